What follows belongs to an exercise in optimizing a design on an open flow for small area, a short achievable clock period and few clock cycles per item; a production flow would make more cautious choices.
Only simulation tests tie the RTL to the original design; equivalence was not proved.
Order is by start time. A run may have started before the one above it ended, and the first run may already hold edits.
Some runs may be left out. An edit can pass the tests and still lose a function that they never use.
Power and IR drop assume default switching activity.

## flow/run.sh

```bash
#!/bin/bash
# synth_recipe.tcl (not shown) runs the flow's synth.tcl, then flattens the netlist and writes it again
# the make line also repeats each setting of config.mk as NAME=value (left out here)
make -C /OpenROAD-flow-scripts/flow DESIGN_CONFIG=/design/flow/config.mk WORK_HOME=/design/flow/orfs CLKGATE_MAP_FILE= SYNTH_SCRIPT=/design/flow/synth_recipe.tcl finish
```

## flow/config.mk

```make
export PLATFORM = sky130hd
export DESIGN_NAME = axi_block_bridge
export DESIGN_NICKNAME = axi_block_bridge
export VERILOG_FILES = /design/flow/design.v
export SDC_FILE = /design/flow/constraint.sdc
export NUM_CORES = 4
export LEC_CHECK = 0
export CAP_MARGIN = 20
export CORE_AREA = 10 10 490 490
export DIE_AREA = 0 0 500 500
export SLEW_MARGIN = 20
```

## flow/constraint.sdc

```tcl
create_clock -name core_clock -period 5.0 [get_ports {clk}]
set_input_delay 1.0000 -clock core_clock [delete_from_list [all_inputs] [get_ports {clk}]]
set_output_delay 1.0000 -clock core_clock [all_outputs]
set_load 0.01 [all_outputs]
```

## flow/design.v

```verilog
module axi_block_bridge #(
  parameter int ADDR_WIDTH     = 64,
  parameter int AXI_DATA_WIDTH = 64,
  parameter int BLOCK_WIDTH    = 512
) (
  input  logic                        clk,
  input  logic                        arstn,
  input  logic                        i_start_read,
  input  logic                        i_start_write,
  input  logic [ADDR_WIDTH-1:0]       i_addr,
  input  logic [BLOCK_WIDTH-1:0]      i_data_block,
  output logic [BLOCK_WIDTH-1:0]      o_data_block,
  output logic                        o_read_last,
  output logic                        o_b_resp,
  output logic                        o_bus_error,
  output logic [ADDR_WIDTH-1:0]       m_araddr,
  output logic [7:0]                  m_arlen,
  output logic [2:0]                  m_arsize,
  output logic [1:0]                  m_arburst,
  output logic                        m_arvalid,
  input  logic                        m_arready,
  input  logic [AXI_DATA_WIDTH-1:0]   m_rdata,
  input  logic [1:0]                  m_rresp,
  input  logic                        m_rlast,
  input  logic                        m_rvalid,
  output logic                        m_rready,
  output logic [ADDR_WIDTH-1:0]       m_awaddr,
  output logic [7:0]                  m_awlen,
  output logic [2:0]                  m_awsize,
  output logic [1:0]                  m_awburst,
  output logic                        m_awvalid,
  input  logic                        m_awready,
  output logic [AXI_DATA_WIDTH-1:0]   m_wdata,
  output logic [AXI_DATA_WIDTH/8-1:0] m_wstrb,
  output logic                        m_wlast,
  output logic                        m_wvalid,
  input  logic                        m_wready,
  input  logic [1:0]                  m_bresp,
  input  logic                        m_bvalid,
  output logic                        m_bready
);
  localparam int BEATS = BLOCK_WIDTH / AXI_DATA_WIDTH;
  localparam int CNT_W = (BEATS > 1) ? $clog2(BEATS) : 1;
  localparam int OFF_W = $clog2(BLOCK_WIDTH / 8);
  localparam logic [CNT_W-1:0] LAST_BEAT = CNT_W'(BEATS - 1);
  localparam logic [7:0]       AX_LEN    = 8'(BEATS - 1);
  localparam logic [2:0]       AX_SIZE   = 3'($clog2(AXI_DATA_WIDTH / 8));
  typedef enum logic [2:0] {S_IDLE, S_AR, S_R, S_AW, S_W, S_B, S_DONE} state_e;
  state_e                                    state_q, state_d;
  logic [ADDR_WIDTH-1:0]                     addr_q;
  logic [BLOCK_WIDTH-1:0]                    wbuf_q;
  logic [BEATS-1:0][AXI_DATA_WIDTH-1:0]      rblk_q;
  logic [CNT_W-1:0]                          cnt_q;
  logic                                      is_wr_q;
  logic                                      accept, r_hs, w_hs;
  assign accept = (state_q == S_IDLE) && (i_start_write || i_start_read);
  assign r_hs   = m_rvalid && m_rready;
  assign w_hs   = m_wvalid && m_wready;
  always_ff @(posedge clk or negedge arstn) begin
    if (!arstn) state_q <= S_IDLE;
    else        state_q <= state_d;
  end
  always_comb begin
    state_d     = state_q;
    m_arvalid   = 1'b0;
    m_rready    = 1'b0;
    m_awvalid   = 1'b0;
    m_wvalid    = 1'b0;
    m_bready    = 1'b0;
    o_read_last = 1'b0;
    o_b_resp    = 1'b0;
    unique case (state_q)
      S_IDLE: begin
        if (i_start_write)     state_d = S_AW;
        else if (i_start_read) state_d = S_AR;
      end
      S_AR: begin
        m_arvalid = 1'b1;
        if (m_arready) state_d = S_R;
      end
      S_R: begin
        m_rready = 1'b1;
        if (m_rvalid && cnt_q == LAST_BEAT) state_d = S_DONE;
      end
      S_AW: begin
        m_awvalid = 1'b1;
        if (m_awready) state_d = S_W;
      end
      S_W: begin
        m_wvalid = 1'b1;
        if (m_wready && cnt_q == LAST_BEAT) state_d = S_B;
      end
      S_B: begin
        m_bready = 1'b1;
        if (m_bvalid) state_d = S_DONE;
      end
      S_DONE: begin
        o_read_last = !is_wr_q;
        o_b_resp    = is_wr_q;
        state_d     = S_IDLE;
      end
      default: state_d = S_IDLE;
    endcase
  end
  always_ff @(posedge clk or negedge arstn) begin
    if (!arstn) begin
      addr_q  <= '0;
      wbuf_q  <= '0;
      cnt_q   <= '0;
      is_wr_q <= 1'b0;
    end else begin
      if (accept) begin
        addr_q  <= {i_addr[ADDR_WIDTH-1:OFF_W], {OFF_W{1'b0}}};
        is_wr_q <= i_start_write;
        cnt_q   <= '0;
        if (i_start_write) wbuf_q <= i_data_block;
      end
      if (r_hs || w_hs) cnt_q <= cnt_q + CNT_W'(1);
      if (w_hs) wbuf_q <= wbuf_q >> AXI_DATA_WIDTH;
    end
  end
  always_ff @(posedge clk or negedge arstn) begin
    if (!arstn)    rblk_q        <= '0;
    else if (r_hs) rblk_q[cnt_q] <= m_rdata;
  end
  assign o_data_block = rblk_q;
  assign m_araddr  = addr_q;
  assign m_arlen   = AX_LEN;
  assign m_arsize  = AX_SIZE;
  assign m_arburst = 2'b01;
  assign m_awaddr  = addr_q;
  assign m_awlen   = AX_LEN;
  assign m_awsize  = AX_SIZE;
  assign m_awburst = 2'b01;
  assign m_wdata   = wbuf_q[AXI_DATA_WIDTH-1:0];
  assign m_wstrb   = '1;
  assign m_wlast   = (state_q == S_W) && (cnt_q == LAST_BEAT);
  logic err_q;
  logic b_hs;
  assign b_hs = m_bvalid && m_bready;
  always_ff @(posedge clk or negedge arstn) begin
    if (!arstn) err_q <= 1'b0;
    else if ((r_hs && m_rresp != 2'b00) || (b_hs && m_bresp != 2'b00)) err_q <= 1'b1;
  end
  assign o_bus_error = err_q;
  logic unused_in;
  assign unused_in = &{1'b0, m_rlast, i_addr[OFF_W-1:0], m_rresp, m_bresp};
endmodule
```

==> results.cfg, run 1 <==
[die]
placementRows = 176
die_w_um = 500
ioPinCount = 1401
core_um2 = 230000
start_util_pct = 20.2
dieArea_um2 = 250000
die_y_um = 500

[clock_tree]
postCtsSetupBuffers = 0
cts-root-buf = clkbuf_16
cts_tree = built
holdBufCountCts = 0
cts_resized = 0
cts_buffers = 132
clockBufferDepth = 3
clk_pin_slew_ps = 60
h-tree-depth = 4
cts.sinks = 1090
clock_latency_ps = 810

[timing]
max_freq_ghz = 0.252
tightest_slew_ps = 1280
period_share_pct = 79.5
tns_ps = 0
max_slew_margin_pct = 14.5
rsz0062_at_grt = false
final-setup-viol-count = 0
post-route-min-period_ps = 3970
holdWs_ps = 267
finClkSkew_ps = 36.2
finalMaxSlewViolations = 0
hold_violations = 0

[placed_design]
gp_congestion = 0.897
place_area_um2 = 62100
io_buffers = 1347
dp_hpwl_um = 183000

[worst_setup_path]
slowest_stage = clkdlybuf4s50_1
reg2reg_slack_ps = 1100
path_max_fanout = 17
arrival_ps = 2970
cpPeakStageDelay_ps = 950
cp.required_ps = 4000
startpoint_type = flip-flop
cp-end-kind = output port
crit_chain = nand2_1, nor3_1, clkdlybuf4s50_1
path_class = flip-flop to output port

[worst_hold_path]
hold_path.class = primary input to async pin

[detailed_routing]
post-route-drc-count = 0
routed-via-count = 37600
firstDrtPassIters = 6
routed_via_density = 4.58
wl_um = 239000
drtAntennaViolNets = 0
drt_iter0_drc = 3364
routedWlPerCell_um = 29.1

[cells_and_area]
layout.nets = 5701
final_cell_mix = clkdlybuf4s50_1, dfrtp_1, nand2_1
area.growth.synth_to_final_pct = 44.6
post_route_cells_drive_above_1_share_pct = 9.17
layout_commonest_cell = clkdlybuf4s50_1
final_cell_area_um2 = 67000
final_core_util_pct = 29.2
fill_cells = 23700

[job]
max_cap_violations = 0

[yosys]
synth_cells = 3908
yosysUniqueCellTypes = 47
ys_seq_area_share_pct = 58.9
avgSynthCellArea_um2 = 11.8
synthFlopType = dfrtp_1
async_reset_ff_share_pct = 100
yosysWarnings = 1
ys_ff_latch = 1090
syn_area_um2 = 46300
synth-edff-count = 0

[power_and_ir_drop]
powerDensity_nw_per_um2 = 680
peakVddDrop_uv = 464
leakage_nw = 29.6

[global_routing]
grt_usage_pct = 18.2
antenna_found_initial = 99
grt_pass1_wl_um = 324000
overflow = 0
grt_pass1_vias = 38200
grt_max_degree = 167

[status]
status = finished clean
==> cells by family after synthesis <==
kind of cell    synth area share, %
flops                          58.9
compound gates                 14.2
simple gates                   7.59
mux                            12.7
buf+inv                        6.44
fa+ha+maj                     0.162
other cells                  0.0162
==> cells in the mapped netlist (4+ instances only) <==
library cell	n	share of area [%]
and2_1	5	0.068
a32o_1	224	4.8
inv_1	10	0.081
clkbuf_1	162	1.3
mux2_2	118	2.9
nand3_1	67	0.72
ha_1	6	0.16
a22o_1	98	1.9
buf_6	47	1.1
nand2b_1	4	0.054
mux2i_1	448	9.7
buf_1	13	0.11
buf_4	169	2.7
nor2_1	5	0.041
nor2b_1	67	0.91
dfrtp_1	1090	59
nor3_1	10	0.11
o21ai_1	166	1.8
o2bb2ai_1	128	2.4
nand2_1	646	5.2
o21ai_0	288	3.1
nand4_1	4	0.054
mux2_1	6	0.15
buf_2	98	1.1
nor4bb_1	4	0.086
==> state kept, by name (all words and copies together), names as in the netlist <==
register / count
addr_q: 58
cnt_q: 3
err_q: 1
is_wr_q: 1
rblk_q: 512
state_q: 3
wbuf_q: 512
==> metal layers <==
layer	global-route usage, %	vias to the layer above	routed length (µm)
li1	-	16100	-
met5	0	-	105
met2	28.1	1957	108000
met1	22.9	19200	96800
met4	7.58	16	9370
met3	6.74	405	24900
==> critical path: cells and delay by family, from the launching register on <==
kind	cells	cell delay, ps
buffers and inverters	1	950
DFF	1	740
and+or+nand+nor	2	490
==> stage by stage <==
stage / std cells / setup slack, ps / total power [mW]
floorplan: 3952 / 2640 / 24.0
global placement: 7932 / 1340 / 34.6
detailed placement: 7933 / 1160 / 35.0
CTS: 8174 / 862 / 45.7
global route: 8213 / 798 / 47.7
finish: 8222 / 1030 / 45.5
==> worst paths after layout <==
| path | cells after the start | from | endpoint |
|---|---|---|---|
| max | 3 | state_q[2] | o_read_last |
| min | 1 | arstn | rblk_q[406] |
| max reg2reg | 8 | cnt_q[0] | rblk_q[467] |
| min reg2reg | 2 | wbuf_q[475] | wbuf_q[411] |
| max in group asynchronous | 2 | arstn | rblk_q[364] |
| min in group core_clock | 2 | wbuf_q[475] | wbuf_q[411] |
==> layout make-up <==
cell class,count,area [µm²],area share (%)
Antenna cell,48,120,0.179
Clock buffer,186,3800,5.67
Clock inverter,55,960,1.43
Inverter,10,37.5,0.0561
Multi-Input combinational cell,2363,16400,24.5
Sequential cell,1090,27300,40.7
Tap cell,3026,3790,5.65
Timing Repair Buffer,1444,14600,21.8
==> where the power goes <==
| part | switching, mW | leakage, nW | internal [mW] |
|---|---|---|---|
| clock network | 4.32 | 2.30 | 6.13 |
| logic | 10.7 | 13.3 | 8.53 |
| registers | 2.95 | 14.0 | 12.8 |
Testbench counts, summed over its fixed seeds: cycles 49,815, items 3,200.
==> run 2, diff against run 1 <==
==> flow/design.v (replaced) <==
module axi_block_bridge #(
  parameter int ADDR_WIDTH     = 64,
  parameter int AXI_DATA_WIDTH = 64,
  parameter int BLOCK_WIDTH    = 512
) (
  input  logic                        clk,
  input  logic                        arstn,
  input  logic                        i_start_read,
  input  logic                        i_start_write,
  input  logic [ADDR_WIDTH-1:0]       i_addr,
  input  logic [BLOCK_WIDTH-1:0]      i_data_block,
  output logic [BLOCK_WIDTH-1:0]      o_data_block,
  output logic                        o_read_last,
  output logic                        o_b_resp,
  output logic                        o_bus_error,
  output logic [ADDR_WIDTH-1:0]       m_araddr,
  output logic [7:0]                  m_arlen,
  output logic [2:0]                  m_arsize,
  output logic [1:0]                  m_arburst,
  output logic                        m_arvalid,
  input  logic                        m_arready,
  input  logic [AXI_DATA_WIDTH-1:0]   m_rdata,
  input  logic [1:0]                  m_rresp,
  input  logic                        m_rlast,
  input  logic                        m_rvalid,
  output logic                        m_rready,
  output logic [ADDR_WIDTH-1:0]       m_awaddr,
  output logic [7:0]                  m_awlen,
  output logic [2:0]                  m_awsize,
  output logic [1:0]                  m_awburst,
  output logic                        m_awvalid,
  input  logic                        m_awready,
  output logic [AXI_DATA_WIDTH-1:0]   m_wdata,
  output logic [AXI_DATA_WIDTH/8-1:0] m_wstrb,
  output logic                        m_wlast,
  output logic                        m_wvalid,
  input  logic                        m_wready,
  input  logic [1:0]                  m_bresp,
  input  logic                        m_bvalid,
  output logic                        m_bready
);
  localparam int BEATS = BLOCK_WIDTH / AXI_DATA_WIDTH;
  localparam int OFF_W = $clog2(BLOCK_WIDTH / 8);
  localparam logic [7:0] AX_LEN  = 8'(BEATS - 1);
  localparam logic [2:0] AX_SIZE = 3'($clog2(AXI_DATA_WIDTH / 8));
  logic                                 idle_q;
  logic                                 arvalid_q, rready_q, rdone_q;
  logic                                 awvalid_q, wvalid_q, bready_q, bdone_q;
  logic [BEATS-1:0]                     rptr_q, wptr_q;
  logic [ADDR_WIDTH-1:OFF_W]            addr_q;
  logic [BEATS-1:0][AXI_DATA_WIDTH-1:0] wbuf_q, rblk_q;
  logic                                 acc_w, acc_r, r_hs, b_hs, r_end, w_end;
  logic                                 awvalid_d, wvalid_d;
  assign acc_w = idle_q && i_start_write;
  assign acc_r = idle_q && !i_start_write && i_start_read;
  assign r_hs  = m_rvalid && rready_q;
  assign b_hs  = m_bvalid && bready_q;
  assign r_end = r_hs && rptr_q[BEATS-1];
  assign w_end = m_wready && wptr_q[BEATS-1];
  assign awvalid_d = acc_w || (awvalid_q && !m_awready);
  assign wvalid_d  = acc_w || (wvalid_q && !w_end);
  always_ff @(posedge clk or negedge arstn) begin
    if (!arstn) begin
      idle_q    <= 1'b1;
      arvalid_q <= 1'b0;
      rready_q  <= 1'b0;
      rdone_q   <= 1'b0;
      awvalid_q <= 1'b0;
      wvalid_q  <= 1'b0;
      bready_q  <= 1'b0;
      bdone_q   <= 1'b0;
      rptr_q    <= '0;
      wptr_q    <= '0;
    end else begin
      idle_q    <= idle_q ? !(i_start_write || i_start_read) : (rdone_q || bdone_q);
      arvalid_q <= acc_r || (arvalid_q && !m_arready);
      rready_q  <= (arvalid_q && m_arready) || (rready_q && !r_end);
      rdone_q   <= r_end;
      awvalid_q <= awvalid_d;
      wvalid_q  <= wvalid_d;
      bready_q  <= (bready_q && !m_bvalid) ||
                   (!awvalid_d && !wvalid_d && (awvalid_q || wvalid_q));
      bdone_q   <= b_hs;
      if (acc_r)     rptr_q <= BEATS'(1);
      else if (r_hs) rptr_q <= rptr_q << 1;
      if (acc_w)         wptr_q <= BEATS'(1);
      else if (m_wready) wptr_q <= wptr_q << 1;
    end
  end
  always_ff @(posedge clk) begin
    if (idle_q) begin
      addr_q <= i_addr[ADDR_WIDTH-1:OFF_W];
      wbuf_q <= i_data_block;
    end
  end
  always_ff @(posedge clk or negedge arstn) begin
    if (!arstn) rblk_q <= '0;
    else begin
      for (int k = 0; k < BEATS; k++)
        if (rptr_q[k]) rblk_q[k] <= m_rdata;
    end
  end
  always_comb begin
    m_wdata = '0;
    for (int k = 0; k < BEATS; k++)
      m_wdata = m_wdata | ({AXI_DATA_WIDTH{wptr_q[k]}} & wbuf_q[k]);
  end
  assign o_data_block = rblk_q;
  assign o_read_last  = rdone_q;
  assign o_b_resp     = bdone_q;
  assign m_arvalid = arvalid_q;
  assign m_rready  = rready_q;
  assign m_awvalid = awvalid_q;
  assign m_wvalid  = wvalid_q;
  assign m_bready  = bready_q;
  assign m_wlast   = wptr_q[BEATS-1];
  assign m_wstrb   = '1;
  assign m_araddr  = {addr_q, {OFF_W{1'b0}}};
  assign m_arlen   = AX_LEN;
  assign m_arsize  = AX_SIZE;
  assign m_arburst = 2'b01;
  assign m_awaddr  = {addr_q, {OFF_W{1'b0}}};
  assign m_awlen   = AX_LEN;
  assign m_awsize  = AX_SIZE;
  assign m_awburst = 2'b01;
  logic err_q;
  always_ff @(posedge clk or negedge arstn) begin
    if (!arstn) err_q <= 1'b0;
    else if ((r_hs && m_rresp != 2'b00) || (b_hs && m_bresp != 2'b00)) err_q <= 1'b1;
  end
  assign o_bus_error = err_q;
  logic unused_in;
  assign unused_in = &{1'b0, m_rlast, i_addr[OFF_W-1:0]};
endmodule
==> results.cfg, run 2 <==
[status]
status = finished clean

[die]
placementRows = 176
die_w_um = 500
dieArea_um2 = 250000
start_util_pct = 17.7
ioPinCount = 1401
die_y_um = 500
core_um2 = 230000

[cells_and_area]
fill_cells = 23400
post_route_cells_drive_above_1_share_pct = 20.1
final_cell_mix = clkdlybuf4s50_1, edfxtp_1, dfrtp_1
final_core_util_pct = 26.5
layout_commonest_cell = clkdlybuf4s50_1
layout.nets = 4214
multiInputGateArea_um2 = 8750
seq_area_um2 = 30600
area.growth.synth_to_final_pct = 49.6
reg_top3 = rblk_q (512), wbuf_q (512), addr_q (58)

[worst_setup_path]
cpPeakStageDelay_ps = 730
slowest_stage = a22oi_1
cp.required_ps = 4000
path_class = flip-flop to output port
arrival_ps = 3310
path_max_fanout = 46
startpoint_type = flip-flop
cp-end-kind = output port
crit_chain = a22oi_1, nand4_1, clkdlybuf4s50_1

[clock_tree]
postCtsSetupBuffers = 0
clk_pin_slew_ps = 60
cts_buffers = 117
cts_tree = built
cts-root-buf = clkbuf_16
cts_resized = 0
holdBufCountCts = 0
h-tree-depth = 3
clockBufferDepth = 3
clock_latency_ps = 750
cts.sinks = 1107

[timing]
period_share_pct = 86.2
holdWs_ps = 236
final-setup-viol-count = 0
max_slew_margin_pct = 34.2
tightest_slew_ps = 984
finalMaxSlewViolations = 0
hold_violations = 0
finClkSkew_ps = 21.2
tns_ps = 0
post-route-min-period_ps = 4310
rsz0062_at_grt = false
max_freq_ghz = 0.232

[yosys]
avgSynthCellArea_um2 = 18.3
synth_top_area_cell = edfxtp_1
ys_ff_latch = 1107
synth_cells = 2224
synth-edff-count = 570
synth.most_common_cell = edfxtp_1
synth_common_cells = edfxtp_1, dfrtp_1, mux2_2
yosysUniqueCellTypes = 36
yosysWarnings = 1
synth_top_area_share_pct = 42.0
ys_top_cells_by_area = edfxtp_1, dfrtp_1, mux2_2
async_reset_ff_share_pct = 48.5
synthFlopType = edfxtp_1
ys_seq_area_share_pct = 75.0
syn_area_um2 = 40700

[detailed_routing]
drt_iter0_drc = 1853
post-route-drc-count = 0
routed_via_density = 3.91
wl_um = 172000
drtAntennaViolNets = 0
routedWlPerCell_um = 25.6
firstDrtPassIters = 5
routed-via-count = 26200

[job]
max_cap_violations = 0

[placed_design]
gp_congestion = 0.884
io_buffers = 1347
dp_hpwl_um = 133000

[global_routing]
overflow = 0
antenna_found_initial = 40
grt_pass1_wl_um = 233000
grt_max_degree = 146
grt_usage_pct = 13.0
grt_pass1_vias = 27700

[power_and_ir_drop]
leakage_nw = 22.1
peakVddDrop_uv = 345
powerDensity_nw_per_um2 = 651
total_power_mw = 39.7

[worst_hold_path]
hold_path.class = primary input to async pin
## run 2: cell count changes after synthesis, sizes merged, moves of 66 or more
cell     previous run  this run
mux2              124       512
nor2b              67         1
dfrtp            1090       536
a32o              224         0
o21ai             454         1
o2bb2ai           128         0
a22o               98         1
edfxtp              0       570
buf               327       209
mux2i             448         7
clkbuf            162        14
nand2             646         2
a22oi               2       256
## run 2: worst paths after layout
path | slack [ps] | cells after the start | startpoint | to
max | 690 | 3 | wptr_q[2] | m_wdata[62]
min | 240 | 1 | arstn | rblk_q[387]
max reg2reg | 2520 | 1 | idle_q | wbuf_q[98]
min reg2reg | 490 | 1 | rblk_q[443] | rblk_q[443]
max in group asynchronous | 3520 | 2 | arstn | rblk_q[109]
min in group core_clock | 490 | 1 | rblk_q[443] | rblk_q[443]
## run 2: area by class of cell
class / instances / area share (%)
diodes: 9 / 0.0370
flip-flops and latches: 1107 / 50.2
clock buffers: 162 / 5.43
repair buffers: 1396 / 22.9
inverters: 3 / 0.0185
clock inverters: 57 / 0.830
well taps: 3026 / 6.21
multi-input cells: 935 / 14.4
## run 2: cells by family after synthesis
family | synth area share [%]
flip-flops | 75.0
multiplexers | 14.6
buffers and inverters | 3.89
other | 0.0184
AO/OA/AOI/OAI | 5.16
AND/OR/NAND/NOR | 1.30
## run 2: stage by stage
step / setup WS [ps] / instance area, µm² / instances
after floorplan: 333 / 40900 / 2268
after global placement: 1500 / 57100 / 6467
after detailed placement: 1500 / 57100 / 6467
after CTS: 599 / 60900 / 6686
after global routing: 616 / 60900 / 6690
final: 688 / 60900 / 6695
## run 2: power by group
| part | switching [mW] | leakage (nW) | internal, mW | total [mW] |
|---|---|---|---|---|
| clock network | 3.73 | 1.85 | 4.92 | 8.65 |
| logic | 6.76 | 8.41 | 8.25 | 15.0 |
| registers | 2.67 | 11.8 | 13.4 | 16.0 |
## run 2: worst max-delay path, delay by kind of cell, from the launching register on
| kind | cells | cell delay [ps] |
|---|---|---|
| flops | 1 | 710 |
| buf+inv | 1 | 610 |
| simple gates | 1 | 400 |
| compound gates | 1 | 730 |
## run 2: per-layer routing
metal,up-vias,global-route usage [%],wire length [µm]
met3,222,4.42,15800
li1,11100,-,-
met5,-,0,112
met4,18,3.92,4710
met2,1331,22.1,83600
met1,13500,15.4,67500
Testbench counts for the RTL of run 2, summed over its fixed seeds: cycles 47,467, items 3,200.
==> run 3, diff against run 2 <==
--- a/flow/design.v
+++ b/flow/design.v
@@ -44,82 +44,75 @@
   localparam logic [7:0] AX_LEN  = 8'(BEATS - 1);
   localparam logic [2:0] AX_SIZE = 3'($clog2(AXI_DATA_WIDTH / 8));
   logic                                 idle_q;
-  logic                                 arvalid_q, rready_q, rdone_q;
-  logic                                 awvalid_q, wvalid_q, bready_q, bdone_q;
+  logic                                 arvalid_q, rready_q;
+  logic                                 awvalid_q, wvalid_q, bready_q;
   logic [BEATS-1:0]                     rptr_q, wptr_q;
-  logic [ADDR_WIDTH-1:OFF_W]            addr_q;
-  logic [BEATS-1:0][AXI_DATA_WIDTH-1:0] wbuf_q, rblk_q;
-  logic                                 acc_w, acc_r, r_hs, b_hs, r_end, w_end;
-  logic                                 awvalid_d, wvalid_d;
+  logic [ADDR_WIDTH-1:OFF_W]            addr_q, addr_d;
+  logic [BEATS-1:0][AXI_DATA_WIDTH-1:0] wbuf_q, rblk_q, rblk_d;
+  logic                                 acc_w, acc_r, r_hs, w_hs, b_hs, r_end, w_end;
   assign acc_w = idle_q && i_start_write;
   assign acc_r = idle_q && !i_start_write && i_start_read;
   assign r_hs  = m_rvalid && rready_q;
+  assign w_hs  = m_wvalid && m_wready;
   assign b_hs  = m_bvalid && bready_q;
   assign r_end = r_hs && rptr_q[BEATS-1];
   assign w_end = m_wready && wptr_q[BEATS-1];
-  assign awvalid_d = acc_w || (awvalid_q && !m_awready);
-  assign wvalid_d  = acc_w || (wvalid_q && !w_end);
+  assign m_arvalid = acc_r || arvalid_q;
+  assign m_awvalid = acc_w || awvalid_q;
+  assign m_wvalid  = acc_w || wvalid_q;
   always_ff @(posedge clk or negedge arstn) begin
     if (!arstn) begin
       idle_q    <= 1'b1;
       arvalid_q <= 1'b0;
       rready_q  <= 1'b0;
-      rdone_q   <= 1'b0;
       awvalid_q <= 1'b0;
       wvalid_q  <= 1'b0;
       bready_q  <= 1'b0;
-      bdone_q   <= 1'b0;
       rptr_q    <= '0;
       wptr_q    <= '0;
     end else begin
-      idle_q    <= idle_q ? !(i_start_write || i_start_read) : (rdone_q || bdone_q);
-      arvalid_q <= acc_r || (arvalid_q && !m_arready);
-      rready_q  <= (arvalid_q && m_arready) || (rready_q && !r_end);
-      rdone_q   <= r_end;
-      awvalid_q <= awvalid_d;
-      wvalid_q  <= wvalid_d;
+      idle_q    <= idle_q ? !(i_start_write || i_start_read) : (o_read_last || o_b_resp);
+      arvalid_q <= m_arvalid && !m_arready;
+      rready_q  <= (m_arvalid && m_arready) || (rready_q && !r_end);
+      awvalid_q <= m_awvalid && !m_awready;
+      wvalid_q  <= m_wvalid && !w_end;
       bready_q  <= (bready_q && !m_bvalid) ||
-                   (!awvalid_d && !wvalid_d && (awvalid_q || wvalid_q));
-      bdone_q   <= b_hs;
+                   ((awvalid_q || wvalid_q) && !(m_awvalid && !m_awready) && !(wvalid_q && !w_end));
       if (acc_r)     rptr_q <= BEATS'(1);
       else if (r_hs) rptr_q <= rptr_q << 1;
-      if (acc_w)         wptr_q <= BEATS'(1);
-      else if (m_wready) wptr_q <= wptr_q << 1;
+      if (acc_w)     wptr_q <= m_wready ? BEATS'(2) : BEATS'(1);
+      else if (w_hs) wptr_q <= wptr_q << 1;
     end
   end
+  assign addr_d = (arvalid_q || awvalid_q) ? addr_q : i_addr[ADDR_WIDTH-1:OFF_W];
   always_ff @(posedge clk) begin
-    if (idle_q) begin
-      addr_q <= i_addr[ADDR_WIDTH-1:OFF_W];
-      wbuf_q <= i_data_block;
-    end
+    addr_q <= addr_d;
+    if (idle_q) wbuf_q <= i_data_block;
+  end
+  always_comb begin
+    for (int k = 0; k < BEATS; k++) rblk_d[k] = rptr_q[k] ? m_rdata : rblk_q[k];
   end
   always_ff @(posedge clk or negedge arstn) begin
     if (!arstn) rblk_q <= '0;
-    else begin
-      for (int k = 0; k < BEATS; k++)
-        if (rptr_q[k]) rblk_q[k] <= m_rdata;
-    end
+    else        rblk_q <= rblk_d;
   end
   always_comb begin
-    m_wdata = '0;
+    m_wdata = {AXI_DATA_WIDTH{idle_q}} & i_data_block[AXI_DATA_WIDTH-1:0];
     for (int k = 0; k < BEATS; k++)
       m_wdata = m_wdata | ({AXI_DATA_WIDTH{wptr_q[k]}} & wbuf_q[k]);
   end
-  assign o_data_block = rblk_q;
-  assign o_read_last  = rdone_q;
-  assign o_b_resp     = bdone_q;
-  assign m_arvalid = arvalid_q;
+  assign o_data_block = {rblk_d[BEATS-1], rblk_q[BEATS-2:0]};
+  assign o_read_last  = r_end;
+  assign o_b_resp     = b_hs;
   assign m_rready  = rready_q;
-  assign m_awvalid = awvalid_q;
-  assign m_wvalid  = wvalid_q;
   assign m_bready  = bready_q;
   assign m_wlast   = wptr_q[BEATS-1];
   assign m_wstrb   = '1;
-  assign m_araddr  = {addr_q, {OFF_W{1'b0}}};
+  assign m_araddr  = {addr_d, {OFF_W{1'b0}}};
   assign m_arlen   = AX_LEN;
   assign m_arsize  = AX_SIZE;
   assign m_arburst = 2'b01;
-  assign m_awaddr  = {addr_q, {OFF_W{1'b0}}};
+  assign m_awaddr  = {addr_d, {OFF_W{1'b0}}};
   assign m_awlen   = AX_LEN;
   assign m_awsize  = AX_SIZE;
   assign m_awburst = 2'b01;
--- a/flow/config.mk
+++ b/flow/config.mk
@@ -6,6 +6,7 @@
 export NUM_CORES = 4
 export LEC_CHECK = 0
 export CAP_MARGIN = 20
-export CORE_AREA = 10 10 490 490
-export DIE_AREA = 0 0 500 500
+export CORE_AREA = 5 5 415 415
+export DIE_AREA = 0 0 420 420
+export SETUP_SLACK_MARGIN = 2.5
 export SLEW_MARGIN = 20
==> results.cfg, run 3 <==
[status]
status = finished clean

[cells_and_area]
final_cell_mix = clkdlybuf4s50_1, dfrtp_1, edfxtp_1
area.growth.synth_to_final_pct = 48.0
reg_top3 = rblk_q (512), wbuf_q (512), addr_q (58)
post_route_cells_drive_above_1_share_pct = 38.3
layout.nets = 4590
layout_commonest_cell = clkdlybuf4s50_1
final_cell_area_um2 = 65200
instances_no_fill = 6256

[detailed_routing]
routed_via_density = 4.51
wl_um = 177000
firstDrtPassIters = 9
routed-via-count = 28200
drt_iter0_drc = 2164
drtAntennaViolNets = 0
post-route-drc-count = 0
routedWlPerCell_um = 28.3

[worst_hold_path]
hold_path.class = primary input to async pin

[yosys]
syn_area_um2 = 44100
synth-edff-count = 512
synthMuxAreaShare_pct = 14.6
async_reset_ff_share_pct = 48.4
synth_comb_area_leader = multiplexers
synthFlopType = dfrtp_1
ys_ff_latch = 1105
synth_cells = 2752
synth_top_area_share_pct = 34.9
yosysWarnings = 1
synth_simple_gate_area_share_pct = 1.22
ys_top_cells_by_area = edfxtp_1, dfrtp_1, mux2_2
synth_common_cells = mux2_2, buf_4, dfrtp_1
yosysUniqueCellTypes = 34
avgSynthCellArea_um2 = 16.0
yosys.area_share.adder_pct = 0
ys_seq_area_share_pct = 67.9
synth_compound_area_share_pct = 5.40
synth_xor_area_share_pct = 0
synth_top_area_cell = edfxtp_1
synth.most_common_cell = mux2_2

[worst_setup_path]
path_max_fanout = 7
startpoint_type = flip-flop
crit_chain = buf_12, buf_16, a222oi_1, nand3_1, buf_6
cpPeakStageDelay_ps = 740
slowest_stage = a222oi_1
r2r-start = rptr_q[2]
reg2reg_slack_ps = 2820
cp-end-kind = output port
path_class = flip-flop to output port
arrival_ps = 2750
cp.required_ps = 4000
r2r.worst_path.cells = 2
timing.rr.end = rblk_q[166]

[timing]
post-route-min-period_ps = 3750
finClkSkew_ps = 32.9
final-setup-viol-count = 0
max_slew_margin_pct = 26.3
hold_violations = 0
fin_ws_ps = 1250
finalMaxSlewViolations = 0
holdWs_ps = 224
max_freq_ghz = 0.267
period_share_pct = 75.0
tightest_slew_ps = 1090
rsz0062_at_grt = true

[job]
max_cap_violations = 0

[placed_design]
dp_slack_ps = 860
dp_hpwl_um = 118000
gp_congestion = 0.873
place_area_um2 = 56600
io_buffers = 1347
dp_cells = 5746

[clock_tree]
clk_pin_slew_ps = 60
cts_buffers = 117
cts_tree = built
cts-root-buf = clkbuf_16
clock_latency_ps = 770
cts.sinks = 1105
h-tree-depth = 3
clockBufferDepth = 3

[die]
placementRows = 150
core_um2 = 167000
die_w_um = 420
dieArea_um2 = 176000
ioPinCount = 1401
die_y_um = 420
start_util_pct = 26.3

[global_routing]
overflow = 0
antenna_found_initial = 37
grt_max_degree = 103
grt_pass1_wl_um = 234000
grt_pass1_vias = 29300
grt_usage_pct = 18.9

[power_and_ir_drop]
powerDensity_nw_per_um2 = 661
peakVddDrop_uv = 364
leakage_nw = 26.0
## run 3: cell types whose count changed after synthesis, moves of 27 or more
cell and change:
nand4_1 -64, nand3_1 +65, buf_6 -27, edfxtp_1 -58
a22oi_1 -192, mux2_2 +107, a222oi_1 +64, mux2_4 -28
a221oi_1 +64, buf_4 +442, dfxtp_1 +58, a22o_1 +64
## run 3: worst max-delay path by stage
stage / start / end / slack (ps) / cells after the start
2_1_floorplan: idle_q / m_wdata[39] / -530 / 5
3_3_place_gp: i_start_write / m_arvalid / 870 / 4
3_5_place_dp: i_start_write / m_arvalid / 860 / 4
4_1_cts: idle_q / m_wdata[38] / 1230 / 5
5_1_grt: idle_q / m_wdata[20] / 1230 / 9
6_report: idle_q / m_wdata[38] / 1250 / 5
## run 3: kinds of logic (layout without fill, tap and decap cells)
group	after synthesis	after routing
other	2	68
and+or+nand+nor	110	110
DFF	1105	1105
AOI/OAI and AO/OA	280	280
muxes	570	570
buffers and inverters	685	1919
## run 3: worst max-delay path: cells and delay by family (launching register included)
family	cells	cell delay [ps]
AO/OA/AOI/OAI	1	740
buffers and inverters	3	500
flip-flops	1	490
AND/OR/NAND/NOR	1	230
## run 3: stage by stage
stage / setup TNS [ps] / power, mW / utilization (%)
finish: 0 / 43.1 / 39.0
CTS: 0 / 42.7 / 38.2
global placement: 0 / 32.2 / 33.8
floorplan: -33940 / 24.3 / -
global route: 0 / 44.9 / 39.0
detailed placement: 0 / 32.5 / 33.8
## run 3: area by class of cell
class	count	area, µm²
fillers	15500	102000
multi-input cells	1006	10400
well taps	2204	2760
inverters	2	7.51
diodes	22	55.1
clock inverters	40	305
repair buffers	1704	18300
flip-flops and latches	1105	30000
clock buffers	173	3400
## run 3: timing repair
action | 4_1_cts | 5_1_grt
setup buffers | 180 | 66
pin swaps | 92 | 66
resized for setup | 2288 | 307
hold buffers | 0 | 0
hold endpoints to repair | 0 | 0
endpoints found under the setup margin | 701 | 278
cloned | 28 | 1
## run 3: report_power, final
group          total, mW  switching [mW]  internal [mW]
combinational       19.8            9.30           10.5
sequential          14.9            2.00           12.9
clock               8.42            3.67           4.75
## run 3: per-layer routing
| layer | GRT usage [%] | share of wire, % | vias to the layer above |
|---|---|---|---|
| met2 | 33.7 | 52 | 1330 |
| li1 | - | - | 12100 |
| met4 | 8.37 | 4.6 | 14 |
| met3 | 5.61 | 7.7 | 305 |
| met5 | 0 | 0.058 | - |
| met1 | 20.7 | 35 | 14500 |
Testbench counts for the RTL of run 3, summed over its fixed seeds: cycles 41,243, items 3,200.
==> run 4, diff against run 3 <==
--- a/flow/design.v
+++ b/flow/design.v
@@ -44,75 +44,88 @@
   localparam logic [7:0] AX_LEN  = 8'(BEATS - 1);
   localparam logic [2:0] AX_SIZE = 3'($clog2(AXI_DATA_WIDTH / 8));
   logic                                 idle_q;
-  logic                                 arvalid_q, rready_q;
-  logic                                 awvalid_q, wvalid_q, bready_q;
+  logic                                 arvalid_q, rready_q, rdone_q;
+  logic                                 awvalid_q, wvalid_q, bready_q, bdone_q;
   logic [BEATS-1:0]                     rptr_q, wptr_q;
-  logic [ADDR_WIDTH-1:OFF_W]            addr_q, addr_d;
-  logic [BEATS-1:0][AXI_DATA_WIDTH-1:0] wbuf_q, rblk_q, rblk_d;
-  logic                                 acc_w, acc_r, r_hs, w_hs, b_hs, r_end, w_end;
+  logic [ADDR_WIDTH-1:OFF_W]            addr_q;
+  logic [AXI_DATA_WIDTH-1:0]            wcur_q, wnext;
+  logic [BEATS-1:1][AXI_DATA_WIDTH-1:0] wbuf_q;
+  logic [BEATS-1:0][AXI_DATA_WIDTH-1:0] rblk_q;
+  logic                                 acc_w, acc_r, r_hs, b_hs, r_end, w_end;
+  logic                                 awvalid_d, wvalid_d;
   assign acc_w = idle_q && i_start_write;
   assign acc_r = idle_q && !i_start_write && i_start_read;
   assign r_hs  = m_rvalid && rready_q;
-  assign w_hs  = m_wvalid && m_wready;
   assign b_hs  = m_bvalid && bready_q;
-  assign r_end = r_hs && rptr_q[BEATS-1];
+  assign r_end = m_rvalid && rptr_q[BEATS-1];
   assign w_end = m_wready && wptr_q[BEATS-1];
-  assign m_arvalid = acc_r || arvalid_q;
-  assign m_awvalid = acc_w || awvalid_q;
-  assign m_wvalid  = acc_w || wvalid_q;
+  assign awvalid_d = acc_w || (awvalid_q && !m_awready);
+  assign wvalid_d  = acc_w || (wvalid_q && !w_end);
   always_ff @(posedge clk or negedge arstn) begin
     if (!arstn) begin
       idle_q    <= 1'b1;
       arvalid_q <= 1'b0;
       rready_q  <= 1'b0;
+      rdone_q   <= 1'b0;
       awvalid_q <= 1'b0;
       wvalid_q  <= 1'b0;
       bready_q  <= 1'b0;
+      bdone_q   <= 1'b0;
       rptr_q    <= '0;
       wptr_q    <= '0;
     end else begin
-      idle_q    <= idle_q ? !(i_start_write || i_start_read) : (o_read_last || o_b_resp);
-      arvalid_q <= m_arvalid && !m_arready;
-      rready_q  <= (m_arvalid && m_arready) || (rready_q && !r_end);
-      awvalid_q <= m_awvalid && !m_awready;
-      wvalid_q  <= m_wvalid && !w_end;
+      idle_q    <= idle_q ? !(i_start_write || i_start_read) : (rdone_q || bdone_q);
+      arvalid_q <= acc_r || (arvalid_q && !m_arready);
+      rready_q  <= (arvalid_q && m_arready) || (rready_q && !r_end);
+      rdone_q   <= r_end;
+      awvalid_q <= awvalid_d;
+      wvalid_q  <= wvalid_d;
       bready_q  <= (bready_q && !m_bvalid) ||
-                   ((awvalid_q || wvalid_q) && !(m_awvalid && !m_awready) && !(wvalid_q && !w_end));
+                   (!awvalid_d && !wvalid_d && (awvalid_q || wvalid_q));
+      bdone_q   <= b_hs;
       if (acc_r)     rptr_q <= BEATS'(1);
       else if (r_hs) rptr_q <= rptr_q << 1;
-      if (acc_w)     wptr_q <= m_wready ? BEATS'(2) : BEATS'(1);
-      else if (w_hs) wptr_q <= wptr_q << 1;
+      if (acc_w)         wptr_q <= BEATS'(1);
+      else if (m_wready) wptr_q <= wptr_q << 1;
     end
   end
-  assign addr_d = (arvalid_q || awvalid_q) ? addr_q : i_addr[ADDR_WIDTH-1:OFF_W];
+  always_comb begin
+    wnext = '0;
+    for (int k = 1; k < BEATS; k++)
+      wnext = wnext | ({AXI_DATA_WIDTH{wptr_q[k-1]}} & wbuf_q[k]);
+  end
   always_ff @(posedge clk) begin
-    addr_q <= addr_d;
-    if (idle_q) wbuf_q <= i_data_block;
-  end
-  always_comb begin
-    for (int k = 0; k < BEATS; k++) rblk_d[k] = rptr_q[k] ? m_rdata : rblk_q[k];
+    if (idle_q) begin
+      addr_q <= i_addr[ADDR_WIDTH-1:OFF_W];
+      wbuf_q <= i_data_block[BLOCK_WIDTH-1:AXI_DATA_WIDTH];
+      wcur_q <= i_data_block[AXI_DATA_WIDTH-1:0];
+    end else if (m_wready) begin
+      wcur_q <= wnext;
+    end
   end
   always_ff @(posedge clk or negedge arstn) begin
     if (!arstn) rblk_q <= '0;
-    else        rblk_q <= rblk_d;
+    else begin
+      for (int k = 0; k < BEATS; k++)
+        if (rptr_q[k]) rblk_q[k] <= m_rdata;
+    end
   end
-  always_comb begin
-    m_wdata = {AXI_DATA_WIDTH{idle_q}} & i_data_block[AXI_DATA_WIDTH-1:0];
-    for (int k = 0; k < BEATS; k++)
-      m_wdata = m_wdata | ({AXI_DATA_WIDTH{wptr_q[k]}} & wbuf_q[k]);
-  end
-  assign o_data_block = {rblk_d[BEATS-1], rblk_q[BEATS-2:0]};
-  assign o_read_last  = r_end;
-  assign o_b_resp     = b_hs;
+  assign o_data_block = rblk_q;
+  assign o_read_last  = rdone_q;
+  assign o_b_resp     = bdone_q;
+  assign m_arvalid = arvalid_q;
   assign m_rready  = rready_q;
+  assign m_awvalid = awvalid_q;
+  assign m_wvalid  = wvalid_q;
   assign m_bready  = bready_q;
+  assign m_wdata   = wcur_q;
   assign m_wlast   = wptr_q[BEATS-1];
   assign m_wstrb   = '1;
-  assign m_araddr  = {addr_d, {OFF_W{1'b0}}};
+  assign m_araddr  = {addr_q, {OFF_W{1'b0}}};
   assign m_arlen   = AX_LEN;
   assign m_arsize  = AX_SIZE;
   assign m_arburst = 2'b01;
-  assign m_awaddr  = {addr_d, {OFF_W{1'b0}}};
+  assign m_awaddr  = {addr_q, {OFF_W{1'b0}}};
   assign m_awlen   = AX_LEN;
   assign m_awsize  = AX_SIZE;
   assign m_awburst = 2'b01;
==> flow/flow/run.sh (new file) <==
#!/bin/bash
# The standard ORFS layout, with plain buffers on the ports (instead of the delay cells
# buffer_ports picks by default) and the pins on the top and bottom edges only, one met2
# track apart, so the die can be small. Every ORFS step keeps its own log under orfs/logs/;
# make's output goes to make.log.
set -euo pipefail
bash standard.sh \
  BUFFER_PORTS_ARGS="-buffer_cell sky130_fd_sc_hd__buf_1" \
  PLACE_PINS_ARGS="-min_distance 1 -min_distance_in_tracks -exclude left:* -exclude right:*" \
  finish > make.log 2>&1
==> flow/standard.sh (new file) <==
#!/bin/bash
# synth_recipe.tcl (not shown) runs the flow's synth.tcl, then flattens the netlist and writes it again
# the make line also repeats each setting of config.mk as NAME=value (left out here)
make -C /OpenROAD-flow-scripts/flow DESIGN_CONFIG=/design/flow/config.mk WORK_HOME=/design/flow/orfs CLKGATE_MAP_FILE= SYNTH_SCRIPT=/design/flow/synth_recipe.tcl "${@:-finish}"
--- a/flow/config.mk
+++ b/flow/config.mk
@@ -6,7 +6,9 @@
 export NUM_CORES = 4
 export LEC_CHECK = 0
 export CAP_MARGIN = 20
-export CORE_AREA = 5 5 415 415
-export DIE_AREA = 0 0 420 420
-export SETUP_SLACK_MARGIN = 2.5
+export CORE_AREA = 3 3 337 227
+export CTS_CLUSTER_DIAMETER = 80
+export CTS_CLUSTER_SIZE = 30
+export DIE_AREA = 0 0 340 230
+export SETUP_SLACK_MARGIN = 2.7
 export SLEW_MARGIN = 20
removed: flow/run.sh
==> results.cfg, run 4 <==
[yosys]
synth.most_common_cell = mux2_2
yosysUniqueCellTypes = 24
ys_seq_area_share_pct = 75.1
ys_top_cells_by_area = edfxtp_1, dfrtp_1, mux2_2
synth_common_cells = mux2_2, edfxtp_1, dfrtp_1
avgSynthCellArea_um2 = 18.3
async_reset_ff_share_pct = 48.5
synthFlopType = edfxtp_1
syn_area_um2 = 40700
synth-edff-count = 570
ys_ff_latch = 1107
synth_top_area_share_pct = 42.1
synth_cells = 2227
yosysWarnings = 1
synth_top_area_cell = edfxtp_1

[global_routing]
grt_pass1_wl_um = 228000
grt_usage_pct = 42.8
overflow = 2
grt_pass1_vias = 29400
grt_max_degree = 134

[placed_design]
dp_cells = 4422
io_buffers = 1347
dp_hpwl_um = 116000
dp_slack_ps = 2060
gp_congestion = 1.01

[clock_tree]
cts.sinks = 1107
cts_buffers = 43
clockBufferDepth = 3
h-tree-depth = 2
cts-root-buf = clkbuf_16

[die]
die_y_um = 230
ioPinCount = 1401
placementRows = 81
start_util_pct = 55.4
die_w_um = 340

[status]
error_message = [ERROR GRT-0116] Global routing finished with congestion. Check the congestion regions in the DRC Viewer.
status = did not finish
lastStage = global routing
-- run 4: cell families after synthesis --
| kind of cell | count (synthesis) | synth area share (%) |
|---|---|---|
| AOI/OAI and AO/OA | 209 | 4.17 |
| buffers and inverters | 226 | 3.40 |
| DFF | 1107 | 75.1 |
| muxes | 584 | 16.1 |
| other | 2 | 0.0185 |
| and+or+nand+nor | 99 | 1.16 |
-- run 4: power by group through the flow --
stage | Sequential (mW) | Combinational [mW] | Clock, mW
global placement | 15.6 | 10.9 | 0
floorplan | 16.6 | 5.16 | 0
detailed placement | 15.8 | 11.2 | 0
CTS | 15.5 | 11.5 | 4.54
-- run 4: what timing repair did --
action                     in CTS
gates cloned                    2
pin swaps                       0
resized for setup             173
setup buffers                   2
setup endpoints to repair     484
hold buffers                    0
-- run 4: worst max-delay path by stage --
stage / start / endpoint / slack, ps / depth (start not counted)
3_3_place_gp: m_wready / wcur_q[37] / 2090 / 3
4_1_cts: addr_q[25] / m_awaddr[25] / 2620 / 1
2_1_floorplan: idle_q / wcur_q[0] / -120 / 3
3_5_place_dp: m_wready / wcur_q[38] / 2060 / 3
-- run 4: routing by layer --
layer  GRT overflow  track usage, %
met1              0            38.9
met2              2            67.1
met3              0            11.1
met4              0            61.1
met5              0            1.35
-- run 4: stage by stage --
step	instance area, µm²	util [%]	TNS (ps)	hold WS (ps)	power [mW]
CTS	47800	65.0	0	488	31.6
detailed placement	46200	62.8	0	480	27.0
global placement	46200	62.8	0	462	26.5
floorplan	40900	-	-7970	506	21.7
Testbench counts for the RTL of run 4, summed over its fixed seeds: cycles 47,467, items 3,200.
==> run 5, diff against run 4 <==
--- a/flow/config.mk
+++ b/flow/config.mk
@@ -10,5 +10,5 @@
 export CTS_CLUSTER_DIAMETER = 80
 export CTS_CLUSTER_SIZE = 30
 export DIE_AREA = 0 0 340 230
-export SETUP_SLACK_MARGIN = 2.7
+export SETUP_SLACK_MARGIN = 3.0
 export SLEW_MARGIN = 20
==> results.cfg, run 5 <==
[placed_design]
io_buffers = 1347
dp_slack_ps = 2060
gp_congestion = 1.01
dp_hpwl_um = 116000

[yosys]
yosysUniqueCellTypes = 24
synth_top_area_share_pct = 42.1
ys_top_cells_by_area = edfxtp_1, dfrtp_1, mux2_2
async_reset_ff_share_pct = 48.5
ys_seq_area_share_pct = 75.1
synthFlopType = edfxtp_1
syn_area_um2 = 40700
synth_common_cells = mux2_2, edfxtp_1, dfrtp_1
synth-edff-count = 570
synth_cells = 2227
yosysWarnings = 1
avgSynthCellArea_um2 = 18.3
synth_top_area_cell = edfxtp_1
ys_ff_latch = 1107
synth.most_common_cell = mux2_2

[global_routing]
grt_pass1_vias = 30600
grt_pass1_wl_um = 237000
grt_usage_pct = 44.5
overflow = 2
grt_max_degree = 107

[clock_tree]
cts.sinks = 1107
cts_buffers = 43
cts-root-buf = clkbuf_16
clockBufferDepth = 3
h-tree-depth = 2

[die]
die_y_um = 230
ioPinCount = 1401
die_w_um = 340
start_util_pct = 55.4
placementRows = 81

[status]
error_message = [ERROR GRT-0116] Global routing finished with congestion. Check the congestion regions in the DRC Viewer.
lastStage = global routing
status = did not finish
-- run 5: worst max path at each step --
stage / from / slack, ps / end
4_1_cts: wcur_q[30] / 2620 / m_wdata[30]
3_5_place_dp: m_wready / 2060 / wcur_q[38]
3_3_place_gp: m_wready / 2090 / wcur_q[37]
2_1_floorplan: idle_q / -120 / wcur_q[0]
-- run 5: what timing repair did --
action	in CTS
setup buffers	127
pin swaps	1
hold buffers	0
cloned	5
endpoints found under the setup margin	1504
gates resized for setup	1399
-- run 5: kinds of logic after synthesis --
kind of cell	after synthesis	synth area share, %
compound gates	209	4.17
buf+inv	226	3.40
flops	1107	75.1
mux	584	16.1
other cells	2	0.0185
simple gates	99	1.16
-- run 5: layer usage --
metal  GRT overflow  GRT usage, %
met1              0          41.9
met3              1          11.7
met5              0         0.797
met4              0          61.7
met2              1          69.0
-- run 5: power groups by stage --
stage	registers [mW]	clock network, mW	logic [mW]
3_5_place_dp	15.8	0	11.2
3_3_place_gp	15.6	0	10.9
2_1_floorplan	16.6	0	5.16
4_1_cts	15.7	4.54	15.1
-- run 5: per-stage QoR --
| stage | util [%] | instance area [µm²] | cells | hold WS, ps | TNS (ps) |
|---|---|---|---|---|---|
| after floorplan | - | 40900 | 2271 | 506 | -7970 |
| after global placement | 62.8 | 46200 | 4422 | 462 | 0 |
| after detailed placement | 62.8 | 46200 | 4422 | 480 | 0 |
| after CTS | 71.1 | 52200 | 4626 | 488 | 0 |
==> run 6, diff against run 5 <==
==> flow/flow/run.sh (replaced) <==
#!/bin/bash
# The standard ORFS layout, with plain buffers on the ports instead of the delay cells
# buffer_ports picks by default, and the top and bottom pins on met2 and met4, so the die
# can be small. Every ORFS step keeps its own log under orfs/logs/; make's output goes to
# make.log.
set -euo pipefail
bash standard.sh \
  BUFFER_PORTS_ARGS="-buffer_cell sky130_fd_sc_hd__buf_1" \
  IO_PLACER_V="met2 met4" \
  finish > make.log 2>&1
--- a/flow/config.mk
+++ b/flow/config.mk
@@ -6,9 +6,9 @@
 export NUM_CORES = 4
 export LEC_CHECK = 0
 export CAP_MARGIN = 20
-export CORE_AREA = 3 3 337 227
+export CORE_AREA = 3 3 307 307
 export CTS_CLUSTER_DIAMETER = 80
 export CTS_CLUSTER_SIZE = 30
-export DIE_AREA = 0 0 340 230
-export SETUP_SLACK_MARGIN = 3.0
+export DIE_AREA = 0 0 310 310
+export SETUP_SLACK_MARGIN = 2.7
 export SLEW_MARGIN = 20
==> results.cfg, run 6 <==
[status]
status = finished clean

[yosys]
yosysWarnings = 1
avgSynthCellArea_um2 = 18.3
synth_cells = 2227
yosysUniqueCellTypes = 24
synth-edff-count = 570
synthFlopType = edfxtp_1
synth_top_area_cell = edfxtp_1
ys_seq_area_share_pct = 75.1
async_reset_ff_share_pct = 48.5
synth_common_cells = mux2_2, edfxtp_1, dfrtp_1
ys_top_cells_by_area = edfxtp_1, dfrtp_1, mux2_2
synth_top_area_share_pct = 42.1
ys_ff_latch = 1107
synth.most_common_cell = mux2_2
syn_area_um2 = 40700

[global_routing]
grt_pass1_wl_um = 206000
overflow = 0
grt_pass1_vias = 26700
antenna_found_initial = 87
grt_usage_pct = 30.5
grt_max_degree = 104

[cells_and_area]
seq_area_um2 = 30600
reg_top3 = rblk_q (512), wbuf_q (448), wcur_q (64)
fill_cells = 7741
post_route_cells_drive_above_1_share_pct = 26.2
area.growth.synth_to_final_pct = 19.6
final_cell_mix = buf_1, mux2_2, edfxtp_1
layout_commonest_cell = buf_1
regMostFlops = rblk_q
largest_reg_flops = 512
multiInputGateArea_um2 = 8930
layout.nets = 4146
instances_no_fill = 4767

[timing]
finClkSkew_ps = 24.8
max_freq_ghz = 0.428
max_slew_margin_pct = 34.0
finalMaxSlewViolations = 0
rsz0062_at_grt = true
period_share_pct = 46.7
final-setup-viol-count = 0
post-route-min-period_ps = 2340
tightest_slew_ps = 990
hold_violations = 0
tns_ps = 0

[clock_tree]
cts-root-buf = clkbuf_16
clk_pin_slew_ps = 110
clock_latency_ps = 650
cts_buffers = 49
cts_tree = built
clockBufferDepth = 3
h-tree-depth = 2
cts.sinks = 1107

[job]
max_cap_violations = 0

[die]
core_um2 = 90800
ioPinCount = 1401
placementRows = 110
die_y_um = 310
start_util_pct = 44.8
die_w_um = 310
dieArea_um2 = 96100

[power_and_ir_drop]
powerDensity_nw_per_um2 = 659
leakage_nw = 18.2
intPower_mw = 20.2
combPwrFrac_pct = 36.4
p_sw_share_pct = 36.9
seqPwrFrac_pct = 48.1
peakVddDrop_uv = 401
p_sw_mw = 11.8
clockPowerShare_pct = 15.5

[detailed_routing]
routedWlPerCell_um = 32.2
firstDrtPassIters = 7
post-route-drc-count = 0
routed-via-count = 26300
routed_via_density = 5.53
drt_iter0_drc = 2780
wl_um = 153000
drtAntennaViolNets = 0

[worst_setup_path]
cp_top_family = flip-flops
crit_chain = clkbuf_2
cp-end-kind = output port
cp.required_ps = 4000
startpoint_type = flip-flop
arrival_ps = 1340
path_max_fanout = 2
path_class = flip-flop to output port
cpPeakStageDelay_ps = 510
worst-path-buf-inv = 1
slowest_stage = edfxtp_1

[placed_design]
dp_hpwl_um = 115000
gp_congestion = 0.973
io_buffers = 1347
dp_cells = 4606

[worst_hold_path]
hold_path.class = primary input to async pin
==> run 6: cell counts after synthesis <==
Identical to the previous run, type by type.
==> run 6: cell type report <==
type	instances	area share, %
Antenna cell	66	0.339
Clock buffer	59	2.64
Clock inverter	25	0.597
Inverter	5	0.0386
Multi-Input combinational cell	940	18.4
Sequential cell	1107	62.9
Tap cell	1176	3.02
Timing Repair Buffer	1389	12.1
==> run 6: path summary, 6_finish.rpt <==
check / to / cells past startpoint / startpoint / slack, ps
worst max-delay path: m_araddr[26] / 1 / addr_q[26] / 2660
worst min-delay path: rblk_q[15] / 1 / arstn / 450
worst max register to register: wcur_q[33] / 4 / wptr_q[3] / 2670
worst min register to register: err_q / 2 / err_q / 490
max in group asynchronous: rblk_q[18] / 2 / arstn / 3420
min in group core_clock: err_q / 2 / err_q / 490
==> run 6: power groups by stage <==
stage                     Clock (mW)  Combinational (mW)  Sequential, mW
final                           4.96                11.7            15.4
after global routing            5.39                12.3            15.8
after CTS                       5.09                11.7            15.4
after detailed placement           0                11.3            15.7
after global placement             0                11.0            15.6
after floorplan                    0                5.16            16.6
==> run 6: logic make-up (layout without fill, tap and decap cells) <==
group | count (synthesis) | in the layout | share of synthesized area (%)
other | 2 | 112 | 0.0185
buffers and inverters | 226 | 1478 | 3.40
AO/OA/AOI/OAI | 209 | 209 | 4.17
multiplexers | 584 | 584 | 16.1
AND/OR/NAND/NOR | 99 | 101 | 1.16
flip-flops | 1107 | 1107 | 75.1
==> run 6: what timing repair did <==
action | 4_1_cts | 5_1_grt
gates resized for setup | 194 | 32
hold buffers | 0 | 0
setup buffers | 6 | 1
cloned | 4 | 0
pin swaps | 2 | 2
setup endpoints to repair | 411 | 41
==> run 6: metal layers <==
metal  GRT usage [%]  share of wire (%)
met3            8.58                8.6
met5           0.693              0.089
met1            32.0                 32
met4            28.1                 11
met2            49.7                 48
==> run 6: metrics by stage <==
stage	area [µm²]	power, mW	hold WS (ps)	util, %	setup WS [ps]
after floorplan	40900	21.7	506	-	-124
after global placement	46400	26.6	466	51.1	1850
after detailed placement	46400	27.0	469	51.1	1780
after CTS	48400	32.2	442	53.3	2630
after global routing	48600	33.5	465	53.5	2630
final	48700	32.1	449	53.6	2660
==> run 7, diff against run 6 <==
==> flow/flow/run.sh (replaced) <==
#!/bin/bash
# The standard ORFS layout, with plain buffers on the ports instead of the delay cells
# buffer_ports picks by default. Every ORFS step keeps its own log under orfs/logs/;
# make's output goes to make.log.
set -euo pipefail
bash standard.sh \
  BUFFER_PORTS_ARGS="-buffer_cell sky130_fd_sc_hd__buf_1" \
  finish > make.log 2>&1
--- a/flow/config.mk
+++ b/flow/config.mk
@@ -6,9 +6,9 @@
 export NUM_CORES = 4
 export LEC_CHECK = 0
 export CAP_MARGIN = 20
-export CORE_AREA = 3 3 307 307
+export CORE_AREA = 3 3 407 407
 export CTS_CLUSTER_DIAMETER = 80
 export CTS_CLUSTER_SIZE = 30
-export DIE_AREA = 0 0 310 310
+export DIE_AREA = 0 0 410 410
 export SETUP_SLACK_MARGIN = 2.7
 export SLEW_MARGIN = 20
==> results.cfg, run 7 <==
[power_and_ir_drop]
seqPwrFrac_pct = 44.6
peakVddDrop_uv = 381
leakage_nw = 20.9
powerDensity_nw_per_um2 = 662
p_sw_mw = 12.5
combPwrFrac_pct = 38.4
intPower_mw = 23.1
p_sw_share_pct = 35.2
clockPowerShare_pct = 17.0

[global_routing]
overflow = 0
grt_pass1_wl_um = 205000
grt_max_degree = 138
grt_pass1_vias = 26000
antenna_found_initial = 52
grt_usage_pct = 17.1

[yosys]
synth_cells = 2227
synthFlopType = edfxtp_1
synth_top_area_cell = edfxtp_1
ys_top_cells_by_area = edfxtp_1, dfrtp_1, mux2_2
synth_common_cells = mux2_2, edfxtp_1, dfrtp_1
yosysWarnings = 1
ys_ff_latch = 1107
synth-edff-count = 570
syn_area_um2 = 40700
ys_seq_area_share_pct = 75.1
async_reset_ff_share_pct = 48.5
synth_top_area_share_pct = 42.1
yosysUniqueCellTypes = 24
avgSynthCellArea_um2 = 18.3
synth.most_common_cell = mux2_2

[cells_and_area]
regMostFlops = rblk_q
final_cell_mix = buf_1, mux2_2, edfxtp_1
reg_top3 = rblk_q (512), wbuf_q (448), wcur_q (64)
largest_reg_flops = 512
layout.nets = 4273
fill_cells = 15800
layout_commonest_cell = buf_1
post_route_cells_drive_above_1_share_pct = 40.4
final_core_util_pct = 33.3
seq_area_um2 = 30600
multiInputGateArea_um2 = 8950
area.growth.synth_to_final_pct = 32.1

[detailed_routing]
top_layer = met5
wl_um = 152000
m1WireLength_um = 54200
wl_met3_um = 12100
drt_iter0_drc = 2438
routed_via_density = 4.47
post-route-drc-count = 0
drtAntennaViolNets = 0
routedWlPerCell_um = 26.0
firstDrtPassIters = 6
dr_wl_met2_um = 79100
routed-via-count = 26100

[clock_tree]
h-tree-depth = 2
holdBufCountCts = 0
clk_pin_slew_ps = 100
cts_tree = built
clockBufferDepth = 3
cts.sinks = 1107
clock_latency_ps = 720
cts_buffers = 60
cts-root-buf = clkbuf_16

[worst_setup_path]
path_max_fanout = 1
startpoint_type = flip-flop
cp-end-kind = output port
path_class = flip-flop to output port
crit_chain = buf_1
cpPeakStageDelay_ps = 520
cp_top_family = flip-flops
arrival_ps = 1450
cp.required_ps = 4000
worst-path-buf-inv = 1
slowest_stage = edfxtp_1

[timing]
finalMaxSlewViolations = 0
post-route-min-period_ps = 2450
rsz0062_at_grt = true
period_share_pct = 49.0
max_slew_margin_pct = 30.5
fin_ws_ps = 2550
tightest_slew_ps = 1040
holdWs_ps = 412
hold_violations = 0
finClkSkew_ps = 34.4
final-setup-viol-count = 0
max_freq_ghz = 0.408

[die]
placementRows = 147
die_y_um = 410
die_w_um = 410
start_util_pct = 25.2
dieArea_um2 = 168000
core_um2 = 161000
ioPinCount = 1401

[placed_design]
dp_slack_ps = 1900
io_buffers = 1347
gp_congestion = 0.880
dp_hpwl_um = 112000

[status]
status = finished clean

[worst_hold_path]
hold_path.class = primary input to async pin

[job]
max_cap_violations = 0
## run 7: changes by cell type in the layout (fill, tap and decap cells not counted), sizes merged
cell | before | now
buf | 1354 | 1244
diode | 66 | 18
clkinv | 11 | 19
inv | 14 | 30
bufinv | 1 | 0
clkbuf | 92 | 324
bufbuf | 2 | 1
## run 7: cell type report
class	instances	share of cell area [%]
inverters	5	0.0349
flip-flops and latches	1107	57.0
diodes	18	0.0838
repair buffers	1505	17.1
well taps	2160	5.03
clock buffers	64	2.90
clock inverters	48	1.27
multi-input cells	940	16.7
## run 7: per-stage QoR
step                TNS (ps)  power [mW]  std cells  instance area [µm²]
floorplan              -7970        21.7       2271                40900
global placement           0        26.6       5600                47700
detailed placement         0        26.8       5600                47700
CTS                        0        35.3       5782                52900
global route               0        37.2       5838                53700
finish                     0        35.6       5847                53700
## run 7: final timing paths
check / from / endpoint / slack, ps / cells past startpoint
min: arstn / rblk_q[478] / 410 / 1
min reg2reg: rblk_q[295] / rblk_q[295] / 510 / 1
min in group core_clock: i_data_block[412] / wbuf_q[348] / 440 / 1
max reg2reg: wptr_q[2] / wcur_q[5] / 2690 / 4
max: wcur_q[14] / m_wdata[14] / 2550 / 1
max in group asynchronous: arstn / rblk_q[317] / 3250 / 2
## run 7: routing by layer
layer	track usage (%)	vias to the layer above
met1	19.6	13500
met2	30.5	1214
met3	4.04	242
li1	-	11100
met5	0	-
met4	6.95	32
## run 7: power by group through the flow
stage / clock network, mW / logic [mW] / registers (mW)
floorplan: 0 / 5.16 / 16.6
global placement: 0 / 10.7 / 15.8
detailed placement: 0 / 10.9 / 15.9
CTS: 6.21 / 13.3 / 15.9
global route: 6.53 / 14.4 / 16.2
finish: 6.04 / 13.7 / 15.9
## run 7: cells by family (layout without fill, tap and decap cells)
kind of cell           after synthesis  in the layout  synth area share, %
AOI/OAI and AO/OA                  209            209                 4.17
buffers and inverters              226           1622                 3.40
DFF                               1107           1107                 75.1
muxes                              584            584                 16.1
other                                2             64               0.0185
and+or+nand+nor                     99            101                 1.16
## run 7: repair_timing
item	4_1_cts	5_1_grt
resized for setup	847	308
endpoints found under the setup margin	793	646
setup buffers	68	46
gates cloned	2	1
pin swaps	4	4
==> run 8, diff against run 7 <==
==> flow/flow/run.sh (replaced) <==
#!/bin/bash
# The standard ORFS layout, with plain buffers on the ports instead of the delay cells
# buffer_ports picks by default, and the top and bottom pins on met2 and met4, so the die
# can be small. Every ORFS step keeps its own log under orfs/logs/; make's output goes to
# make.log.
set -euo pipefail
bash standard.sh \
  BUFFER_PORTS_ARGS="-buffer_cell sky130_fd_sc_hd__buf_1" \
  IO_PLACER_V="met2 met4" \
  finish > make.log 2>&1
--- a/flow/config.mk
+++ b/flow/config.mk
@@ -6,9 +6,9 @@
 export NUM_CORES = 4
 export LEC_CHECK = 0
 export CAP_MARGIN = 20
-export CORE_AREA = 3 3 407 407
+export CORE_AREA = 3 3 307 307
 export CTS_CLUSTER_DIAMETER = 80
 export CTS_CLUSTER_SIZE = 30
-export DIE_AREA = 0 0 410 410
-export SETUP_SLACK_MARGIN = 2.7
+export DIE_AREA = 0 0 310 310
+export SETUP_SLACK_MARGIN = 3.0
 export SLEW_MARGIN = 20
==> results.cfg, run 8 <==
[power_and_ir_drop]
peakVddDrop_uv = 405
powerDensity_nw_per_um2 = 676
leakage_nw = 21.4
total_power_mw = 36.2

[worst_setup_path]
r2r-start = wptr_q[2]
path_class = flip-flop to output port
r2r.worst_path.cells = 5
slowest_stage = edfxtp_1
path_max_fanout = 2
arrival_ps = 1330
cp_top_family = flip-flops
cpPeakStageDelay_ps = 510
startpoint_type = flip-flop
cp.required_ps = 4000
crit_chain = clkbuf_2
worst-path-buf-inv = 1
timing.rr.end = wcur_q[56]
cp-end-kind = output port
reg2reg_slack_ps = 2900

[global_routing]
grt_pass1_vias = 27400
grt_max_degree = 104
overflow = 0
antenna_found_initial = 88
grt_usage_pct = 31.3
grt_pass1_wl_um = 211000

[timing]
tns_ps = 0
finalMaxSlewViolations = 0
final-setup-viol-count = 0
post-route-min-period_ps = 2330
fin_ws_ps = 2670
period_share_pct = 46.7
hold_violations = 0
rsz0062_at_grt = true
max_freq_ghz = 0.428
finClkSkew_ps = 27.2
tightest_slew_ps = 856
max_slew_margin_pct = 43.0
holdWs_ps = 456

[cells_and_area]
multiInputGateArea_um2 = 8960
area.growth.synth_to_final_pct = 31.6
reg_top3 = rblk_q (512), wbuf_q (448), wcur_q (64)
layout.nets = 4320
final_cell_mix = buf_1, mux2_2, edfxtp_1
final_core_util_pct = 58.9
regMostFlops = rblk_q
seq_area_um2 = 30600
largest_reg_flops = 512
layout_commonest_cell = buf_1
fill_cells = 7215
post_route_cells_drive_above_1_share_pct = 42.9

[clock_tree]
clk_pin_slew_ps = 110
cts.sinks = 1107
clock_latency_ps = 650
clockBufferDepth = 3
cts_buffers = 49
cts_tree = built
h-tree-depth = 2
cts-root-buf = clkbuf_16

[detailed_routing]
firstDrtPassIters = 8
routed_via_density = 5.50
post-route-drc-count = 0
wl_um = 159000
routedWlPerCell_um = 32.1
drt_iter0_drc = 2778
routed-via-count = 27200
drtAntennaViolNets = 0

[yosys]
synth_top_area_share_pct = 42.1
synth_common_cells = mux2_2, edfxtp_1, dfrtp_1
synth_cells = 2227
avgSynthCellArea_um2 = 18.3
yosysUniqueCellTypes = 24
synth-edff-count = 570
yosysWarnings = 1
synth.most_common_cell = mux2_2
syn_area_um2 = 40700
async_reset_ff_share_pct = 48.5
ys_seq_area_share_pct = 75.1
synthFlopType = edfxtp_1
synth_top_area_cell = edfxtp_1
ys_ff_latch = 1107
ys_top_cells_by_area = edfxtp_1, dfrtp_1, mux2_2

[die]
die_w_um = 310
start_util_pct = 44.8
core_um2 = 90800
ioPinCount = 1401
die_y_um = 310
placementRows = 110
dieArea_um2 = 96100

[status]
status = finished clean

[placed_design]
gp_congestion = 0.973
dp_hpwl_um = 115000
io_buffers = 1347
dp_slack_ps = 1780

[job]
max_cap_violations = 0

[worst_hold_path]
hold_path.class = primary input to async pin
==> run 8: logic make-up (layout without fill, tap and decap cells) <==
logic type             after synthesis  after routing  share of synthesized area, %
multiplexers                       584            584                          16.1
AND/OR/NAND/NOR                     99            101                          1.16
flip-flops                        1107           1107                          75.1
buffers and inverters              226           1652                          3.40
other                                2            110                        0.0185
AO/OA/AOI/OAI                      209            209                          4.17
==> run 8: how the worst max path moves through the flow <==
stage	from	to	slack, ps	depth (start not counted)
final	addr_q[26]	m_araddr[26]	2670	1
after detailed placement	m_wready	wcur_q[10]	1780	3
after CTS	addr_q[26]	m_araddr[26]	2630	1
after global routing	addr_q[28]	m_araddr[28]	2620	1
after floorplan	idle_q	wcur_q[0]	-120	3
after global placement	m_wready	wcur_q[8]	1850	3
==> run 8: through the flow <==
stage | instances | cell area, µm²
floorplan | 2271 | 40900
global placement | 4606 | 46400
detailed placement | 4606 | 46400
CTS | 4808 | 52300
global route | 4927 | 53500
finish | 4939 | 53500
==> run 8: power by group <==
part	internal (mW)	switching, mW
clock network	1.99	2.99
registers	13.4	2.24
logic	8.19	7.36
total	23.6	12.6
==> run 8: cell type report <==
cell class	instances	share of cell area, %
flip-flops and latches	1107	57.2
repair buffers	1563	20.1
multi-input cells	940	16.7
well taps	1176	2.75
clock buffers	59	2.40
clock inverters	25	0.542
diodes	64	0.299
inverters	5	0.0350
==> run 8: repair_timing <==
| action | 4_1_cts | 5_1_grt |
|---|---|---|
| pin swaps | 7 | 15 |
| setup buffers | 110 | 67 |
| endpoints found under the setup margin | 1401 | 776 |
| gates resized for setup | 1207 | 296 |
| cloned | 8 | 0 |
| hold buffers | 0 | 0 |
==> run 8: metal layers <==
layer | GRT usage [%] | wire (µm) | share of wire (%)
met3 | 8.71 | 13100 | 8.2
met4 | 28.9 | 17900 | 11
met1 | 32.7 | 51200 | 32
met5 | 0 | 124 | 0.078
met2 | 51.2 | 76300 | 48
==> run 9, diff against run 8 <==
--- a/flow/config.mk
+++ b/flow/config.mk
@@ -10,5 +10,5 @@
 export CTS_CLUSTER_DIAMETER = 80
 export CTS_CLUSTER_SIZE = 30
 export DIE_AREA = 0 0 310 310
-export SETUP_SLACK_MARGIN = 3.0
+export SETUP_SLACK_MARGIN = 2.85
 export SLEW_MARGIN = 20
==> results.cfg, run 9 <==
[status]
status = finished clean

[worst_setup_path]
timing.rr.end = wcur_q[33]
path_class = flip-flop to output port
r2r.worst_path.cells = 4
arrival_ps = 1330
cp.required_ps = 4000
cp-end-kind = output port
crit_chain = clkbuf_2
reg2reg_slack_ps = 2890
crit_path_start = addr_q[28]
cp_top_family = flip-flops
path_max_fanout = 2
slowest_stage = edfxtp_1
worst-path-buf-inv = 1
cpPeakStageDelay_ps = 510
r2r-start = wptr_q[4]
startpoint_type = flip-flop
path_depth = 1
endpoint = m_araddr[28]

[die]
core_um2 = 90800
die_y_um = 310
placementRows = 110
ioPinCount = 1401
start_util_pct = 44.8
die_w_um = 310
dieArea_um2 = 96100

[cells_and_area]
final_cell_area_um2 = 53100
seq_area_um2 = 30600
reg_top3 = rblk_q (512), wbuf_q (448), wcur_q (64)
layout_commonest_cell = buf_1
final_core_util_pct = 58.5
largest_reg_flops = 512
regMostFlops = rblk_q
instances_no_fill = 4924
final_cell_mix = buf_1, mux2_2, edfxtp_1
layout.nets = 4298
area.growth.synth_to_final_pct = 30.6
fill_cells = 7254
post_route_cells_drive_above_1_share_pct = 42.5
multiInputGateArea_um2 = 8940

[clock_tree]
clock_latency_ps = 660
h-tree-depth = 2
cts-root-buf = clkbuf_16
cts.sinks = 1107
clk_pin_slew_ps = 110
holdBufCountCts = 0
cts_buffers = 49
clockBufferDepth = 3
cts_tree = built

[placed_design]
dp_hpwl_um = 115000
io_buffers = 1347
gp_congestion = 0.973
dp_cells = 4606
place_area_um2 = 46400

[job]
max_cap_violations = 0

[yosys]
avgSynthCellArea_um2 = 18.3
synthFlopType = edfxtp_1
synth-edff-count = 570
ys_seq_area_share_pct = 75.1
ys_top_cells_by_area = edfxtp_1, dfrtp_1, mux2_2
yosysWarnings = 1
yosysUniqueCellTypes = 24
ys_ff_latch = 1107
synth.most_common_cell = mux2_2
synth_cells = 2227
synth_common_cells = mux2_2, edfxtp_1, dfrtp_1
async_reset_ff_share_pct = 48.5
synth_top_area_cell = edfxtp_1
synth_top_area_share_pct = 42.1
syn_area_um2 = 40700

[detailed_routing]
routed-via-count = 27000
post-route-drc-count = 0
wl_um = 156000
firstDrtPassIters = 9
routed_via_density = 5.49
drt_iter0_drc = 2774
routedWlPerCell_um = 31.8
drtAntennaViolNets = 0

[timing]
period_share_pct = 46.7
tightest_slew_ps = 849
finalMaxSlewViolations = 0
max_slew_margin_pct = 43.4
max_freq_ghz = 0.428
rsz0062_at_grt = true
finClkSkew_ps = 31.4
post-route-min-period_ps = 2330
final-setup-viol-count = 0
hold_violations = 0
tns_ps = 0

[global_routing]
grt_pass1_wl_um = 209000
grt_pass1_vias = 27300
overflow = 0
grt_max_degree = 104
grt_usage_pct = 30.9
antenna_found_initial = 93

[power_and_ir_drop]
powerDensity_nw_per_um2 = 674
leakage_nw = 21.2
total_power_mw = 35.8
peakVddDrop_uv = 404

[worst_hold_path]
hold_path.class = primary input to async pin
-- run 9: timing repair --
| action | 4_1_cts | 5_1_grt |
|---|---|---|
| setup buffers | 98 | 60 |
| endpoints found under the setup margin | 1284 | 745 |
| cloned | 5 | 0 |
| pin swaps | 3 | 3 |
| gates resized for setup | 1189 | 282 |
-- run 9: through the flow --
stage | hold WS [ps] | setup WS [ps]
2_1_floorplan | 506 | -124
3_3_place_gp | 466 | 1850
3_5_place_dp | 469 | 1780
4_1_cts | 442 | 2630
5_1_grt | 464 | 2620
6_report | 453 | 2670
-- run 9: kinds of logic after synthesis --
| kind of cell | count (synthesis) | share of synthesized area (%) |
|---|---|---|
| DFF | 1107 | 75.1 |
| muxes | 584 | 16.1 |
| buffers and inverters | 226 | 3.40 |
| AOI/OAI and AO/OA | 209 | 4.17 |
| and+or+nand+nor | 99 | 1.16 |
| other | 2 | 0.0185 |
-- run 9: how the worst min path moves through the flow --
stage / startpoint / slack, ps / endpoint
6_report: arstn / 450 / rblk_q[143]
5_1_grt: i_data_block[506] / 460 / wbuf_q[442]
3_5_place_dp: err_q / 470 / err_q
4_1_cts: arstn / 440 / rblk_q[272]
2_1_floorplan: err_q / 510 / err_q
3_3_place_gp: err_q / 470 / err_q
-- run 9: per-layer routing --
| layer | up-vias | part of all wire (%) | GRT usage (%) |
|---|---|---|---|
| met1 | 13500 | 32 | 32.2 |
| met5 | - | 0.10 | 0 |
| li1 | 11200 | - | - |
| met2 | 1585 | 48 | 51.2 |
| met4 | 24 | 11 | 27.6 |
| met3 | 690 | 8.3 | 8.84 |
-- run 9: layout make-up --
cell class                      count  share of cell area (%)
Multi-Input combinational cell    940                    16.8
Clock inverter                     25                   0.546
Clock buffer                       59                    2.42
Inverter                            5                  0.0353
Tap cell                         1176                    2.77
Sequential cell                  1107                    57.6
Timing Repair Buffer             1541                    19.5
Antenna cell                       71                   0.334
-- run 9: power breakdown --
group / switching (mW) / internal [mW] / total [mW]
clock network: 3.00 / 1.99 / 4.99
logic: 7.12 / 7.96 / 15.1
registers: 2.34 / 13.4 / 15.8
total: 12.5 / 23.4 / 35.8
==> run 10, diff against run 9 <==
--- a/flow/design.v
+++ b/flow/design.v
@@ -45,7 +45,7 @@
   localparam logic [2:0] AX_SIZE = 3'($clog2(AXI_DATA_WIDTH / 8));
   logic                                 idle_q;
   logic                                 arvalid_q, rready_q, rdone_q;
-  logic                                 awvalid_q, wvalid_q, bready_q, bdone_q;
+  logic                                 awvalid_q, wvalid_q, bready_q;
   logic [BEATS-1:0]                     rptr_q, wptr_q;
   logic [ADDR_WIDTH-1:OFF_W]            addr_q;
   logic [AXI_DATA_WIDTH-1:0]            wcur_q, wnext;
@@ -70,11 +70,10 @@
       awvalid_q <= 1'b0;
       wvalid_q  <= 1'b0;
       bready_q  <= 1'b0;
-      bdone_q   <= 1'b0;
       rptr_q    <= '0;
       wptr_q    <= '0;
     end else begin
-      idle_q    <= idle_q ? !(i_start_write || i_start_read) : (rdone_q || bdone_q);
+      idle_q    <= idle_q ? !(i_start_write || i_start_read) : (rdone_q || b_hs);
       arvalid_q <= acc_r || (arvalid_q && !m_arready);
       rready_q  <= (arvalid_q && m_arready) || (rready_q && !r_end);
       rdone_q   <= r_end;
@@ -82,7 +81,6 @@
       wvalid_q  <= wvalid_d;
       bready_q  <= (bready_q && !m_bvalid) ||
                    (!awvalid_d && !wvalid_d && (awvalid_q || wvalid_q));
-      bdone_q   <= b_hs;
       if (acc_r)     rptr_q <= BEATS'(1);
       else if (r_hs) rptr_q <= rptr_q << 1;
       if (acc_w)         wptr_q <= BEATS'(1);
@@ -112,7 +110,7 @@
   end
   assign o_data_block = rblk_q;
   assign o_read_last  = rdone_q;
-  assign o_b_resp     = bdone_q;
+  assign o_b_resp     = b_hs;
   assign m_arvalid = arvalid_q;
   assign m_rready  = rready_q;
   assign m_awvalid = awvalid_q;
--- a/flow/config.mk
+++ b/flow/config.mk
@@ -7,8 +7,8 @@
 export LEC_CHECK = 0
 export CAP_MARGIN = 20
 export CORE_AREA = 3 3 307 307
-export CTS_CLUSTER_DIAMETER = 80
-export CTS_CLUSTER_SIZE = 30
+export CTS_CLUSTER_DIAMETER = 70
+export CTS_CLUSTER_SIZE = 25
 export DIE_AREA = 0 0 310 310
-export SETUP_SLACK_MARGIN = 2.85
+export SETUP_SLACK_MARGIN = 2.7
 export SLEW_MARGIN = 20
==> results.cfg, run 10 <==
[timing]
hold_violations = 0
finalMaxSlewViolations = 0
tns_ps = 0
tightest_slew_ps = 1040
fin_ws_ps = 2520
post-route-min-period_ps = 2480
finClkSkew_ps = 33.5
max_slew_margin_pct = 30.8
rsz0062_at_grt = true
period_share_pct = 49.6
final-setup-viol-count = 0
max_freq_ghz = 0.403

[die]
ioPinCount = 1401
die_w_um = 310
placementRows = 110
core_um2 = 90800
dieArea_um2 = 96100
start_util_pct = 44.8
die_y_um = 310

[clock_tree]
clock_latency_ps = 690
clk_pin_slew_ps = 90
cts_buffers = 60
clockBufferDepth = 3
holdBufCountCts = 0
cts-root-buf = clkbuf_16
h-tree-depth = 2
cts_tree = built
cts.sinks = 1106

[yosys]
synth_top_area_share_pct = 42.1
synth_cells = 2226
synth.most_common_cell = mux2_2
synth-edff-count = 570
ys_seq_area_share_pct = 75.1
synth_top_area_cell = edfxtp_1
syn_area_um2 = 40700
ys_ff_latch = 1106
synth_common_cells = mux2_2, edfxtp_1, dfrtp_1
async_reset_ff_share_pct = 48.5
avgSynthCellArea_um2 = 18.3
ys_top_cells_by_area = edfxtp_1, dfrtp_1, mux2_2
yosysWarnings = 1
synthFlopType = edfxtp_1
yosysUniqueCellTypes = 24

[detailed_routing]
firstDrtPassIters = 9
drt_iter0_drc = 2791
routed_via_density = 5.56
routed-via-count = 26700
wl_um = 154000
post-route-drc-count = 0
routedWlPerCell_um = 32.1
drtAntennaViolNets = 0

[cells_and_area]
final_cell_mix = buf_1, mux2_2, edfxtp_1
final_core_util_pct = 55.3
layout_commonest_cell = buf_1
final_cell_area_um2 = 50200
layout.nets = 4182
largest_reg_flops = 512
area.growth.synth_to_final_pct = 23.5
regMostFlops = rblk_q
post_route_cells_drive_above_1_share_pct = 32.4
reg_top3 = rblk_q (512), wbuf_q (448), wcur_q (64)

[global_routing]
overflow = 0
grt_usage_pct = 30.4
grt_pass1_wl_um = 206000
grt_pass1_vias = 27000
antenna_found_initial = 70
grt_max_degree = 101

[worst_setup_path]
cp_top_family = flip-flops
cp-end-kind = output port
path_class = flip-flop to output port
crit_chain = buf_1
cp.required_ps = 4000
path_max_fanout = 1
cpPeakStageDelay_ps = 600
arrival_ps = 1480
worst-path-buf-inv = 1
startpoint_type = flip-flop
slowest_stage = edfxtp_1

[power_and_ir_drop]
powerDensity_nw_per_um2 = 677
total_power_mw = 34.0
leakage_nw = 19.3
peakVddDrop_uv = 483

[placed_design]
dp_hpwl_um = 116000
io_buffers = 1347
place_area_um2 = 46400
gp_congestion = 0.980
dp_slack_ps = 1800

[job]
max_cap_violations = 0

[status]
status = finished clean

[worst_hold_path]
hold_path.class = primary input to async pin
-- run 10: power breakdown --
group          leakage [nW]  internal [mW]  total, mW  switching [mW]
sequential             11.8           13.4       15.6            2.22
combinational          6.46           5.61       12.5            6.94
clock                  1.00           2.65       5.80            3.15
-- run 10: final timing paths --
check | startpoint | endpoint | slack (ps) | cells past startpoint
min reg2reg | rblk_q[108] | rblk_q[108] | 510 | 1
max | wcur_q[33] | m_wdata[33] | 2520 | 1
max reg2reg | wptr_q[2] | wcur_q[29] | 2760 | 4
min in group core_clock | i_addr[42] | addr_q[42] | 460 | 1
min | arstn | rblk_q[277] | 380 | 1
max in group asynchronous | arstn | rblk_q[414] | 3440 | 2
-- run 10: repair_timing --
| action | in CTS | in global routing |
|---|---|---|
| setup endpoints to repair | 713 | 178 |
| pin swaps | 2 | 1 |
| gates resized for setup | 528 | 98 |
| setup buffers | 24 | 10 |
| cloned | 3 | 1 |
-- run 10: layout make-up --
class	count	area, µm²
fillers	7525	40600
flip-flops and latches	1106	30600
multi-input cells	940	8940
repair buffers	1415	6970
clock buffers	71	1640
well taps	1176	1470
clock inverters	32	437
diodes	52	130
inverters	5	18.8
-- run 10: metrics by stage --
step                      hold WS, ps  instances
after global routing              404       4785
after detailed placement          473       4604
final                             382       4797
after CTS                         373       4734
after floorplan                   506       2270
after global placement            476       4604
-- run 10: per-layer routing --
| layer | GRT usage (%) | vias up | wire length [µm] |
|---|---|---|---|
| met5 | 0 | - | 152 |
| met4 | 25.4 | 22 | 16300 |
| met3 | 8.72 | 703 | 13500 |
| met2 | 49.7 | 1633 | 73700 |
| met1 | 32.9 | 13300 | 50500 |
| li1 | - | 11000 | - |
-- run 10: kinds of logic (layout without fill, tap and decap cells) --
| family | Yosys count | count (layout) | share of synthesized area, % |
|---|---|---|---|
| AND/OR/NAND/NOR | 99 | 101 | 1.16 |
| AO/OA/AOI/OAI | 209 | 209 | 4.17 |
| buffers and inverters | 226 | 1523 | 3.39 |
| other | 2 | 98 | 0.0185 |
| flip-flops | 1106 | 1106 | 75.1 |
| multiplexers | 584 | 584 | 16.2 |
Testbench counts for the RTL of run 10, summed over its fixed seeds: cycles 45,951, items 3,200.
==> run 11, diff against run 10 <==
--- a/flow/design.v
+++ b/flow/design.v
@@ -45,7 +45,7 @@
   localparam logic [2:0] AX_SIZE = 3'($clog2(AXI_DATA_WIDTH / 8));
   logic                                 idle_q;
   logic                                 arvalid_q, rready_q, rdone_q;
-  logic                                 awvalid_q, wvalid_q, bready_q;
+  logic                                 awvalid_q, wvalid_q, bready_q, bdone_q;
   logic [BEATS-1:0]                     rptr_q, wptr_q;
   logic [ADDR_WIDTH-1:OFF_W]            addr_q;
   logic [AXI_DATA_WIDTH-1:0]            wcur_q, wnext;
@@ -70,10 +70,11 @@
       awvalid_q <= 1'b0;
       wvalid_q  <= 1'b0;
       bready_q  <= 1'b0;
+      bdone_q   <= 1'b0;
       rptr_q    <= '0;
       wptr_q    <= '0;
     end else begin
-      idle_q    <= idle_q ? !(i_start_write || i_start_read) : (rdone_q || b_hs);
+      idle_q    <= idle_q ? !(i_start_write || i_start_read) : (rdone_q || bdone_q);
       arvalid_q <= acc_r || (arvalid_q && !m_arready);
       rready_q  <= (arvalid_q && m_arready) || (rready_q && !r_end);
       rdone_q   <= r_end;
@@ -81,6 +82,7 @@
       wvalid_q  <= wvalid_d;
       bready_q  <= (bready_q && !m_bvalid) ||
                    (!awvalid_d && !wvalid_d && (awvalid_q || wvalid_q));
+      bdone_q   <= b_hs;
       if (acc_r)     rptr_q <= BEATS'(1);
       else if (r_hs) rptr_q <= rptr_q << 1;
       if (acc_w)         wptr_q <= BEATS'(1);
@@ -110,7 +112,7 @@
   end
   assign o_data_block = rblk_q;
   assign o_read_last  = rdone_q;
-  assign o_b_resp     = b_hs;
+  assign o_b_resp     = bdone_q;
   assign m_arvalid = arvalid_q;
   assign m_rready  = rready_q;
   assign m_awvalid = awvalid_q;
--- a/flow/config.mk
+++ b/flow/config.mk
@@ -10,5 +10,5 @@
 export CTS_CLUSTER_DIAMETER = 70
 export CTS_CLUSTER_SIZE = 25
 export DIE_AREA = 0 0 310 310
-export SETUP_SLACK_MARGIN = 2.7
+export SETUP_SLACK_MARGIN = 2.55
 export SLEW_MARGIN = 20
==> results.cfg, run 11 <==
[worst_setup_path]
path_max_fanout = 206
r2r-start = idle_q
arrival_ps = 3020
startpoint_type = flip-flop
cp-end-kind = flip-flop
r2r.worst_path.cells = 2
crit_path_start = idle_q
cp.required_ps = 5410
path_class = flip-flop to flip-flop
timing.rr.end = wcur_q[9]
reg2reg_slack_ps = 2390

[cells_and_area]
largest_reg_flops = 512
multiInputGateArea_um2 = 8920
layout_commonest_cell = buf_1
area.growth.synth_to_final_pct = 19.6
post_route_cells_drive_above_1_share_pct = 21.2
final_cell_mix = buf_1, mux2_2, edfxtp_1
seq_area_um2 = 30600
layout.nets = 4148
instances_no_fill = 4774
final_cell_area_um2 = 48700
reg_top3 = rblk_q (512), wbuf_q (448), wcur_q (64)
regMostFlops = rblk_q
fill_cells = 7703

[yosys]
async_reset_ff_share_pct = 48.5
ys_seq_area_share_pct = 75.1
yosysUniqueCellTypes = 24
ys_top_cells_by_area = edfxtp_1, dfrtp_1, mux2_2
synth_cells = 2227
synth_top_area_share_pct = 42.1
synth-edff-count = 570
synth_top_area_cell = edfxtp_1
yosysWarnings = 1
syn_area_um2 = 40700
synth_common_cells = mux2_2, edfxtp_1, dfrtp_1
synth.most_common_cell = mux2_2
ys_ff_latch = 1107
avgSynthCellArea_um2 = 18.3
synthFlopType = edfxtp_1

[placed_design]
place_area_um2 = 46400
io_buffers = 1347
dp_hpwl_um = 115000
dp_slack_ps = 1780
dp_cells = 4606
gp_congestion = 0.973

[detailed_routing]
routedWlPerCell_um = 31.9
drt_iter0_drc = 2828
drtAntennaViolNets = 0
routed-via-count = 26500
routed_via_density = 5.56
wl_um = 152000
post-route-drc-count = 0
firstDrtPassIters = 10

[global_routing]
antenna_found_initial = 88
grt_max_degree = 207
overflow = 0
grt_usage_pct = 30.2
grt_pass1_vias = 26600
grt_pass1_wl_um = 204000

[timing]
finalMaxSlewViolations = 0
tightest_slew_ps = 1070
period_share_pct = 52.1
fin_ws_ps = 2390
max_freq_ghz = 0.384
rsz0062_at_grt = true
final-setup-viol-count = 0
post-route-min-period_ps = 2610
finClkSkew_ps = 25.4
holdWs_ps = 439
max_slew_margin_pct = 29.0
hold_violations = 0

[worst_hold_path]
hold_path.class = primary input to async pin

[clock_tree]
h-tree-depth = 2
cts.sinks = 1107
clock_latency_ps = 660
clockBufferDepth = 3
cts_tree = built
cts_buffers = 58
clk_pin_slew_ps = 90
cts-root-buf = clkbuf_16

[power_and_ir_drop]
p_sw_share_pct = 36.6
clockPowerShare_pct = 17.5
p_sw_mw = 11.9
combPwrFrac_pct = 34.8
leakage_nw = 17.8
total_power_mw = 32.5
powerDensity_nw_per_um2 = 667
intPower_mw = 20.6
seqPwrFrac_pct = 47.7
peakVddDrop_uv = 343

[status]
status = finished clean

[die]
die_w_um = 310
core_um2 = 90800
ioPinCount = 1401
start_util_pct = 44.8
die_y_um = 310
placementRows = 110
dieArea_um2 = 96100

[job]
max_cap_violations = 0
## run 11: worst max path at each step
stage | cells after the start | slack, ps | end
2_1_floorplan | 3 | -120 | wcur_q[0]
3_3_place_gp | 3 | 1850 | wcur_q[8]
3_5_place_dp | 3 | 1780 | wcur_q[10]
4_1_cts | 2 | 2440 | wcur_q[16]
5_1_grt | 2 | 2340 | wcur_q[29]
6_report | 2 | 2390 | wcur_q[9]
## run 11: final cells by class
| type | count | share of cell area [%] |
|---|---|---|
| Sequential cell | 1107 | 62.9 |
| Multi-Input combinational cell | 939 | 18.3 |
| Timing Repair Buffer | 1383 | 11.3 |
| Clock buffer | 72 | 3.35 |
| Tap cell | 1176 | 3.02 |
| Clock inverter | 31 | 0.753 |
| Antenna cell | 61 | 0.314 |
| Inverter | 5 | 0.0386 |
## run 11: power groups by stage
stage	combinational [mW]	clock, mW	sequential [mW]
floorplan	5.16	0	16.6
detailed placement	11.3	0	15.7
global placement	11.0	0	15.6
global route	11.9	6.11	15.8
CTS	11.3	5.80	15.5
finish	11.3	5.68	15.5
## run 11: cells by family after synthesis
logic type | count (synthesis) | share of synthesized area (%)
compound gates | 209 | 4.17
buf+inv | 226 | 3.40
flops | 1107 | 75.1
mux | 584 | 16.1
other cells | 2 | 0.0185
simple gates | 99 | 1.16
## run 11: worst max-delay path, stage by stage, from the launching register on
cell and delay [ps]:
dfstp_4 1010, buf_16 660, mux2_2 430
## run 11: metal layers
metal | global-route usage, % | routed length, µm
met2 | 48.7 | 72600
met3 | 8.23 | 12800
met5 | 0 | 208
met4 | 28.0 | 17400
met1 | 32.2 | 49400
## run 11: per-stage QoR
step	setup TNS (ps)	util (%)
after floorplan	-7970	-
after CTS	0	53.3
after global placement	0	51.1
final	0	53.6
after global routing	0	53.5
after detailed placement	0	51.1
## run 11: repair_timing
action / 4_1_cts / 5_1_grt
resized for setup: 21 / 5
gates cloned: 1 / 0
endpoints found under the setup margin: 76 / 59
setup buffers: 0 / 3
hold endpoints to repair: 0 / 0
pin swaps: 1 / 1
hold buffers: 0 / 0
Testbench counts for the RTL of run 11, summed over its fixed seeds: cycles 47,467, items 3,200.
==> run 12, diff against run 11 <==
--- a/flow/design.v
+++ b/flow/design.v
@@ -43,7 +43,7 @@
   localparam int OFF_W = $clog2(BLOCK_WIDTH / 8);
   localparam logic [7:0] AX_LEN  = 8'(BEATS - 1);
   localparam logic [2:0] AX_SIZE = 3'($clog2(AXI_DATA_WIDTH / 8));
-  logic                                 idle_q;
+  logic                                 busy_q, wbusy_q, apend_q;
   logic                                 arvalid_q, rready_q, rdone_q;
   logic                                 awvalid_q, wvalid_q, bready_q, bdone_q;
   logic [BEATS-1:0]                     rptr_q, wptr_q;
@@ -52,18 +52,21 @@
   logic [BEATS-1:1][AXI_DATA_WIDTH-1:0] wbuf_q;
   logic [BEATS-1:0][AXI_DATA_WIDTH-1:0] rblk_q;
   logic                                 acc_w, acc_r, r_hs, b_hs, r_end, w_end;
-  logic                                 awvalid_d, wvalid_d;
-  assign acc_w = idle_q && i_start_write;
-  assign acc_r = idle_q && !i_start_write && i_start_read;
+  logic                                 arvalid_d, awvalid_d, wvalid_d;
+  assign acc_w = !busy_q && i_start_write;
+  assign acc_r = !busy_q && !i_start_write && i_start_read;
   assign r_hs  = m_rvalid && rready_q;
   assign b_hs  = m_bvalid && bready_q;
   assign r_end = m_rvalid && rptr_q[BEATS-1];
   assign w_end = m_wready && wptr_q[BEATS-1];
+  assign arvalid_d = acc_r || (arvalid_q && !m_arready);
   assign awvalid_d = acc_w || (awvalid_q && !m_awready);
   assign wvalid_d  = acc_w || (wvalid_q && !w_end);
   always_ff @(posedge clk or negedge arstn) begin
     if (!arstn) begin
-      idle_q    <= 1'b1;
+      busy_q    <= 1'b0;
+      wbusy_q   <= 1'b0;
+      apend_q   <= 1'b0;
       arvalid_q <= 1'b0;
       rready_q  <= 1'b0;
       rdone_q   <= 1'b0;
@@ -74,8 +77,10 @@
       rptr_q    <= '0;
       wptr_q    <= '0;
     end else begin
-      idle_q    <= idle_q ? !(i_start_write || i_start_read) : (rdone_q || bdone_q);
-      arvalid_q <= acc_r || (arvalid_q && !m_arready);
+      busy_q    <= busy_q ? !(rdone_q || bdone_q) : (i_start_write || i_start_read);
+      wbusy_q   <= acc_w || (wbusy_q && !bdone_q);
+      apend_q   <= arvalid_d || awvalid_d;
+      arvalid_q <= arvalid_d;
       rready_q  <= (arvalid_q && m_arready) || (rready_q && !r_end);
       rdone_q   <= r_end;
       awvalid_q <= awvalid_d;
@@ -95,12 +100,16 @@
       wnext = wnext | ({AXI_DATA_WIDTH{wptr_q[k-1]}} & wbuf_q[k]);
   end
   always_ff @(posedge clk) begin
-    if (idle_q) begin
-      addr_q <= i_addr[ADDR_WIDTH-1:OFF_W];
-      wbuf_q <= i_data_block[BLOCK_WIDTH-1:AXI_DATA_WIDTH];
-      wcur_q <= i_data_block[AXI_DATA_WIDTH-1:0];
-    end else if (m_wready) begin
-      wcur_q <= wnext;
+    if (!wbusy_q) wbuf_q <= i_data_block[BLOCK_WIDTH-1:AXI_DATA_WIDTH];
+  end
+  always_ff @(posedge clk or negedge arstn) begin
+    if (!arstn) begin
+      addr_q <= '0;
+      wcur_q <= '0;
+    end else begin
+      if (!apend_q)      addr_q <= i_addr[ADDR_WIDTH-1:OFF_W];
+      if (!wbusy_q)      wcur_q <= i_data_block[AXI_DATA_WIDTH-1:0];
+      else if (m_wready) wcur_q <= wnext;
     end
   end
   always_ff @(posedge clk or negedge arstn) begin
--- a/flow/config.mk
+++ b/flow/config.mk
@@ -10,5 +10,5 @@
 export CTS_CLUSTER_DIAMETER = 70
 export CTS_CLUSTER_SIZE = 25
 export DIE_AREA = 0 0 310 310
-export SETUP_SLACK_MARGIN = 2.55
+export SETUP_SLACK_MARGIN = 2.7
 export SLEW_MARGIN = 20
==> results.cfg, run 12 <==
[status]
status = finished clean

[cells_and_area]
final_cell_mix = buf_1, dfrtp_1, mux2_2
area.growth.synth_to_final_pct = 27.0
seq_area_um2 = 30000
reg_top3 = rblk_q (512), wbuf_q (448), wcur_q (64)
layout_commonest_cell = buf_1
post_route_cells_drive_above_1_share_pct = 35.9
fill_cells = 7505
multiInputGateArea_um2 = 9980
layout.nets = 4350
largest_reg_flops = 512
regMostFlops = rblk_q

[placed_design]
dp_hpwl_um = 121000
io_buffers = 1347
gp_congestion = 0.957

[power_and_ir_drop]
peakVddDrop_uv = 390
leakage_nw = 21.1
clockPowerShare_pct = 16.1
seqPwrFrac_pct = 44.9
total_power_mw = 36.0
p_sw_share_pct = 36.3
powerDensity_nw_per_um2 = 688
p_sw_mw = 13.1
intPower_mw = 23.0
combPwrFrac_pct = 39.0

[yosys]
ys_top_cells_by_area = dfrtp_1, edfxtp_1, mux2_2
synthFlopType = dfrtp_1
synth_simple_gate_area_share_pct = 0.412
yosys.area_share.adder_pct = 0
synth-edff-count = 448
synth_xor_area_share_pct = 0
synth_top_area_share_pct = 40.1
synthMuxAreaShare_pct = 16.4
synth_common_cells = dfrtp_1, mux2_2, edfxtp_1
ys_seq_area_share_pct = 72.7
yosysWarnings = 1
synth.most_common_cell = dfrtp_1
yosysUniqueCellTypes = 33
async_reset_ff_share_pct = 59.6
avgSynthCellArea_um2 = 17.5
synth_compound_area_share_pct = 6.96
synth_cells = 2363
ys_ff_latch = 1109
syn_area_um2 = 41300
synth_top_area_cell = dfrtp_1
synth_comb_area_leader = multiplexers

[detailed_routing]
drt_iter0_drc = 2587
wl_met3_um = 13500
routed_via_density = 5.56
routedWlPerCell_um = 32.3
top_layer = met5
drtAntennaViolNets = 0
post-route-drc-count = 0
wl_um = 161000
m1WireLength_um = 54400
dr_wl_met2_um = 73700
routed-via-count = 27800
firstDrtPassIters = 6

[worst_setup_path]
arrival_ps = 1330
cp_top_family = flip-flops
path_depth = 1
r2r-start = wptr_q[6]
startpoint_type = flip-flop
path_class = flip-flop to output port
r2r.worst_path.cells = 4
path_max_fanout = 2
cp.required_ps = 4000
cpPeakStageDelay_ps = 450
slowest_stage = dfrtp_1
timing.rr.end = wcur_q[55]
cp-end-kind = output port
worst-path-buf-inv = 1
crit_chain = buf_6
reg2reg_slack_ps = 2730

[die]
core_um2 = 90800
dieArea_um2 = 96100
die_y_um = 310
placementRows = 110
ioPinCount = 1401
start_util_pct = 45.4
die_w_um = 310

[clock_tree]
h-tree-depth = 2
cts_buffers = 58
holdBufCountCts = 0
cts_tree = built
clk_pin_slew_ps = 100
clock_latency_ps = 710
cts.sinks = 1109
cts-root-buf = clkbuf_16
clockBufferDepth = 3

[timing]
post-route-min-period_ps = 2330
max_slew_margin_pct = 24.6
final-setup-viol-count = 0
period_share_pct = 46.7
finalMaxSlewViolations = 0
hold_violations = 0
max_freq_ghz = 0.428
finClkSkew_ps = 48.1
rsz0062_at_grt = true
tightest_slew_ps = 1130
tns_ps = 0

[global_routing]
overflow = 0
grt_pass1_wl_um = 215000
antenna_found_initial = 97
grt_usage_pct = 32.1
grt_max_degree = 206
grt_pass1_vias = 27300

[job]
max_cap_violations = 0

[worst_hold_path]
hold_path.class = primary input to async pin
## run 12: cell count changes after synthesis, sizes merged, moves of 27 or more
cell	change
nand3	-64
a221o	+38
dfrtp	+125
a21o	+27
a31oi	+38
edfxtp	-122
## run 12: per-stage QoR
stage | setup WS, ps | hold slack (ps) | util [%] | instance area, µm² | std cells
finish | 2670 | 402 | 57.7 | 52400 | 4992
global route | 2640 | 403 | 57.6 | 52400 | 4978
CTS | 2640 | 402 | 56.1 | 51000 | 4875
detailed placement | 2190 | 468 | 51.8 | 47000 | 4733
global placement | 2240 | 459 | 51.8 | 47000 | 4733
floorplan | 2830 | 506 | - | 41400 | 2407
## run 12: power groups by stage
stage                     registers, mW  logic (mW)  clock network [mW]
final                              16.2        14.1                5.80
after global routing               16.5        14.7                6.24
after CTS                          16.0        13.2                5.90
after detailed placement           16.1        11.7                   0
after global placement             16.0        11.6                   0
after floorplan                    16.4        5.91                   0
## run 12: cells by family (layout without fill, tap and decap cells)
family	after synthesis	after routing
AOI/OAI and AO/OA	364	364
buffers and inverters	248	1584
and+or+nand+nor	36	36
muxes	604	604
other	2	119
DFF	1109	1109
## run 12: area by class of cell
class                           instances  share of cell area, %
Antenna cell                           73                  0.349
Clock buffer                           80                   3.11
Clock inverter                         27                  0.767
Inverter                                6                 0.0573
Multi-Input combinational cell       1050                   19.1
Sequential cell                      1109                   57.4
Tap cell                             1176                   2.81
Timing Repair Buffer                 1471                   16.5
## run 12: worst register-to-register path, delay by kind of cell, from the launching register on
family                 cells  cell delay [ps]
AOI/OAI and AO/OA          3             1150
buffers and inverters      1              350
DFF                        1              630
## run 12: timing repair
action / CTS / global route
gates cloned: 0 / 2
gates resized for setup: 760 / 343
hold endpoints to repair: 0 / 0
pin swaps: 1 / 0
endpoints found under the setup margin: 484 / 492
setup buffers: 35 / 42
## run 12: how the worst max path moves through the flow
stage / startpoint / endpoint / slack [ps]
after CTS: wcur_q[54] / m_wdata[54] / 2640
final: rblk_q[89] / o_data_block[89] / 2670
after global placement: m_wready / wcur_q[46] / 2240
after detailed placement: m_wready / wcur_q[11] / 2190
after floorplan: wbusy_q / wbuf_q[0] / 2830
after global routing: wcur_q[54] / m_wdata[54] / 2640
## run 12: layer usage
layer	up-vias	global-route usage, %
li1	11600	-
met1	13900	35.8
met2	1528	49.2
met3	715	9.58
met4	22	30.3
met5	-	0
Testbench counts for the RTL of run 12, summed over its fixed seeds: cycles 47,467, items 3,200.
==> run 13, diff against run 12 <==
--- a/flow/design.v
+++ b/flow/design.v
@@ -45,7 +45,7 @@
   localparam logic [2:0] AX_SIZE = 3'($clog2(AXI_DATA_WIDTH / 8));
   logic                                 busy_q, wbusy_q, apend_q;
   logic                                 arvalid_q, rready_q, rdone_q;
-  logic                                 awvalid_q, wvalid_q, bready_q, bdone_q;
+  logic                                 awvalid_q, wvalid_q, bready_q;
   logic [BEATS-1:0]                     rptr_q, wptr_q;
   logic [ADDR_WIDTH-1:OFF_W]            addr_q;
   logic [AXI_DATA_WIDTH-1:0]            wcur_q, wnext;
@@ -73,12 +73,11 @@
       awvalid_q <= 1'b0;
       wvalid_q  <= 1'b0;
       bready_q  <= 1'b0;
-      bdone_q   <= 1'b0;
       rptr_q    <= '0;
       wptr_q    <= '0;
     end else begin
-      busy_q    <= busy_q ? !(rdone_q || bdone_q) : (i_start_write || i_start_read);
-      wbusy_q   <= acc_w || (wbusy_q && !bdone_q);
+      busy_q    <= busy_q ? !(rdone_q || b_hs) : (i_start_write || i_start_read);
+      wbusy_q   <= acc_w || (wbusy_q && !b_hs);
       apend_q   <= arvalid_d || awvalid_d;
       arvalid_q <= arvalid_d;
       rready_q  <= (arvalid_q && m_arready) || (rready_q && !r_end);
@@ -87,7 +86,6 @@
       wvalid_q  <= wvalid_d;
       bready_q  <= (bready_q && !m_bvalid) ||
                    (!awvalid_d && !wvalid_d && (awvalid_q || wvalid_q));
-      bdone_q   <= b_hs;
       if (acc_r)     rptr_q <= BEATS'(1);
       else if (r_hs) rptr_q <= rptr_q << 1;
       if (acc_w)         wptr_q <= BEATS'(1);
@@ -121,7 +119,7 @@
   end
   assign o_data_block = rblk_q;
   assign o_read_last  = rdone_q;
-  assign o_b_resp     = bdone_q;
+  assign o_b_resp     = b_hs;
   assign m_arvalid = arvalid_q;
   assign m_rready  = rready_q;
   assign m_awvalid = awvalid_q;
==> results.cfg, run 13 <==
[timing]
tns_ps = 0
max_slew_margin_pct = 26.1
rsz0062_at_grt = true
post-route-min-period_ps = 2400
finClkSkew_ps = 42.3
period_share_pct = 47.9
tightest_slew_ps = 1110
hold_violations = 0
finalMaxSlewViolations = 0
final-setup-viol-count = 0
max_freq_ghz = 0.417

[clock_tree]
h-tree-depth = 2
cts_buffers = 57
clk_pin_slew_ps = 90
cts_tree = built
clock_latency_ps = 660
clockBufferDepth = 3
holdBufCountCts = 0
cts.sinks = 1108
cts-root-buf = clkbuf_16

[worst_setup_path]
timing.rr.end = wcur_q[2]
r2r-start = wptr_q[2]
arrival_ps = 1400
cpPeakStageDelay_ps = 180
r2r.worst_path.cells = 4
crit_chain = buf_1, and2_4, buf_6
worst-path-buf-inv = 2
slowest_stage = and2_4
startpoint_type = primary input
reg2reg_slack_ps = 2700
cp_top_family = buffers and inverters
path_max_fanout = 2
cp-end-kind = output port
path_class = primary input to output port
cp.required_ps = 4000

[detailed_routing]
wl_um = 157000
routedWlPerCell_um = 31.9
drt_iter0_drc = 2435
post-route-drc-count = 0
routed_via_density = 5.57
drtAntennaViolNets = 0
routed-via-count = 27400
firstDrtPassIters = 7

[cells_and_area]
layout.nets = 4271
final_cell_area_um2 = 49600
reg_top3 = rblk_q (512), wbuf_q (448), wcur_q (64)
final_cell_mix = buf_1, dfrtp_1, mux2_2
layout_commonest_cell = buf_1
regMostFlops = rblk_q
largest_reg_flops = 512
fill_cells = 7777
post_route_cells_drive_above_1_share_pct = 27.8
area.growth.synth_to_final_pct = 20.3

[yosys]
synth_simple_gate_area_share_pct = 0.422
yosys.area_share.adder_pct = 0
synth.most_common_cell = dfrtp_1
yosysWarnings = 1
syn_area_um2 = 41200
synth_compound_area_share_pct = 6.96
async_reset_ff_share_pct = 59.6
synth_cells = 2362
synthMuxAreaShare_pct = 16.4
synth_comb_area_leader = multiplexers
yosysUniqueCellTypes = 35
synth_top_area_cell = dfrtp_1
synth_common_cells = dfrtp_1, mux2_2, edfxtp_1
ys_seq_area_share_pct = 72.7
synthFlopType = dfrtp_1
ys_top_cells_by_area = dfrtp_1, edfxtp_1, mux2_2
synth_top_area_share_pct = 40.1
ys_ff_latch = 1108
synth-edff-count = 448
avgSynthCellArea_um2 = 17.5
synth_xor_area_share_pct = 0

[placed_design]
io_buffers = 1347
place_area_um2 = 46900
gp_congestion = 0.942
dp_hpwl_um = 117000

[status]
status = finished clean

[die]
die_w_um = 310
die_y_um = 310
placementRows = 110
start_util_pct = 45.4
dieArea_um2 = 96100
core_um2 = 90800
ioPinCount = 1401

[power_and_ir_drop]
leakage_nw = 19.4
clockPowerShare_pct = 16.3
intPower_mw = 21.3
combPwrFrac_pct = 36.9
powerDensity_nw_per_um2 = 688
peakVddDrop_uv = 454
seqPwrFrac_pct = 46.8
p_sw_share_pct = 37.8
p_sw_mw = 12.9

[global_routing]
grt_pass1_vias = 27000
antenna_found_initial = 95
grt_pass1_wl_um = 210000
grt_max_degree = 134
overflow = 0
grt_usage_pct = 31.2

[worst_hold_path]
hold_path.class = primary input to async pin

[job]
max_cap_violations = 0
==> run 13: cell count changes after synthesis <==
cell,change
or2_2,-1
a21boi_0,+1
nor2_1,+1
o21a_1,+1
a21boi_1,-1
dfrtp_1,-1
o21ai_0,-1
a21oi_1,-1
buf_1,-2
or3_1,+1
buf_2,+3
clkbuf_1,-1
==> run 13: cell families (layout without fill, tap and decap cells) <==
family | count (synthesis) | in the layout
flip-flops | 1108 | 1108
multiplexers | 604 | 604
AO/OA/AOI/OAI | 363 | 363
buffers and inverters | 248 | 1504
AND/OR/NAND/NOR | 37 | 37
other | 2 | 133
==> run 13: power by group through the flow <==
stage	Combinational [mW]	Clock (mW)	Sequential, mW
floorplan	6.29	0	16.4
finish	12.6	5.58	16.0
CTS	12.6	5.67	16.0
detailed placement	12.2	0	16.2
global route	13.2	5.99	16.4
global placement	12.1	0	16.0
==> run 13: final cells by class <==
cell class | count | area [µm²] | share of cell area (%)
diodes | 87 | 218 | 0.439
clock buffers | 75 | 1560 | 3.14
clock inverters | 29 | 358 | 0.721
inverters | 6 | 30.0 | 0.0605
multi-input cells | 1050 | 9990 | 20.1
flip-flops and latches | 1108 | 30000 | 60.5
well taps | 1176 | 1470 | 2.97
repair buffers | 1394 | 5980 | 12.0
==> run 13: routing by layer <==
metal  vias up  wire length [µm]  global-route usage [%]
met5         -               158                       0
met4        24             16200                    26.4
met3       664             13100                    8.86
met2      1476             74100                    49.8
met1     13800             53800                    34.7
li1      11400                 -                       -
==> run 13: how the worst max path moves through the flow <==
stage / from / end / slack [ps] / cells past startpoint
floorplan: m_bvalid / o_b_resp / 2810 / 1
global placement: m_wready / wcur_q[55] / 2280 / 4
detailed placement: m_bvalid / o_b_resp / 2270 / 3
CTS: bready_q / o_b_resp / 2570 / 2
global route: bready_q / o_b_resp / 2590 / 2
finish: m_bvalid / o_b_resp / 2600 / 3
==> run 13: per-stage QoR <==
step	utilization, %	hold WS (ps)	instances	setup slack [ps]	power (mW)
after global placement	51.7	461	4726	2280	28.1
after CTS	54.3	380	4836	2570	34.2
after detailed placement	51.7	465	4726	2270	28.4
after floorplan	-	511	2406	2810	22.7
final	54.6	400	4925	2600	34.2
after global routing	54.6	409	4908	2590	35.6
==> run 13: what timing repair did <==
action | CTS | global route
pin swaps | 1 | 1
gates resized for setup | 288 | 41
hold endpoints to repair | 0 | 0
cloned | 0 | 0
setup buffers | 6 | 2
setup endpoints to repair | 379 | 48
Testbench counts for the RTL of run 13, summed over its fixed seeds: cycles 45,951, items 3,200.
==> run 14, diff against run 13 <==
==> flow/flow/run.sh (replaced) <==
#!/bin/bash
# The standard ORFS layout, with plain buffers on the ports instead of the delay cells
# buffer_ports picks by default, the top and bottom pins on met2 and met4, so the die can
# be small, and the clock pin at the middle of the left edge. Every ORFS step keeps its own
# log under orfs/logs/; make's output goes to make.log.
set -euo pipefail
bash standard.sh \
  BUFFER_PORTS_ARGS="-buffer_cell sky130_fd_sc_hd__buf_1" \
  IO_PLACER_V="met2 met4" \
  PRE_IO_PLACEMENT_TCL="$PWD/flow/io.tcl" \
  finish > make.log 2>&1
==> flow/flow/io.tcl (new file) <==
# Put the clock pin at the middle of the left edge, next to where the clock tree starts.
set_io_pin_constraint -pin_names {clk} -region left:150-160
==> results.cfg, run 14 <==
[clock_tree]
cts_buffers = 61
cts.sinks = 1108
holdBufCountCts = 0
clockBufferDepth = 3
clk_pin_slew_ps = 100
clock_latency_ps = 690
cts-root-buf = clkbuf_16
cts_tree = built
h-tree-depth = 2

[cells_and_area]
layout_commonest_cell = buf_1
largest_reg_flops = 512
layout.nets = 4275
area.growth.synth_to_final_pct = 21.8
regMostFlops = rblk_q
reg_top3 = rblk_q (512), wbuf_q (448), wcur_q (64)
post_route_cells_drive_above_1_share_pct = 31.3
final_cell_mix = buf_1, dfrtp_1, mux2_2
final_cell_area_um2 = 50200

[worst_setup_path]
path_class = primary input to output port
cp.required_ps = 4000
reg2reg_slack_ps = 2770
r2r-start = wptr_q[4]
slowest_stage = and2_4
cp_top_family = buffers and inverters
cpPeakStageDelay_ps = 170
r2r.worst_path.cells = 4
startpoint_type = primary input
worst-path-buf-inv = 2
timing.rr.end = wcur_q[11]
arrival_ps = 1380
crit_chain = buf_1, and2_4, buf_6
path_max_fanout = 2
cp-end-kind = output port

[detailed_routing]
firstDrtPassIters = 6
drt_iter0_drc = 2551
drtAntennaViolNets = 0
wl_um = 157000
routed-via-count = 27400
post-route-drc-count = 0
routedWlPerCell_um = 31.9
routed_via_density = 5.57

[global_routing]
grt_max_degree = 174
overflow = 0
grt_usage_pct = 31.1
grt_pass1_vias = 26700
grt_pass1_wl_um = 210000
antenna_found_initial = 106

[yosys]
synth_comb_area_leader = multiplexers
yosysUniqueCellTypes = 35
synth-edff-count = 448
yosysWarnings = 1
synth_simple_gate_area_share_pct = 0.422
ys_seq_area_share_pct = 72.7
synth_common_cells = dfrtp_1, mux2_2, edfxtp_1
synthFlopType = dfrtp_1
avgSynthCellArea_um2 = 17.5
synth_xor_area_share_pct = 0
synth_compound_area_share_pct = 6.96
ys_top_cells_by_area = dfrtp_1, edfxtp_1, mux2_2
synth_top_area_cell = dfrtp_1
yosys.area_share.adder_pct = 0
ys_ff_latch = 1108
async_reset_ff_share_pct = 59.6
synthMuxAreaShare_pct = 16.4
synth_cells = 2362
syn_area_um2 = 41200
synth_top_area_share_pct = 40.1
synth.most_common_cell = dfrtp_1

[timing]
tightest_slew_ps = 985
period_share_pct = 47.6
final-setup-viol-count = 0
max_slew_margin_pct = 34.3
max_freq_ghz = 0.420
post-route-min-period_ps = 2380
finClkSkew_ps = 32.9
tns_ps = 0
rsz0062_at_grt = true
hold_violations = 0
finalMaxSlewViolations = 0

[die]
core_um2 = 90800
ioPinCount = 1401
start_util_pct = 45.4
die_y_um = 310
placementRows = 110
die_w_um = 310
dieArea_um2 = 96100

[placed_design]
dp_hpwl_um = 117000
gp_congestion = 0.959
io_buffers = 1347
place_area_um2 = 46900

[power_and_ir_drop]
total_power_mw = 34.7
leakage_nw = 19.9
powerDensity_nw_per_um2 = 691
peakVddDrop_uv = 411

[status]
status = finished clean

[job]
max_cap_violations = 0

[worst_hold_path]
hold_path.class = primary input to async pin
[run 14: cell types whose count changed in the layout (fill, tap and decap cells not counted), moves of 3 or more]
cell       change
clkbuf_1       -4
clkbuf_8       +3
clkbuf_16      +4
diode_2        -7
clkbuf_2      +38
clkinv_8       +3
buf_2         +41
buf_6         +29
buf_1        -112
[run 14: worst max-delay path by stage]
stage | slack [ps] | from | cells after the start | to
after floorplan | 2810 | m_bvalid | 1 | o_b_resp
after global placement | 2310 | m_bvalid | 3 | o_b_resp
after detailed placement | 2290 | wbusy_q | 4 | wcur_q[61]
after CTS | 2590 | bready_q | 2 | o_b_resp
after global routing | 2600 | bready_q | 2 | o_b_resp
final | 2620 | m_bvalid | 3 | o_b_resp
[run 14: power breakdown]
| part | internal, mW | leakage, nW | switching, mW |
|---|---|---|---|
| Clock | 2.72 | 1.04 | 3.23 |
| Sequential | 13.6 | 12.4 | 2.49 |
| Combinational | 5.41 | 6.52 | 7.26 |
[run 14: area by class of cell]
cell class              instances  area (µm²)
repair buffers               1394        6340
clock inverters                37         483
clock buffers                  78        1680
well taps                    1176        1470
flip-flops and latches       1108       30000
inverters                       6        30.0
fillers                      7670       40600
diodes                         80         200
multi-input cells            1050        9990
[run 14: per-stage QoR]
| step | util (%) | std cells | setup WS, ps | hold slack (ps) |
|---|---|---|---|---|
| after global placement | 51.7 | 4721 | 2310 | 460 |
| after CTS | 54.8 | 4845 | 2590 | 423 |
| final | 55.3 | 4929 | 2620 | 467 |
| after global routing | 55.3 | 4919 | 2600 | 441 |
| after floorplan | - | 2406 | 2810 | 511 |
| after detailed placement | 51.7 | 4721 | 2290 | 464 |
[run 14: per-layer routing]
layer / track usage (%) / up-vias / wire length [µm] / part of all wire [%]
met1: 34.3 / 13800 / 52600 / 33
li1: - / 11400 / - / -
met5: 0.148 / - / 251 / 0.16
met2: 49.5 / 1535 / 74100 / 47
met4: 26.1 / 34 / 16400 / 10
met3: 9.44 / 650 / 13800 / 8.8
[run 14: cells by family after synthesis]
logic type      count (synthesis)
other cells                     2
buf+inv                       248
simple gates                   37
flops                        1108
compound gates                363
mux                           604
[run 14: what timing repair did]
action	4_1_cts	5_1_grt
gates resized for setup	399	104
endpoints found under the setup margin	441	166
setup buffers	9	4
cloned	0	0
pin swaps	0	0
[run 14: worst reg2reg max path: stages (launching register included)]
cell	delay, ps
dfrtp_2	910
buf_4	660
a22oi_1	200
a31oi_1	240
a221o_1	170
==> run 15, diff against run 14 <==
--- a/flow/design.v
+++ b/flow/design.v
@@ -45,7 +45,7 @@
   localparam logic [2:0] AX_SIZE = 3'($clog2(AXI_DATA_WIDTH / 8));
   logic                                 busy_q, wbusy_q, apend_q;
   logic                                 arvalid_q, rready_q, rdone_q;
-  logic                                 awvalid_q, wvalid_q, bready_q;
+  logic                                 awvalid_q, wvalid_q, bready_q, bdone_q;
   logic [BEATS-1:0]                     rptr_q, wptr_q;
   logic [ADDR_WIDTH-1:OFF_W]            addr_q;
   logic [AXI_DATA_WIDTH-1:0]            wcur_q, wnext;
@@ -73,11 +73,12 @@
       awvalid_q <= 1'b0;
       wvalid_q  <= 1'b0;
       bready_q  <= 1'b0;
+      bdone_q   <= 1'b0;
       rptr_q    <= '0;
       wptr_q    <= '0;
     end else begin
-      busy_q    <= busy_q ? !(rdone_q || b_hs) : (i_start_write || i_start_read);
-      wbusy_q   <= acc_w || (wbusy_q && !b_hs);
+      busy_q    <= busy_q ? !(rdone_q || bdone_q) : (i_start_write || i_start_read);
+      wbusy_q   <= acc_w || (wbusy_q && !bdone_q);
       apend_q   <= arvalid_d || awvalid_d;
       arvalid_q <= arvalid_d;
       rready_q  <= (arvalid_q && m_arready) || (rready_q && !r_end);
@@ -86,6 +87,7 @@
       wvalid_q  <= wvalid_d;
       bready_q  <= (bready_q && !m_bvalid) ||
                    (!awvalid_d && !wvalid_d && (awvalid_q || wvalid_q));
+      bdone_q   <= b_hs;
       if (acc_r)     rptr_q <= BEATS'(1);
       else if (r_hs) rptr_q <= rptr_q << 1;
       if (acc_w)         wptr_q <= BEATS'(1);
@@ -119,7 +121,7 @@
   end
   assign o_data_block = rblk_q;
   assign o_read_last  = rdone_q;
-  assign o_b_resp     = b_hs;
+  assign o_b_resp     = bdone_q;
   assign m_arvalid = arvalid_q;
   assign m_rready  = rready_q;
   assign m_awvalid = awvalid_q;
==> results.cfg, run 15 <==
[status]
status = finished clean

[timing]
finClkSkew_ps = 38.3
period_share_pct = 46.3
max_freq_ghz = 0.432
post-route-min-period_ps = 2320
tns_ps = 0
finalMaxSlewViolations = 0
hold_violations = 0
rsz0062_at_grt = true
final-setup-viol-count = 0
tightest_slew_ps = 1020
max_slew_margin_pct = 32.1

[clock_tree]
clock_latency_ps = 670
clk_pin_slew_ps = 100
h-tree-depth = 2
cts_tree = built
holdBufCountCts = 0
cts_buffers = 56
cts.sinks = 1109
cts-root-buf = clkbuf_16
clockBufferDepth = 3

[die]
placementRows = 110
die_y_um = 310
dieArea_um2 = 96100
start_util_pct = 45.4
core_um2 = 90800
ioPinCount = 1401
die_w_um = 310

[global_routing]
grt_pass1_wl_um = 214000
grt_pass1_vias = 27100
grt_usage_pct = 31.8
overflow = 0
grt_max_degree = 171
antenna_found_initial = 93

[power_and_ir_drop]
peakVddDrop_uv = 445
leakage_nw = 20.0
powerDensity_nw_per_um2 = 680

[yosys]
async_reset_ff_share_pct = 59.6
syn_area_um2 = 41300
synth.most_common_cell = dfrtp_1
ys_ff_latch = 1109
ys_top_cells_by_area = dfrtp_1, edfxtp_1, mux2_2
ys_seq_area_share_pct = 72.7
synth-edff-count = 448
yosysUniqueCellTypes = 33
avgSynthCellArea_um2 = 17.5
synth_top_area_share_pct = 40.1
synth_cells = 2363
synthFlopType = dfrtp_1
synth_top_area_cell = dfrtp_1
synth_common_cells = dfrtp_1, mux2_2, edfxtp_1
yosysWarnings = 1

[cells_and_area]
regMostFlops = rblk_q
instances_no_fill = 4925
layout.nets = 4291
multiInputGateArea_um2 = 9990
reg_top3 = rblk_q (512), wbuf_q (448), wcur_q (64)
fill_cells = 7683
area.growth.synth_to_final_pct = 22.2
final_cell_mix = buf_1, dfrtp_1, mux2_2
post_route_cells_drive_above_1_share_pct = 31.0
layout_commonest_cell = buf_1
largest_reg_flops = 512
seq_area_um2 = 30000

[worst_setup_path]
crit_path_start = wptr_q[4]
cpPeakStageDelay_ps = 980
arrival_ps = 2930
slowest_stage = dfrtp_2
cp.required_ps = 5610
path_max_fanout = 32
startpoint_type = flip-flop
cp-end-kind = flip-flop
path_class = flip-flop to flip-flop
cp_top_family = flip-flops
r2r-start = wptr_q[4]
crit_chain = buf_4, a22oi_1, a31oi_1, a221o_1
worst-path-buf-inv = 1

[detailed_routing]
wl_um = 160000
routedWlPerCell_um = 32.5
drtAntennaViolNets = 0
routed_via_density = 5.58
drt_iter0_drc = 2525
post-route-drc-count = 0
firstDrtPassIters = 6
routed-via-count = 27500

[worst_hold_path]
hold_path.class = primary input to async pin

[placed_design]
gp_congestion = 0.966
dp_hpwl_um = 120000
dp_cells = 4731
io_buffers = 1347

[job]
max_cap_violations = 0
==> run 15: worst paths after layout <==
check	endpoint	slack [ps]	depth (start not counted)
min	rblk_q[215]	420	1
max in group asynchronous	addr_q[61]	3350	2
max	wcur_q[59]	2680	4
min in group core_clock	wcur_q[38]	480	1
min reg2reg	wcur_q[38]	480	1
max reg2reg	wcur_q[59]	2680	4
==> run 15: kinds of logic after synthesis <==
kind of cell / count (synthesis) / synth area share (%)
DFF: 1109 / 72.7
and+or+nand+nor: 36 / 0.412
muxes: 604 / 16.4
AOI/OAI and AO/OA: 364 / 6.96
other: 2 / 0.0182
buffers and inverters: 248 / 3.52
==> run 15: metrics by stage <==
stage	hold slack (ps)	setup slack, ps	area (µm²)	power (mW)	utilization (%)
5_1_grt	444	2660	50400	35.7	55.5
6_report	422	2680	50400	34.3	55.5
2_1_floorplan	506	2830	41400	22.3	-
3_3_place_gp	458	2230	47000	27.6	51.8
4_1_cts	413	2570	50000	34.2	55.0
3_5_place_dp	464	2200	47000	27.8	51.8
==> run 15: power by group <==
part	internal [mW]	switching (mW)	total, mW
sequential	13.6	2.46	16.0
clock	2.57	3.05	5.62
combinational	5.48	7.15	12.6
==> run 15: cell type report <==
cell class / instances / share of cell area [%]
sequential: 1109 / 59.6
clock buffer: 85 / 3.26
inverter: 6 / 0.0769
antenna: 68 / 0.337
clock inverter: 17 / 0.573
timing repair buffer: 1413 / 13.5
multi-input combinational: 1051 / 19.8
tap: 1176 / 2.92
==> run 15: metal layers <==
layer	track usage (%)	routed length (µm)	vias to the layer above
li1	-	-	11500
met1	35.3	54300	13700
met2	49.6	73800	1590
met3	9.10	13200	725
met4	29.6	18600	32
met5	0	204	-
==> run 15: timing repair <==
item / CTS / global route
gates resized for setup: 492 / 94
pin swaps: 1 / 0
cloned: 2 / 1
setup endpoints to repair: 728 / 314
setup buffers: 14 / 7
Testbench counts for the RTL of run 15, summed over its fixed seeds: cycles 47,467, items 3,200.
==> run 16, diff against run 15 <==
--- a/flow/design.v
+++ b/flow/design.v
@@ -45,7 +45,7 @@
   localparam logic [2:0] AX_SIZE = 3'($clog2(AXI_DATA_WIDTH / 8));
   logic                                 busy_q, wbusy_q, apend_q;
   logic                                 arvalid_q, rready_q, rdone_q;
-  logic                                 awvalid_q, wvalid_q, bready_q, bdone_q;
+  logic                                 awvalid_q, wvalid_q, bready_q;
   logic [BEATS-1:0]                     rptr_q, wptr_q;
   logic [ADDR_WIDTH-1:OFF_W]            addr_q;
   logic [AXI_DATA_WIDTH-1:0]            wcur_q, wnext;
@@ -73,12 +73,11 @@
       awvalid_q <= 1'b0;
       wvalid_q  <= 1'b0;
       bready_q  <= 1'b0;
-      bdone_q   <= 1'b0;
       rptr_q    <= '0;
       wptr_q    <= '0;
     end else begin
-      busy_q    <= busy_q ? !(rdone_q || bdone_q) : (i_start_write || i_start_read);
-      wbusy_q   <= acc_w || (wbusy_q && !bdone_q);
+      busy_q    <= busy_q ? !(rdone_q || b_hs) : (i_start_write || i_start_read);
+      wbusy_q   <= acc_w || (wbusy_q && !b_hs);
       apend_q   <= arvalid_d || awvalid_d;
       arvalid_q <= arvalid_d;
       rready_q  <= (arvalid_q && m_arready) || (rready_q && !r_end);
@@ -87,7 +86,6 @@
       wvalid_q  <= wvalid_d;
       bready_q  <= (bready_q && !m_bvalid) ||
                    (!awvalid_d && !wvalid_d && (awvalid_q || wvalid_q));
-      bdone_q   <= b_hs;
       if (acc_r)     rptr_q <= BEATS'(1);
       else if (r_hs) rptr_q <= rptr_q << 1;
       if (acc_w)         wptr_q <= BEATS'(1);
@@ -100,17 +98,13 @@
       wnext = wnext | ({AXI_DATA_WIDTH{wptr_q[k-1]}} & wbuf_q[k]);
   end
   always_ff @(posedge clk) begin
-    if (!wbusy_q) wbuf_q <= i_data_block[BLOCK_WIDTH-1:AXI_DATA_WIDTH];
-  end
-  always_ff @(posedge clk or negedge arstn) begin
-    if (!arstn) begin
-      addr_q <= '0;
-      wcur_q <= '0;
-    end else begin
-      if (!apend_q)      addr_q <= i_addr[ADDR_WIDTH-1:OFF_W];
-      if (!wbusy_q)      wcur_q <= i_data_block[AXI_DATA_WIDTH-1:0];
-      else if (m_wready) wcur_q <= wnext;
+    if (!wbusy_q) begin
+      wbuf_q <= i_data_block[BLOCK_WIDTH-1:AXI_DATA_WIDTH];
+      wcur_q <= i_data_block[AXI_DATA_WIDTH-1:0];
+    end else if (m_wready) begin
+      wcur_q <= wnext;
     end
+    if (!apend_q) addr_q <= i_addr[ADDR_WIDTH-1:OFF_W];
   end
   always_ff @(posedge clk or negedge arstn) begin
     if (!arstn) rblk_q <= '0;
@@ -121,7 +115,7 @@
   end
   assign o_data_block = rblk_q;
   assign o_read_last  = rdone_q;
-  assign o_b_resp     = bdone_q;
+  assign o_b_resp     = b_hs;
   assign m_arvalid = arvalid_q;
   assign m_rready  = rready_q;
   assign m_awvalid = awvalid_q;
==> flow/flow/run.sh (replaced) <==
#!/bin/bash
# The standard ORFS layout, with plain buffers on the ports instead of the delay cells
# buffer_ports picks by default, and the top and bottom pins on met2 and met4, so the die
# can be small. Every ORFS step keeps its own log under orfs/logs/; make's output goes to
# make.log.
set -euo pipefail
bash standard.sh \
  BUFFER_PORTS_ARGS="-buffer_cell sky130_fd_sc_hd__buf_1" \
  IO_PLACER_V="met2 met4" \
  finish > make.log 2>&1
removed: flow/flow/io.tcl
==> results.cfg, run 16 <==
[placed_design]
io_buffers = 1347
dp_slack_ps = 1750
gp_congestion = 0.965
dp_hpwl_um = 118000
dp_cells = 4617
place_area_um2 = 46500

[cells_and_area]
fill_cells = 7479
layout_commonest_cell = buf_1
layout.nets = 4215
final_cell_area_um2 = 50900
post_route_cells_drive_above_1_share_pct = 33.0
instances_no_fill = 4857
reg_top3 = rblk_q (512), wbuf_q (448), wcur_q (64)
area.growth.synth_to_final_pct = 24.6
largest_reg_flops = 512
regMostFlops = rblk_q
final_cell_mix = buf_1, edfxtp_1, dfrtp_1

[worst_setup_path]
r2r-start = wbusy_q
crit_path_start = m_bvalid
worst-path-buf-inv = 2
path_class = primary input to output port
crit_chain = buf_2, and2_4, buf_6
path_max_fanout = 2
cp_top_family = buffers and inverters
cp.required_ps = 4000
slowest_stage = and2_4
cpPeakStageDelay_ps = 190
startpoint_type = primary input
arrival_ps = 1450
cp-end-kind = output port

[yosys]
avgSynthCellArea_um2 = 18.2
ys_seq_area_share_pct = 74.9
syn_area_um2 = 40800
synthFlopType = edfxtp_1
ys_top_cells_by_area = edfxtp_1, dfrtp_1, mux2_2
synth_common_cells = edfxtp_1, dfrtp_1, mux2_2
synth_top_area_cell = edfxtp_1
yosysUniqueCellTypes = 31
synth-edff-count = 570
ys_ff_latch = 1108
synth_top_area_share_pct = 42.0
yosysWarnings = 1
async_reset_ff_share_pct = 48.6
synth.most_common_cell = edfxtp_1
synth_cells = 2237

[clock_tree]
clockBufferDepth = 3
clk_pin_slew_ps = 100
cts-root-buf = clkbuf_16
holdBufCountCts = 0
cts.sinks = 1108
cts_tree = built
h-tree-depth = 2
clock_latency_ps = 700
cts_buffers = 59

[global_routing]
overflow = 0
grt_usage_pct = 31.0
antenna_found_initial = 105
grt_pass1_wl_um = 208000
grt_pass1_vias = 27500
grt_max_degree = 99

[worst_hold_path]
hold_path.class = primary input to async pin

[detailed_routing]
drtAntennaViolNets = 0
routedWlPerCell_um = 32.3
routed-via-count = 26900
post-route-drc-count = 0
drt_iter0_drc = 2565
wl_um = 157000
routed_via_density = 5.55
firstDrtPassIters = 6

[timing]
post-route-min-period_ps = 2450
max_freq_ghz = 0.408
fin_ws_ps = 2550
rsz0062_at_grt = true
tightest_slew_ps = 1040
period_share_pct = 49.0
finalMaxSlewViolations = 0
final-setup-viol-count = 0
max_slew_margin_pct = 31.0
hold_violations = 0
finClkSkew_ps = 51.6

[die]
ioPinCount = 1401
dieArea_um2 = 96100
start_util_pct = 44.9
placementRows = 110
core_um2 = 90800
die_y_um = 310
die_w_um = 310

[power_and_ir_drop]
powerDensity_nw_per_um2 = 710
leakage_nw = 20.0
total_power_mw = 36.1
peakVddDrop_uv = 494

[status]
status = finished clean

[job]
max_cap_violations = 0
[run 16: changes by cell type after synthesis, sizes merged, moves of 37 or more]
| cell | previous run | this run |
|---|---|---|
| a221oi | 0 | 64 |
| edfxtp | 448 | 570 |
| clkbuf | 56 | 19 |
| mux2 | 571 | 513 |
| a22o | 0 | 64 |
| nor2 | 9 | 73 |
| a221o | 38 | 0 |
| a22oi | 154 | 0 |
| dfrtp | 661 | 538 |
[run 16: layout make-up]
| class | count | area, µm² | share of cell area (%) |
|---|---|---|---|
| Clock buffer | 83 | 1640 | 3.22 |
| Tap cell | 1176 | 1470 | 2.89 |
| Multi-Input combinational cell | 940 | 8950 | 17.6 |
| Inverter | 7 | 30.0 | 0.0591 |
| Sequential cell | 1108 | 30600 | 60.2 |
| Clock inverter | 28 | 365 | 0.718 |
| Timing Repair Buffer | 1445 | 7590 | 14.9 |
| Antenna cell | 70 | 175 | 0.344 |
[run 16: stage by stage]
| stage | util, % | TNS [ps] | hold slack [ps] |
|---|---|---|---|
| finish | 56.0 | 0 | 449 |
| global route | 56.0 | 0 | 423 |
| CTS | 55.4 | 0 | 401 |
| detailed placement | 51.2 | 0 | 494 |
| global placement | 51.2 | 0 | 464 |
| floorplan | - | -1190720 | 511 |
[run 16: repair_timing]
action	4_1_cts	5_1_grt
setup buffers	43	12
hold endpoints to repair	0	0
pin swaps	1	1
setup endpoints to repair	587	307
cloned	2	2
gates resized for setup	674	106
[run 16: where the power goes]
group / switching, mW / internal (mW) / total, mW
Clock: 3.19 / 2.52 / 5.72
Combinational: 7.46 / 6.21 / 13.7
Sequential: 2.69 / 14.0 / 16.7
[run 16: kinds of logic after synthesis]
kind of cell / after synthesis / share of synthesized area (%)
flops: 1108 / 74.9
other cells: 2 / 0.0184
simple gates: 100 / 1.01
compound gates: 273 / 6.12
buf+inv: 234 / 3.58
mux: 520 / 14.3
[run 16: final timing paths]
path                                     to  slack, ps  cells past startpoint
max in group asynchronous           wbusy_q       3460                      2
worst min-delay path            rblk_q[283]        450                      1
min in group core_clock         wbuf_q[210]        460                      1
worst max register to register  wbuf_q[410]       2690                      2
worst max-delay path               o_b_resp       2550                      3
worst min register to register        err_q        510                      1
[run 16: layer usage]
layer	wire length [µm]	vias to the layer above	GRT usage, %
li1	-	11100	-
met1	47800	13500	30.4
met2	77500	1567	52.4
met3	12000	745	8.22
met5	256	-	0.544
met4	19300	28	30.7
Testbench counts for the RTL of run 16, summed over its fixed seeds: cycles 45,951, items 3,200.
==> run 17, diff against run 16 <==
--- a/flow/config.mk
+++ b/flow/config.mk
@@ -10,5 +10,5 @@
 export CTS_CLUSTER_DIAMETER = 70
 export CTS_CLUSTER_SIZE = 25
 export DIE_AREA = 0 0 310 310
-export SETUP_SLACK_MARGIN = 2.7
+export SETUP_SLACK_MARGIN = 2.6
 export SLEW_MARGIN = 20
==> results.cfg, run 17 <==
[worst_setup_path]
path_max_fanout = 2
reg2reg_slack_ps = 2660
crit_chain = buf_2, and2_4, buf_6
arrival_ps = 1430
cp.required_ps = 4000
startpoint_type = primary input
slowest_stage = and2_4
cpPeakStageDelay_ps = 180
cp-end-kind = output port
path_class = primary input to output port

[cells_and_area]
post_route_cells_drive_above_1_share_pct = 22.6
final_cell_mix = buf_1, edfxtp_1, dfrtp_1
regMostFlops = rblk_q
reg_top3 = rblk_q (512), wbuf_q (448), wcur_q (64)
final_cell_area_um2 = 48900
largest_reg_flops = 512
fill_cells = 7667
layout.nets = 4163
instances_no_fill = 4809
layout_commonest_cell = buf_1
area.growth.synth_to_final_pct = 19.9

[timing]
finalMaxSlewViolations = 0
fin_ws_ps = 2570
period_share_pct = 48.7
max_slew_margin_pct = 31.2
tightest_slew_ps = 1030
hold_violations = 0
post-route-min-period_ps = 2430
max_freq_ghz = 0.411
final-setup-viol-count = 0
holdWs_ps = 451
finClkSkew_ps = 61.9
rsz0062_at_grt = true

[detailed_routing]
firstDrtPassIters = 8
routed-via-count = 26600
post-route-drc-count = 0
drtAntennaViolNets = 0
wl_um = 156000
routedWlPerCell_um = 32.3
routed_via_density = 5.54
drt_iter0_drc = 2534

[global_routing]
grt_pass1_vias = 27200
grt_max_degree = 99
grt_pass1_wl_um = 207000
grt_usage_pct = 30.8
antenna_found_initial = 103
overflow = 0

[yosys]
yosysUniqueCellTypes = 31
synthFlopType = edfxtp_1
synth-edff-count = 570
synth.most_common_cell = edfxtp_1
async_reset_ff_share_pct = 48.6
synth_common_cells = edfxtp_1, dfrtp_1, mux2_2
syn_area_um2 = 40800
ys_ff_latch = 1108
synth_top_area_cell = edfxtp_1
ys_seq_area_share_pct = 74.9
yosysWarnings = 1
ys_top_cells_by_area = edfxtp_1, dfrtp_1, mux2_2
synth_top_area_share_pct = 42.0
avgSynthCellArea_um2 = 18.2
synth_cells = 2237

[placed_design]
gp_congestion = 0.965
dp_cells = 4617
dp_hpwl_um = 118000
dp_slack_ps = 1750
place_area_um2 = 46500
io_buffers = 1347

[job]
max_cap_violations = 0

[clock_tree]
holdBufCountCts = 0
cts.sinks = 1108
cts_tree = built
clockBufferDepth = 3
cts_buffers = 59
clk_pin_slew_ps = 100
cts-root-buf = clkbuf_16
clock_latency_ps = 710
h-tree-depth = 2

[power_and_ir_drop]
powerDensity_nw_per_um2 = 704
peakVddDrop_uv = 473
leakage_nw = 18.3
total_power_mw = 34.4

[die]
die_w_um = 310
dieArea_um2 = 96100
core_um2 = 90800
placementRows = 110
start_util_pct = 44.9
ioPinCount = 1401
die_y_um = 310

[worst_hold_path]
hold_path.class = primary input to async pin

[status]
status = finished clean
-- run 17: what timing repair did --
item,CTS,global route
setup buffers,4,1
cloned,1,1
setup endpoints to repair,279,109
resized for setup,91,10
pin swaps,1,1
-- run 17: worst paths after layout --
path	startpoint	endpoint	cells after the start
max	m_bvalid	o_b_resp	3
min reg2reg	rblk_q[338]	rblk_q[338]	1
min	arstn	rblk_q[283]	1
max in group asynchronous	arstn	wbusy_q	2
max reg2reg	wbusy_q	wbuf_q[11]	3
min in group core_clock	i_data_block[217]	wbuf_q[153]	1
-- run 17: critical path, delay by kind of cell --
kind | cells | cell delay (ps)
simple gates | 1 | 180
buf+inv | 2 | 250
-- run 17: logic make-up after synthesis --
| kind of cell | after synthesis | synth area share, % |
|---|---|---|
| AND/OR/NAND/NOR | 100 | 1.01 |
| flip-flops | 1108 | 74.9 |
| buffers and inverters | 234 | 3.58 |
| multiplexers | 520 | 14.3 |
| other | 2 | 0.0184 |
| AO/OA/AOI/OAI | 273 | 6.12 |
-- run 17: stage by stage --
stage / utilization, % / setup TNS (ps)
global route: 53.8 / 0
global placement: 51.2 / 0
detailed placement: 51.2 / 0
CTS: 53.6 / 0
floorplan: - / -1190720
finish: 53.9 / 0
-- run 17: area by class of cell --
cell class / count / area (µm²) / share of cell area [%]
antenna: 74 / 185 / 0.378
clock buffer: 83 / 1640 / 3.35
clock inverter: 28 / 365 / 0.747
inverter: 7 / 30.0 / 0.0614
multi-input combinational: 940 / 8950 / 18.3
sequential: 1108 / 30600 / 62.6
tap: 1176 / 1470 / 3.01
timing repair buffer: 1393 / 5670 / 11.6
-- run 17: routing by layer --
| layer | track usage, % | part of all wire [%] | wire (µm) |
|---|---|---|---|
| met1 | 30.2 | 31 | 47500 |
| met2 | 51.7 | 49 | 76300 |
| met4 | 31.2 | 13 | 19800 |
| met3 | 8.25 | 7.6 | 11800 |
| met5 | 0 | 0.098 | 153 |
-- run 17: report_power, final --
part | internal, mW | switching, mW | leakage [nW]
clock | 2.52 | 3.18 | 0.976
sequential | 14.0 | 2.60 | 12.2
combinational | 4.82 | 7.31 | 5.18
==> run 18, diff against run 17 <==
--- a/flow/config.mk
+++ b/flow/config.mk
@@ -10,5 +10,5 @@
 export CTS_CLUSTER_DIAMETER = 70
 export CTS_CLUSTER_SIZE = 25
 export DIE_AREA = 0 0 310 310
-export SETUP_SLACK_MARGIN = 2.6
+export SETUP_SLACK_MARGIN = 2.45
 export SLEW_MARGIN = 20
==> results.cfg, run 18 <==
[timing]
finClkSkew_ps = 53.4
final-setup-viol-count = 0
rsz0062_at_grt = false
max_freq_ghz = 0.396
period_share_pct = 50.5
finalMaxSlewViolations = 0
tightest_slew_ps = 1030
fin_ws_ps = 2470
max_slew_margin_pct = 31.3
post-route-min-period_ps = 2530
hold_violations = 0

[status]
status = finished clean

[worst_setup_path]
worst-path-buf-inv = 2
slowest_stage = and2_4
cp-end-kind = output port
cp.required_ps = 4000
path_class = primary input to output port
arrival_ps = 1530
startpoint_type = primary input
crit_chain = buf_2, and2_4, buf_1
path_max_fanout = 4
cp_top_family = buffers and inverters
cpPeakStageDelay_ps = 210

[yosys]
ys_top_cells_by_area = edfxtp_1, dfrtp_1, mux2_2
synthFlopType = edfxtp_1
ys_seq_area_share_pct = 74.9
synth_top_area_share_pct = 42.0
synth-edff-count = 570
yosysWarnings = 1
yosysUniqueCellTypes = 31
synth_top_area_cell = edfxtp_1
avgSynthCellArea_um2 = 18.2
synth.most_common_cell = edfxtp_1
async_reset_ff_share_pct = 48.6
syn_area_um2 = 40800
synth_cells = 2237
synth_common_cells = edfxtp_1, dfrtp_1, mux2_2
ys_ff_latch = 1108

[detailed_routing]
firstDrtPassIters = 9
routedWlPerCell_um = 32.3
drtAntennaViolNets = 0
drt_iter0_drc = 2369
routed_via_density = 5.55
post-route-drc-count = 0
routed-via-count = 26700
wl_um = 155000

[cells_and_area]
final_cell_mix = buf_1, edfxtp_1, dfrtp_1
instances_no_fill = 4803
layout_commonest_cell = buf_1
largest_reg_flops = 512
regMostFlops = rblk_q
reg_top3 = rblk_q (512), wbuf_q (448), wcur_q (64)
layout.nets = 4158
area.growth.synth_to_final_pct = 19.6
fill_cells = 7703
post_route_cells_drive_above_1_share_pct = 20.1

[die]
ioPinCount = 1401
placementRows = 110
start_util_pct = 44.9
die_w_um = 310
die_y_um = 310
core_um2 = 90800
dieArea_um2 = 96100

[worst_hold_path]
hold_path.class = primary input to async pin

[power_and_ir_drop]
powerDensity_nw_per_um2 = 704
peakVddDrop_uv = 461
total_power_mw = 34.4
leakage_nw = 18.1

[global_routing]
grt_max_degree = 99
antenna_found_initial = 105
grt_pass1_wl_um = 206000
grt_pass1_vias = 27200
grt_usage_pct = 30.7
overflow = 0

[clock_tree]
clk_pin_slew_ps = 100
cts.sinks = 1108
cts_tree = built
clock_latency_ps = 700
h-tree-depth = 2
cts-root-buf = clkbuf_16
cts_buffers = 59
clockBufferDepth = 3
holdBufCountCts = 0

[placed_design]
dp_cells = 4617
dp_hpwl_um = 118000
gp_congestion = 0.965
dp_slack_ps = 1750
io_buffers = 1347

[job]
max_cap_violations = 0
[run 18: cell counts after synthesis]
No cell type changed its count.
[run 18: cell type report]
cell class / count / area (µm²) / share of cell area (%)
diodes: 73 / 183 / 0.374
clock buffers: 83 / 1640 / 3.36
clock inverters: 28 / 365 / 0.749
inverters: 7 / 30.0 / 0.0616
multi-input cells: 939 / 8940 / 18.3
flip-flops and latches: 1108 / 30600 / 62.8
well taps: 1176 / 1470 / 3.02
repair buffers: 1389 / 5530 / 11.3
[run 18: worst paths after layout]
kind	startpoint	to	slack, ps	cells past startpoint
max	m_bvalid	o_b_resp	2470	3
min	arstn	rblk_q[283]	460	1
max reg2reg	wptr_q[1]	wcur_q[31]	2610	5
min reg2reg	err_q	err_q	500	1
max in group asynchronous	arstn	wbusy_q	3440	2
min in group core_clock	i_data_block[217]	wbuf_q[153]	460	1
[run 18: logic make-up (layout without fill, tap and decap cells)]
logic type | count (synthesis) | in the layout | share of synthesized area (%)
AND/OR/NAND/NOR | 100 | 100 | 1.01
multiplexers | 520 | 520 | 14.3
other | 2 | 119 | 0.0184
buffers and inverters | 234 | 1507 | 3.58
flip-flops | 1108 | 1108 | 74.9
AO/OA/AOI/OAI | 273 | 273 | 6.12
[run 18: metrics by stage]
step	hold WS (ps)	instance area (µm²)	TNS, ps	util (%)
global route	423	48700	0	53.7
CTS	401	48600	0	53.5
detailed placement	494	46500	0	51.2
floorplan	511	41000	-1190720	-
finish	456	48800	0	53.7
global placement	464	46500	0	51.2
[run 18: timing repair]
action,CTS,global route
cloned,1,0
endpoints found under the setup margin,186,179
setup buffers,0,1
gates resized for setup,13,1
[run 18: routing by layer]
metal	track usage (%)	vias to the layer above	wire, µm
met5	0.148	-	195
met4	31.1	28	19700
met3	8.09	749	11700
met2	51.6	1549	75900
met1	30.2	13300	47500
li1	-	11100	-
[run 18: power by group]
group          internal (mW)  switching [mW]
Clock                   2.52            3.19
Sequential              14.0            2.63
Combinational           4.71            7.30
==> run 19, diff against run 18 <==
--- a/flow/design.v
+++ b/flow/design.v
@@ -98,13 +98,17 @@
       wnext = wnext | ({AXI_DATA_WIDTH{wptr_q[k-1]}} & wbuf_q[k]);
   end
   always_ff @(posedge clk) begin
-    if (!wbusy_q) begin
-      wbuf_q <= i_data_block[BLOCK_WIDTH-1:AXI_DATA_WIDTH];
-      wcur_q <= i_data_block[AXI_DATA_WIDTH-1:0];
-    end else if (m_wready) begin
-      wcur_q <= wnext;
+    if (!wbusy_q) wbuf_q <= i_data_block[BLOCK_WIDTH-1:AXI_DATA_WIDTH];
+  end
+  always_ff @(posedge clk or negedge arstn) begin
+    if (!arstn) begin
+      addr_q <= '0;
+      wcur_q <= '0;
+    end else begin
+      if (!apend_q)      addr_q <= i_addr[ADDR_WIDTH-1:OFF_W];
+      if (!wbusy_q)      wcur_q <= i_data_block[AXI_DATA_WIDTH-1:0];
+      else if (m_wready) wcur_q <= wnext;
     end
-    if (!apend_q) addr_q <= i_addr[ADDR_WIDTH-1:OFF_W];
   end
   always_ff @(posedge clk or negedge arstn) begin
     if (!arstn) rblk_q <= '0;
--- a/flow/config.mk
+++ b/flow/config.mk
@@ -10,5 +10,5 @@
 export CTS_CLUSTER_DIAMETER = 70
 export CTS_CLUSTER_SIZE = 25
 export DIE_AREA = 0 0 310 310
-export SETUP_SLACK_MARGIN = 2.45
+export SETUP_SLACK_MARGIN = 2.6
 export SLEW_MARGIN = 20
==> results.cfg, run 19 <==
[yosys]
synthMuxAreaShare_pct = 16.4
yosysUniqueCellTypes = 35
synth_cells = 2362
synth-edff-count = 448
synth.most_common_cell = dfrtp_1
yosysWarnings = 1
synthFlopType = dfrtp_1
ys_ff_latch = 1108
ys_top_cells_by_area = dfrtp_1, edfxtp_1, mux2_2
synth_common_cells = dfrtp_1, mux2_2, edfxtp_1
synth_compound_area_share_pct = 6.96
synth_comb_area_leader = multiplexers
synth_top_area_share_pct = 40.1
synth_simple_gate_area_share_pct = 0.422
syn_area_um2 = 41200
synth_top_area_cell = dfrtp_1
ys_seq_area_share_pct = 72.7
async_reset_ff_share_pct = 59.6
avgSynthCellArea_um2 = 17.5
synth_xor_area_share_pct = 0
yosys.area_share.adder_pct = 0

[clock_tree]
cts_buffers = 57
cts.sinks = 1108
clock_latency_ps = 670
cts-root-buf = clkbuf_16
cts_tree = built
clockBufferDepth = 3
h-tree-depth = 2
clk_pin_slew_ps = 90

[die]
die_y_um = 310
ioPinCount = 1401
placementRows = 110
dieArea_um2 = 96100
start_util_pct = 45.4
die_w_um = 310
core_um2 = 90800

[cells_and_area]
reg_top3 = rblk_q (512), wbuf_q (448), wcur_q (64)
layout.nets = 4265
fill_cells = 7818
layout_commonest_cell = buf_1
largest_reg_flops = 512
post_route_cells_drive_above_1_share_pct = 21.1
final_cell_area_um2 = 49200
instances_no_fill = 4916
final_core_util_pct = 54.1
regMostFlops = rblk_q
area.growth.synth_to_final_pct = 19.2
final_cell_mix = buf_1, dfrtp_1, mux2_2

[detailed_routing]
drtAntennaViolNets = 0
wl_um = 157000
drt_iter0_drc = 2341
routed-via-count = 27400
post-route-drc-count = 0
routed_via_density = 5.57
routedWlPerCell_um = 31.9
firstDrtPassIters = 8

[timing]
tightest_slew_ps = 1090
rsz0062_at_grt = true
tns_ps = 0
final-setup-viol-count = 0
finalMaxSlewViolations = 0
post-route-min-period_ps = 2400
max_freq_ghz = 0.416
finClkSkew_ps = 44.2
period_share_pct = 48.1
hold_violations = 0
fin_ws_ps = 2600
max_slew_margin_pct = 27.5

[worst_setup_path]
path_max_fanout = 2
startpoint_type = primary input
cp.required_ps = 4000
path_class = primary input to output port
arrival_ps = 1400
cp-end-kind = output port

[power_and_ir_drop]
peakVddDrop_uv = 436
leakage_nw = 18.6
powerDensity_nw_per_um2 = 688

[placed_design]
io_buffers = 1347
dp_slack_ps = 2270
dp_cells = 4726
dp_hpwl_um = 117000
gp_congestion = 0.942
place_area_um2 = 46900

[global_routing]
overflow = 0
grt_pass1_vias = 26900
grt_max_degree = 134
grt_pass1_wl_um = 210000
antenna_found_initial = 94
grt_usage_pct = 31.2

[worst_hold_path]
hold_path.class = primary input to async pin

[status]
status = finished clean

[job]
max_cap_violations = 0
run 19: logic make-up (layout without fill, tap and decap cells):
logic type | Yosys count | after routing
flip-flops | 1108 | 1108
AND/OR/NAND/NOR | 37 | 37
buffers and inverters | 248 | 1498
other | 2 | 130
multiplexers | 604 | 604
AO/OA/AOI/OAI | 363 | 363
run 19: worst paths after layout:
check | from | to | slack, ps | depth (start not counted)
hold / removal | arstn | rblk_q[309] | 400 | 1
setup / recovery | m_bvalid | o_b_resp | 2600 | 3
hold reg to reg | wcur_q[17] | wcur_q[17] | 480 | 1
max in group asynchronous | arstn | addr_q[34] | 3350 | 2
min in group core_clock | i_data_block[406] | wbuf_q[342] | 480 | 1
setup reg to reg | wptr_q[0] | wcur_q[0] | 2730 | 4
run 19: layout make-up:
class	count	area, µm²	share of cell area (%)
Multi-Input combinational cell	1050	9990	20.3
Antenna cell	84	210	0.428
Sequential cell	1108	30000	61.1
Tap cell	1176	1470	2.99
Inverter	6	30.0	0.0611
Clock inverter	29	358	0.728
Clock buffer	75	1560	3.17
Timing Repair Buffer	1388	5530	11.2
run 19: what timing repair did:
item                       CTS  global route
setup buffers                1             1
setup endpoints to repair   78            95
hold buffers                 0             0
pin swaps                    1             1
gates resized for setup     45             8
run 19: worst max-delay path: stages:
cell	delay (ps)
buf_1	120
and2_4	180
buf_6	100
run 19: power by group:
part           total [mW]  leakage, nW  internal [mW]  switching (mW)
sequential           16.0         12.4           13.6            2.39
clock                5.58        0.919           2.49            3.09
combinational        12.2         5.32           4.83            7.41
total                33.8         18.6           20.9            12.9
run 19: per-stage QoR:
step	hold WS, ps	power, mW
6_report	401	33.8
5_1_grt	410	35.3
4_1_cts	380	34.0
3_5_place_dp	465	28.4
3_3_place_gp	461	28.1
2_1_floorplan	511	22.7
run 19: per-layer routing:
metal	global-route usage [%]	wire (µm)	part of all wire, %
met5	0	155	0.099
met4	25.8	16100	10
met3	9.15	13700	8.7
met2	49.9	73800	47
met1	34.5	53200	34
Testbench counts for the RTL of run 19, summed over its fixed seeds: cycles 45,951, items 3,200.

re-timing with driven ports:
The flow's constraints put no driver on any port. The routed layouts listed below were extracted and timed again, unchanged, in two steps. Step 1 sets driving cells, clkbuf_16 on the clock port and buf_2 on the other inputs (assumed; they add their load-dependent delay and slew). Step 2 adds t to the input delays and takes it off the output delays; t is the mean of the earliest and latest rising clock arrival at the registers after step 1. Input paths then give back, and output paths get back, about the clock's delay inside the block. Three values: ideal, step 1, step 2; two values: the first two.
| run | shift t [ns] | slack for setup (ns) | worst setup path at the end | latest minus earliest clock arrival (ns) | worst data-port slew with drivers (ns) |
|---|---|---|---|---|---|
| run 1 | 0.864 | 1.026 / 0.940 / 1.099 | register to register | 0.071 / 0.072 | 0.31 |
| run 2 | 0.833 | 0.688 / 0.593 / 1.426 | register to output | 0.031 / 0.030 | 0.24 |
| run 3 | 0.829 | 1.252 / 1.172 / 1.286 | input to output | 0.044 / 0.043 | 0.32 |
| run 6 | 0.703 | 2.663 / 2.595 / 1.965 | input to register | 0.042 / 0.043 | 0.21 |
| run 7 | 0.767 | 2.551 / 2.469 / 2.006 | input to register | 0.066 / 0.066 | 0.29 |
| run 8 | 0.701 | 2.665 / 2.599 / 2.499 | input to register | 0.041 / 0.042 | 0.21 |
| run 9 | 0.706 | 2.666 / 2.599 / 2.130 | input to register | 0.045 / 0.045 | 0.21 |
| run 10 | 0.747 | 2.518 / 2.447 / 2.077 | input to register | 0.042 / 0.042 | 0.16 |
| run 11 | 0.720 | 2.393 / 2.393 / 2.011 | input to register | 0.034 / 0.034 | 0.20 |
| run 12 | 0.766 | 2.665 / 2.593 / 2.132 | input to register | 0.061 / 0.061 | 0.24 |
| run 13 | 0.720 | 2.605 / 2.475 / 2.310 | input to register | 0.056 / 0.057 | 0.18 |
| run 14 | 0.716 | 2.618 / 2.479 / 2.469 | input to register | 0.045 / 0.045 | 0.20 |
| run 15 | 0.706 | 2.685 / 2.656 / 2.227 | input to register | 0.053 / 0.053 | 0.21 |
| run 16 | 0.745 | 2.552 / 2.445 / 2.030 | input to register | 0.056 / 0.056 | 0.18 |
| run 17 | 0.748 | 2.565 / 2.476 / 2.024 | input to register | 0.062 / 0.063 | 0.18 |
| run 18 | 0.746 | 2.474 / 2.373 / 1.786 | input to register | 0.057 / 0.057 | 0.20 |
| run 19 | 0.722 | 2.595 / 2.464 / 2.326 | input to register | 0.059 / 0.059 | 0.19 |
After both steps every run listed still meets setup and hold. The setup slack of run 6, which loses most, moves by -0.068 ns with the drivers and by -0.698 ns with both steps.
